From an optimization exercise on the open Yosys and OpenROAD flow, aimed at small area and a short achievable clock period; shortcuts taken in it are not production practice. RTL that was checked went through simulation tests only; none was proved equivalent to the original. The runs stand in the order in which they began. Some may have run side by side, so a run need not build on the results above it, and the first need not be the original design. Not every run is shown, and edits may drop behaviour that the tests do not exercise. The RTL of runs 2 and 3 was laid out without a check of its function. Power and IR drop assume default switching activity.

==> flow/design.v <==
package bmu_pkg;
  localparam int xlen    = 32;
  localparam int shamt_w = 5;
  localparam int cnt_w   = 6;
  typedef struct packed {
    logic add;
    logic sub;
    logic unsign;
    logic slt;
    logic land;
    logic lor;
    logic lxor;
    logic zbb;
    logic sll;
    logic srl;
    logic sra;
    logic rol;
    logic ror;
    logic bext;
    logic clz;
    logic ctz;
    logic cpop;
    logic sext_b;
    logic sext_h;
    logic min;
    logic max;
    logic pack;
    logic packu;
    logic packh;
    logic grev;
    logic gorc;
    logic bset;
    logic bclr;
    logic binv;
    logic sh1add;
    logic sh2add;
    logic sh3add;
    logic zba;
  } bmu_op_t;
  typedef struct packed {
    logic add;
    logic sub;
    logic unsign;
    logic slt;
    logic land;
    logic lor;
    logic lxor;
    logic zbb;
    logic sll;
    logic srl;
    logic sra;
    logic rol;
    logic ror;
    logic bext;
    logic clz;
    logic ctz;
    logic cpop;
    logic sext_b;
    logic sext_h;
    logic min;
    logic max;
    logic pack;
    logic packu;
    logic packh;
    logic rev8;
    logic orc_b;
    logic bset;
    logic bclr;
    logic binv;
    logic sh1add;
    logic sh2add;
    logic sh3add;
    logic zba;
  } bmu_ctl_t;
endpackage
`timescale 1ns/100ps
import bmu_pkg::*;
module bmu_adder (
  input  bmu_pkg::bmu_ctl_t          ctl,
  input  logic [xlen-1:0]   a,
  input  logic [xlen-1:0]   b,
  output logic [xlen-1:0]   sum,
  output logic              lt
);
  logic [xlen-1:0] a_sh;
  logic [xlen-1:0] bm;
  logic [xlen-1:0] raw;
  logic            cout;
  logic            ov;
  logic            sel_adder;
  always_comb begin
    if (ctl.sh3add) begin
      a_sh = {a[xlen-4:0], 3'b000};
    end else if (ctl.sh2add) begin
      a_sh = {a[xlen-3:0], 2'b00};
    end else if (ctl.sh1add) begin
      a_sh = {a[xlen-2:0], 1'b0};
    end else begin
      a_sh = a;
    end
  end
  assign bm = ctl.sub ? ~b : b;
  assign {cout, raw} = {1'b0, a_sh} + {1'b0, bm} + {{xlen{1'b0}}, ctl.sub};
  assign ov = (~a_sh[xlen-1] & ~bm[xlen-1] &  raw[xlen-1]) |
              ( a_sh[xlen-1] &  bm[xlen-1] & ~raw[xlen-1]);
  assign lt = ctl.unsign ? ~cout : (raw[xlen-1] ^ ov);
  assign sel_adder = (ctl.add | ctl.sub | ctl.zba) & ~ctl.slt & ~ctl.min & ~ctl.max;
  assign sum = sel_adder ? raw : '0;
endmodule
`timescale 1ns/100ps
import bmu_pkg::*;
module bmu_shifter (
  input  bmu_pkg::bmu_ctl_t          ctl,
  input  logic [xlen-1:0]   a,
  input  logic [xlen-1:0]   b,
  output logic [xlen-1:0]   sout
);
  logic [shamt_w-1:0]  rshamt;
  logic [shamt_w-1:0]  lshamt;
  logic [shamt_w-1:0]  amt;
  logic [2*xlen-2:0]   ext;
  logic [2*xlen-2:0]   shifted;
  logic [xlen-1:0]     mask;
  logic                sel_shift;
  logic                left;
  assign rshamt = b[shamt_w-1:0];
  assign lshamt = ~rshamt + 1'b1;
  assign left = ctl.sll | ctl.rol;
  assign amt  = left ? lshamt : rshamt;
  always_comb begin
    ext[xlen-1:0] = a;
    if (ctl.sra) begin
      ext[2*xlen-2:xlen] = {(xlen-1){a[xlen-1]}};
    end else if (ctl.rol | ctl.ror | ctl.sll) begin
      ext[2*xlen-2:xlen] = a[xlen-2:0];
    end else begin
      ext[2*xlen-2:xlen] = '0;
    end
  end
  assign shifted = ext >> amt;
  assign mask = {xlen{1'b1}} << (ctl.sll ? rshamt : {shamt_w{1'b0}});
  assign sel_shift = ctl.sll | ctl.srl | ctl.sra | ctl.rol | ctl.ror;
  always_comb begin
    if (sel_shift) begin
      sout = shifted[xlen-1:0] & mask;
    end else if (ctl.bext) begin
      sout = {{(xlen-1){1'b0}}, shifted[0]};
    end else begin
      sout = '0;
    end
  end
endmodule
`timescale 1ns/100ps
import bmu_pkg::*;
module bmu_bitcount (
  input  bmu_pkg::bmu_ctl_t          ctl,
  input  logic [xlen-1:0]   a,
  output logic [cnt_w-1:0]  count
);
  logic [xlen-1:0]  a_rev;
  logic [xlen-1:0]  lzd_in;
  logic [cnt_w-1:0] lz;
  logic [cnt_w-1:0] pop;
  always_comb begin
    for (int i = 0; i < xlen; i++) begin
      a_rev[i] = a[xlen-1-i];
    end
  end
  assign lzd_in = ctl.ctz ? a_rev : a;
  always_comb begin
    lz = cnt_w'(xlen);
    for (int i = 0; i < xlen; i++) begin
      if (lzd_in[i]) begin
        lz = cnt_w'(xlen - 1 - i);
      end
    end
  end
  always_comb begin
    pop = '0;
    for (int i = 0; i < xlen; i++) begin
      pop = pop + {{(cnt_w-1){1'b0}}, a[i]};
    end
  end
  always_comb begin
    if (ctl.clz | ctl.ctz) begin
      count = lz;
    end else if (ctl.cpop) begin
      count = pop;
    end else begin
      count = '0;
    end
  end
endmodule
`timescale 1ns/100ps
import bmu_pkg::*;
module bmu_bitlogic (
  input  bmu_pkg::bmu_ctl_t          ctl,
  input  logic [xlen-1:0]   a,
  input  logic [xlen-1:0]   b,
  input  logic              lt,
  output logic [xlen-1:0]   lout
);
  logic [xlen-1:0] logic_res;
  logic [xlen-1:0] sext_res;
  logic [xlen-1:0] pack_res;
  logic [xlen-1:0] byte_res;
  logic [xlen-1:0] onehot;
  logic [xlen-1:0] sb_res;
  logic [xlen-1:0] minmax_res;
  logic            sel_a;
  assign logic_res = ({xlen{ctl.land & ~ctl.zbb}} & (a &  b)) |
                     ({xlen{ctl.lor  & ~ctl.zbb}} & (a |  b)) |
                     ({xlen{ctl.lxor & ~ctl.zbb}} & (a ^  b)) |
                     ({xlen{ctl.land &  ctl.zbb}} & (a & ~b)) |
                     ({xlen{ctl.lor  &  ctl.zbb}} & (a | ~b)) |
                     ({xlen{ctl.lxor &  ctl.zbb}} & (a ^ ~b));
  assign sext_res = ({xlen{ctl.sext_b}} & {{24{a[7]}}, a[7:0]}) |
                    ({xlen{ctl.sext_h}} & {{16{a[15]}}, a[15:0]});
  assign pack_res = ({xlen{ctl.pack}}  & {a[15:0], b[15:0]}) |
                    ({xlen{ctl.packu}} & {a[31:16], b[31:16]}) |
                    ({xlen{ctl.packh}} & {16'b0, a[7:0], b[7:0]});
  assign byte_res = ({xlen{ctl.rev8}}  & {a[7:0], a[15:8], a[23:16], a[31:24]}) |
                    ({xlen{ctl.orc_b}} & {{8{|a[31:24]}}, {8{|a[23:16]}},
                                          {8{|a[15:8]}}, {8{|a[7:0]}}});
  assign onehot = {{(xlen-1){1'b0}}, 1'b1} << b[shamt_w-1:0];
  assign sb_res = ({xlen{ctl.bset}} & (a |  onehot)) |
                  ({xlen{ctl.bclr}} & (a & ~onehot)) |
                  ({xlen{ctl.binv}} & (a ^  onehot));
  assign sel_a = ctl.min ? lt : ~lt;
  assign minmax_res = (ctl.min | ctl.max) ? (sel_a ? a : b) : '0;
  assign lout = logic_res | sext_res | pack_res | byte_res | sb_res | minmax_res;
endmodule
`timescale 1ns/100ps
import bmu_pkg::*;
module bit_manipulation_unit #(
  parameter bit zbb_en = 1'b1,
  parameter bit zbs_en = 1'b1,
  parameter bit zba_en = 1'b1,
  parameter bit zbp_en = 1'b1
) (
  input  logic              clk,
  input  logic              rst_n,
  input  logic              valid_in,
  input  bmu_pkg::bmu_op_t           op,
  input  logic              csr_ren,
  input  logic [xlen-1:0]   csr_rddata,
  input  logic [xlen-1:0]   a,
  input  logic [xlen-1:0]   b,
  output logic [xlen-1:0]   result,
  output logic              result_valid,
  output logic              error
);
  localparam bit zbx_en = zbb_en | zbp_en;
  bmu_pkg::bmu_ctl_t         ctl;
  logic [xlen-1:0]  sum;
  logic [xlen-1:0]  sout;
  logic [xlen-1:0]  lout;
  logic [cnt_w-1:0] count;
  logic             lt;
  logic             err_d;
  logic [xlen-1:0]  merged;
  logic [xlen-1:0]  result_d;
  always_comb begin
    ctl.add    = op.add;
    ctl.sub    = op.sub;
    ctl.unsign = op.unsign;
    ctl.slt    = op.slt;
    ctl.land   = op.land;
    ctl.lor    = op.lor;
    ctl.lxor   = op.lxor;
    ctl.sll    = op.sll;
    ctl.srl    = op.srl;
    ctl.sra    = op.sra;
    ctl.clz    = op.clz & zbb_en;
    ctl.ctz    = op.ctz & zbb_en;
    ctl.cpop   = op.cpop & zbb_en;
    ctl.sext_b = op.sext_b & zbb_en;
    ctl.sext_h = op.sext_h & zbb_en;
    ctl.min    = op.min & zbb_en;
    ctl.max    = op.max & zbb_en;
    ctl.zbb    = op.zbb & zbx_en;
    ctl.rol    = op.rol & zbx_en;
    ctl.ror    = op.ror & zbx_en;
    ctl.pack   = op.pack & zbx_en;
    ctl.packh  = op.packh & zbx_en;
    ctl.rev8   = op.grev & zbx_en & (b[shamt_w-1:0] == 5'd24);
    ctl.orc_b  = op.gorc & zbx_en & (b[shamt_w-1:0] == 5'd7);
    ctl.packu  = op.packu & zbp_en;
    ctl.bset   = op.bset & zbs_en;
    ctl.bclr   = op.bclr & zbs_en;
    ctl.binv   = op.binv & zbs_en;
    ctl.bext   = op.bext & zbs_en;
    ctl.sh1add = op.sh1add & zba_en;
    ctl.sh2add = op.sh2add & zba_en;
    ctl.sh3add = op.sh3add & zba_en;
    ctl.zba    = op.zba & zba_en;
  end
  bmu_adder u_adder (
    .ctl (ctl),
    .a   (a),
    .b   (b),
    .sum (sum),
    .lt  (lt)
  );
  bmu_shifter u_shifter (
    .ctl  (ctl),
    .a    (a),
    .b    (b),
    .sout (sout)
  );
  bmu_bitcount u_bitcount (
    .ctl   (ctl),
    .a     (a),
    .count (count)
  );
  bmu_bitlogic u_bitlogic (
    .ctl  (ctl),
    .a    (a),
    .b    (b),
    .lt   (lt),
    .lout (lout)
  );
  assign err_d = (csr_ren & (op != '0)) |
                 (~ctl.zba & (ctl.sh1add | ctl.sh2add | ctl.sh3add)) |
                 (ctl.zba & ctl.sub);
  assign merged = sum | sout | lout |
                  {{(xlen-cnt_w){1'b0}}, count} |
                  {{(xlen-1){1'b0}}, ctl.slt & lt} |
                  (csr_ren ? csr_rddata : '0);
  assign result_d = err_d ? '0 : merged;
  always_ff @(posedge clk or negedge rst_n) begin
    if (!rst_n) begin
      result       <= '0;
      error        <= 1'b0;
      result_valid <= 1'b0;
    end else begin
      result_valid <= valid_in;
      if (valid_in) begin
        result <= result_d;
        error  <= err_d;
      end
    end
  end
endmodule
==> flow/run.sh <==
#!/bin/bash
# synth_recipe.tcl (not shown) runs the flow's synth.tcl, then flattens the netlist and writes it again
# the make line also repeats each setting of config.mk as NAME=value (left out here)
make -C /OpenROAD-flow-scripts/flow DESIGN_CONFIG=/design/flow/config.mk WORK_HOME=/design/flow/orfs CLKGATE_MAP_FILE= SYNTH_SCRIPT=/design/flow/synth_recipe.tcl finish
==> flow/config.mk <==
export PLATFORM = sky130hd
export DESIGN_NAME = bit_manipulation_unit
export DESIGN_NICKNAME = bit_manipulation_unit
export VERILOG_FILES = /design/flow/design.v
export SDC_FILE = /design/flow/constraint.sdc
export NUM_CORES = 4
export LEC_CHECK = 0
export CAP_MARGIN = 20
export CORE_MARGIN = 2
export CORE_UTILIZATION = 30
export SLEW_MARGIN = 20
==> flow/constraint.sdc <==
create_clock -name core_clock -period 7.0 [get_ports {clk}]
set_input_delay 1.4000 -clock core_clock [delete_from_list [all_inputs] [get_ports {clk}]]
set_output_delay 1.4000 -clock core_clock [all_outputs]
set_load 0.01 [all_outputs]
==> flow_metrics.py, run 1 <==
metrics = {
    "outcome": {
        "status": "finished clean",
    },
    "setup_path": {
        "crit_fanout": 2,
        "required_ps": 7150,
        "cp-end-kind": "flip-flop",
        "reg2reg_slack_ps": 4220,
        "cp-start-kind": "input pin",
        "rr_endpoint": "result[22]$_DFFE_PN0P_",
        "reg2reg_depth": 8,
        "crit_arrival_ps": 6880,
        "worstSetupPathType": "in2reg",
        "r2r_start": "result[22]$_DFFE_PN0P_",
    },
    "floorplan": {
        "die_height_um": 230,
        "start_util_pct": 30.5,
        "die_area_um2": 53100,
        "ios": 167,
        "core_area_um2": 50400,
        "rows": 82,
        "die_w_um": 230,
    },
    "finish": {
        "design_area_um2": 18600,
        "finalNonFillerCells": 2937,
        "drive_above_1_share_pct": 11.4,
        "fin_nets": 2660,
        "area_delta_synth_final_pct": 21.2,
    },
    "global_route": {
        "grt_pass1_wl_mm": 137,
        "grt_max_degree": 62,
        "grt_use_total_pct": 35.8,
        "grt_overflow": 0,
        "grt_pass1_vias": 18506,
        "antenna_found_initial": 3,
    },
    "synth": {
        "postSynthCellCount": 2100,
        "async_flop_share_pct": 100,
        "ys_warn_count": 4,
        "synthDistinctLibCells": 87,
        "synth_seq_cells": 34,
        "synth_flop_cell": "dfrtp_1",
        "ys_seq_area_share_pct": 5.54,
        "synth_area_per_cell_um2": 7.32,
        "synth_common_cells": "ha_1 (239), nand2_1 (221), a21oi_1 (182)",
        "synth_nets": 2497,
        "yosys.area.top_type": "ha_1",
        "synth_edf_count": 0,
        "yosysMostFrequentCell": "ha_1",
        "syn-cell-area_um2": 15400,
        "synth_top_area_share_pct": 19.5,
        "yosys-top-cells-area": "ha_1 (19%), mux2i_1 (6.1%), a21oi_1 (5.9%)",
    },
    "pwr": {
        "powerDensity_nw_per_um2": 152,
        "swShare_pct": 53.6,
        "internal-power_mw": 1.31,
        "ir_worst_vdd_mv": 0.148,
        "power.share.clock_pct": 9.2,
        "power_frac_seq_pct": 8.3,
        "combPwrFrac_pct": 82.5,
        "netSwitchingPower_mw": 1.52,
        "p_leak_nw": 7.88,
    },
    "sta": {
        "drv_slew": 0,
        "hold_slack_ps": 496,
        "rsz0062_at_grt": "false",
        "setup_viol": 0,
        "period_share_pct": 96.1,
        "setup_tns_ps": 0,
        "min_period_ps": 6730,
        "relSlewSlack_pct": 13.8,
        "tightest_slew_ps": 1290,
        "hold_viol": 0,
        "finClkSkew_ps": 0,
        "setup_slack_ps": 270,
        "clock.fmax_mhz": 149,
    },
    "detailed_routing": {
        "drtPass1Iterations": 6,
        "via_per_inst": 6.72,
        "drc": 0,
        "wirelength_mm": 98.3,
        "vias": 19730,
        "first_iter_violations": 2881,
        "wl_per_cell_um": 33.5,
        "drt.antenna.violating_nets": 0,
    },
    "place": {
        "dp.cells": 2928,
        "postPlaceCellArea_um2": 18400,
        "dpl.hpwl_mm": 76.1,
        "gp_congestion": 1.07,
        "place_worst_setup_slack_ps": -85.6,
        "portBuffers": 166,
    },
    "min_path": {
        "holdPathEnd": "error$_DFFE_PN0P_",
        "hold_start": "error$_DFFE_PN0P_",
        "min_path_type": "reg2reg",
        "hold_path_depth": 2,
    },
    "cts": {
        "cts-root-buf": "clkbuf_16",
        "clk_pin_slew_ps": 60,
        "cts.htree.levels": 2,
        "cts_buffers": 5,
        "cts_num_sinks": 34,
        "clockBufferDepth": 2,
        "cts_tree": "done",
        "clkLatencyLatePin_ps": 280,
        "cts.hold.buffers_added": 0,
        "postCtsSetupBuffers": 0,
    },
    "job": {
        "cap_violations": 0,
    },
}
-- power groups by stage --
| stage | Clock [mW] | Combinational (mW) | Sequential, mW |
|---|---|---|---|
| 3_5_place_dp | 0 | 2.20 | 0.237 |
| 3_3_place_gp | 0 | 2.21 | 0.237 |
| 2_1_floorplan | 0 | 1.34 | 0.232 |
| 4_1_cts | 0.258 | 2.22 | 0.234 |
| 6_report | 0.260 | 2.33 | 0.234 |
| 5_1_grt | 0.270 | 2.48 | 0.235 |
-- worst max-delay path by stage --
stage	cells after the start	to	slack [ps]	start
final	17	result[1]$_DFFE_PN0P_	270	a[1]
after floorplan	18	result[2]$_DFFE_PN0P_	350	a[0]
after detailed placement	18	result[2]$_DFFE_PN0P_	-90	a[24]
after global placement	18	result[2]$_DFFE_PN0P_	-50	a[24]
after global routing	18	result[2]$_DFFE_PN0P_	30	a[24]
after CTS	18	result[2]$_DFFE_PN0P_	210	a[24]
-- sequential cells by signal, indices dropped and copies added (netlist names) --
| name | count |
|---|---|
| error | 1 |
| result_valid | 1 |
| result | 32 |
-- critical path, stage by stage --
cell and delay [ps]:
clkdlybuf4s50_1 480, inv_1 60, ha_1 260, inv_1 50, fa_1 500, fa_1 440
fa_1 520, fa_1 440, fa_1 510, fa_1 430, fa_2 380, fa_2 570
o221ai_1 150, nor3_1 210, o31ai_1 110, a221oi_1 250, a21oi_1 120
-- cell usage in the layout (no fill, tap or decap), types with 12 or more instances in the layout --
cell type        count
nand3_1             59
clkdlybuf4s50_1    159
o21ai_0            135
fa_1                23
dfrtp_1             34
nand2_1            221
a22oi_1             33
ha_1               239
mux4_2              24
mux2i_1             92
buf_4              169
nor2_1             141
mux2_2              13
inv_1              104
a21oi_1            182
xor2_1              43
nor4_1              12
a21o_1              17
a222oi_1            24
nor3_1              55
nor2b_1             13
a211oi_1            24
xnor2_1             16
a31oi_1             24
o221ai_1            34
o21ai_1             18
a22o_1              17
o2111ai_1           17
a2111oi_0           16
nand4_1             25
and2_1              14
a221oi_1            49
o211ai_1            24
-- area by class of cell --
class                      count  area [um^2]
clock inverter                 1         30.0
multi-input combinational   1779        13500
tap                          672          841
inverter                     107          402
clock buffer                   7          133
fill                        5312        31800
timing repair buffer         336         2920
sequential                    34          851
antenna                        1         2.50
-- per-stage QoR --
step                util (%)  total power, mW
floorplan                  -             1.57
global placement        36.6             2.44
detailed placement      36.6             2.44
CTS                     36.9             2.71
global route            37.0             2.99
finish                  37.0             2.83
-- cells by family (layout without fill, tap and decap cells) --
kind of cell | Yosys count | count (layout) | share of synthesized area [%]
buffers and inverters | 287 | 451 | 7.26
AO/OA/AOI/OAI | 728 | 728 | 32.5
other | 0 | 1 | 0
flip-flops | 34 | 34 | 5.54
multiplexers | 130 | 130 | 10.5
XOR/XNOR | 63 | 63 | 3.59
adder cells (fa/ha/maj) | 264 | 264 | 22.7
AND/OR/NAND/NOR | 594 | 594 | 17.9
-- per-layer routing --
layer	wire length [um]	GRT usage [%]	share of wire, %	up-vias
met3	13400	11.3	14	411
met5	13	0	0.013	-
met4	8460	23.9	8.6	2
li1	-	-	-	8244
met1	36800	44.9	37	9459
met2	39600	52.5	40	1614
-- timing repair --
action                     in CTS  in global routing
setup endpoints to repair       0                  1
hold endpoints to repair        0                  0
gates resized for setup         0                  3
==> run 2: changes to the inputs <==
==> flow/design.v (replaced) <==
package bmu_pkg;
  localparam int xlen    = 32;
  localparam int shamt_w = 5;
  localparam int cnt_w   = 6;
  typedef struct packed {
    logic add;
    logic sub;
    logic unsign;
    logic slt;
    logic land;
    logic lor;
    logic lxor;
    logic zbb;
    logic sll;
    logic srl;
    logic sra;
    logic rol;
    logic ror;
    logic bext;
    logic clz;
    logic ctz;
    logic cpop;
    logic sext_b;
    logic sext_h;
    logic min;
    logic max;
    logic pack;
    logic packu;
    logic packh;
    logic grev;
    logic gorc;
    logic bset;
    logic bclr;
    logic binv;
    logic sh1add;
    logic sh2add;
    logic sh3add;
    logic zba;
  } bmu_op_t;
endpackage
`timescale 1ns/100ps
import bmu_pkg::*;
module bmu_adder (
  input  logic [xlen-1:0] x,
  input  logic [xlen-1:0] b,
  input  logic            sub,
  input  logic            unsign,
  output logic [xlen-1:0] sum,
  output logic            lt
);
  logic g1, g2, q2, g3, q3, g4, q4, g5, q5, g6, q6, g7, q7, g8, q8, g9, q9, g10, q10, g11, q11, g12, q12, g13, q13, g14, q14, g15, q15, g16, q16, g17, g18, q18, g19, q19, g20, q20, g21, q21, g22, q22, g23, q23, g24, q24, g25, q25, g26, q26, g27, q27, g28, q28, g29, q29, g30, q30, g31, q31, g32, g33, g34, q34, g35, q35, g36, q36, g37, q37, g38, q38, g39, q39, g40, q40, g41, q41, g42, q42, g43, q43, g44, q44, g45, q45, g46, g47, g48, g49, g50, q50, g51, q51, g52, q52, g53, q53, g54, q54, g55, q55, g56, q56, g57, q57, g58, g59, g60, g61, g62, g63, g64, g65, g66, g67, g68, g69, g70, g71, g72, g73, g74, g75, g76, g77, g78, g79, g80, g81;
  logic [xlen-1:0] y, p;
  assign y = b ^ {xlen{sub}};
  assign p = x ^ y;
  assign g1 = (x[0] & y[0]) | (p[0] & sub);
  assign g2 = (x[2] & y[2]) | (p[2] & (x[1] & y[1]));
  assign q2 = p[2] & p[1];
  assign g3 = (x[4] & y[4]) | (p[4] & (x[3] & y[3]));
  assign q3 = p[4] & p[3];
  assign g4 = (x[6] & y[6]) | (p[6] & (x[5] & y[5]));
  assign q4 = p[6] & p[5];
  assign g5 = (x[8] & y[8]) | (p[8] & (x[7] & y[7]));
  assign q5 = p[8] & p[7];
  assign g6 = (x[10] & y[10]) | (p[10] & (x[9] & y[9]));
  assign q6 = p[10] & p[9];
  assign g7 = (x[12] & y[12]) | (p[12] & (x[11] & y[11]));
  assign q7 = p[12] & p[11];
  assign g8 = (x[14] & y[14]) | (p[14] & (x[13] & y[13]));
  assign q8 = p[14] & p[13];
  assign g9 = (x[16] & y[16]) | (p[16] & (x[15] & y[15]));
  assign q9 = p[16] & p[15];
  assign g10 = (x[18] & y[18]) | (p[18] & (x[17] & y[17]));
  assign q10 = p[18] & p[17];
  assign g11 = (x[20] & y[20]) | (p[20] & (x[19] & y[19]));
  assign q11 = p[20] & p[19];
  assign g12 = (x[22] & y[22]) | (p[22] & (x[21] & y[21]));
  assign q12 = p[22] & p[21];
  assign g13 = (x[24] & y[24]) | (p[24] & (x[23] & y[23]));
  assign q13 = p[24] & p[23];
  assign g14 = (x[26] & y[26]) | (p[26] & (x[25] & y[25]));
  assign q14 = p[26] & p[25];
  assign g15 = (x[28] & y[28]) | (p[28] & (x[27] & y[27]));
  assign q15 = p[28] & p[27];
  assign g16 = (x[30] & y[30]) | (p[30] & (x[29] & y[29]));
  assign q16 = p[30] & p[29];
  assign g17 = g2 | (q2 & g1);
  assign g18 = g3 | (q3 & g2);
  assign q18 = q3 & q2;
  assign g19 = g4 | (q4 & g3);
  assign q19 = q4 & q3;
  assign g20 = g5 | (q5 & g4);
  assign q20 = q5 & q4;
  assign g21 = g6 | (q6 & g5);
  assign q21 = q6 & q5;
  assign g22 = g7 | (q7 & g6);
  assign q22 = q7 & q6;
  assign g23 = g8 | (q8 & g7);
  assign q23 = q8 & q7;
  assign g24 = g9 | (q9 & g8);
  assign q24 = q9 & q8;
  assign g25 = g10 | (q10 & g9);
  assign q25 = q10 & q9;
  assign g26 = g11 | (q11 & g10);
  assign q26 = q11 & q10;
  assign g27 = g12 | (q12 & g11);
  assign q27 = q12 & q11;
  assign g28 = g13 | (q13 & g12);
  assign q28 = q13 & q12;
  assign g29 = g14 | (q14 & g13);
  assign q29 = q14 & q13;
  assign g30 = g15 | (q15 & g14);
  assign q30 = q15 & q14;
  assign g31 = g16 | (q16 & g15);
  assign q31 = q16 & q15;
  assign g32 = g18 | (q18 & g1);
  assign g33 = g19 | (q19 & g17);
  assign g34 = g20 | (q20 & g18);
  assign q34 = q20 & q18;
  assign g35 = g21 | (q21 & g19);
  assign q35 = q21 & q19;
  assign g36 = g22 | (q22 & g20);
  assign q36 = q22 & q20;
  assign g37 = g23 | (q23 & g21);
  assign q37 = q23 & q21;
  assign g38 = g24 | (q24 & g22);
  assign q38 = q24 & q22;
  assign g39 = g25 | (q25 & g23);
  assign q39 = q25 & q23;
  assign g40 = g26 | (q26 & g24);
  assign q40 = q26 & q24;
  assign g41 = g27 | (q27 & g25);
  assign q41 = q27 & q25;
  assign g42 = g28 | (q28 & g26);
  assign q42 = q28 & q26;
  assign g43 = g29 | (q29 & g27);
  assign q43 = q29 & q27;
  assign g44 = g30 | (q30 & g28);
  assign q44 = q30 & q28;
  assign g45 = g31 | (q31 & g29);
  assign q45 = q31 & q29;
  assign g46 = g34 | (q34 & g1);
  assign g47 = g35 | (q35 & g17);
  assign g48 = g36 | (q36 & g32);
  assign g49 = g37 | (q37 & g33);
  assign g50 = g38 | (q38 & g34);
  assign q50 = q38 & q34;
  assign g51 = g39 | (q39 & g35);
  assign q51 = q39 & q35;
  assign g52 = g40 | (q40 & g36);
  assign q52 = q40 & q36;
  assign g53 = g41 | (q41 & g37);
  assign q53 = q41 & q37;
  assign g54 = g42 | (q42 & g38);
  assign q54 = q42 & q38;
  assign g55 = g43 | (q43 & g39);
  assign q55 = q43 & q39;
  assign g56 = g44 | (q44 & g40);
  assign q56 = q44 & q40;
  assign g57 = g45 | (q45 & g41);
  assign q57 = q45 & q41;
  assign g58 = g50 | (q50 & g1);
  assign g59 = g51 | (q51 & g17);
  assign g60 = g52 | (q52 & g32);
  assign g61 = g53 | (q53 & g33);
  assign g62 = g54 | (q54 & g46);
  assign g63 = g55 | (q55 & g47);
  assign g64 = g56 | (q56 & g48);
  assign g65 = g57 | (q57 & g49);
  assign g66 = (x[1] & y[1]) | (p[1] & g1);
  assign g67 = (x[3] & y[3]) | (p[3] & g17);
  assign g68 = (x[5] & y[5]) | (p[5] & g32);
  assign g69 = (x[7] & y[7]) | (p[7] & g33);
  assign g70 = (x[9] & y[9]) | (p[9] & g46);
  assign g71 = (x[11] & y[11]) | (p[11] & g47);
  assign g72 = (x[13] & y[13]) | (p[13] & g48);
  assign g73 = (x[15] & y[15]) | (p[15] & g49);
  assign g74 = (x[17] & y[17]) | (p[17] & g58);
  assign g75 = (x[19] & y[19]) | (p[19] & g59);
  assign g76 = (x[21] & y[21]) | (p[21] & g60);
  assign g77 = (x[23] & y[23]) | (p[23] & g61);
  assign g78 = (x[25] & y[25]) | (p[25] & g62);
  assign g79 = (x[27] & y[27]) | (p[27] & g63);
  assign g80 = (x[29] & y[29]) | (p[29] & g64);
  assign g81 = (x[31] & y[31]) | (p[31] & g65);
  assign sum = p ^ {g65, g80, g64, g79, g63, g78, g62, g77, g61, g76, g60, g75, g59, g74, g58, g73, g49, g72, g48, g71, g47, g70, g46, g69, g33, g68, g32, g67, g17, g66, g1, sub};
  logic c31, c32;
  assign c31 = g65;
  assign c32 = g81;
  assign lt = unsign ? ~c32 : ~((~x[xlen-1] & ~y[xlen-1]) | (p[xlen-1] & c31));
endmodule
`timescale 1ns/100ps
import bmu_pkg::*;
module bmu_shifter (
  input  logic [xlen-1:0]    a,
  input  logic [shamt_w-1:0] amt,      
  input  logic [3:0]         swap16,   
  input  logic [xlen-1:0]    mask,
  input  logic               fill,
  input  logic [xlen-1:0]    fmask,
  output logic [xlen-1:0]    r2,
  output logic [xlen-1:0]    sout
);
  logic [xlen-1:0] r1, r4, r8, r16;
  assign r1 = amt[0] ? {a[xlen-2:0],  a[xlen-1]}      : a;
  assign r2 = amt[1] ? {r1[xlen-3:0], r1[xlen-1-:2]}  : r1;
  assign r4 = amt[2] ? {r2[xlen-5:0], r2[xlen-1-:4]}  : r2;
  assign r8 = amt[3] ? {r4[xlen-9:0], r4[xlen-1-:8]}  : r4;
  always_comb begin
    for (int k = 0; k < 4; k++) begin
      r16[8*k +: 8] = swap16[k] ? r8[8*((k+2)%4) +: 8] : r8[8*k +: 8];
    end
  end
  assign sout = (r16 & mask) | ({xlen{fill}} & fmask);
endmodule
`timescale 1ns/100ps
import bmu_pkg::*;
module bmu_bitcount (
  input  logic [xlen-1:0]   a,
  input  logic              clz,
  input  logic              ctz,
  input  logic              cpop,
  output logic [cnt_w-1:0]  count,
  output logic [3:0]        nzb
);
  logic [xlen-1:0]  a_rev;
  logic [xlen-1:0]  lzd_in;
  logic [cnt_w-1:0] lz;
  logic [cnt_w-1:0] pop;
  always_comb begin
    for (int i = 0; i < xlen; i++) begin
      a_rev[i] = a[xlen-1-i];
    end
  end
  assign lzd_in = ctz ? a_rev : a;
  always_comb begin
    lz = cnt_w'(xlen);
    for (int i = 0; i < xlen; i++) begin
      if (lzd_in[i]) begin
        lz = cnt_w'(xlen - 1 - i);
      end
    end
  end
  bmu_popcount u_pop (
    .a (a),
    .y (pop)
  );
  assign count = ({cnt_w{clz | ctz}} & lz) | ({cnt_w{cpop}} & pop);
  always_comb begin
    for (int k = 0; k < 4; k++) begin
      nzb[k] = |a[8*k +: 8];
    end
  end
endmodule
module bmu_popcount(input logic [31:0] a, output logic [5:0] y);
  logic w1, w2, w3, w4, w5, w6, w7, w8, w9, w10, w11, w12, w13, w14, w15, w16, w17, w18, w19, w20, w21, w22, w23, w24, w25, w26, w27, w28, w29, w30, w31, w32, w33, w34, w35, w36, w37, w38, w39, w40, w41, w42, w43, w44, w45, w46, w47, w48, w49, w50, w51, w52;
  assign w1 = a[0] ^ a[1] ^ a[2];
  assign w2 = (a[0] ^ a[1]) ? a[2] : a[0];
  assign w3 = a[3] ^ a[4] ^ a[5];
  assign w4 = (a[3] ^ a[4]) ? a[5] : a[3];
  assign w5 = a[6] ^ a[7] ^ a[8];
  assign w6 = (a[6] ^ a[7]) ? a[8] : a[6];
  assign w7 = a[9] ^ a[10] ^ a[11];
  assign w8 = (a[9] ^ a[10]) ? a[11] : a[9];
  assign w9 = a[12] ^ a[13] ^ a[14];
  assign w10 = (a[12] ^ a[13]) ? a[14] : a[12];
  assign w11 = a[15] ^ a[16] ^ a[17];
  assign w12 = (a[15] ^ a[16]) ? a[17] : a[15];
  assign w13 = a[18] ^ a[19] ^ a[20];
  assign w14 = (a[18] ^ a[19]) ? a[20] : a[18];
  assign w15 = a[21] ^ a[22] ^ a[23];
  assign w16 = (a[21] ^ a[22]) ? a[23] : a[21];
  assign w17 = a[24] ^ a[25] ^ a[26];
  assign w18 = (a[24] ^ a[25]) ? a[26] : a[24];
  assign w19 = a[27] ^ a[28] ^ a[29];
  assign w20 = (a[27] ^ a[28]) ? a[29] : a[27];
  assign w21 = w1 ^ w3 ^ w5;
  assign w22 = (w1 ^ w3) ? w5 : w1;
  assign w23 = w7 ^ w9 ^ w11;
  assign w24 = (w7 ^ w9) ? w11 : w7;
  assign w25 = w13 ^ w15 ^ w17;
  assign w26 = (w13 ^ w15) ? w17 : w13;
  assign w27 = w19 ^ a[30] ^ a[31];
  assign w28 = (w19 ^ a[30]) ? a[31] : w19;
  assign w29 = w2 ^ w4 ^ w6;
  assign w30 = (w2 ^ w4) ? w6 : w2;
  assign w31 = w8 ^ w10 ^ w12;
  assign w32 = (w8 ^ w10) ? w12 : w8;
  assign w33 = w14 ^ w16 ^ w18;
  assign w34 = (w14 ^ w16) ? w18 : w14;
  assign w35 = w21 ^ w23 ^ w25;
  assign w36 = (w21 ^ w23) ? w25 : w21;
  assign w37 = w22 ^ w24 ^ w26;
  assign w38 = (w22 ^ w24) ? w26 : w22;
  assign w39 = w28 ^ w29 ^ w31;
  assign w40 = (w28 ^ w29) ? w31 : w28;
  assign w41 = w30 ^ w32 ^ w34;
  assign w42 = (w30 ^ w32) ? w34 : w30;
  assign w43 = w36 ^ w37 ^ w39;
  assign w44 = (w36 ^ w37) ? w39 : w36;
  assign w45 = w38 ^ w40 ^ w41;
  assign w46 = (w38 ^ w40) ? w41 : w38;
  assign w47 = w43 ^ w33 ^ w20;
  assign w48 = (w43 ^ w33) ? w20 : w43;
  assign w49 = w48 ^ w44 ^ w45;
  assign w50 = (w48 ^ w44) ? w45 : w48;
  assign w51 = w50 ^ w46 ^ w42;
  assign w52 = (w50 ^ w46) ? w42 : w50;
  assign y = {1'b0, w52, w51, w49, w47, w35} + {1'b0, 1'b0, 1'b0, 1'b0, 1'b0, w27};
endmodule
`timescale 1ns/100ps
import bmu_pkg::*;
module bmu_bitlogic (
  input  logic [xlen-1:0] a,
  input  logic [xlen-1:0] x,
  input  logic [19:0]     tt,    
  output logic [xlen-1:0] lout
);
  for (genvar i = 0; i < xlen; i++) begin : g_bit
    localparam int r = (i == 0) ? 0 : (i < 8) ? 1 : i / 8 + 1;
    logic [3:0] t;
    assign t       = tt[4*r +: 4];
    assign lout[i] = a[i] ? (x[i] ? t[3] : t[2]) : (x[i] ? t[1] : t[0]);
  end
endmodule
`timescale 1ns/100ps
import bmu_pkg::*;
module bit_manipulation_unit (
  input  logic              clk,
  input  logic              rst_n,
  input  logic              valid_in,
  input  bmu_pkg::bmu_op_t  op,
  input  logic              csr_ren,
  input  logic [xlen-1:0]   csr_rddata,
  input  logic [xlen-1:0]   a,
  input  logic [xlen-1:0]   b,
  output logic [xlen-1:0]   result,
  output logic              result_valid,
  output logic              error
);
  logic [shamt_w-1:0] s;
  logic               nc;
  logic               rev8, orcb;
  logic               lft, rgt, shn;
  logic [shamt_w-1:0] amt;
  logic [3:0]         swap16;
  logic [xlen-1:0]    therm;      
  logic [xlen-1:0]    onehot;
  logic [xlen-1:0]    mask, fmask;
  logic               fill;
  logic [xlen-1:0]    r2, xa, sout;
  logic [xlen-1:0]    sum;
  logic               lt;
  logic               adder_sel;
  logic [xlen-1:0]    xl, lout;
  logic [19:0]        tt;
  logic [cnt_w-1:0]   count;
  logic [3:0]         nzb;
  logic               sel_a;
  logic               csr_sel;
  logic               err_d;
  logic [xlen-1:0]    result_d;
  assign s  = b[shamt_w-1:0];
  assign nc = ~csr_ren;
  assign rev8 = op.grev & (s == 5'd24);
  assign orcb = op.gorc & (s == 5'd7);
  assign lft = op.sll | op.rol;
  assign rgt = op.srl | op.sra | op.ror | op.bext;
  assign shn = op.sh1add | op.sh2add | op.sh3add;
  assign amt = ({shamt_w{lft}} & s) |
               ({shamt_w{rgt}} & (~s + 5'd1)) |
               {op.pack, op.packh | op.grev, 3'b0};
  assign swap16 = {amt[4] | op.grev, amt[4], amt[4] | op.grev, amt[4]};
  always_comb begin
    for (int i = 0; i < xlen; i++) begin
      therm[i] = (i >= s);
    end
  end
  always_comb begin
    for (int i = 0; i < xlen; i++) begin
      onehot[i] = therm[i] & ((i == 0) ? 1'b1 : ~therm[i-1]);
    end
  end
  always_comb begin
    for (int i = 0; i < xlen; i++) begin
      mask[i] = nc & ((op.rol | op.ror | rev8) |
                      (op.sll & therm[i]) |
                      ((op.srl | op.sra) & therm[xlen-1-i]) |
                      (op.bext & (i == 0)) |
                      (op.pack & (i >= 16)) |
                      (op.packh & (i >= 8) & (i < 16)));
      fmask[i] = ~therm[xlen-1-i];
    end
  end
  assign fill = nc & op.sra & a[xlen-1];
  bmu_shifter u_shifter (
    .a      (a),
    .amt    (amt),
    .swap16 (swap16),
    .mask   (mask),
    .fill   (fill),
    .fmask  (fmask),
    .r2     (r2),
    .sout   (sout)
  );
  assign xa = ({xlen{~shn}}      & a) |
              ({xlen{op.sh1add}} & {a[xlen-2:0], 1'b0}) |
              ({xlen{op.sh2add}} & {a[xlen-3:0], 2'b0}) |
              ({xlen{op.sh3add}} & {a[xlen-4:0], 3'b0});
  bmu_adder u_adder (
    .x      (xa),
    .b      (b),
    .sub    (op.sub),
    .unsign (op.unsign),
    .sum    (sum),
    .lt     (lt)
  );
  assign adder_sel = nc & (op.add | (op.zba & ~op.sub) |
                           (op.sub & ~op.zba & ~op.slt & ~op.min & ~op.max));
  bmu_bitcount u_bitcount (
    .a     (a),
    .clz   (nc & op.clz),
    .ctz   (nc & op.ctz),
    .cpop  (nc & op.cpop),
    .count (count),
    .nzb   (nzb)
  );
  always_comb begin
    for (int i = 0; i < xlen; i++) begin
      if (op.bset | op.bclr | op.binv) begin
        xl[i] = onehot[i];
      end else if (op.packu & (i < 16)) begin
        xl[i] = b[(i + 16) % xlen];
      end else begin
        xl[i] = b[i];
      end
    end
  end
  assign sel_a = op.min ? lt : ~lt;
  always_comb begin
    logic [3:0] tcom;
    tcom = ({4{op.land & ~op.zbb}} & 4'b1000) |
           ({4{op.lor  & ~op.zbb}} & 4'b1110) |
           ({4{op.lxor & ~op.zbb}} & 4'b0110) |
           ({4{op.land &  op.zbb}} & 4'b0100) |
           ({4{op.lor  &  op.zbb}} & 4'b1101) |
           ({4{op.lxor &  op.zbb}} & 4'b1001) |
           ({4{op.min | op.max}}   & {1'b1, sel_a, ~sel_a, 1'b0}) |
           ({4{op.bset}}           & 4'b1110) |
           ({4{op.bclr}}           & 4'b0100) |
           ({4{op.binv}}           & 4'b0110);
    for (int r = 0; r < 5; r++) begin
      tt[4*r +: 4] = tcom;
      if (r <= 1) tt[4*r +: 4] |= {4{op.sext_b}} & 4'b1100;
      else        tt[4*r +: 4] |= {4{op.sext_b & a[7]}};
      if (r <= 2) tt[4*r +: 4] |= {4{op.sext_h}} & 4'b1100;
      else        tt[4*r +: 4] |= {4{op.sext_h & a[15]}};
      if (r <= 2) tt[4*r +: 4] |= {4{op.pack}} & 4'b1010;
      if (r <= 1) tt[4*r +: 4] |= {4{op.packh}} & 4'b1010;
      if (r <= 2) tt[4*r +: 4] |= {4{op.packu}} & 4'b1010;
      else        tt[4*r +: 4] |= {4{op.packu}} & 4'b1100;
      tt[4*r +: 4] |= {4{orcb & nzb[(r == 0) ? 0 : r - 1]}};
      if (r == 0) tt[4*r +: 4] |= {4{op.slt & lt}};
      tt[4*r +: 4] &= {4{nc}};
    end
  end
  bmu_bitlogic u_bitlogic (
    .a    (a),
    .x    (xl),
    .tt   (tt),
    .lout (lout)
  );
  assign csr_sel = csr_ren & (op == '0);
  assign err_d = (csr_ren & (op != '0)) |
                 (~op.zba & shn) |
                 (op.zba & op.sub);
  assign result_d = ({xlen{adder_sel}} & sum) | sout | lout |
                    {{(xlen-cnt_w){1'b0}}, count} |
                    ({xlen{csr_sel}} & csr_rddata);
  always_ff @(posedge clk or negedge rst_n) begin
    if (!rst_n) begin
      result       <= '0;
      error        <= 1'b0;
      result_valid <= 1'b0;
    end else begin
      result_valid <= valid_in;
      if (valid_in) begin
        result <= result_d;
        error  <= err_d;
      end
    end
  end
endmodule
==> flow_metrics.py, run 2 <==
metrics = {
    "sta": {
        "setup_slack_ps": 215,
        "clock.fmax_mhz": 147,
        "tightest_slew_ps": 1130,
        "finClkSkew_ps": 0,
        "hold_viol": 0,
        "setup_viol": 0,
        "drv_slew": 0,
        "min_period_ps": 6780,
        "relSlewSlack_pct": 24.5,
        "period_share_pct": 96.9,
    },
    "synth": {
        "ys_seq_area_share_pct": 8.16,
        "synth_common_cells": "nor2_1 (149), mux2i_1 (147), nand2_1 (133)",
        "synth_flop_cell": "dfrtp_1",
        "synth_edf_count": 0,
        "yosysMostFrequentCell": "nor2_1",
        "async_flop_share_pct": 100,
        "synth_seq_cells": 34,
        "synthDistinctLibCells": 81,
        "synth_area_per_cell_um2": 7.75,
        "yosys-top-cells-area": "mux2i_1 (14%), mux4_2 (8.2%), dfrtp_1 (8.2%)",
        "synth_top_area_share_pct": 14.1,
        "syn-cell-area_um2": 10400,
        "yosys.area.top_type": "mux2i_1",
        "ys_warn_count": 3,
        "postSynthCellCount": 1344,
        "synth_nets": 1536,
    },
    "setup_path": {
        "reg2reg_depth": 2,
        "cp-end-kind": "flip-flop",
        "crit_arrival_ps": 6970,
        "reg2reg_slack_ps": 6230,
        "rr_endpoint": "result[7]$_DFFE_PN0P_",
        "required_ps": 7180,
        "crit_fanout": 6,
        "r2r_start": "result[7]$_DFFE_PN0P_",
        "cp-start-kind": "input pin",
        "worstSetupPathType": "in2reg",
    },
    "place": {
        "postPlaceCellArea_um2": 13300,
        "portBuffers": 166,
        "dpl.hpwl_mm": 48.0,
        "gp_congestion": 0.988,
        "place_worst_setup_slack_ps": -796,
    },
    "finish": {
        "largest_reg_flops": 32,
        "reg_top3": "result x32, error x1, result_valid x1",
        "area_delta_synth_final_pct": 30.5,
        "n_antenna_cell": 0,
        "fill_cells": 3576,
        "fin_util_pct": 39.6,
        "final_common_cell": "clkdlybuf4s50_1",
        "regMostFlops": "result",
        "fin_nets": 1729,
        "drive_above_1_share_pct": 17.0,
        "layout_common_cells": "clkdlybuf4s50_1 (153), nor2_1 (149), mux2i_1 (146), buf_4 (141), nand2_1 (131)",
        "design_area_um2": 13600,
    },
    "pwr": {
        "internal-power_mw": 1.17,
        "p_leak_nw": 5.75,
        "total_power_mw": 2.35,
        "netSwitchingPower_mw": 1.18,
        "powerDensity_nw_per_um2": 173,
        "swShare_pct": 50.2,
        "power.share.clock_pct": 11.0,
        "combPwrFrac_pct": 77.5,
        "ir_worst_vdd_mv": 0.113,
        "power_frac_seq_pct": 11.5,
    },
    "job": {
        "cap_violations": 0,
    },
    "detailed_routing": {
        "drtPass1Iterations": 7,
        "drt.antenna.violating_nets": 0,
        "wirelength_mm": 58.4,
        "wl_per_cell_um": 29.3,
        "drc": 0,
        "via_per_inst": 6.24,
        "first_iter_violations": 1848,
        "vias": 12437,
    },
    "floorplan": {
        "rows": 68,
        "die_w_um": 190,
        "die_area_um2": 36200,
        "start_util_pct": 30.3,
        "ios": 167,
        "die_height_um": 190,
        "core_area_um2": 34400,
    },
    "cts": {
        "cts_num_sinks": 34,
        "cts_tree": "done",
        "clk_pin_slew_ps": 60,
        "cts-root-buf": "clkbuf_16",
        "clkLatencyLatePin_ps": 280,
        "cts_buffers": 5,
        "cts.htree.levels": 2,
        "clockBufferDepth": 2,
    },
    "global_route": {
        "grt_pass1_vias": 11955,
        "grt_use_total_pct": 31.5,
        "grt_max_degree": 39,
        "grt_overflow": 0,
        "antenna_found_initial": 0,
        "grt_pass1_wl_mm": 82.8,
    },
    "min_path": {
        "holdPathEnd": "result[25]$_DFFE_PN0P_",
        "hold_start": "result[25]$_DFFE_PN0P_",
        "hold_path_depth": 1,
        "min_path_type": "reg2reg",
    },
    "outcome": {
        "status": "finished clean",
    },
}
[run 2: cells by family (layout without fill, tap and decap cells)]
family	count (synthesis)	after routing	synth area share, %
AND/OR/NAND/NOR	405	405	17.1
AO/OA/AOI/OAI	373	373	25.8
multiplexers	194	194	23.3
buffers and inverters	182	376	6.97
XOR/XNOR	82	82	8.90
adder cells (fa/ha/maj)	74	74	9.77
flip-flops	34	34	8.16
[run 2: final cells by class]
class / count / area [um^2] / share of cell area, %
inverter: 58 / 218 / 1.60
clock buffer: 7 / 133 / 0.975
timing repair buffer: 310 / 2740 / 20.1
multi-input combinational: 1128 / 9060 / 66.6
clock inverter: 1 / 30.0 / 0.221
tap: 455 / 569 / 4.19
sequential: 34 / 851 / 6.26
[run 2: worst max path at each step]
stage / startpoint / to / slack [ps] / depth (start not counted)
after floorplan: op[3] / result[5]$_DFFE_PN0P_ / 3 / 28
after global placement: op[2] / result[2]$_DFFE_PN0P_ / -620 / 28
after detailed placement: op[1] / result[2]$_DFFE_PN0P_ / -800 / 25
after CTS: op[3] / result[5]$_DFFE_PN0P_ / 40 / 27
after global routing: op[1] / result[3]$_DFFE_PN0P_ / -7 / 26
final: op[1] / result[3]$_DFFE_PN0P_ / 220 / 26
[run 2: what timing repair did]
item                                    4_1_cts  5_1_grt
endpoints found under the setup margin       11       29
setup buffers                                 0        3
pin swaps                                     5       23
hold buffers                                  0        0
resized for setup                            12       33
[run 2: power by group through the flow]
stage	registers, mW	logic (mW)	clock network [mW]
after floorplan	0.285	0.989	0
after global placement	0.272	1.72	0
after detailed placement	0.273	1.73	0
after CTS	0.270	1.75	0.263
after global routing	0.274	1.92	0.272
final	0.269	1.82	0.260
[run 2: critical path, stage by stage]
cell and delay [ps]:
dlygate4sd2_1 320, a222oi_1 350, nand2_1 120, ha_1 330
a21o_1 170, a21o_1 170, a21o_1 160, a21o_1 190
a221oi_4 350, o31ai_2 140, a2111o_1 460, nand2_2 90
o21ai_2 70, nand3_2 70, nand2_2 80, fa_2 380
mux2i_4 200, nor3b_2 80, a2111oi_2 340, and2_1 220
a21oi_2 90, mux4_2 480, a2111oi_2 360, o31ai_1 140
a21oi_1 130, nor2_1 50
[run 2: metrics by stage]
stage          hold WS [ps]  cells  TNS, ps
3_3_place_gp            461   1982    -4350
6_report                477   1993        0
4_1_cts                 479   1990        0
5_1_grt                 494   1993    -7.85
3_5_place_dp            468   1982    -8240
2_1_floorplan           516   1344        0
[run 2: per-layer routing]
| metal | vias to the layer above | track usage (%) | part of all wire, % |
|---|---|---|---|
| met2 | 777 | 51.0 | 45 |
| met1 | 6075 | 40.5 | 40 |
| met5 | - | 0 | 0 |
| met3 | 126 | 5.82 | 9.2 |
| met4 | 0 | 14.3 | 5.2 |
| li1 | 5459 | - | - |
==> run 3: changes to the inputs <==
==> flow/flow/run.sh (new file) <==
#!/bin/bash
# Standard layout, with plain buffers (not delay cells) on the ports.
set -euo pipefail
PORTBUF="BUFFER_PORTS_ARGS=-buffer_cell sky130_fd_sc_hd__buf_2"
for step in synth floorplan place cts route finish; do
  bash standard.sh "$PORTBUF" "$step" > "log_$step.txt" 2>&1
done
==> flow/standard.sh (new file) <==
#!/bin/bash
# synth_recipe.tcl (not shown) runs the flow's synth.tcl, then flattens the netlist and writes it again
# the make line also repeats each setting of config.mk as NAME=value (left out here)
make -C /OpenROAD-flow-scripts/flow DESIGN_CONFIG=/design/flow/config.mk WORK_HOME=/design/flow/orfs CLKGATE_MAP_FILE= SYNTH_SCRIPT=/design/flow/synth_recipe.tcl "${@:-finish}"
removed: flow/run.sh
==> flow_metrics.py, run 3 <==
metrics = {
    "synth": {
        "postSynthCellCount": 1344,
        "synth_common_cells": "nor2_1 (149), mux2i_1 (147), nand2_1 (133)",
        "synth_area_per_cell_um2": 7.75,
        "ys_warn_count": 3,
        "yosys.area.top_type": "mux2i_1",
        "syn-cell-area_um2": 10400,
        "ys_seq_area_share_pct": 8.16,
        "synth_edf_count": 0,
        "synth_seq_cells": 34,
        "synth_top_area_share_pct": 14.1,
        "async_flop_share_pct": 100,
        "synthDistinctLibCells": 81,
        "synth_nets": 1536,
        "yosysMostFrequentCell": "nor2_1",
        "synth_flop_cell": "dfrtp_1",
        "yosys-top-cells-area": "mux2i_1 (14%), mux4_2 (8.2%), dfrtp_1 (8.2%)",
    },
    "place": {
        "dpl.hpwl_mm": 46.5,
        "portBuffers": 166,
        "gp_congestion": 1.06,
    },
    "min_path": {
        "hold_path_depth": 1,
        "min_path_type": "reg2reg",
        "hold_start": "result[12]$_DFFE_PN0P_",
        "holdPathEnd": "result[12]$_DFFE_PN0P_",
    },
    "pwr": {
        "ir_worst_vdd_mv": 0.0875,
        "powerDensity_nw_per_um2": 177,
        "internal-power_mw": 1.03,
        "p_leak_nw": 5.37,
        "netSwitchingPower_mw": 1.13,
        "combPwrFrac_pct": 76.8,
        "swShare_pct": 52.4,
        "power.share.clock_pct": 10.8,
        "power_frac_seq_pct": 12.5,
    },
    "sta": {
        "setup_tns_ps": 0,
        "rsz0062_at_grt": "false",
        "drv_slew": 0,
        "period_share_pct": 95.4,
        "setup_viol": 0,
        "clock.fmax_mhz": 150,
        "hold_viol": 0,
        "tightest_slew_ps": 1040,
        "min_period_ps": 6680,
        "finClkSkew_ps": 0,
        "relSlewSlack_pct": 30.1,
    },
    "finish": {
        "regArea_um2": 851,
        "area_delta_synth_final_pct": 16.6,
        "fin_util_pct": 35.4,
        "final_common_cell": "buf_2",
        "fill_cells": 3699,
        "multiInputGateArea_um2": 8930,
        "largest_reg_flops": 32,
        "fin_nets": 1666,
        "regMostFlops": "result",
        "drive_above_1_share_pct": 23.3,
        "layout_common_cells": "buf_2 (166), nor2_1 (149), mux2i_1 (146), nand2_1 (132), a21oi_1 (99)",
        "reg_top3": "result x32, error x1, result_valid x1",
    },
    "detailed_routing": {
        "first_iter_violations": 1564,
        "drtPass1Iterations": 10,
        "wl_per_cell_um": 29.2,
        "wirelength_mm": 56.4,
        "drt.antenna.violating_nets": 0,
        "vias": 12233,
        "drc": 0,
        "via_per_inst": 6.34,
    },
    "cts": {
        "cts_num_sinks": 34,
        "clockBufferDepth": 2,
        "clkLatencyLatePin_ps": 280,
        "cts_tree": "done",
        "cts-root-buf": "clkbuf_16",
        "cts_buffers": 5,
        "cts.htree.levels": 2,
        "clk_pin_slew_ps": 60,
    },
    "global_route": {
        "antenna_found_initial": 1,
        "grt_max_degree": 43,
        "grt_overflow": 0,
        "gr-usage-met3_pct": 5.28,
        "met1_usage_pct": 39.1,
        "globalRouteMet2Util_pct": 48.4,
        "grt_pass1_vias": 11519,
        "grt_use_total_pct": 30.3,
        "grt_pass1_wl_mm": 80.3,
        "busiest_layer": "met2",
    },
    "setup_path": {
        "critPathTopFamily": "compound AO/OA/AOI/OAI gates",
        "r2r_start": "result[7]$_DFFE_PN0P_",
        "crit_fanout": 10,
        "critical_path.most_common_cell": "a21o_1",
        "crit_arrival_ps": 6860,
        "reg2reg_slack_ps": 6240,
        "cp-end-kind": "flip-flop",
        "required_ps": 7180,
        "reg2reg_depth": 2,
        "worstSetupPathType": "in2reg",
        "cp_slowest_stage_delay_ps": 520,
        "cp_num_cells": 26,
        "rr_endpoint": "result[7]$_DFFE_PN0P_",
        "cp_num_buf_inv": 1,
        "slowest_stage": "mux4_2",
        "cp-start-kind": "input pin",
    },
    "floorplan": {
        "die_w_um": 190,
        "die_height_um": 190,
        "start_util_pct": 30.3,
        "rows": 68,
        "ios": 167,
        "core_area_um2": 34400,
        "die_area_um2": 36200,
    },
    "job": {
        "cap_violations": 0,
    },
    "outcome": {
        "status": "finished clean",
    },
}
[run 3: cell counts after synthesis]
Identical to the previous run, type by type.
[run 3: worst max path at each step]
stage / start / slack (ps) / to
floorplan: op[3] / 3 / result[5]$_DFFE_PN0P_
global placement: op[2] / 60 / result[5]$_DFFE_PN0P_
detailed placement: op[2] / -20 / result[5]$_DFFE_PN0P_
CTS: op[2] / 280 / result[5]$_DFFE_PN0P_
global route: op[2] / 1 / result[17]$_DFFE_PN0P_
finish: op[2] / 320 / result[5]$_DFFE_PN0P_
[run 3: cell type report]
class / instances / share of cell area, %
Tap cell: 455 / 4.68
Inverter: 58 / 1.79
Multi-Input combinational cell: 1128 / 73.5
Timing Repair Buffer: 247 / 11.8
Antenna cell: 1 / 0.0206
Sequential cell: 34 / 7.00
Clock buffer: 7 / 1.17
Clock inverter: 1 / 0.0412
[run 3: kinds of logic after synthesis]
| family | synth area share (%) |
|---|---|
| AOI/OAI and AO/OA | 25.8 |
| adders and majority gates | 9.77 |
| xor gates and xnor gates | 8.90 |
| DFF | 8.16 |
| muxes | 23.3 |
| and+or+nand+nor | 17.1 |
| buffers and inverters | 6.97 |
[run 3: repair_timing]
action / in CTS / in global routing
endpoints found under the setup margin: 0 / 8
setup buffers: 0 / 0
hold buffers: 0 / 0
resized for setup: 0 / 5
[run 3: per-stage QoR]
| step | instances | hold WS [ps] | area (um^2) | setup slack, ps | power (mW) |
|---|---|---|---|---|---|
| after global placement | 1922 | 456 | 12000 | 61.2 | 1.87 |
| final | 1931 | 470 | 12200 | 323 | 2.16 |
| after floorplan | 1344 | 516 | 10500 | 2.73 | 1.27 |
| after global routing | 1930 | 489 | 12200 | 1.27 | 2.28 |
| after CTS | 1930 | 476 | 12100 | 278 | 2.12 |
| after detailed placement | 1922 | 464 | 12000 | -23.6 | 1.88 |
[run 3: worst reg2reg max path: stages, from the launching register on]
cell and delay [ps]:
dfrtp_1 450, nor2_1 130, nor2_1 50
[run 3: power by group through the flow]
stage          clock (mW)  combinational, mW  sequential (mW)
2_1_floorplan           0              0.989            0.285
3_3_place_gp            0               1.60            0.270
3_5_place_dp            0               1.61            0.272
4_1_cts             0.236               1.61            0.268
5_1_grt             0.240               1.76            0.273
6_report            0.232               1.66            0.268
[run 3: routing by layer]
metal  wire length, um  part of all wire [%]
met1             22100                    39
met5                 0                     0
met4              3550                   6.3
met3              5690                    10
met2             25000                    44
==> run 4: changes to the inputs <==
--- a/flow/design.v
+++ b/flow/design.v
@@ -42,13 +42,19 @@
 import bmu_pkg::*;
 module bmu_adder (
-  input  logic [xlen-1:0] x,
+  input  logic [xlen-1:0] a,
+  input  logic            zba,      
+  input  logic            sh1,
+  input  logic            sh2,
+  input  logic            sh3,
   input  logic [xlen-1:0] b,
   input  logic            sub,
-  input  logic            unsign,
-  output logic [xlen-1:0] sum,
-  output logic            lt
+  output logic [xlen-1:0] sum
 );
-  logic g1, g2, q2, g3, q3, g4, q4, g5, q5, g6, q6, g7, q7, g8, q8, g9, q9, g10, q10, g11, q11, g12, q12, g13, q13, g14, q14, g15, q15, g16, q16, g17, g18, q18, g19, q19, g20, q20, g21, q21, g22, q22, g23, q23, g24, q24, g25, q25, g26, q26, g27, q27, g28, q28, g29, q29, g30, q30, g31, q31, g32, g33, g34, q34, g35, q35, g36, q36, g37, q37, g38, q38, g39, q39, g40, q40, g41, q41, g42, q42, g43, q43, g44, q44, g45, q45, g46, g47, g48, g49, g50, q50, g51, q51, g52, q52, g53, q53, g54, q54, g55, q55, g56, q56, g57, q57, g58, g59, g60, g61, g62, g63, g64, g65, g66, g67, g68, g69, g70, g71, g72, g73, g74, g75, g76, g77, g78, g79, g80, g81;
-  logic [xlen-1:0] y, p;
+  logic g1, g2, q2, g3, q3, g4, q4, g5, q5, g6, q6, g7, q7, g8, q8, g9, q9, g10, q10, g11, q11, g12, q12, g13, q13, g14, q14, g15, q15, g16, q16, g17, g18, q18, g19, q19, g20, q20, g21, q21, g22, q22, g23, q23, g24, q24, g25, q25, g26, q26, g27, q27, g28, q28, g29, q29, g30, q30, g31, q31, g32, g33, g34, q34, g35, q35, g36, q36, g37, q37, g38, q38, g39, q39, g40, q40, g41, q41, g42, q42, g43, q43, g44, q44, g45, q45, g46, g47, g48, g49, g50, q50, g51, q51, g52, q52, g53, q53, g54, q54, g55, q55, g56, q56, g57, q57, g58, g59, g60, g61, g62, g63, g64, g65, g66, g67, g68, g69, g70, g71, g72, g73, g74, g75, g76, g77, g78, g79, g80;
+  logic [xlen-1:0] x, y, p;
+  assign x = ({xlen{~zba}}  & a) |
+             ({xlen{sh1}} & {a[xlen-2:0], 1'b0}) |
+             ({xlen{sh2}} & {a[xlen-3:0], 2'b0}) |
+             ({xlen{sh3}} & {a[xlen-4:0], 3'b0});
   assign y = b ^ {xlen{sub}};
   assign p = x ^ y;
@@ -182,10 +188,75 @@
   assign g79 = (x[27] & y[27]) | (p[27] & g63);
   assign g80 = (x[29] & y[29]) | (p[29] & g64);
-  assign g81 = (x[31] & y[31]) | (p[31] & g65);
   assign sum = p ^ {g65, g80, g64, g79, g63, g78, g62, g77, g61, g76, g60, g75, g59, g74, g58, g73, g49, g72, g48, g71, g47, g70, g46, g69, g33, g68, g32, g67, g17, g66, g1, sub};
-  logic c31, c32;
-  assign c31 = g65;
-  assign c32 = g81;
-  assign lt = unsign ? ~c32 : ~((~x[xlen-1] & ~y[xlen-1]) | (p[xlen-1] & c31));
+endmodule
+module bmu_compare (
+  input  logic [xlen-1:0] a,
+  input  logic [xlen-1:0] b,
+  input  logic            unsign,
+  output logic            lt
+);
+  logic cg1, cg2, cp2, cg3, cg4, cp4, cg5, cp5, cg6, cp6, cg7, cg8, cp8, cg9, cp9, cg10, cp10, cg11, cp11, cg12, cp12, cg13, cp13, cg14, cp14, cg15, cg16, cp16, cg17, cp17, cg18, cp18, cg19, cp19, cg20, cp20, cg21, cp21, cg22, cp22, cg23, cp23, cg24, cp24, cg25, cp25, cg26, cp26, cg27, cp27, cg28, cp28, cg29, cp29, cg30, cp30, cg31;
+  logic [xlen-1:0] p, g;
+  assign p = a | ~b;
+  assign g = a & ~b;
+  assign cg1 = g[0] | p[0];
+  assign cg2 = g[2] | (p[2] & g[1]);
+  assign cp2 = p[2] & p[1];
+  assign cg3 = cg2 | (cp2 & cg1);
+  assign cg4 = g[4] | (p[4] & g[3]);
+  assign cp4 = p[4] & p[3];
+  assign cg5 = g[6] | (p[6] & g[5]);
+  assign cp5 = p[6] & p[5];
+  assign cg6 = cg5 | (cp5 & cg4);
+  assign cp6 = cp5 & cp4;
+  assign cg7 = cg6 | (cp6 & cg3);
+  assign cg8 = g[8] | (p[8] & g[7]);
+  assign cp8 = p[8] & p[7];
+  assign cg9 = g[10] | (p[10] & g[9]);
+  assign cp9 = p[10] & p[9];
+  assign cg10 = cg9 | (cp9 & cg8);
+  assign cp10 = cp9 & cp8;
+  assign cg11 = g[12] | (p[12] & g[11]);
+  assign cp11 = p[12] & p[11];
+  assign cg12 = g[14] | (p[14] & g[13]);
+  assign cp12 = p[14] & p[13];
+  assign cg13 = cg12 | (cp12 & cg11);
+  assign cp13 = cp12 & cp11;
+  assign cg14 = cg13 | (cp13 & cg10);
+  assign cp14 = cp13 & cp10;
+  assign cg15 = cg14 | (cp14 & cg7);
+  assign cg16 = g[16] | (p[16] & g[15]);
+  assign cp16 = p[16] & p[15];
+  assign cg17 = g[18] | (p[18] & g[17]);
+  assign cp17 = p[18] & p[17];
+  assign cg18 = cg17 | (cp17 & cg16);
+  assign cp18 = cp17 & cp16;
+  assign cg19 = g[20] | (p[20] & g[19]);
+  assign cp19 = p[20] & p[19];
+  assign cg20 = g[22] | (p[22] & g[21]);
+  assign cp20 = p[22] & p[21];
+  assign cg21 = cg20 | (cp20 & cg19);
+  assign cp21 = cp20 & cp19;
+  assign cg22 = cg21 | (cp21 & cg18);
+  assign cp22 = cp21 & cp18;
+  assign cg23 = g[24] | (p[24] & g[23]);
+  assign cp23 = p[24] & p[23];
+  assign cg24 = g[26] | (p[26] & g[25]);
+  assign cp24 = p[26] & p[25];
+  assign cg25 = cg24 | (cp24 & cg23);
+  assign cp25 = cp24 & cp23;
+  assign cg26 = g[28] | (p[28] & g[27]);
+  assign cp26 = p[28] & p[27];
+  assign cg27 = g[30] | (p[30] & g[29]);
+  assign cp27 = p[30] & p[29];
+  assign cg28 = cg27 | (cp27 & cg26);
+  assign cp28 = cp27 & cp26;
+  assign cg29 = cg28 | (cp28 & cg25);
+  assign cp29 = cp28 & cp25;
+  assign cg30 = cg29 | (cp29 & cg22);
+  assign cp30 = cp29 & cp22;
+  assign cg31 = cg30 | (cp30 & cg15);
+  assign lt = ~(unsign ? (g[xlen-1] | (p[xlen-1] & cg31)) :
+                        ((~a[xlen-1] & b[xlen-1]) | ((~a[xlen-1] | b[xlen-1]) & cg31)));
 endmodule
 `timescale 1ns/100ps
@@ -195,11 +266,7 @@
   input  logic [shamt_w-1:0] amt,      
   input  logic [3:0]         swap16,   
-  input  logic [xlen-1:0]    mask,
-  input  logic               fill,
-  input  logic [xlen-1:0]    fmask,
-  output logic [xlen-1:0]    r2,
-  output logic [xlen-1:0]    sout
+  output logic [xlen-1:0]    rot
 );
-  logic [xlen-1:0] r1, r4, r8, r16;
+  logic [xlen-1:0] r1, r2, r4, r8;
   assign r1 = amt[0] ? {a[xlen-2:0],  a[xlen-1]}      : a;
   assign r2 = amt[1] ? {r1[xlen-3:0], r1[xlen-1-:2]}  : r1;
@@ -208,8 +275,7 @@
   always_comb begin
     for (int k = 0; k < 4; k++) begin
-      r16[8*k +: 8] = swap16[k] ? r8[8*((k+2)%4) +: 8] : r8[8*k +: 8];
+      rot[8*k +: 8] = swap16[k] ? r8[8*((k+2)%4) +: 8] : r8[8*k +: 8];
     end
   end
-  assign sout = (r16 & mask) | ({xlen{fill}} & fmask);
 endmodule
 `timescale 1ns/100ps
@@ -252,59 +318,88 @@
   end
 endmodule
-module bmu_popcount(input logic [31:0] a, output logic [5:0] y);
-  logic w1, w2, w3, w4, w5, w6, w7, w8, w9, w10, w11, w12, w13, w14, w15, w16, w17, w18, w19, w20, w21, w22, w23, w24, w25, w26, w27, w28, w29, w30, w31, w32, w33, w34, w35, w36, w37, w38, w39, w40, w41, w42, w43, w44, w45, w46, w47, w48, w49, w50, w51, w52;
-  assign w1 = a[0] ^ a[1] ^ a[2];
-  assign w2 = (a[0] ^ a[1]) ? a[2] : a[0];
-  assign w3 = a[3] ^ a[4] ^ a[5];
-  assign w4 = (a[3] ^ a[4]) ? a[5] : a[3];
-  assign w5 = a[6] ^ a[7] ^ a[8];
-  assign w6 = (a[6] ^ a[7]) ? a[8] : a[6];
-  assign w7 = a[9] ^ a[10] ^ a[11];
-  assign w8 = (a[9] ^ a[10]) ? a[11] : a[9];
-  assign w9 = a[12] ^ a[13] ^ a[14];
-  assign w10 = (a[12] ^ a[13]) ? a[14] : a[12];
-  assign w11 = a[15] ^ a[16] ^ a[17];
-  assign w12 = (a[15] ^ a[16]) ? a[17] : a[15];
-  assign w13 = a[18] ^ a[19] ^ a[20];
-  assign w14 = (a[18] ^ a[19]) ? a[20] : a[18];
-  assign w15 = a[21] ^ a[22] ^ a[23];
-  assign w16 = (a[21] ^ a[22]) ? a[23] : a[21];
-  assign w17 = a[24] ^ a[25] ^ a[26];
-  assign w18 = (a[24] ^ a[25]) ? a[26] : a[24];
-  assign w19 = a[27] ^ a[28] ^ a[29];
-  assign w20 = (a[27] ^ a[28]) ? a[29] : a[27];
-  assign w21 = w1 ^ w3 ^ w5;
-  assign w22 = (w1 ^ w3) ? w5 : w1;
-  assign w23 = w7 ^ w9 ^ w11;
-  assign w24 = (w7 ^ w9) ? w11 : w7;
-  assign w25 = w13 ^ w15 ^ w17;
-  assign w26 = (w13 ^ w15) ? w17 : w13;
-  assign w27 = w19 ^ a[30] ^ a[31];
-  assign w28 = (w19 ^ a[30]) ? a[31] : w19;
-  assign w29 = w2 ^ w4 ^ w6;
-  assign w30 = (w2 ^ w4) ? w6 : w2;
-  assign w31 = w8 ^ w10 ^ w12;
-  assign w32 = (w8 ^ w10) ? w12 : w8;
-  assign w33 = w14 ^ w16 ^ w18;
-  assign w34 = (w14 ^ w16) ? w18 : w14;
-  assign w35 = w21 ^ w23 ^ w25;
-  assign w36 = (w21 ^ w23) ? w25 : w21;
-  assign w37 = w22 ^ w24 ^ w26;
-  assign w38 = (w22 ^ w24) ? w26 : w22;
-  assign w39 = w28 ^ w29 ^ w31;
-  assign w40 = (w28 ^ w29) ? w31 : w28;
-  assign w41 = w30 ^ w32 ^ w34;
-  assign w42 = (w30 ^ w32) ? w34 : w30;
-  assign w43 = w36 ^ w37 ^ w39;
-  assign w44 = (w36 ^ w37) ? w39 : w36;
-  assign w45 = w38 ^ w40 ^ w41;
-  assign w46 = (w38 ^ w40) ? w41 : w38;
-  assign w47 = w43 ^ w33 ^ w20;
-  assign w48 = (w43 ^ w33) ? w20 : w43;
-  assign w49 = w48 ^ w44 ^ w45;
-  assign w50 = (w48 ^ w44) ? w45 : w48;
-  assign w51 = w50 ^ w46 ^ w42;
-  assign w52 = (w50 ^ w46) ? w42 : w50;
-  assign y = {1'b0, w52, w51, w49, w47, w35} + {1'b0, 1'b0, 1'b0, 1'b0, 1'b0, w27};
+module bmu_popcount (
+  input  logic [31:0] a,
+  output logic [5:0] y
+);
+  logic w1, w2, w3, w4, w5, w6, w7, w8, w9, w10, w11, w12, w13, w14, w15, w16, w17, w18, w19, w20, w21, w22, w23, w24, w25, w26, w27, w28, w29, w30, w31, w32, w33, w34, w35, w36, w37, w38, w39, w40, w41, w42, w43, w44, w45, w46, w47, w48, w49, w50, w51, w52, w53, w54, w55, w56, w57, w58, w59, w60, w61, w62, w63, w64, w65, w66, w67, w68, w69, w70, w71, w72, w73, w74, w75, w76, w77, w78;
+  assign w1 = a[0] ^ a[10];
+  assign w2 = w1 ^ a[11];
+  assign w3 = w1 ? a[11] : a[0];
+  assign w4 = a[12] ^ a[13];
+  assign w5 = w4 ^ a[14];
+  assign w6 = w4 ? a[14] : a[12];
+  assign w7 = a[15] ^ a[16];
+  assign w8 = w7 ^ a[17];
+  assign w9 = w7 ? a[17] : a[15];
+  assign w10 = a[18] ^ a[19];
+  assign w11 = w10 ^ a[1];
+  assign w12 = w10 ? a[1] : a[18];
+  assign w13 = a[20] ^ a[21];
+  assign w14 = w13 ^ a[22];
+  assign w15 = w13 ? a[22] : a[20];
+  assign w16 = a[23] ^ a[24];
+  assign w17 = w16 ^ a[25];
+  assign w18 = w16 ? a[25] : a[23];
+  assign w19 = a[26] ^ a[27];
+  assign w20 = w19 ^ a[28];
+  assign w21 = w19 ? a[28] : a[26];
+  assign w22 = a[29] ^ a[2];
+  assign w23 = w22 ^ a[30];
+  assign w24 = w22 ? a[30] : a[29];
+  assign w25 = a[31] ^ a[3];
+  assign w26 = w25 ^ a[4];
+  assign w27 = w25 ? a[4] : a[31];
+  assign w28 = a[5] ^ a[6];
+  assign w29 = w28 ^ a[7];
+  assign w30 = w28 ? a[7] : a[5];
+  assign w31 = a[8] ^ a[9];
+  assign w32 = w31 ^ w11;
+  assign w33 = w31 ? w11 : a[8];
+  assign w34 = w14 ^ w17;
+  assign w35 = w34 ^ w2;
+  assign w36 = w34 ? w2 : w14;
+  assign w37 = w20 ^ w23;
+  assign w38 = w37 ^ w26;
+  assign w39 = w37 ? w26 : w20;
+  assign w40 = w29 ^ w5;
+  assign w41 = w40 ^ w8;
+  assign w42 = w40 ? w8 : w29;
+  assign w43 = w32 ^ w35;
+  assign w44 = w43 ^ w38;
+  assign w45 = w43 ? w38 : w32;
+  assign w46 = w12 ^ w15;
+  assign w47 = w46 ^ w18;
+  assign w48 = w46 ? w18 : w12;
+  assign w49 = w21 ^ w24;
+  assign w50 = w49 ^ w27;
+  assign w51 = w49 ? w27 : w21;
+  assign w52 = w3 ^ w30;
+  assign w53 = w52 ^ w6;
+  assign w54 = w52 ? w6 : w3;
+  assign w55 = w9 ^ w33;
+  assign w56 = w55 ^ w36;
+  assign w57 = w55 ? w36 : w9;
+  assign w58 = w39 ^ w42;
+  assign w59 = w58 ^ w47;
+  assign w60 = w58 ? w47 : w39;
+  assign w61 = w50 ^ w53;
+  assign w62 = w61 ^ w56;
+  assign w63 = w61 ? w56 : w50;
+  assign w64 = w45 ^ w59;
+  assign w65 = w64 ^ w62;
+  assign w66 = w64 ? w62 : w45;
+  assign w67 = w48 ^ w51;
+  assign w68 = w67 ^ w54;
+  assign w69 = w67 ? w54 : w48;
+  assign w70 = w57 ^ w60;
+  assign w71 = w70 ^ w63;
+  assign w72 = w70 ? w63 : w57;
+  assign w73 = w68 ^ w66;
+  assign w74 = w73 ^ w71;
+  assign w75 = w73 ? w71 : w68;
+  assign w76 = w69 ^ w72;
+  assign w77 = w76 ^ w75;
+  assign w78 = w76 ? w75 : w69;
+  assign y = {1'b0, w78, w77, w74, w65, w41} + {1'b0, 1'b0, 1'b0, 1'b0, 1'b0, w44};
 endmodule
 `timescale 1ns/100ps
@@ -338,79 +433,93 @@
   output logic              error
 );
+  localparam logic [3:0] T_A    = 4'b1100;
+  localparam logic [3:0] T_X    = 4'b1010;
+  localparam logic [3:0] T_AND  = 4'b1000;
+  localparam logic [3:0] T_ANDN = 4'b0100;
+  localparam logic [3:0] T_OR   = 4'b1110;
+  localparam logic [3:0] T_XOR  = 4'b0110;
+  localparam logic [3:0] T_ORN  = 4'b1101;
+  localparam logic [3:0] T_XNOR = 4'b1001;
   logic [shamt_w-1:0] s;
+  logic [shamt_w-1:0] ns;         
   logic               nc;
   logic               rev8, orcb;
-  logic               lft, rgt, shn;
+  logic               lft, rgt, shn, bitop, tsel;
   logic [shamt_w-1:0] amt;
   logic [3:0]         swap16;
+  logic [shamt_w:0]   u;
   logic [xlen-1:0]    therm;      
-  logic [xlen-1:0]    onehot;
-  logic [xlen-1:0]    mask, fmask;
-  logic               fill;
-  logic [xlen-1:0]    r2, xa, sout;
+  logic [xlen-1:0]    tx;
+  logic [xlen-1:0]    rot;
   logic [xlen-1:0]    sum;
   logic               lt;
   logic               adder_sel;
-  logic [xlen-1:0]    xl, lout;
+  logic [xlen-1:0]    x, lout;
   logic [19:0]        tt;
   logic [cnt_w-1:0]   count;
   logic [3:0]         nzb;
-  logic               sel_a;
+  logic               sel_a, fill;
+  logic               mm_a, mm_b;
   logic               csr_sel;
   logic               err_d;
   logic [xlen-1:0]    result_d;
   assign s  = b[shamt_w-1:0];
+  assign ns = ~s + 5'd1;
   assign nc = ~csr_ren;
   assign rev8 = op.grev & (s == 5'd24);
   assign orcb = op.gorc & (s == 5'd7);
-  assign lft = op.sll | op.rol;
-  assign rgt = op.srl | op.sra | op.ror | op.bext;
-  assign shn = op.sh1add | op.sh2add | op.sh3add;
+  assign lft   = op.sll | op.rol;
+  assign rgt   = op.srl | op.sra | op.ror | op.bext;
+  assign shn   = op.sh1add | op.sh2add | op.sh3add;
+  assign bitop = op.bset | op.bclr | op.binv;
   assign amt = ({shamt_w{lft}} & s) |
-               ({shamt_w{rgt}} & (~s + 5'd1)) |
+               ({shamt_w{rgt}} & ns) |
                {op.pack, op.packh | op.grev, 3'b0};
   assign swap16 = {amt[4] | op.grev, amt[4], amt[4] | op.grev, amt[4]};
+  bmu_shifter u_shifter (
+    .a      (a),
+    .amt    (amt),
+    .swap16 (swap16),
+    .rot    (rot)
+  );
+  assign u = (op.srl | op.sra) ? {s == 5'd0, ns} : {1'b0, s};
   always_comb begin
     for (int i = 0; i < xlen; i++) begin
-      therm[i] = (i >= s);
+      therm[i] = ~u[shamt_w] & (i >= u[shamt_w-1:0]);
     end
   end
   always_comb begin
     for (int i = 0; i < xlen; i++) begin
-      onehot[i] = therm[i] & ((i == 0) ? 1'b1 : ~therm[i-1]);
+      tx[i] = therm[i] & ~((i == 0) ? 1'b0 : (bitop & therm[i-1]));
     end
   end
+  assign tsel = op.sll | op.srl | op.sra | bitop;
   always_comb begin
     for (int i = 0; i < xlen; i++) begin
-      mask[i] = nc & ((op.rol | op.ror | rev8) |
-                      (op.sll & therm[i]) |
-                      ((op.srl | op.sra) & therm[xlen-1-i]) |
-                      (op.bext & (i == 0)) |
-                      (op.pack & (i >= 16)) |
-                      (op.packh & (i >= 8) & (i < 16)));
-      fmask[i] = ~therm[xlen-1-i];
+      if (csr_ren) begin
+        x[i] = csr_rddata[i];
+      end else if (tsel) begin
+        x[i] = tx[i];
+      end else if (op.packu & (i < 16)) begin
+        x[i] = b[(i + 16) % xlen];
+      end else begin
+        x[i] = b[i];
+      end
     end
   end
-  assign fill = nc & op.sra & a[xlen-1];
-  bmu_shifter u_shifter (
-    .a      (a),
-    .amt    (amt),
-    .swap16 (swap16),
-    .mask   (mask),
-    .fill   (fill),
-    .fmask  (fmask),
-    .r2     (r2),
-    .sout   (sout)
-  );
-  assign xa = ({xlen{~shn}}      & a) |
-              ({xlen{op.sh1add}} & {a[xlen-2:0], 1'b0}) |
-              ({xlen{op.sh2add}} & {a[xlen-3:0], 2'b0}) |
-              ({xlen{op.sh3add}} & {a[xlen-4:0], 3'b0});
   bmu_adder u_adder (
-    .x      (xa),
+    .a      (a),
+    .zba    (op.zba),
+    .sh1    (op.sh1add),
+    .sh2    (op.sh2add),
+    .sh3    (op.sh3add),
     .b      (b),
     .sub    (op.sub),
+    .sum    (sum)
+  );
+  bmu_compare u_compare (
+    .a      (a),
+    .b      (b),
     .unsign (op.unsign),
-    .sum    (sum),
     .lt     (lt)
   );
@@ -425,46 +534,40 @@
     .nzb   (nzb)
   );
-  always_comb begin
-    for (int i = 0; i < xlen; i++) begin
-      if (op.bset | op.bclr | op.binv) begin
-        xl[i] = onehot[i];
-      end else if (op.packu & (i < 16)) begin
-        xl[i] = b[(i + 16) % xlen];
-      end else begin
-        xl[i] = b[i];
-      end
-    end
-  end
   assign sel_a = op.min ? lt : ~lt;
+  assign fill  = a[xlen-1];
   always_comb begin
     logic [3:0] tcom;
-    tcom = ({4{op.land & ~op.zbb}} & 4'b1000) |
-           ({4{op.lor  & ~op.zbb}} & 4'b1110) |
-           ({4{op.lxor & ~op.zbb}} & 4'b0110) |
-           ({4{op.land &  op.zbb}} & 4'b0100) |
-           ({4{op.lor  &  op.zbb}} & 4'b1101) |
-           ({4{op.lxor &  op.zbb}} & 4'b1001) |
-           ({4{op.min | op.max}}   & {1'b1, sel_a, ~sel_a, 1'b0}) |
-           ({4{op.bset}}           & 4'b1110) |
-           ({4{op.bclr}}           & 4'b0100) |
-           ({4{op.binv}}           & 4'b0110);
+    tcom = ({4{op.land & ~op.zbb}} & T_AND)  |
+           ({4{op.lor  & ~op.zbb}} & T_OR)   |
+           ({4{op.lxor & ~op.zbb}} & T_XOR)  |
+           ({4{op.land &  op.zbb}} & T_ANDN) |
+           ({4{op.lor  &  op.zbb}} & T_ORN)  |
+           ({4{op.lxor &  op.zbb}} & T_XNOR) |
+           ({4{op.sll}}            & T_AND)  |
+           ({4{op.srl}}            & T_ANDN) |
+           ({4{op.sra}}            & {fill, 1'b1, fill, 1'b0}) |
+           ({4{op.rol | op.ror | rev8}} & T_A) |
+           ({4{op.bset}}           & T_OR)   |
+           ({4{op.bclr}}           & T_ANDN) |
+           ({4{op.binv}}           & T_XOR);
     for (int r = 0; r < 5; r++) begin
       tt[4*r +: 4] = tcom;
-      if (r <= 1) tt[4*r +: 4] |= {4{op.sext_b}} & 4'b1100;
+      if (r == 0) tt[4*r +: 4] |= {4{op.bext}} & T_A;
+      if (r <= 1) tt[4*r +: 4] |= {4{op.sext_b}} & T_A;
       else        tt[4*r +: 4] |= {4{op.sext_b & a[7]}};
-      if (r <= 2) tt[4*r +: 4] |= {4{op.sext_h}} & 4'b1100;
+      if (r <= 2) tt[4*r +: 4] |= {4{op.sext_h}} & T_A;
       else        tt[4*r +: 4] |= {4{op.sext_h & a[15]}};
-      if (r <= 2) tt[4*r +: 4] |= {4{op.pack}} & 4'b1010;
-      if (r <= 1) tt[4*r +: 4] |= {4{op.packh}} & 4'b1010;
-      if (r <= 2) tt[4*r +: 4] |= {4{op.packu}} & 4'b1010;
-      else        tt[4*r +: 4] |= {4{op.packu}} & 4'b1100;
+      if (r <= 2) tt[4*r +: 4] |= {4{op.pack | op.packu}} & T_X;
+      else        tt[4*r +: 4] |= {4{op.pack | op.packu}} & T_A;
+      if (r <= 1) tt[4*r +: 4] |= {4{op.packh}} & T_X;
+      if (r == 2) tt[4*r +: 4] |= {4{op.packh}} & T_A;
       tt[4*r +: 4] |= {4{orcb & nzb[(r == 0) ? 0 : r - 1]}};
-      if (r == 0) tt[4*r +: 4] |= {4{op.slt & lt}};
       tt[4*r +: 4] &= {4{nc}};
+      tt[4*r +: 4] |= {4{csr_sel}} & T_X;
     end
   end
   bmu_bitlogic u_bitlogic (
-    .a    (a),
-    .x    (xl),
+    .a    (rot),
+    .x    (x),
     .tt   (tt),
     .lout (lout)
@@ -474,7 +577,10 @@
                  (~op.zba & shn) |
                  (op.zba & op.sub);
-  assign result_d = ({xlen{adder_sel}} & sum) | sout | lout |
+  assign mm_a = nc & (op.min | op.max) & sel_a;
+  assign mm_b = nc & (op.min | op.max) & ~sel_a;
+  assign result_d = lout | ({xlen{adder_sel}} & sum) |
+                    ({xlen{mm_a}} & a) | ({xlen{mm_b}} & b) |
                     {{(xlen-cnt_w){1'b0}}, count} |
-                    ({xlen{csr_sel}} & csr_rddata);
+                    {{(xlen-1){1'b0}}, nc & op.slt & lt};
   always_ff @(posedge clk or negedge rst_n) begin
     if (!rst_n) begin
==> flow/flow/run.sh (replaced) <==
#!/bin/bash
# Own layout flow: the standard flow (standard.sh) with
#  - synthesis kept hierarchical per module until the final flatten, and the
#    ABC mapping script replaced by flow/area.abc (delay mapping with area
#    recovery, no blanket upsizing); everything else in synth_recipe.tcl unchanged
#  - plain buf_2 port buffers instead of delay cells
#  - timing repair aimed at a setup slack margin
# Each step's full output goes to log_<step>.txt in this folder.
set -euo pipefail
HERE=$(pwd)
cat > "$HERE/own_synth.tcl" <<TCL
# replace the -script of ORFS's abc call, then run the standard flow's synthesis as is
proc abc {args} {
  set i [lsearch -exact \$args -script]
  if {\$i >= 0} { lset args [expr {\$i + 1}] $HERE/flow/area.abc }
  yosys abc {*}\$args
}
source $HERE/synth_recipe.tcl
TCL
ARGS=(
  "SYNTH_SCRIPT=$HERE/own_synth.tcl"
  "SYNTH_HIERARCHICAL=1"
  "SYNTH_MINIMUM_KEEP_SIZE=0"
  "BUFFER_PORTS_ARGS=-buffer_cell sky130_fd_sc_hd__buf_2"
  "SETUP_SLACK_MARGIN=2.5"
)
for step in synth floorplan place cts route finish; do
  bash standard.sh "${ARGS[@]}" "$step" > "log_$step.txt" 2>&1
done
==> flow/flow/area.abc (new file) <==
&get -n
&st
&dch
&nf -R 1000
&put
topo
stime -c
==> flow_metrics.py, run 4 <==
metrics = {
    "outcome": {
        "status": "finished clean",
    },
    "global_route": {
        "grt_pass1_vias": 12025,
        "antenna_found_initial": 0,
        "grt_pass1_wl_mm": 74.0,
        "grt_use_total_pct": 27.3,
        "grt_max_degree": 68,
        "grt_overflow": 0,
    },
    "synth": {
        "yosys.area_share.simple_pct": 21.0,
        "async_flop_share_pct": 100,
        "postSynthCellCount": 1348,
        "synth_nets": 1533,
        "synth_flop_cell": "dfrtp_1",
        "synthMuxAreaShare_pct": 23.1,
        "synth_fa_ha_area_share_pct": 9.63,
        "synth_top_area_share_pct": 10.7,
        "synthDistinctLibCells": 60,
        "synth_compound_area_share_pct": 26.3,
        "synth_common_cells": "nand2_1 (226), nor2_1 (135), a21oi_1 (118)",
        "yosys.area.top_type": "mux4_2",
        "synth_seq_cells": 34,
        "synth_xor_area_share_pct": 9.29,
        "syn-cell-area_um2": 10100,
        "synth_area_per_cell_um2": 7.50,
        "ys_seq_area_share_pct": 8.41,
        "yosys-top-cells-area": "mux4_2 (11%), mux2i_1 (8.9%), dfrtp_1 (8.4%)",
        "synth_edf_count": 0,
        "synth_comb_area_leader": "compound AO/OA/AOI/OAI gates",
        "yosysMostFrequentCell": "nand2_1",
        "ys_warn_count": 9,
    },
    "sta": {
        "finClkSkew_ps": 0,
        "tightest_slew_ps": 923,
        "min_period_ps": 4580,
        "period_share_pct": 65.5,
        "rsz0062_at_grt": "true",
        "clock.fmax_mhz": 218,
        "drv_slew": 0,
        "setup_viol": 0,
        "setup_tns_ps": 0,
        "hold_viol": 0,
        "relSlewSlack_pct": 38.5,
    },
    "pwr": {
        "ir_worst_vdd_mv": 0.126,
        "p_leak_nw": 5.29,
        "netSwitchingPower_mw": 1.18,
        "power.share.clock_pct": 10.5,
        "powerDensity_nw_per_um2": 177,
        "swShare_pct": 50.5,
        "total_power_mw": 2.34,
        "internal-power_mw": 1.16,
        "power_frac_seq_pct": 12.4,
        "combPwrFrac_pct": 77.2,
    },
    "setup_path": {
        "crit_arrival_ps": 4730,
        "crit_fanout": 12,
        "required_ps": 7140,
        "cp-end-kind": "flip-flop",
        "cp-start-kind": "input pin",
        "worstSetupPathType": "in2reg",
    },
    "finish": {
        "fin_nets": 1759,
        "n_antenna_cell": 0,
        "finalNonFillerCells": 2023,
        "reg_top3": "result x32, error x1, result_valid x1",
        "final_common_cell": "nand2_1",
        "layout_common_cells": "nand2_1 (217), buf_2 (124), nor2_1 (120), a21oi_1 (96), mux2i_1 (80)",
        "drive_above_1_share_pct": 26.8,
        "area_delta_synth_final_pct": 30.8,
        "regMostFlops": "result",
        "largest_reg_flops": 32,
    },
    "floorplan": {
        "rows": 67,
        "start_util_pct": 30.3,
        "die_area_um2": 35200,
        "core_area_um2": 33400,
        "die_w_um": 188,
        "die_height_um": 188,
        "ios": 167,
    },
    "detailed_routing": {
        "first_iter_violations": 1807,
        "via_per_inst": 6.31,
        "drc": 0,
        "wl_per_cell_um": 24.8,
        "vias": 12766,
        "drt.antenna.violating_nets": 0,
        "drtPass1Iterations": 11,
        "wirelength_mm": 50.2,
    },
    "place": {
        "dpl.hpwl_mm": 37.3,
        "portBuffers": 166,
        "dp.cells": 1974,
        "gp_congestion": 0.989,
    },
    "job": {
        "cap_violations": 0,
    },
    "cts": {
        "cts_buffers": 5,
        "clk_pin_slew_ps": 70,
        "clkLatencyLatePin_ps": 290,
        "cts.hold.buffers_added": 0,
        "cts.htree.levels": 2,
        "cts_num_sinks": 34,
        "clockBufferDepth": 2,
        "cts_tree": "done",
        "cts-root-buf": "clkbuf_16",
    },
    "min_path": {
        "min_path_type": "reg2reg",
    },
}
==> run 4: final timing paths <==
check	start	end	slack, ps	cells after the start
worst max-delay path	op[22]	result[0]$_DFFE_PN0P_	2420	14
worst min-delay path	result[26]$_DFFE_PN0P_	result[26]$_DFFE_PN0P_	540	2
worst max register to register	result[7]$_DFFE_PN0P_	result[7]$_DFFE_PN0P_	6220	2
worst min register to register	result[26]$_DFFE_PN0P_	result[26]$_DFFE_PN0P_	540	2
max in group asynchronous	rst_n	result[25]$_DFFE_PN0P_	5170	1
min in group asynchronous	rst_n	result[4]$_DFFE_PN0P_	1240	1
==> run 4: cell type report <==
type,count,area [um^2]
Sequential cell,34,851
Clock buffer,6,139
Clock inverter,2,12.5
Timing Repair inverter,1,8.76
Inverter,62,262
Tap cell,448,561
Timing Repair Buffer,217,1520
Fill cell,3486,20100
Multi-Input combinational cell,1253,9870
==> run 4: power groups by stage <==
stage | sequential (mW) | clock (mW) | combinational (mW)
6_report | 0.289 | 0.245 | 1.80
4_1_cts | 0.289 | 0.248 | 1.67
5_1_grt | 0.296 | 0.253 | 1.93
2_1_floorplan | 0.301 | 0 | 0.994
3_5_place_dp | 0.292 | 0 | 1.54
3_3_place_gp | 0.293 | 0 | 1.52
==> run 4: repair_timing <==
item / in CTS / in global routing
setup buffers: 22 / 16
pin swaps: 21 / 27
gates resized for setup: 148 / 129
setup endpoints to repair: 32 / 32
hold endpoints to repair: 0 / 0
cloned: 2 / 1
==> run 4: per-module statistics from Yosys, one instance, submodules excluded <==
module                 cell area, um^2  flip-flops and latches
bmu_adder                         2160                       0
bmu_bitcount                       759                       0
bmu_popcount                       806                       0
bmu_bitlogic                       721                       0
bit_manipulation_unit             3510                      34
bmu_compare                        536                       0
bmu_shifter                       1620                       0
==> run 4: worst max-delay path, cell delays in order <==
cell and delay, ps:
buf_2 130, or2_4 250, or3_4 380, nor2_4 160, nor2_4 120, mux2_1 350, o21ai_0 320, mux2i_1 210
o21ai_0 260, mux2i_1 120, mux4_2 360, a311o_1 360, a221oi_2 180, a31oi_1 120
==> run 4: kinds of logic after synthesis <==
family,Yosys count
AO/OA/AOI/OAI,415
XOR/XNOR,104
adder cells (fa/ha/maj),73
buffers and inverters,62
flip-flops,34
multiplexers,169
AND/OR/NAND/NOR,491
==> run 4: per-layer routing <==
metal	vias to the layer above	global-route usage (%)	share of wire (%)
met5	-	0	0
met1	6045	36.1	40
met4	0	14.6	6.3
li1	5641	-	-
met2	897	41.8	43
met3	183	5.50	11
==> run 4: through the flow <==
| step | utilization (%) | cell area [um^2] | setup WS [ps] | hold WS (ps) |
|---|---|---|---|---|
| floorplan | - | 10200 | 2350 | 537 |
| global placement | 35.0 | 11700 | 1260 | 532 |
| CTS | 37.6 | 12500 | 2470 | 540 |
| detailed placement | 35.0 | 11700 | 1280 | 531 |
| finish | 39.6 | 13200 | 2420 | 538 |
| global route | 39.6 | 13200 | 2270 | 553 |
==> run 5: changes to the inputs <==
--- a/flow/design.v
+++ b/flow/design.v
@@ -264,9 +264,25 @@
 module bmu_shifter (
   input  logic [xlen-1:0]    a,
-  input  logic [shamt_w-1:0] amt,      
-  input  logic [3:0]         swap16,   
+  input  logic [shamt_w-1:0] s,
+  input  logic               sll,
+  input  logic               rol,
+  input  logic               srl,
+  input  logic               sra,
+  input  logic               ror,
+  input  logic               bext,
+  input  logic               pack,
+  input  logic               packh,
+  input  logic               grev,
   output logic [xlen-1:0]    rot
 );
-  logic [xlen-1:0] r1, r2, r4, r8;
+  logic [shamt_w-1:0] ns;
+  logic [shamt_w-1:0] amt;
+  logic [3:0]         swap16;
+  logic [xlen-1:0]    r1, r2, r4, r8;
+  assign ns  = ~s + 5'd1;
+  assign amt = ({shamt_w{sll | rol}} & s) |
+               ({shamt_w{srl | sra | ror | bext}} & ns) |
+               {pack, packh | grev, 3'b0};
+  assign swap16 = {amt[4] | grev, amt[4], amt[4] | grev, amt[4]};
   assign r1 = amt[0] ? {a[xlen-2:0],  a[xlen-1]}      : a;
   assign r2 = amt[1] ? {r1[xlen-3:0], r1[xlen-1-:2]}  : r1;
@@ -286,5 +302,6 @@
   input  logic              ctz,
   input  logic              cpop,
-  output logic [cnt_w-1:0]  count,
+  input  logic [cnt_w-1:0]  oth,     
+  output logic [cnt_w-1:0]  res,     
   output logic [3:0]        nzb
 );
@@ -307,9 +324,85 @@
     end
   end
-  bmu_popcount u_pop (
-    .a (a),
-    .y (pop)
-  );
-  assign count = ({cnt_w{clz | ctz}} & lz) | ({cnt_w{cpop}} & pop);
+  logic pc_w1, pc_w2, pc_w3, pc_w4, pc_w5, pc_w6, pc_w7, pc_w8, pc_w9, pc_w10, pc_w11, pc_w12, pc_w13, pc_w14, pc_w15, pc_w16, pc_w17, pc_w18, pc_w19, pc_w20, pc_w21, pc_w22, pc_w23, pc_w24, pc_w25, pc_w26, pc_w27, pc_w28, pc_w29, pc_w30, pc_w31, pc_w32, pc_w33, pc_w34, pc_w35, pc_w36, pc_w37, pc_w38, pc_w39, pc_w40, pc_w41, pc_w42, pc_w43, pc_w44, pc_w45, pc_w46, pc_w47, pc_w48, pc_w49, pc_w50, pc_w51, pc_w52, pc_w53, pc_w54, pc_w55, pc_w56, pc_w57, pc_w58, pc_w59, pc_w60, pc_w61, pc_w62, pc_w63, pc_w64, pc_w65, pc_w66, pc_w67, pc_w68, pc_w69, pc_w70, pc_w71, pc_w72, pc_w73, pc_w74, pc_w75, pc_w76, pc_w77, pc_w78;
+  assign pc_w1 = a[0] ^ a[10];
+  assign pc_w2 = pc_w1 ^ a[11];
+  assign pc_w3 = pc_w1 ? a[11] : a[0];
+  assign pc_w4 = a[12] ^ a[13];
+  assign pc_w5 = pc_w4 ^ a[14];
+  assign pc_w6 = pc_w4 ? a[14] : a[12];
+  assign pc_w7 = a[15] ^ a[16];
+  assign pc_w8 = pc_w7 ^ a[17];
+  assign pc_w9 = pc_w7 ? a[17] : a[15];
+  assign pc_w10 = a[18] ^ a[19];
+  assign pc_w11 = pc_w10 ^ a[1];
+  assign pc_w12 = pc_w10 ? a[1] : a[18];
+  assign pc_w13 = a[20] ^ a[21];
+  assign pc_w14 = pc_w13 ^ a[22];
+  assign pc_w15 = pc_w13 ? a[22] : a[20];
+  assign pc_w16 = a[23] ^ a[24];
+  assign pc_w17 = pc_w16 ^ a[25];
+  assign pc_w18 = pc_w16 ? a[25] : a[23];
+  assign pc_w19 = a[26] ^ a[27];
+  assign pc_w20 = pc_w19 ^ a[28];
+  assign pc_w21 = pc_w19 ? a[28] : a[26];
+  assign pc_w22 = a[29] ^ a[2];
+  assign pc_w23 = pc_w22 ^ a[30];
+  assign pc_w24 = pc_w22 ? a[30] : a[29];
+  assign pc_w25 = a[31] ^ a[3];
+  assign pc_w26 = pc_w25 ^ a[4];
+  assign pc_w27 = pc_w25 ? a[4] : a[31];
+  assign pc_w28 = a[5] ^ a[6];
+  assign pc_w29 = pc_w28 ^ a[7];
+  assign pc_w30 = pc_w28 ? a[7] : a[5];
+  assign pc_w31 = a[8] ^ a[9];
+  assign pc_w32 = pc_w31 ^ pc_w11;
+  assign pc_w33 = pc_w31 ? pc_w11 : a[8];
+  assign pc_w34 = pc_w14 ^ pc_w17;
+  assign pc_w35 = pc_w34 ^ pc_w2;
+  assign pc_w36 = pc_w34 ? pc_w2 : pc_w14;
+  assign pc_w37 = pc_w20 ^ pc_w23;
+  assign pc_w38 = pc_w37 ^ pc_w26;
+  assign pc_w39 = pc_w37 ? pc_w26 : pc_w20;
+  assign pc_w40 = pc_w29 ^ pc_w5;
+  assign pc_w41 = pc_w40 ^ pc_w8;
+  assign pc_w42 = pc_w40 ? pc_w8 : pc_w29;
+  assign pc_w43 = pc_w32 ^ pc_w35;
+  assign pc_w44 = pc_w43 ^ pc_w38;
+  assign pc_w45 = pc_w43 ? pc_w38 : pc_w32;
+  assign pc_w46 = pc_w12 ^ pc_w15;
+  assign pc_w47 = pc_w46 ^ pc_w18;
+  assign pc_w48 = pc_w46 ? pc_w18 : pc_w12;
+  assign pc_w49 = pc_w21 ^ pc_w24;
+  assign pc_w50 = pc_w49 ^ pc_w27;
+  assign pc_w51 = pc_w49 ? pc_w27 : pc_w21;
+  assign pc_w52 = pc_w3 ^ pc_w30;
+  assign pc_w53 = pc_w52 ^ pc_w6;
+  assign pc_w54 = pc_w52 ? pc_w6 : pc_w3;
+  assign pc_w55 = pc_w9 ^ pc_w33;
+  assign pc_w56 = pc_w55 ^ pc_w36;
+  assign pc_w57 = pc_w55 ? pc_w36 : pc_w9;
+  assign pc_w58 = pc_w39 ^ pc_w42;
+  assign pc_w59 = pc_w58 ^ pc_w47;
+  assign pc_w60 = pc_w58 ? pc_w47 : pc_w39;
+  assign pc_w61 = pc_w50 ^ pc_w53;
+  assign pc_w62 = pc_w61 ^ pc_w56;
+  assign pc_w63 = pc_w61 ? pc_w56 : pc_w50;
+  assign pc_w64 = pc_w45 ^ pc_w59;
+  assign pc_w65 = pc_w64 ^ pc_w62;
+  assign pc_w66 = pc_w64 ? pc_w62 : pc_w45;
+  assign pc_w67 = pc_w48 ^ pc_w51;
+  assign pc_w68 = pc_w67 ^ pc_w54;
+  assign pc_w69 = pc_w67 ? pc_w54 : pc_w48;
+  assign pc_w70 = pc_w57 ^ pc_w60;
+  assign pc_w71 = pc_w70 ^ pc_w63;
+  assign pc_w72 = pc_w70 ? pc_w63 : pc_w57;
+  assign pc_w73 = pc_w68 ^ pc_w66;
+  assign pc_w74 = pc_w73 ^ pc_w71;
+  assign pc_w75 = pc_w73 ? pc_w71 : pc_w68;
+  assign pc_w76 = pc_w69 ^ pc_w72;
+  assign pc_w77 = pc_w76 ^ pc_w75;
+  assign pc_w78 = pc_w76 ? pc_w75 : pc_w69;
+  assign pop = {1'b0, pc_w78, pc_w77, pc_w74, pc_w65, pc_w41} + {1'b0, 1'b0, 1'b0, 1'b0, 1'b0, pc_w44};
+  assign res = ({cnt_w{clz | ctz}} & lz) | ({cnt_w{cpop}} & pop) | oth;
   always_comb begin
     for (int k = 0; k < 4; k++) begin
@@ -318,102 +411,55 @@
   end
 endmodule
-module bmu_popcount (
-  input  logic [31:0] a,
-  output logic [5:0] y
-);
-  logic w1, w2, w3, w4, w5, w6, w7, w8, w9, w10, w11, w12, w13, w14, w15, w16, w17, w18, w19, w20, w21, w22, w23, w24, w25, w26, w27, w28, w29, w30, w31, w32, w33, w34, w35, w36, w37, w38, w39, w40, w41, w42, w43, w44, w45, w46, w47, w48, w49, w50, w51, w52, w53, w54, w55, w56, w57, w58, w59, w60, w61, w62, w63, w64, w65, w66, w67, w68, w69, w70, w71, w72, w73, w74, w75, w76, w77, w78;
-  assign w1 = a[0] ^ a[10];
-  assign w2 = w1 ^ a[11];
-  assign w3 = w1 ? a[11] : a[0];
-  assign w4 = a[12] ^ a[13];
-  assign w5 = w4 ^ a[14];
-  assign w6 = w4 ? a[14] : a[12];
-  assign w7 = a[15] ^ a[16];
-  assign w8 = w7 ^ a[17];
-  assign w9 = w7 ? a[17] : a[15];
-  assign w10 = a[18] ^ a[19];
-  assign w11 = w10 ^ a[1];
-  assign w12 = w10 ? a[1] : a[18];
-  assign w13 = a[20] ^ a[21];
-  assign w14 = w13 ^ a[22];
-  assign w15 = w13 ? a[22] : a[20];
-  assign w16 = a[23] ^ a[24];
-  assign w17 = w16 ^ a[25];
-  assign w18 = w16 ? a[25] : a[23];
-  assign w19 = a[26] ^ a[27];
-  assign w20 = w19 ^ a[28];
-  assign w21 = w19 ? a[28] : a[26];
-  assign w22 = a[29] ^ a[2];
-  assign w23 = w22 ^ a[30];
-  assign w24 = w22 ? a[30] : a[29];
-  assign w25 = a[31] ^ a[3];
-  assign w26 = w25 ^ a[4];
-  assign w27 = w25 ? a[4] : a[31];
-  assign w28 = a[5] ^ a[6];
-  assign w29 = w28 ^ a[7];
-  assign w30 = w28 ? a[7] : a[5];
-  assign w31 = a[8] ^ a[9];
-  assign w32 = w31 ^ w11;
-  assign w33 = w31 ? w11 : a[8];
-  assign w34 = w14 ^ w17;
-  assign w35 = w34 ^ w2;
-  assign w36 = w34 ? w2 : w14;
-  assign w37 = w20 ^ w23;
-  assign w38 = w37 ^ w26;
-  assign w39 = w37 ? w26 : w20;
-  assign w40 = w29 ^ w5;
-  assign w41 = w40 ^ w8;
-  assign w42 = w40 ? w8 : w29;
-  assign w43 = w32 ^ w35;
-  assign w44 = w43 ^ w38;
-  assign w45 = w43 ? w38 : w32;
-  assign w46 = w12 ^ w15;
-  assign w47 = w46 ^ w18;
-  assign w48 = w46 ? w18 : w12;
-  assign w49 = w21 ^ w24;
-  assign w50 = w49 ^ w27;
-  assign w51 = w49 ? w27 : w21;
-  assign w52 = w3 ^ w30;
-  assign w53 = w52 ^ w6;
-  assign w54 = w52 ? w6 : w3;
-  assign w55 = w9 ^ w33;
-  assign w56 = w55 ^ w36;
-  assign w57 = w55 ? w36 : w9;
-  assign w58 = w39 ^ w42;
-  assign w59 = w58 ^ w47;
-  assign w60 = w58 ? w47 : w39;
-  assign w61 = w50 ^ w53;
-  assign w62 = w61 ^ w56;
-  assign w63 = w61 ? w56 : w50;
-  assign w64 = w45 ^ w59;
-  assign w65 = w64 ^ w62;
-  assign w66 = w64 ? w62 : w45;
-  assign w67 = w48 ^ w51;
-  assign w68 = w67 ^ w54;
-  assign w69 = w67 ? w54 : w48;
-  assign w70 = w57 ^ w60;
-  assign w71 = w70 ^ w63;
-  assign w72 = w70 ? w63 : w57;
-  assign w73 = w68 ^ w66;
-  assign w74 = w73 ^ w71;
-  assign w75 = w73 ? w71 : w68;
-  assign w76 = w69 ^ w72;
-  assign w77 = w76 ^ w75;
-  assign w78 = w76 ? w75 : w69;
-  assign y = {1'b0, w78, w77, w74, w65, w41} + {1'b0, 1'b0, 1'b0, 1'b0, 1'b0, w44};
-endmodule
 `timescale 1ns/100ps
 import bmu_pkg::*;
 module bmu_bitlogic (
-  input  logic [xlen-1:0] a,
-  input  logic [xlen-1:0] x,
-  input  logic [19:0]     tt,    
-  output logic [xlen-1:0] lout
+  input  logic [xlen-1:0]    rot,
+  input  logic [xlen-1:0]    b,
+  input  logic [xlen-1:0]    csr_rddata,
+  input  logic               csr_ren,
+  input  logic               sll,
+  input  logic               srl_sra,
+  input  logic               bitop,     
+  input  logic               packu,
+  input  logic [19:0]        tt,        
+  output logic [xlen-1:0]    lout
 );
+  logic [shamt_w-1:0] s;
+  logic [shamt_w:0]   u;
+  logic [xlen-1:0]    therm;      
+  logic [xlen-1:0]    tx;
+  logic [xlen-1:0]    x;
+  logic               tsel;
+  assign s = b[shamt_w-1:0];
+  assign u = srl_sra ? {s == 5'd0, ~s + 5'd1} : {1'b0, s};
+  always_comb begin
+    for (int i = 0; i < xlen; i++) begin
+      therm[i] = ~u[shamt_w] & (i >= u[shamt_w-1:0]);
+    end
+  end
+  always_comb begin
+    for (int i = 0; i < xlen; i++) begin
+      tx[i] = therm[i] & ~((i == 0) ? 1'b0 : (bitop & therm[i-1]));
+    end
+  end
+  assign tsel = sll | srl_sra | bitop;
+  always_comb begin
+    for (int i = 0; i < xlen; i++) begin
+      if (csr_ren) begin
+        x[i] = csr_rddata[i];
+      end else if (tsel) begin
+        x[i] = tx[i];
+      end else if (packu & (i < 16)) begin
+        x[i] = b[(i + 16) % xlen];
+      end else begin
+        x[i] = b[i];
+      end
+    end
+  end
   for (genvar i = 0; i < xlen; i++) begin : g_bit
     localparam int r = (i == 0) ? 0 : (i < 8) ? 1 : i / 8 + 1;
     logic [3:0] t;
     assign t       = tt[4*r +: 4];
-    assign lout[i] = a[i] ? (x[i] ? t[3] : t[2]) : (x[i] ? t[1] : t[0]);
+    assign lout[i] = rot[i] ? (x[i] ? t[3] : t[2]) : (x[i] ? t[1] : t[0]);
   end
 endmodule
@@ -442,20 +488,15 @@
   localparam logic [3:0] T_XNOR = 4'b1001;
   logic [shamt_w-1:0] s;
-  logic [shamt_w-1:0] ns;         
   logic               nc;
   logic               rev8, orcb;
-  logic               lft, rgt, shn, bitop, tsel;
-  logic [shamt_w-1:0] amt;
-  logic [3:0]         swap16;
-  logic [shamt_w:0]   u;
-  logic [xlen-1:0]    therm;      
-  logic [xlen-1:0]    tx;
+  logic               shn, bitop;
   logic [xlen-1:0]    rot;
   logic [xlen-1:0]    sum;
   logic               lt;
   logic               adder_sel;
-  logic [xlen-1:0]    x, lout;
+  logic [xlen-1:0]    lout;
   logic [19:0]        tt;
-  logic [cnt_w-1:0]   count;
+  logic [cnt_w-1:0]   low;
+  logic [xlen-1:0]    mid;
   logic [3:0]         nzb;
   logic               sel_a, fill;
@@ -465,47 +506,23 @@
   logic [xlen-1:0]    result_d;
   assign s  = b[shamt_w-1:0];
-  assign ns = ~s + 5'd1;
-  assign nc = ~csr_ren;
+  assign nc = valid_in & ~csr_ren;
   assign rev8 = op.grev & (s == 5'd24);
   assign orcb = op.gorc & (s == 5'd7);
-  assign lft   = op.sll | op.rol;
-  assign rgt   = op.srl | op.sra | op.ror | op.bext;
   assign shn   = op.sh1add | op.sh2add | op.sh3add;
   assign bitop = op.bset | op.bclr | op.binv;
-  assign amt = ({shamt_w{lft}} & s) |
-               ({shamt_w{rgt}} & ns) |
-               {op.pack, op.packh | op.grev, 3'b0};
-  assign swap16 = {amt[4] | op.grev, amt[4], amt[4] | op.grev, amt[4]};
   bmu_shifter u_shifter (
     .a      (a),
-    .amt    (amt),
-    .swap16 (swap16),
+    .s      (s),
+    .sll    (op.sll),
+    .rol    (op.rol),
+    .srl    (op.srl),
+    .sra    (op.sra),
+    .ror    (op.ror),
+    .bext   (op.bext),
+    .pack   (op.pack),
+    .packh  (op.packh),
+    .grev   (op.grev),
     .rot    (rot)
   );
-  assign u = (op.srl | op.sra) ? {s == 5'd0, ns} : {1'b0, s};
-  always_comb begin
-    for (int i = 0; i < xlen; i++) begin
-      therm[i] = ~u[shamt_w] & (i >= u[shamt_w-1:0]);
-    end
-  end
-  always_comb begin
-    for (int i = 0; i < xlen; i++) begin
-      tx[i] = therm[i] & ~((i == 0) ? 1'b0 : (bitop & therm[i-1]));
-    end
-  end
-  assign tsel = op.sll | op.srl | op.sra | bitop;
-  always_comb begin
-    for (int i = 0; i < xlen; i++) begin
-      if (csr_ren) begin
-        x[i] = csr_rddata[i];
-      end else if (tsel) begin
-        x[i] = tx[i];
-      end else if (op.packu & (i < 16)) begin
-        x[i] = b[(i + 16) % xlen];
-      end else begin
-        x[i] = b[i];
-      end
-    end
-  end
   bmu_adder u_adder (
     .a      (a),
@@ -531,5 +548,6 @@
     .ctz   (nc & op.ctz),
     .cpop  (nc & op.cpop),
-    .count (count),
+    .oth   (mid[cnt_w-1:0]),
+    .res   (low),
     .nzb   (nzb)
   );
@@ -568,10 +586,16 @@
   end
   bmu_bitlogic u_bitlogic (
-    .a    (rot),
-    .x    (x),
-    .tt   (tt),
-    .lout (lout)
+    .rot        (rot),
+    .b          (b),
+    .csr_rddata (csr_rddata),
+    .csr_ren    (csr_ren),
+    .sll        (op.sll),
+    .srl_sra    (op.srl | op.sra),
+    .bitop      (bitop),
+    .packu      (op.packu),
+    .tt         (tt),
+    .lout       (lout)
   );
-  assign csr_sel = csr_ren & (op == '0);
+  assign csr_sel = valid_in & csr_ren & (op == '0);
   assign err_d = (csr_ren & (op != '0)) |
                  (~op.zba & shn) |
@@ -579,8 +603,8 @@
   assign mm_a = nc & (op.min | op.max) & sel_a;
   assign mm_b = nc & (op.min | op.max) & ~sel_a;
-  assign result_d = lout | ({xlen{adder_sel}} & sum) |
-                    ({xlen{mm_a}} & a) | ({xlen{mm_b}} & b) |
-                    {{(xlen-cnt_w){1'b0}}, count} |
-                    {{(xlen-1){1'b0}}, nc & op.slt & lt};
+  assign mid = lout | ({xlen{adder_sel}} & sum) |
+               ({xlen{mm_a}} & a) | ({xlen{mm_b}} & b) |
+               {{(xlen-1){1'b0}}, nc & op.slt & lt};
+  assign result_d = {mid[xlen-1:cnt_w], low};
   always_ff @(posedge clk or negedge rst_n) begin
     if (!rst_n) begin
@@ -590,6 +614,6 @@
     end else begin
       result_valid <= valid_in;
+      result <= result_d | (result & {xlen{~valid_in}});
       if (valid_in) begin
-        result <= result_d;
         error  <= err_d;
       end
==> flow_metrics.py, run 5 <==
metrics = {
    "global_route": {
        "grt_pass1_wl_mm": 73.6,
        "antenna_found_initial": 0,
        "grt_use_total_pct": 27.3,
        "grt_pass1_vias": 11737,
        "grt_overflow": 0,
        "grt_max_degree": 42,
    },
    "detailed_routing": {
        "wirelength_mm": 50.3,
        "drc": 0,
        "drt.antenna.violating_nets": 0,
        "first_iter_violations": 1557,
        "drtPass1Iterations": 9,
        "via_per_inst": 6.27,
        "wl_per_cell_um": 25.3,
        "vias": 12480,
    },
    "floorplan": {
        "core_area_um2": 33400,
        "die_w_um": 187,
        "die_area_um2": 35100,
        "ios": 167,
        "rows": 67,
        "die_height_um": 187,
        "start_util_pct": 30.2,
    },
    "synth": {
        "syn-cell-area_um2": 10100,
        "ys_seq_area_share_pct": 8.43,
        "synth_nets": 1500,
        "synth_common_cells": "nand2_1 (195), mux2i_1 (156), a21oi_1 (116)",
        "synth_area_per_cell_um2": 7.71,
        "synth_top_area_share_pct": 15.5,
        "async_flop_share_pct": 100,
        "yosys.area.top_type": "mux2i_1",
        "synth_seq_cells": 34,
        "synth_edf_count": 0,
        "synth_flop_cell": "dfrtp_1",
        "ys_warn_count": 10,
        "yosys-top-cells-area": "mux2i_1 (15%), dfrtp_1 (8.4%), nand2_1 (7.3%)",
        "yosysMostFrequentCell": "nand2_1",
        "postSynthCellCount": 1309,
        "synthDistinctLibCells": 61,
    },
    "sta": {
        "clock.fmax_mhz": 215,
        "setup_tns_ps": 0,
        "hold_viol": 0,
        "hold_slack_ps": 469,
        "setup_viol": 0,
        "finClkSkew_ps": 0,
        "period_share_pct": 66.3,
        "relSlewSlack_pct": 31.4,
        "rsz0062_at_grt": "true",
        "drv_slew": 0,
        "min_period_ps": 4640,
        "tightest_slew_ps": 1020,
    },
    "pwr": {
        "power.share.clock_pct": 10.1,
        "power_frac_seq_pct": 12.7,
        "total_power_mw": 2.40,
        "netSwitchingPower_mw": 1.20,
        "powerDensity_nw_per_um2": 176,
        "ir_worst_vdd_mv": 0.0874,
        "p_leak_nw": 5.42,
        "combPwrFrac_pct": 77.1,
        "swShare_pct": 50.1,
        "internal-power_mw": 1.20,
    },
    "finish": {
        "area_delta_synth_final_pct": 35.1,
        "drive_above_1_share_pct": 29.9,
        "multiInputGateArea_um2": 10100,
        "regMostFlops": "result",
        "fill_cells": 3421,
        "layout_common_cells": "nand2_1 (191), buf_2 (139), nor2_1 (96), mux2i_1 (92), a21oi_1 (88)",
        "regArea_um2": 851,
        "largest_reg_flops": 32,
        "reg_top3": "result x32, error x1, result_valid x1",
        "fin_nets": 1733,
        "n_antenna_cell": 0,
        "final_common_cell": "nand2_1",
    },
    "job": {
        "cap_violations": 0,
    },
    "setup_path": {
        "cp-end-kind": "flip-flop",
        "cp-start-kind": "input pin",
        "worstSetupPathType": "in2reg",
        "crit_arrival_ps": 4830,
        "crit_fanout": 9,
        "required_ps": 7180,
    },
    "cts": {
        "cts_buffers": 5,
        "cts-root-buf": "clkbuf_16",
        "clkLatencyLatePin_ps": 310,
        "cts.htree.levels": 2,
        "cts.hold.buffers_added": 0,
        "cts_tree": "done",
        "clk_pin_slew_ps": 60,
        "cts_num_sinks": 34,
        "clockBufferDepth": 2,
    },
    "place": {
        "dpl.hpwl_mm": 37.1,
        "gp_congestion": 0.960,
        "portBuffers": 166,
    },
    "outcome": {
        "status": "finished clean",
    },
    "min_path": {
        "min_path_type": "reg2reg",
    },
}
## run 5: cell count changes after synthesis, moves of 16 or more
| cell | delta |
|---|---|
| nand2_1 | -31 |
| mux4_2 | -16 |
| mux2i_1 | +66 |
| o21ai_0 | -24 |
| a31oi_1 | -39 |
| nor2_1 | -27 |
| a221o_1 | +55 |
## run 5: what timing repair did
item | CTS | global route
setup endpoints to repair | 32 | 31
setup buffers | 27 | 10
pin swaps | 21 | 28
cloned | 5 | 1
resized for setup | 185 | 170
## run 5: kinds of logic after synthesis
logic type | Yosys count | share of synthesized area (%)
multiplexers | 207 | 24.7
XOR/XNOR | 98 | 8.51
adder cells (fa/ha/maj) | 70 | 9.50
AO/OA/AOI/OAI | 410 | 28.2
AND/OR/NAND/NOR | 419 | 18.0
flip-flops | 34 | 8.43
buffers and inverters | 71 | 2.64
## run 5: modules after synthesis, one instance, submodules excluded
module	cell area [um^2]	times used
bit_manipulation_unit	2030	1
bmu_adder	2160	1
bmu_bitcount	1610	1
bmu_bitlogic	2050	1
bmu_compare	536	1
bmu_shifter	1710	1
## run 5: worst max-delay path, stage by stage
cell and delay [ps]:
buf_6 90, or4_4 600, o21ai_4 280, buf_6 140
buf_12 150, mux2i_1 120, mux2_4 330, o21ai_1 220
mux2i_1 160, mux2i_2 350, mux4_2 410, a221o_1 310
a221o_1 260
## run 5: area by class of cell
cell class	instances	area share, %
multi-input combinational	1205	74.4
timing repair buffer	224	12.0
sequential	34	6.24
tap	448	4.11
inverter	71	2.15
clock buffer	7	1.05
timing repair inverter	1	0.0642
clock inverter	1	0.0367
## run 5: power groups by stage
stage,Clock (mW),Combinational [mW],Sequential [mW]
after floorplan,0,0.989,0.324
after global placement,0,1.52,0.311
after detailed placement,0,1.53,0.310
after CTS,0.245,1.70,0.306
after global routing,0.250,1.99,0.313
final,0.243,1.85,0.306
## run 5: metrics by stage
stage                     setup WS (ps)  util (%)  instance area [um^2]  std cells
after floorplan                    1740         -                 10100       1309
after global placement             1450      35.0                 11700       1940
after detailed placement           1380      35.0                 11700       1940
after CTS                          2450      38.4                 12800       1980
after global routing               2300      40.9                 13600       1991
final                              2360      40.9                 13600       1991
## run 5: layer usage
layer  up-vias  track usage (%)  wire length, um
met5         -                0                0
met4         0             14.0             2880
met3       147             4.90             4750
met2       772             42.2            21900
met1      5984             36.4            20700
li1       5577                -                -
## run 5: final timing paths
path,start,end,slack [ps],cells after the start
hold reg to reg,result[4]$_DFF_PN0_,result[4]$_DFF_PN0_,470,1
max in group asynchronous,rst_n,result[4]$_DFF_PN0_,5120,1
setup reg to reg,result[7]$_DFF_PN0_,result[7]$_DFF_PN0_,5810,2
setup / recovery,op[20],result[22]$_DFF_PN0_,2360,13
hold / removal,result[4]$_DFF_PN0_,result[4]$_DFF_PN0_,470,1
min in group asynchronous,rst_n,result[26]$_DFF_PN0_,1250,1
==> run 6: changes to the inputs <==
--- a/flow/design.v
+++ b/flow/design.v
@@ -426,27 +426,27 @@
 );
   logic [shamt_w-1:0] s;
-  logic [shamt_w:0]   u;
   logic [xlen-1:0]    therm;      
   logic [xlen-1:0]    tx;
   logic [xlen-1:0]    x;
-  logic               tsel;
   assign s = b[shamt_w-1:0];
-  assign u = srl_sra ? {s == 5'd0, ~s + 5'd1} : {1'b0, s};
   always_comb begin
     for (int i = 0; i < xlen; i++) begin
-      therm[i] = ~u[shamt_w] & (i >= u[shamt_w-1:0]);
+      therm[i] = (i >= s);
     end
   end
   always_comb begin
     for (int i = 0; i < xlen; i++) begin
-      tx[i] = therm[i] & ~((i == 0) ? 1'b0 : (bitop & therm[i-1]));
+      if (srl_sra) begin
+        tx[i] = therm[xlen-1-i];
+      end else begin
+        tx[i] = therm[i] & ~((i == 0) ? 1'b0 : (bitop & therm[i-1]));
+      end
     end
   end
-  assign tsel = sll | srl_sra | bitop;
   always_comb begin
     for (int i = 0; i < xlen; i++) begin
       if (csr_ren) begin
         x[i] = csr_rddata[i];
-      end else if (tsel) begin
+      end else if (sll | srl_sra | bitop) begin
         x[i] = tx[i];
       end else if (packu & (i < 16)) begin
@@ -506,5 +506,5 @@
   logic [xlen-1:0]    result_d;
   assign s  = b[shamt_w-1:0];
-  assign nc = valid_in & ~csr_ren;
+  assign nc = ~csr_ren;
   assign rev8 = op.grev & (s == 5'd24);
   assign orcb = op.gorc & (s == 5'd7);
@@ -563,6 +563,6 @@
            ({4{op.lxor &  op.zbb}} & T_XNOR) |
            ({4{op.sll}}            & T_AND)  |
-           ({4{op.srl}}            & T_ANDN) |
-           ({4{op.sra}}            & {fill, 1'b1, fill, 1'b0}) |
+           ({4{op.srl}}            & T_AND)  |
+           ({4{op.sra}}            & {1'b1, fill, 1'b0, fill}) |
            ({4{op.rol | op.ror | rev8}} & T_A) |
            ({4{op.bset}}           & T_OR)   |
@@ -597,5 +597,5 @@
     .lout       (lout)
   );
-  assign csr_sel = valid_in & csr_ren & (op == '0);
+  assign csr_sel = csr_ren & (op == '0);
   assign err_d = (csr_ren & (op != '0)) |
                  (~op.zba & shn) |
@@ -614,6 +614,6 @@
     end else begin
       result_valid <= valid_in;
-      result <= result_d | (result & {xlen{~valid_in}});
       if (valid_in) begin
+        result <= result_d;
         error  <= err_d;
       end
--- a/flow/flow/run.sh
+++ b/flow/flow/run.sh
@@ -5,5 +5,6 @@
 #    recovery, no blanket upsizing); everything else in synth_recipe.tcl unchanged
 #  - plain buf_2 port buffers instead of delay cells
-#  - timing repair aimed at a setup slack margin
+#  - timing repair aimed at a setup slack margin up to CTS, and no second
+#    repair pass after global routing
 # Each step's full output goes to log_<step>.txt in this folder.
 set -euo pipefail
@@ -24,4 +25,5 @@
   "BUFFER_PORTS_ARGS=-buffer_cell sky130_fd_sc_hd__buf_2"
   "SETUP_SLACK_MARGIN=2.5"
+  "SKIP_INCREMENTAL_REPAIR=1"
 )
 for step in synth floorplan place cts route finish; do
==> flow_metrics.py, run 6 <==
metrics = {
    "setup_path": {
        "reg2reg_depth": 1,
        "rr_endpoint": "result[0]$_DFFE_PN0P_",
        "cp_num_buf_inv": 3,
        "crit_fanout": 9,
        "cp-start-kind": "input pin",
        "worstSetupPathType": "in2reg",
        "r2r_start": "result[0]$_DFFE_PN0P_",
        "slowest_stage": "or4_4",
        "required_ps": 7170,
        "reg2reg_slack_ps": 6170,
        "cp_num_cells": 17,
        "cp_slowest_stage_delay_ps": 590,
        "crit_arrival_ps": 4940,
        "cp-end-kind": "flip-flop",
        "crit_chain": "buf_2 -> or4_4 -> o21ai_4 -> buf_12 -> buf_12 -> mux2i_1 -> mux2i_1 -> nor2_1 -> a21oi_2 -> mux2i_1 -> mux2i_1 -> mux4_2 -> a221oi_2 -> nand2_1 -> a21oi_1 -> o21ai_1 -> mux2_1",
        "critical_path.most_common_cell": "mux2i_1",
        "cp-startpoint": "op[20]",
        "critPathTopFamily": "multiplexers",
    },
    "global_route": {
        "met1_usage_pct": 35.2,
        "grt_pass1_vias": 11891,
        "grt_max_degree": 65,
        "antenna_found_initial": 0,
        "grt_pass1_wl_mm": 73.9,
        "grt_use_total_pct": 27.3,
        "gr-usage-met3_pct": 6.60,
        "grt_overflow": 0,
        "globalRouteMet2Util_pct": 41.6,
        "busiest_layer": "met2",
    },
    "place": {
        "postPlaceCellArea_um2": 11700,
        "place_worst_setup_slack_ps": 1340,
        "dpl.hpwl_mm": 36.8,
        "dp.cells": 1978,
        "portBuffers": 166,
        "gp_congestion": 1.06,
    },
    "outcome": {
        "status": "finished clean",
    },
    "synth": {
        "ys_warn_count": 10,
        "yosysMostFrequentCell": "nand2_1",
        "synth_seq_cells": 34,
        "postSynthCellCount": 1341,
        "synthDistinctLibCells": 59,
        "async_flop_share_pct": 100,
        "yosys.area.top_type": "mux2i_1",
        "synth_flop_cell": "dfrtp_1",
        "synth_common_cells": "nand2_1 (201), mux2i_1 (150), nor2_1 (127)",
        "synth_top_area_share_pct": 14.9,
        "synth_edf_count": 0,
        "synth_area_per_cell_um2": 7.52,
        "ys_seq_area_share_pct": 8.44,
        "yosys-top-cells-area": "mux2i_1 (15%), dfrtp_1 (8.4%), nand2_1 (7.5%)",
        "syn-cell-area_um2": 10100,
        "synth_nets": 1527,
    },
    "sta": {
        "drv_slew": 0,
        "relSlewSlack_pct": 39.6,
        "hold_viol": 0,
        "setup_viol": 0,
        "hold_slack_ps": 497,
        "setup_tns_ps": 0,
        "min_period_ps": 4770,
        "setup_slack_ps": 2230,
        "clock.fmax_mhz": 210,
        "period_share_pct": 68.1,
        "finClkSkew_ps": 0,
        "tightest_slew_ps": 903,
    },
    "detailed_routing": {
        "drt.antenna.violating_nets": 0,
        "drc": 0,
        "wl_per_cell_um": 24.5,
        "vias": 12592,
        "first_iter_violations": 1771,
        "wirelength_mm": 49.7,
        "via_per_inst": 6.22,
        "drtPass1Iterations": 10,
    },
    "pwr": {
        "internal-power_mw": 1.13,
        "p_leak_nw": 5.10,
        "netSwitchingPower_mw": 1.14,
        "combPwrFrac_pct": 73.9,
        "power_frac_seq_pct": 12.4,
        "power.share.clock_pct": 13.7,
        "powerDensity_nw_per_um2": 178,
        "ir_worst_vdd_mv": 0.135,
        "total_power_mw": 2.27,
        "swShare_pct": 50.2,
    },
    "cts": {
        "postCtsSetupBuffers": 34,
        "cts_num_sinks": 34,
        "cts_buffers": 5,
        "clk_pin_slew_ps": 60,
        "cts_tree": "done",
        "clkLatencyLatePin_ps": 290,
        "clockBufferDepth": 2,
        "cts.htree.levels": 2,
        "cts.hold.buffers_added": 0,
        "cts-root-buf": "clkbuf_16",
        "ctsResizeCount": 132,
    },
    "finish": {
        "area_delta_synth_final_pct": 26.3,
        "final_common_cell": "nand2_1",
        "regMostFlops": "result",
        "largest_reg_flops": 32,
        "fin_util_pct": 38.2,
        "reg_top3": "result x32, error x1, result_valid x1",
        "drive_above_1_share_pct": 21.4,
        "fin_nets": 1760,
        "layout_common_cells": "nand2_1 (199), buf_2 (150), mux2i_1 (141), nor2_1 (125), a21oi_1 (111)",
        "design_area_um2": 12700,
        "finalNonFillerCells": 2024,
    },
    "min_path": {
        "holdPathEnd": "result[1]$_DFFE_PN0P_",
        "hold_start": "result[1]$_DFFE_PN0P_",
        "min_path_type": "reg2reg",
        "hold_path_depth": 1,
    },
    "floorplan": {
        "rows": 67,
        "start_util_pct": 30.3,
        "die_w_um": 187,
        "die_area_um2": 35100,
        "die_height_um": 187,
        "ios": 167,
        "core_area_um2": 33300,
    },
    "job": {
        "cap_violations": 0,
    },
}
-- run 6: cell types whose count changed after synthesis, moves of 12 or more --
cell | before | now
nor2_1 | 108 | 127
a221o_1 | 57 | 6
a221oi_1 | 9 | 37
a31oi_1 | 11 | 45
nand3_1 | 27 | 15
mux2_1 | 19 | 31
-- run 6: kinds of logic after synthesis --
logic type	count (synthesis)	synth area share (%)
flip-flops	34	8.44
AO/OA/AOI/OAI	425	27.4
multiplexers	213	25.5
adder cells (fa/ha/maj)	65	8.89
AND/OR/NAND/NOR	444	19.1
XOR/XNOR	95	8.25
buffers and inverters	65	2.42
-- run 6: routing by layer --
layer  share of wire (%)  routed length, um  vias to the layer above
met5                   0                  0                        -
met3                  11               5450                      169
met4                 6.6               3270                        0
li1                    -                  -                     5657
met2                  42              21100                      878
met1                  40              19900                     5888
-- run 6: final cells by class --
class / instances / area, um^2
Fill cell: 3479 / 20600
Multi-Input combinational cell: 1243 / 9370
Timing Repair Buffer: 225 / 1500
Sequential cell: 34 / 851
Tap cell: 448 / 561
Inverter: 65 / 251
Clock buffer: 5 / 125
Clock inverter: 3 / 68.8
Antenna cell: 1 / 2.50
-- run 6: how the worst max path moves through the flow --
stage,to,slack [ps]
3_5_place_dp,result[1]$_DFFE_PN0P_,1340
5_1_grt,result[1]$_DFFE_PN0P_,1960
4_1_cts,result[0]$_DFFE_PN0P_,2380
3_3_place_gp,result[1]$_DFFE_PN0P_,1350
2_1_floorplan,result[0]$_DFFE_PN0P_,1560
6_report,result[1]$_DFFE_PN0P_,2230
-- run 6: power by group through the flow --
stage | Sequential [mW] | Clock (mW) | Combinational (mW)
4_1_cts | 0.284 | 0.316 | 1.64
3_3_place_gp | 0.286 | 0 | 1.50
3_5_place_dp | 0.287 | 0 | 1.51
5_1_grt | 0.290 | 0.322 | 1.82
6_report | 0.282 | 0.311 | 1.68
2_1_floorplan | 0.302 | 0 | 0.960
-- run 6: modules after synthesis (local to each module, per instance) --
module | area [um^2] | times used
bmu_shifter | 1710 | 1
bit_manipulation_unit | 2070 | 1
bmu_bitcount | 1610 | 1
bmu_bitlogic | 2000 | 1
bmu_compare | 536 | 1
bmu_adder | 2160 | 1
==> run 7: changes to the inputs <==
--- a/flow/design.v
+++ b/flow/design.v
@@ -306,22 +306,42 @@
   output logic [3:0]        nzb
 );
-  logic [xlen-1:0]  a_rev;
-  logic [xlen-1:0]  lzd_in;
+  logic [15:0]      v1;
+  logic [7:0]       v2;
+  logic [3:0]       v3;
+  logic [1:0]       v4;
+  logic             v5;
+  logic             c1 [16];
+  logic [1:0]       c2 [8];
+  logic [2:0]       c3 [4];
+  logic [3:0]       c4 [2];
+  logic [4:0]       c5;
   logic [cnt_w-1:0] lz;
   logic [cnt_w-1:0] pop;
   always_comb begin
-    for (int i = 0; i < xlen; i++) begin
-      a_rev[i] = a[xlen-1-i];
+    for (int i = 0; i < 16; i++) begin
+      v1[i] = a[2*i+1] | a[2*i];
+      c1[i] = ctz ? ~a[2*i] : ~a[2*i+1];
     end
-  end
-  assign lzd_in = ctz ? a_rev : a;
-  always_comb begin
-    lz = cnt_w'(xlen);
-    for (int i = 0; i < xlen; i++) begin
-      if (lzd_in[i]) begin
-        lz = cnt_w'(xlen - 1 - i);
-      end
+    for (int i = 0; i < 8; i++) begin
+      v2[i] = v1[2*i+1] | v1[2*i];
+      c2[i] = ctz ? (v1[2*i]   ? {1'b0, c1[2*i]}   : {1'b1, c1[2*i+1]})
+                  : (v1[2*i+1] ? {1'b0, c1[2*i+1]} : {1'b1, c1[2*i]});
+    end
+    for (int i = 0; i < 4; i++) begin
+      v3[i] = v2[2*i+1] | v2[2*i];
+      c3[i] = ctz ? (v2[2*i]   ? {1'b0, c2[2*i]}   : {1'b1, c2[2*i+1]})
+                  : (v2[2*i+1] ? {1'b0, c2[2*i+1]} : {1'b1, c2[2*i]});
+    end
+    for (int i = 0; i < 2; i++) begin
+      v4[i] = v3[2*i+1] | v3[2*i];
+      c4[i] = ctz ? (v3[2*i]   ? {1'b0, c3[2*i]}   : {1'b1, c3[2*i+1]})
+                  : (v3[2*i+1] ? {1'b0, c3[2*i+1]} : {1'b1, c3[2*i]});
     end
+    v5 = v4[1] | v4[0];
+    c5 = ctz ? (v4[0] ? {1'b0, c4[0]} : {1'b1, c4[1]})
+             : (v4[1] ? {1'b0, c4[1]} : {1'b1, c4[0]});
+    lz = v5 ? {1'b0, c5} : 6'd32;
   end
+  assign nzb = v3;
   logic pc_w1, pc_w2, pc_w3, pc_w4, pc_w5, pc_w6, pc_w7, pc_w8, pc_w9, pc_w10, pc_w11, pc_w12, pc_w13, pc_w14, pc_w15, pc_w16, pc_w17, pc_w18, pc_w19, pc_w20, pc_w21, pc_w22, pc_w23, pc_w24, pc_w25, pc_w26, pc_w27, pc_w28, pc_w29, pc_w30, pc_w31, pc_w32, pc_w33, pc_w34, pc_w35, pc_w36, pc_w37, pc_w38, pc_w39, pc_w40, pc_w41, pc_w42, pc_w43, pc_w44, pc_w45, pc_w46, pc_w47, pc_w48, pc_w49, pc_w50, pc_w51, pc_w52, pc_w53, pc_w54, pc_w55, pc_w56, pc_w57, pc_w58, pc_w59, pc_w60, pc_w61, pc_w62, pc_w63, pc_w64, pc_w65, pc_w66, pc_w67, pc_w68, pc_w69, pc_w70, pc_w71, pc_w72, pc_w73, pc_w74, pc_w75, pc_w76, pc_w77, pc_w78;
   assign pc_w1 = a[0] ^ a[10];
@@ -405,9 +425,4 @@
   assign pop = {1'b0, pc_w78, pc_w77, pc_w74, pc_w65, pc_w41} + {1'b0, 1'b0, 1'b0, 1'b0, 1'b0, pc_w44};
   assign res = ({cnt_w{clz | ctz}} & lz) | ({cnt_w{cpop}} & pop) | oth;
-  always_comb begin
-    for (int k = 0; k < 4; k++) begin
-      nzb[k] = |a[8*k +: 8];
-    end
-  end
 endmodule
 `timescale 1ns/100ps
==> flow_metrics.py, run 7 <==
metrics = {
    "place": {
        "gp_congestion": 1.00,
        "place_worst_setup_slack_ps": 1290,
        "portBuffers": 166,
        "dpl.hpwl_mm": 36.6,
    },
    "cts": {
        "clockBufferDepth": 2,
        "cts_buffers": 5,
        "clk_pin_slew_ps": 60,
        "postCtsSetupBuffers": 21,
        "ctsResizeCount": 98,
        "cts_num_sinks": 34,
        "cts-root-buf": "clkbuf_16",
        "cts.hold.buffers_added": 0,
        "cts.htree.levels": 2,
        "cts_tree": "done",
        "clkLatencyLatePin_ps": 310,
    },
    "setup_path": {
        "cp_num_cells": 16,
        "reg2reg_slack_ps": 6200,
        "cp-start-kind": "input pin",
        "cp_slowest_stage_delay_ps": 560,
        "cp_num_buf_inv": 3,
        "crit_chain": "buf_2 -> or4_4 -> o21ai_4 -> buf_4 -> buf_16 -> mux2i_1 -> mux2_1 -> o21ai_0 -> mux2i_1 -> mux2i_1 -> mux4_2 -> a221oi_1 -> nand2_1 -> a31oi_1 -> o21ai_0 -> mux2_1",
        "required_ps": 7180,
        "critical_path.most_common_cell": "mux2i_1",
        "cp-end-kind": "flip-flop",
        "crit_arrival_ps": 5050,
        "worstSetupPathType": "in2reg",
        "slowest_stage": "or4_4",
        "critPathTopFamily": "multiplexers",
        "reg2reg_depth": 1,
        "crit_fanout": 16,
    },
    "finish": {
        "regArea_um2": 851,
        "final_common_cell": "nand2_1",
        "largest_reg_flops": 32,
        "area_delta_synth_final_pct": 23.4,
        "layout_common_cells": "nand2_1 (196), buf_2 (150), nor2_1 (142), mux2i_1 (122), a21oi_1 (119)",
        "reg_top3": "result x32, error x1, result_valid x1",
        "regMostFlops": "result",
        "multiInputGateArea_um2": 9140,
        "drive_above_1_share_pct": 19.8,
        "fill_cells": 3424,
        "fin_nets": 1737,
    },
    "sta": {
        "setup_slack_ps": 2130,
        "finClkSkew_ps": 0,
        "clock.fmax_mhz": 205,
        "min_period_ps": 4870,
        "drv_slew": 0,
        "setup_viol": 0,
        "tightest_slew_ps": 908,
        "setup_tns_ps": 0,
        "period_share_pct": 69.6,
        "relSlewSlack_pct": 39.5,
        "hold_viol": 0,
    },
    "floorplan": {
        "rows": 66,
        "die_w_um": 186,
        "die_height_um": 186,
        "ios": 167,
        "core_area_um2": 32600,
        "die_area_um2": 34700,
        "start_util_pct": 30.5,
    },
    "synth": {
        "yosys.area.top_type": "mux2i_1",
        "yosysMostFrequentCell": "nand2_1",
        "synth_nets": 1524,
        "synth_edf_count": 0,
        "synth_area_per_cell_um2": 7.44,
        "ys_warn_count": 14,
        "synthDistinctLibCells": 61,
        "yosys-top-cells-area": "mux2i_1 (13%), dfrtp_1 (8.5%), nand2_1 (7.4%)",
        "synth_flop_cell": "dfrtp_1",
        "async_flop_share_pct": 100,
        "synth_seq_cells": 34,
        "syn-cell-area_um2": 9950,
        "ys_seq_area_share_pct": 8.55,
        "synth_common_cells": "nand2_1 (197), nor2_1 (144), a21oi_1 (130), mux2i_1 (130), o21ai_0 (77)",
        "postSynthCellCount": 1338,
        "synth_top_area_share_pct": 13.1,
    },
    "outcome": {
        "status": "finished clean",
    },
    "detailed_routing": {
        "first_iter_violations": 1646,
        "drt.antenna.violating_nets": 0,
        "wl_per_cell_um": 24.2,
        "wirelength_mm": 48.4,
        "drtPass1Iterations": 9,
        "vias": 12469,
        "via_per_inst": 6.25,
        "drc": 0,
    },
    "pwr": {
        "p_leak_nw": 4.90,
        "total_power_mw": 2.25,
        "powerDensity_nw_per_um2": 183,
        "ir_worst_vdd_mv": 0.0798,
    },
    "min_path": {
        "hold_path_depth": 1,
        "min_path_type": "reg2reg",
    },
    "job": {
        "cap_violations": 0,
    },
    "global_route": {
        "grt_use_total_pct": 27.4,
        "grt_max_degree": 65,
        "grt_pass1_vias": 11620,
        "grt_overflow": 0,
        "grt_pass1_wl_mm": 71.4,
        "antenna_found_initial": 2,
    },
}
==> run 7: where the power goes <==
part	internal [mW]	switching [mW]	leakage, nW
Sequential	0.248	0.0314	0.362
Clock	0.205	0.104	0.0940
Combinational	0.692	0.970	4.44
Total	1.15	1.11	4.90
==> run 7: area by class of cell <==
class	instances	share of cell area (%)
antenna	1	0.0204
tap	442	4.50
inverter	67	2.10
clock buffer	5	1.02
timing repair buffer	206	10.5
clock inverter	3	0.560
sequential	34	6.93
multi-input combinational	1237	74.4
==> run 7: cell families after synthesis <==
logic type	count (synthesis)	share of synthesized area, %
simple gates	464	20.3
compound gates	421	27.6
mux	189	23.4
xor+xnor	95	8.36
fa+ha+maj	68	9.30
buf+inv	67	2.53
flops	34	8.55
==> run 7: Yosys stat by module, one instance, submodules excluded <==
module	cells	cell area, um^2
bmu_bitcount	235	1480
bmu_bitlogic	257	2010
bit_manipulation_unit	242	2070
bmu_compare	97	536
bmu_adder	296	2160
bmu_shifter	211	1710
==> run 7: per-layer routing <==
metal | share of wire (%) | GRT usage (%)
met5 | 0.019 | 0
met4 | 5.4 | 12.6
met3 | 11 | 5.26
met2 | 43 | 42.3
met1 | 41 | 37.1
==> run 7: worst paths after layout <==
kind,start,endpoint
min in group asynchronous,rst_n,result[26]$_DFFE_PN0P_
worst min register to register,result[5]$_DFFE_PN0P_,result[5]$_DFFE_PN0P_
worst max register to register,result[3]$_DFFE_PN0P_,result[3]$_DFFE_PN0P_
max in group asynchronous,rst_n,result[2]$_DFFE_PN0P_
worst max-delay path,op[22],result[5]$_DFFE_PN0P_
worst min-delay path,result[5]$_DFFE_PN0P_,result[5]$_DFFE_PN0P_
==> run 7: through the flow <==
step / instances / instance area (um^2) / utilization (%) / hold slack [ps]
6_report: 1995 / 12300 / 37.6 / 493
4_1_cts: 1994 / 12300 / 37.6 / 493
2_1_floorplan: 1338 / 10000 / - / 529
5_1_grt: 1995 / 12300 / 37.6 / 515
3_3_place_gp: 1962 / 11500 / 35.3 / 477
3_5_place_dp: 1963 / 11500 / 35.4 / 479
==> run 8: changes to the inputs <==
--- a/flow/design.v
+++ b/flow/design.v
@@ -432,4 +432,6 @@
   input  logic [xlen-1:0]    b,
   input  logic [xlen-1:0]    csr_rddata,
+  input  logic [xlen-1:0]    q,         
+  input  logic               idle,
   input  logic               csr_ren,
   input  logic               sll,
@@ -461,5 +463,7 @@
   always_comb begin
     for (int i = 0; i < xlen; i++) begin
-      if (csr_ren) begin
+      if (idle) begin
+        x[i] = q[i];
+      end else if (csr_ren) begin
         x[i] = csr_rddata[i];
       end else if (sll | srl_sra | bitop) begin
@@ -521,5 +525,5 @@
   logic [xlen-1:0]    result_d;
   assign s  = b[shamt_w-1:0];
-  assign nc = ~csr_ren;
+  assign nc = valid_in & ~csr_ren;
   assign rev8 = op.grev & (s == 5'd24);
   assign orcb = op.gorc & (s == 5'd7);
@@ -597,5 +601,5 @@
       tt[4*r +: 4] |= {4{orcb & nzb[(r == 0) ? 0 : r - 1]}};
       tt[4*r +: 4] &= {4{nc}};
-      tt[4*r +: 4] |= {4{csr_sel}} & T_X;
+      tt[4*r +: 4] |= {4{csr_sel | ~valid_in}} & T_X;
     end
   end
@@ -604,4 +608,6 @@
     .b          (b),
     .csr_rddata (csr_rddata),
+    .q          (result),
+    .idle       (~valid_in),
     .csr_ren    (csr_ren),
     .sll        (op.sll),
@@ -612,5 +618,5 @@
     .lout       (lout)
   );
-  assign csr_sel = csr_ren & (op == '0);
+  assign csr_sel = valid_in & csr_ren & (op == '0);
   assign err_d = (csr_ren & (op != '0)) |
                  (~op.zba & shn) |
@@ -629,6 +635,6 @@
     end else begin
       result_valid <= valid_in;
+      result <= result_d;
       if (valid_in) begin
-        result <= result_d;
         error  <= err_d;
       end
==> flow_metrics.py, run 8 <==
metrics = {
    "synth": {
        "synth_xor_area_share_pct": 8.30,
        "synth_edf_count": 0,
        "ys_seq_area_share_pct": 8.49,
        "yosysMostFrequentCell": "nand2_1",
        "synth_flop_cell": "dfrtp_1",
        "yosys-top-cells-area": "mux2i_1 (13%), nand2_1 (8.5%), dfrtp_1 (8.5%)",
        "synthDistinctLibCells": 58,
        "postSynthCellCount": 1360,
        "yosys.area.top_type": "mux2i_1",
        "synth_fa_ha_area_share_pct": 9.23,
        "synth_top_area_share_pct": 13.0,
        "async_flop_share_pct": 100,
        "synthMuxAreaShare_pct": 22.6,
        "synth_common_cells": "nand2_1 (227), a21oi_1 (143), mux2i_1 (130)",
        "synth_seq_cells": 34,
        "synth_compound_area_share_pct": 28.3,
        "synth_area_per_cell_um2": 7.37,
        "synth_comb_area_leader": "compound AO/OA/AOI/OAI gates",
        "synth_nets": 1546,
        "yosys.area_share.simple_pct": 20.1,
        "ys_warn_count": 14,
        "syn-cell-area_um2": 10000,
    },
    "pwr": {
        "powerDensity_nw_per_um2": 182,
        "p_leak_nw": 4.98,
        "power_frac_seq_pct": 14.1,
        "swShare_pct": 52.0,
        "netSwitchingPower_mw": 1.16,
        "internal-power_mw": 1.07,
        "combPwrFrac_pct": 74.5,
        "ir_worst_vdd_mv": 0.143,
        "power.share.clock_pct": 11.4,
    },
    "finish": {
        "area_delta_synth_final_pct": 22.3,
        "fin_nets": 1762,
        "drive_above_1_share_pct": 18.3,
        "reg_top3": "result x32, error x1, result_valid x1",
        "regMostFlops": "result",
        "final_common_cell": "nand2_1",
        "n_antenna_cell": 0,
        "largest_reg_flops": 32,
        "design_area_um2": 12300,
        "layout_common_cells": "nand2_1 (226), buf_2 (150), a21oi_1 (136), mux2i_1 (127), nor2_1 (103)",
    },
    "min_path": {
        "holdPathEnd": "error$_DFFE_PN0P_",
        "min_path_type": "reg2reg",
        "hold_start": "error$_DFFE_PN0P_",
        "hold_path_depth": 1,
    },
    "detailed_routing": {
        "highest_layer": "met4",
        "drtPass1Iterations": 6,
        "via_per_inst": 6.35,
        "wl_per_cell_um": 25.9,
        "wirelength_met1_mm": 21.3,
        "first_iter_violations": 1960,
        "drt.antenna.violating_nets": 0,
        "drc": 0,
        "wirelength_mm": 52.4,
        "vias": 12830,
        "met2_length_mm": 22.2,
        "route.met3.wl_mm": 6.32,
    },
    "setup_path": {
        "cp-start-kind": "input pin",
        "rr_endpoint": "result[0]$_DFF_PN0_",
        "worstSetupPathType": "in2reg",
        "r2r_start": "result[0]$_DFF_PN0_",
        "required_ps": 7200,
        "crit_arrival_ps": 4850,
        "reg2reg_slack_ps": 4990,
        "reg2reg_depth": 6,
        "cp-end-kind": "flip-flop",
        "crit_fanout": 6,
    },
    "cts": {
        "cts-root-buf": "clkbuf_16",
        "clkLatencyLatePin_ps": 310,
        "cts_buffers": 5,
        "ctsResizeCount": 69,
        "cts.hold.buffers_added": 0,
        "cts.htree.levels": 2,
        "cts_num_sinks": 34,
        "clk_pin_slew_ps": 70,
        "clockBufferDepth": 2,
        "cts_tree": "done",
        "postCtsSetupBuffers": 20,
    },
    "sta": {
        "setup_viol": 0,
        "hold_viol": 0,
        "min_period_ps": 4660,
        "clock.fmax_mhz": 215,
        "drv_slew": 0,
        "setup_tns_ps": 0,
        "tightest_slew_ps": 1250,
        "relSlewSlack_pct": 15.9,
        "period_share_pct": 66.5,
        "finClkSkew_ps": 0,
    },
    "floorplan": {
        "rows": 66,
        "core_area_um2": 32700,
        "die_area_um2": 34900,
        "die_height_um": 187,
        "ios": 167,
        "die_w_um": 187,
        "start_util_pct": 30.7,
    },
    "place": {
        "postPlaceCellArea_um2": 11600,
        "portBuffers": 166,
        "dpl.hpwl_mm": 38.8,
        "gp_congestion": 1.02,
    },
    "job": {
        "cap_violations": 0,
    },
    "outcome": {
        "status": "finished clean",
    },
    "global_route": {
        "grt_max_degree": 65,
        "grt_pass1_wl_mm": 76.3,
        "grt_overflow": 0,
        "grt_pass1_vias": 11923,
        "grt_use_total_pct": 28.7,
        "antenna_found_initial": 0,
    },
}
## run 8: changes by cell type after synthesis, sizes merged, moves of 4 or more
cell,delta
mux2,-5
a31oi,-32
a21oi,+13
o21ai,+25
and2,+4
nand2,+30
a221oi,+4
nand3,+4
clkinv,+12
nor2,-39
nand2b,+5
## run 8: worst max-delay path by stage
stage / startpoint / end / slack (ps) / cells after the start
floorplan: op[22] / result[2]$_DFF_PN0_ / 1840 / 11
global placement: b[14] / result[26]$_DFF_PN0_ / 1200 / 14
detailed placement: a[6] / result[26]$_DFF_PN0_ / 1160 / 13
CTS: op[20] / result[0]$_DFF_PN0_ / 2490 / 13
global route: b[2] / result[1]$_DFF_PN0_ / 2160 / 15
finish: b[14] / result[1]$_DFF_PN0_ / 2340 / 16
## run 8: layout make-up
class	count	area, um^2
Fill cell	3561	20400
Clock inverter	2	12.5
Multi-Input combinational cell	1250	9150
Tap cell	442	553
Clock buffer	6	139
Timing Repair Buffer	206	1260
Inverter	79	300
Sequential cell	34	851
## run 8: critical path, stage by stage
cell and delay [ps]:
buf_2 160, nor2b_1 160, nor2_1 190, o22ai_1 160
or4_4 600, a21oi_4 220, a2111oi_2 90, o21ai_2 310
a31oi_2 190, xor2_2 220, buf_4 160, nor3b_4 160
buf_4 220, a221oi_1 240, nand2_1 90, a211o_1 270
## run 8: stage by stage
step                      instances  total power, mW  util (%)  hold WS (ps)  setup WS, ps
after floorplan                1360             1.27         -           552          1840
after global placement         1988             1.82      35.6           510          1200
after detailed placement       1988             1.84      35.6           514          1160
after CTS                      2019             2.20      37.5           529          2490
after global routing           2019             2.35      37.5           544          2160
final                          2019             2.23      37.5           523          2340
## run 8: metal layers
layer / track usage, % / vias up
met5: 0 / -
met2: 43.8 / 907
met4: 11.1 / 0
met3: 7.11 / 152
met1: 38.8 / 6099
li1: - / 5672
## run 8: modules after synthesis, one instance, submodules excluded
module,flip-flops and latches,cells
bmu_adder,0,296
bmu_bitlogic,0,299
bmu_compare,0,97
bmu_bitcount,0,235
bmu_shifter,0,211
bit_manipulation_unit,34,222
## run 8: cells by family (layout without fill, tap and decap cells)
logic type | count (synthesis) | in the layout
adder cells (fa/ha/maj) | 68 | 68
buffers and inverters | 79 | 293
AO/OA/AOI/OAI | 439 | 440
XOR/XNOR | 95 | 95
multiplexers | 184 | 184
AND/OR/NAND/NOR | 461 | 463
flip-flops | 34 | 34
## run 8: power groups by stage
stage	logic [mW]	registers, mW	clock network, mW
after floorplan	0.957	0.316	0
after global placement	1.51	0.317	0
after detailed placement	1.52	0.314	0
after CTS	1.63	0.311	0.253
after global routing	1.78	0.318	0.259
final	1.66	0.315	0.254
==> run 9: changes to the inputs <==
--- a/flow/design.v
+++ b/flow/design.v
@@ -194,5 +194,9 @@
   input  logic [xlen-1:0] b,
   input  logic            unsign,
-  output logic            lt
+  input  logic            min,      
+  input  logic            max,
+  output logic            lt,
+  output logic            mm_a,     
+  output logic            mm_b      
 );
   logic cg1, cg2, cp2, cg3, cg4, cp4, cg5, cp5, cg6, cp6, cg7, cg8, cp8, cg9, cp9, cg10, cp10, cg11, cp11, cg12, cp12, cg13, cp13, cg14, cp14, cg15, cg16, cp16, cg17, cp17, cg18, cp18, cg19, cp19, cg20, cp20, cg21, cp21, cg22, cp22, cg23, cp23, cg24, cp24, cg25, cp25, cg26, cp26, cg27, cp27, cg28, cp28, cg29, cp29, cg30, cp30, cg31;
@@ -259,4 +263,6 @@
   assign lt = ~(unsign ? (g[xlen-1] | (p[xlen-1] & cg31)) :
                         ((~a[xlen-1] & b[xlen-1]) | ((~a[xlen-1] | b[xlen-1]) & cg31)));
+  assign mm_a = (min & lt) | (max & ~lt);
+  assign mm_b = (min & ~lt) | (max & lt);
 endmodule
 `timescale 1ns/100ps
@@ -439,5 +445,7 @@
   input  logic               bitop,     
   input  logic               packu,
-  input  logic [19:0]        tt,        
+  input  logic [19:0]        tt,
+  input  logic               mm_a,      
+  input  logic               mm_b,        
   output logic [xlen-1:0]    lout
 );
@@ -479,5 +487,5 @@
     localparam int r = (i == 0) ? 0 : (i < 8) ? 1 : i / 8 + 1;
     logic [3:0] t;
-    assign t       = tt[4*r +: 4];
+    assign t       = tt[4*r +: 4] | {1'b0, mm_a, mm_b, 1'b0};
     assign lout[i] = rot[i] ? (x[i] ? t[3] : t[2]) : (x[i] ? t[1] : t[0]);
   end
@@ -519,5 +527,5 @@
   logic [xlen-1:0]    mid;
   logic [3:0]         nzb;
-  logic               sel_a, fill;
+  logic               fill;
   logic               mm_a, mm_b;
   logic               csr_sel;
@@ -558,5 +566,9 @@
     .b      (b),
     .unsign (op.unsign),
-    .lt     (lt)
+    .min    (nc & op.min),
+    .max    (nc & op.max),
+    .lt     (lt),
+    .mm_a   (mm_a),
+    .mm_b   (mm_b)
   );
   assign adder_sel = nc & (op.add | (op.zba & ~op.sub) |
@@ -571,5 +583,4 @@
     .nzb   (nzb)
   );
-  assign sel_a = op.min ? lt : ~lt;
   assign fill  = a[xlen-1];
   always_comb begin
@@ -587,5 +598,6 @@
            ({4{op.bset}}           & T_OR)   |
            ({4{op.bclr}}           & T_ANDN) |
-           ({4{op.binv}}           & T_XOR);
+           ({4{op.binv}}           & T_XOR)  |
+           ({4{op.min | op.max}}   & 4'b1000);
     for (int r = 0; r < 5; r++) begin
       tt[4*r +: 4] = tcom;
@@ -616,4 +628,6 @@
     .packu      (op.packu),
     .tt         (tt),
+    .mm_a       (mm_a),
+    .mm_b       (mm_b),
     .lout       (lout)
   );
@@ -622,8 +636,5 @@
                  (~op.zba & shn) |
                  (op.zba & op.sub);
-  assign mm_a = nc & (op.min | op.max) & sel_a;
-  assign mm_b = nc & (op.min | op.max) & ~sel_a;
   assign mid = lout | ({xlen{adder_sel}} & sum) |
-               ({xlen{mm_a}} & a) | ({xlen{mm_b}} & b) |
                {{(xlen-1){1'b0}}, nc & op.slt & lt};
   assign result_d = {mid[xlen-1:cnt_w], low};
--- a/flow/flow/run.sh
+++ b/flow/flow/run.sh
@@ -24,5 +24,5 @@
   "SYNTH_MINIMUM_KEEP_SIZE=0"
   "BUFFER_PORTS_ARGS=-buffer_cell sky130_fd_sc_hd__buf_2"
-  "SETUP_SLACK_MARGIN=2.5"
+  "SETUP_SLACK_MARGIN=2.7"
   "SKIP_INCREMENTAL_REPAIR=1"
 )
==> flow_metrics.py, run 9 <==
metrics = {
    "outcome": {
        "status": "finished clean",
    },
    "cts": {
        "clk_pin_slew_ps": 60,
        "clkLatencyLatePin_ps": 300,
        "ctsResizeCount": 137,
        "postCtsSetupBuffers": 17,
        "cts_num_sinks": 34,
        "cts.hold.buffers_added": 0,
        "clockBufferDepth": 2,
        "cts_buffers": 5,
        "cts.htree.levels": 2,
        "cts_tree": "done",
        "cts-root-buf": "clkbuf_16",
    },
    "finish": {
        "layout_common_cells": "nand2_1 (185), a21oi_1 (149), mux2i_1 (147), buf_2 (135), nor2_1 (126)",
        "fin_util_pct": 37.6,
        "n_antenna_cell": 0,
        "fin_nets": 1775,
        "regMostFlops": "result",
        "reg_top3": "result x32, error x1, result_valid x1",
        "drive_above_1_share_pct": 17.5,
        "area_delta_synth_final_pct": 23.4,
        "final_common_cell": "nand2_1",
        "fill_cells": 3456,
        "largest_reg_flops": 32,
    },
    "pwr": {
        "ir_worst_vdd_mv": 0.117,
        "power_frac_seq_pct": 13.4,
        "p_leak_nw": 5.25,
        "swShare_pct": 49.5,
        "internal-power_mw": 1.16,
        "combPwrFrac_pct": 74.9,
        "powerDensity_nw_per_um2": 188,
        "power.share.clock_pct": 11.7,
        "netSwitchingPower_mw": 1.14,
    },
    "synth": {
        "ys_seq_area_share_pct": 8.55,
        "synth_nets": 1572,
        "yosys.area_share.simple_pct": 21.7,
        "postSynthCellCount": 1386,
        "synth_fa_ha_area_share_pct": 9.31,
        "synthDistinctLibCells": 60,
        "synth_flop_cell": "dfrtp_1",
        "synth_compound_area_share_pct": 29.7,
        "synth_seq_cells": 34,
        "synth_comb_area_leader": "compound AO/OA/AOI/OAI gates",
        "yosys.area.top_type": "mux2i_1",
        "synth_xor_area_share_pct": 8.28,
        "synth_area_per_cell_um2": 7.18,
        "ys_warn_count": 14,
        "async_flop_share_pct": 100,
        "synth_top_area_share_pct": 15.1,
        "synth_common_cells": "nand2_1 (188), a21oi_1 (156), mux2i_1 (150)",
        "syn-cell-area_um2": 9950,
        "synth_edf_count": 0,
        "synthMuxAreaShare_pct": 20.0,
        "yosys-top-cells-area": "mux2i_1 (15%), dfrtp_1 (8.6%), a21oi_1 (7.9%)",
        "yosysMostFrequentCell": "nand2_1",
    },
    "floorplan": {
        "die_w_um": 186,
        "ios": 167,
        "start_util_pct": 30.5,
        "die_height_um": 186,
        "rows": 66,
        "die_area_um2": 34600,
        "core_area_um2": 32600,
    },
    "global_route": {
        "grt_use_total_pct": 27.2,
        "grt_pass1_vias": 11576,
        "grt_pass1_wl_mm": 70.6,
        "antenna_found_initial": 0,
        "grt_max_degree": 71,
        "grt_overflow": 0,
    },
    "detailed_routing": {
        "vias": 12322,
        "wl_per_cell_um": 23.3,
        "drt.antenna.violating_nets": 0,
        "wirelength_mm": 47.4,
        "drc": 0,
        "via_per_inst": 6.06,
        "first_iter_violations": 1642,
        "drtPass1Iterations": 8,
    },
    "setup_path": {
        "slowest_stage": "o41ai_4",
        "cp_slowest_stage_delay_ps": 500,
        "cp-start-kind": "input pin",
        "crit_chain": "buf_2 -> clkinv_1 -> a222oi_1 -> nand3_1 -> o41ai_4 -> a31oi_2 -> mux2_4 -> or2_4 -> mux4_2 -> a21o_1",
        "crit_fanout": 15,
        "required_ps": 7190,
        "cp-end-kind": "flip-flop",
        "worstSetupPathType": "in2reg",
        "crit_arrival_ps": 4600,
    },
    "place": {
        "gp_congestion": 0.976,
        "portBuffers": 166,
        "dpl.hpwl_mm": 36.6,
    },
    "sta": {
        "setup_tns_ps": 0,
        "min_period_ps": 4410,
        "drv_slew": 0,
        "finClkSkew_ps": 0,
        "relSlewSlack_pct": 29.4,
        "tightest_slew_ps": 1050,
        "hold_viol": 0,
        "period_share_pct": 62.9,
        "setup_viol": 0,
        "clock.fmax_mhz": 227,
    },
    "job": {
        "cap_violations": 0,
    },
    "min_path": {
        "min_path_type": "reg2reg",
    },
}
-- run 9: cell types whose count changed after synthesis, moves of 5 or more --
cell      delta
a31oi_1      +5
mux2i_1     +20
clkinv_1    -13
a211oi_1    +13
o22ai_1      +5
nor2b_1     +21
or2_0       +10
a221oi_1    -34
mux4_2      -20
nand2_1     -39
a21oi_1     +13
nor2_1      +23
a21o_1      +35
o21a_1       -5
-- run 9: per-module statistics from Yosys, one instance, submodules excluded --
module | cells | cell area [um^2]
bmu_shifter | 211 | 1710
bit_manipulation_unit | 159 | 1590
bmu_adder | 293 | 2160
bmu_bitcount | 235 | 1480
bmu_compare | 93 | 556
bmu_bitlogic | 395 | 2450
-- run 9: area by class of cell --
type | instances | area, um^2 | area share [%]
multi-input combinational | 1286 | 9210 | 75.0
timing repair buffer | 195 | 1220 | 9.93
sequential | 34 | 851 | 6.93
tap | 442 | 553 | 4.51
inverter | 66 | 262 | 2.13
clock buffer | 5 | 125 | 1.02
clock inverter | 3 | 45.0 | 0.367
timing repair inverter | 1 | 8.76 | 0.0714
-- run 9: per-stage QoR --
step	cells	hold slack, ps	cell area (um^2)	setup WS (ps)	total power [mW]
global placement	2006	502	11500	1660	1.84
CTS	2032	528	12300	2690	2.29
finish	2032	525	12300	2590	2.31
detailed placement	2006	514	11500	1470	1.84
floorplan	1386	552	10000	2300	1.31
global route	2032	550	12300	2400	2.48
-- run 9: path summary, 6_finish.rpt --
check | startpoint | end | slack, ps | cells after the start
max in group asynchronous | rst_n | result[5]$_DFF_PN0_ | 5180 | 1
hold / removal | error$_DFFE_PN0P_ | error$_DFFE_PN0P_ | 520 | 1
hold reg to reg | error$_DFFE_PN0P_ | error$_DFFE_PN0P_ | 520 | 1
setup / recovery | a[25] | result[27]$_DFF_PN0_ | 2590 | 10
setup reg to reg | result[0]$_DFF_PN0_ | result[0]$_DFF_PN0_ | 5270 | 8
min in group asynchronous | rst_n | result[28]$_DFF_PN0_ | 1220 | 1
-- run 9: power groups by stage --
stage	combinational (mW)	clock, mW	sequential [mW]
after global placement	1.52	0	0.313
final	1.73	0.270	0.310
after global routing	1.88	0.282	0.316
after floorplan	0.980	0	0.333
after detailed placement	1.53	0	0.313
after CTS	1.70	0.274	0.310
-- run 9: critical path: cells and delay by family --
family | cells | cell delay [ps]
compound gates | 4 | 1330
mux | 2 | 850
buf+inv | 2 | 460
simple gates | 2 | 540
-- run 9: logic make-up after synthesis --
family                     after synthesis
muxes                                  181
buffers and inverters                   66
adders and majority gates               68
xor gates and xnor gates                94
and+or+nand+nor                        478
AOI/OAI and AO/OA                      465
DFF                                     34
-- run 9: per-layer routing --
layer	up-vias	wire (um)	track usage, %
met5	-	0	0
met4	0	2300	12.2
met3	112	4550	3.70
met2	740	20700	42.9
met1	5820	19800	36.8
li1	5650	-	-
==> run 10: changes to the inputs <==
--- a/flow/flow/run.sh
+++ b/flow/flow/run.sh
@@ -2,6 +2,7 @@
 # Own layout flow: the standard flow (standard.sh) with
 #  - synthesis kept hierarchical per module until the final flatten, and the
-#    ABC mapping script replaced by flow/area.abc (delay mapping with area
-#    recovery, no blanket upsizing); everything else in synth_recipe.tcl unchanged
+#    ABC mapping script replaced by flow/area.abc (area-oriented mapping, no
+#    blanket upsizing; timing is left to the repair steps); everything else in
+#    synth_recipe.tcl unchanged
 #  - plain buf_2 port buffers instead of delay cells
 #  - timing repair aimed at a setup slack margin up to CTS, and no second
==> flow_metrics.py, run 10 <==
metrics = {
    "outcome": {
        "status": "finished clean",
    },
    "floorplan": {
        "core_area_um2": 32600,
        "die_height_um": 186,
        "die_area_um2": 34600,
        "start_util_pct": 30.5,
        "ios": 167,
        "rows": 66,
        "die_w_um": 186,
    },
    "synth": {
        "async_flop_share_pct": 100,
        "synth_common_cells": "nand2_1 (188), a21oi_1 (156), mux2i_1 (150)",
        "syn-cell-area_um2": 9950,
        "synth_nets": 1572,
        "ys_warn_count": 14,
        "postSynthCellCount": 1386,
        "synth_seq_cells": 34,
        "yosys.area.top_type": "mux2i_1",
        "synth_top_area_share_pct": 15.1,
        "yosys-top-cells-area": "mux2i_1 (15%), dfrtp_1 (8.6%), a21oi_1 (7.9%)",
        "ys_seq_area_share_pct": 8.55,
        "synth_area_per_cell_um2": 7.18,
        "synth_flop_cell": "dfrtp_1",
        "synth_edf_count": 0,
        "yosysMostFrequentCell": "nand2_1",
        "synthDistinctLibCells": 60,
    },
    "place": {
        "postPlaceCellArea_um2": 11500,
        "dpl.hpwl_mm": 36.6,
        "gp_congestion": 0.976,
        "portBuffers": 166,
        "dp.cells": 2006,
        "place_worst_setup_slack_ps": 1470,
    },
    "sta": {
        "tightest_slew_ps": 1050,
        "drv_slew": 0,
        "setup_tns_ps": 0,
        "relSlewSlack_pct": 29.4,
        "clock.fmax_mhz": 227,
        "period_share_pct": 62.9,
        "setup_slack_ps": 2590,
        "setup_viol": 0,
        "hold_viol": 0,
        "hold_slack_ps": 525,
        "min_period_ps": 4410,
        "finClkSkew_ps": 0,
    },
    "pwr": {
        "power_frac_seq_pct": 13.4,
        "netSwitchingPower_mw": 1.14,
        "swShare_pct": 49.5,
        "power.share.clock_pct": 11.7,
        "ir_worst_vdd_mv": 0.117,
        "p_leak_nw": 5.25,
        "powerDensity_nw_per_um2": 188,
        "combPwrFrac_pct": 74.9,
        "internal-power_mw": 1.16,
    },
    "cts": {
        "cts_tree": "done",
        "cts.hold.buffers_added": 0,
        "cts.htree.levels": 2,
        "cts-root-buf": "clkbuf_16",
        "clockBufferDepth": 2,
        "postCtsSetupBuffers": 17,
        "ctsResizeCount": 137,
        "cts_buffers": 5,
        "clkLatencyLatePin_ps": 300,
        "clk_pin_slew_ps": 60,
        "cts_num_sinks": 34,
    },
    "finish": {
        "area_delta_synth_final_pct": 23.4,
        "final_common_cell": "nand2_1",
        "layout_common_cells": "nand2_1 (185), a21oi_1 (149), mux2i_1 (147), buf_2 (135), nor2_1 (126)",
        "design_area_um2": 12300,
        "regArea_um2": 851,
        "multiInputGateArea_um2": 9210,
        "n_antenna_cell": 0,
        "fill_cells": 3456,
        "reg_top3": "result x32, error x1, result_valid x1",
        "largest_reg_flops": 32,
        "drive_above_1_share_pct": 17.5,
        "finalNonFillerCells": 2032,
        "regMostFlops": "result",
        "fin_nets": 1775,
    },
    "detailed_routing": {
        "drtPass1Iterations": 8,
        "via_per_inst": 6.06,
        "wl_per_cell_um": 23.3,
        "vias": 12322,
        "drt.antenna.violating_nets": 0,
        "first_iter_violations": 1642,
        "wirelength_mm": 47.4,
        "drc": 0,
    },
    "global_route": {
        "grt_use_total_pct": 27.2,
        "grt_pass1_vias": 11576,
        "grt_max_degree": 71,
        "grt_pass1_wl_mm": 70.6,
        "antenna_found_initial": 0,
        "grt_overflow": 0,
    },
    "min_path": {
        "min_path_type": "reg2reg",
        "hold_path_depth": 1,
        "holdPathEnd": "error$_DFFE_PN0P_",
        "hold_start": "error$_DFFE_PN0P_",
    },
    "setup_path": {
        "cp_slowest_stage_delay_ps": 500,
        "reg2reg_depth": 8,
        "crit_fanout": 15,
        "cp-start-kind": "input pin",
        "cp-end-kind": "flip-flop",
        "crit_chain": "buf_2 -> clkinv_1 -> a222oi_1 -> nand3_1 -> o41ai_4 -> a31oi_2 -> mux2_4 -> or2_4 -> mux4_2 -> a21o_1",
        "reg2reg_slack_ps": 5270,
        "crit_arrival_ps": 4600,
        "required_ps": 7190,
        "slowest_stage": "o41ai_4",
        "r2r_start": "result[0]$_DFF_PN0_",
        "rr_endpoint": "result[0]$_DFF_PN0_",
        "worstSetupPathType": "in2reg",
    },
    "job": {
        "cap_violations": 0,
    },
}
run 10: cell type report:
type                            instances  share of cell area [%]
Clock buffer                            5                    1.02
Clock inverter                          3                   0.367
Inverter                               66                    2.13
Multi-Input combinational cell       1286                    75.0
Sequential cell                        34                    6.93
Tap cell                              442                    4.51
Timing Repair Buffer                  195                    9.93
Timing Repair inverter                  1                  0.0714
run 10: through the flow:
stage               power, mW  utilization [%]
finish                   2.31             37.6
global route             2.48             37.6
CTS                      2.29             37.6
floorplan                1.31                -
global placement         1.84             35.2
detailed placement       1.84             35.2
run 10: kinds of logic after synthesis:
logic type | Yosys count | synth area share, %
compound gates | 465 | 29.7
xor+xnor | 94 | 8.28
fa+ha+maj | 68 | 9.31
buf+inv | 66 | 2.49
flops | 34 | 8.55
mux | 181 | 20.0
simple gates | 478 | 21.7
run 10: worst max-delay path, delay by kind of cell:
kind | cells | cell delay [ps]
AO/OA/AOI/OAI | 4 | 1330
multiplexers | 2 | 850
AND/OR/NAND/NOR | 2 | 540
buffers and inverters | 2 | 460
run 10: worst max-delay path by stage:
stage           start              endpoint  slack (ps)  cells past startpoint
6_report        a[25]  result[27]$_DFF_PN0_        2590                     10
5_1_grt         op[0]  result[27]$_DFF_PN0_        2400                     16
4_1_cts         b[14]  result[27]$_DFF_PN0_        2690                     13
3_5_place_dp    a[14]  result[27]$_DFF_PN0_        1470                     13
3_3_place_gp    a[14]  result[27]$_DFF_PN0_        1660                     13
2_1_floorplan  op[22]   result[1]$_DFF_PN0_        2300                      9
run 10: modules after synthesis (local to each module, per instance):
module                 flops+latches  cell area, um^2  copies in the design  cells inside
bmu_compare                        0              556                     1            93
bmu_bitlogic                       0             2450                     1           395
bmu_shifter                        0             1710                     1           211
bmu_bitcount                       0             1480                     1           235
bit_manipulation_unit             34             1590                     1           159
bmu_adder                          0             2160                     1           293
run 10: routing by layer:
metal | vias to the layer above | track usage [%] | part of all wire [%]
li1 | 5650 | - | -
met5 | - | 0 | 0
met1 | 5820 | 36.8 | 42
met4 | 0 | 12.2 | 4.9
met3 | 112 | 3.70 | 9.6
met2 | 740 | 42.9 | 44
run 10: power groups by stage:
stage | clock network (mW) | registers, mW | logic (mW)
floorplan | 0 | 0.333 | 0.980
global placement | 0 | 0.313 | 1.52
detailed placement | 0 | 0.313 | 1.53
CTS | 0.274 | 0.310 | 1.70
global route | 0.282 | 0.316 | 1.88
finish | 0.270 | 0.310 | 1.73
==> run 11: changes to the inputs <==
==> flow/run.sh (new file) <==
#!/bin/bash
# synth_recipe.tcl (not shown) runs the flow's synth.tcl, then flattens the netlist and writes it again
# the make line also repeats each setting of config.mk as NAME=value (left out here)
make -C /OpenROAD-flow-scripts/flow DESIGN_CONFIG=/design/flow/config.mk WORK_HOME=/design/flow/orfs CLKGATE_MAP_FILE= SYNTH_SCRIPT=/design/flow/synth_recipe.tcl finish
--- a/flow/config.mk
+++ b/flow/config.mk
@@ -9,3 +9,6 @@
 export CORE_MARGIN = 2
 export CORE_UTILIZATION = 30
+export SETUP_SLACK_MARGIN = 2.5
 export SLEW_MARGIN = 20
+export SYNTH_HIERARCHICAL = 1
+export SYNTH_MINIMUM_KEEP_SIZE = 0
removed: flow/flow/run.sh
removed: flow/flow/area.abc
removed: flow/standard.sh
==> flow_metrics.py, run 11 <==
metrics = {
    "outcome": {
        "status": "finished clean",
    },
    "detailed_routing": {
        "drc": 0,
        "first_iter_violations": 2014,
        "drt.antenna.violating_nets": 0,
        "via_per_inst": 6.37,
        "vias": 13640,
        "drtPass1Iterations": 7,
        "wirelength_mm": 56.9,
        "wl_per_cell_um": 26.6,
    },
    "min_path": {
        "min_path_type": "reg2reg",
        "holdPathEnd": "error$_DFFE_PN0P_",
        "hold_start": "error$_DFFE_PN0P_",
        "hold_path_depth": 1,
    },
    "setup_path": {
        "cp_slowest_stage_delay_ps": 570,
        "cp-startpoint": "b[23]",
        "rr_endpoint": "result[2]$_DFF_PN0_",
        "worstSetupPathType": "in2reg",
        "slowest_stage": "or4_4",
        "required_ps": 7190,
        "r2r_start": "result[2]$_DFF_PN0_",
        "cp-end-kind": "flip-flop",
        "reg2reg_slack_ps": 4980,
        "crit_chain": "dlygate4sd2_1 -> inv_1 -> o21ai_2 -> or4_4 -> o211ai_4 -> o311a_1 -> a21oi_4 -> or2_4 -> mux4_2 -> a32o_2 -> a211oi_2 -> o21ai_1 -> a21o_1",
        "reg2reg_depth": 6,
        "crit_arrival_ps": 4720,
        "cp-start-kind": "input pin",
        "crit_fanout": 6,
    },
    "floorplan": {
        "die_height_um": 199,
        "die_area_um2": 39800,
        "rows": 71,
        "core_area_um2": 37700,
        "ios": 167,
        "start_util_pct": 30.4,
        "die_w_um": 199,
    },
    "global_route": {
        "antenna_found_initial": 0,
        "grt_pass1_wl_mm": 81.4,
        "grt_pass1_vias": 12627,
        "grt_use_total_pct": 27.5,
        "grt_max_degree": 40,
        "grt_overflow": 0,
    },
    "finish": {
        "largest_reg_flops": 32,
        "multiInputGateArea_um2": 10400,
        "layout_common_cells": "nand2_1 (114), inv_1 (106), mux2i_1 (104), clkdlybuf4s50_1 (93), o21ai_0 (89)",
        "fill_cells": 3865,
        "reg_top3": "result x32, error x1, result_valid x1",
        "regArea_um2": 851,
        "fin_nets": 1816,
        "area_delta_synth_final_pct": 30.4,
        "final_common_cell": "nand2_1",
        "n_antenna_cell": 0,
        "finalNonFillerCells": 2142,
        "drive_above_1_share_pct": 22.9,
        "regMostFlops": "result",
    },
    "pwr": {
        "total_power_mw": 2.59,
        "power_frac_seq_pct": 12.5,
        "p_leak_nw": 6.07,
        "combPwrFrac_pct": 76.6,
        "power.share.clock_pct": 10.9,
        "internal-power_mw": 1.32,
        "swShare_pct": 49.1,
        "ir_worst_vdd_mv": 0.175,
        "powerDensity_nw_per_um2": 174,
        "netSwitchingPower_mw": 1.27,
    },
    "synth": {
        "yosys-top-cells-area": "mux2i_1 (14%), dfrtp_1 (7.4%), mux4_2 (5.1%)",
        "postSynthCellCount": 1452,
        "syn-cell-area_um2": 11500,
        "synth_flop_cell": "dfrtp_1",
        "synth_seq_cells": 34,
        "synth_top_area_share_pct": 13.7,
        "yosysMostFrequentCell": "mux2i_1",
        "yosys.area.top_type": "mux2i_1",
        "ys_seq_area_share_pct": 7.43,
        "ys_warn_count": 14,
        "synth_nets": 1638,
        "async_flop_share_pct": 100,
        "synth_common_cells": "mux2i_1 (157), nand2_1 (114), inv_1 (111)",
        "synth_area_per_cell_um2": 7.89,
        "synth_edf_count": 0,
        "synthDistinctLibCells": 102,
    },
    "sta": {
        "tightest_slew_ps": 1150,
        "relSlewSlack_pct": 23.5,
        "setup_slack_ps": 2480,
        "hold_viol": 0,
        "period_share_pct": 64.6,
        "clock.fmax_mhz": 221,
        "finClkSkew_ps": 0,
        "rsz0062_at_grt": "true",
        "hold_slack_ps": 531,
        "drv_slew": 0,
        "min_period_ps": 4520,
        "setup_tns_ps": 0,
        "setup_viol": 0,
    },
    "cts": {
        "clockBufferDepth": 2,
        "cts_num_sinks": 34,
        "cts_buffers": 5,
        "cts.hold.buffers_added": 0,
        "cts_tree": "done",
        "clk_pin_slew_ps": 70,
        "cts-root-buf": "clkbuf_16",
        "clkLatencyLatePin_ps": 300,
        "cts.htree.levels": 2,
    },
    "place": {
        "dpl.hpwl_mm": 42.3,
        "portBuffers": 166,
        "place_worst_setup_slack_ps": 1180,
        "gp_congestion": 1.05,
        "dp.cells": 2067,
    },
    "job": {
        "cap_violations": 0,
    },
}
==> run 11: cell types whose count changed in the layout (fill, tap and decap cells not counted), sizes merged, moves of 17 or more <==
cell / delta
a222oi: -27
nor2: -47
clkbuf: +26
mux2: +18
a221o: +27
a21oi: -76
nand2: -74
clkdlybuf4s50: +93
xnor2: -18
inv: +109
buf: -81
nand2b: +17
clkinv: -66
nor2b: -17
==> run 11: how the worst max path moves through the flow <==
stage	endpoint	slack, ps	cells past startpoint
CTS	result[14]$_DFF_PN0_	2480	16
global placement	result[26]$_DFF_PN0_	1230	13
finish	result[14]$_DFF_PN0_	2480	13
detailed placement	result[28]$_DFF_PN0_	1180	13
floorplan	result[3]$_DFF_PN0_	2500	12
global route	result[3]$_DFF_PN0_	2410	13
==> run 11: final cells by class <==
cell class / count / share of cell area [%]
clock inverters: 2 / 0.251
flip-flops and latches: 34 / 5.70
clock buffers: 6 / 0.863
multi-input cells: 1214 / 69.5
repair buffers: 264 / 16.6
well taps: 511 / 4.28
inverters: 111 / 2.82
==> run 11: cells by family (layout without fill, tap and decap cells) <==
group,count (synthesis),count (layout),synth area share (%)
compound gates,456,457,28.4
xor+xnor,83,83,7.80
fa+ha+maj,75,75,8.75
buf+inv,205,383,7.99
flops,34,34,7.43
mux,220,220,22.5
simple gates,379,379,17.1
==> run 11: Yosys stat by module, one instance, submodules excluded <==
module	flops+latches	cells
bit_manipulation_unit	34	157
bmu_adder	0	337
bmu_bitcount	0	229
bmu_bitlogic	0	422
bmu_compare	0	110
bmu_shifter	0	197
==> run 11: worst max-delay path: cells and delay by family <==
| family | cells | cell delay, ps |
|---|---|---|
| AO/OA/AOI/OAI | 8 | 1490 |
| AND/OR/NAND/NOR | 2 | 840 |
| buffers and inverters | 2 | 510 |
| multiplexers | 1 | 460 |
==> run 11: repair_timing <==
action / 4_1_cts / 5_1_grt
setup buffers: 44 / 17
resized for setup: 226 / 156
pin swaps: 31 / 32
gates cloned: 5 / 1
endpoints found under the setup margin: 32 / 27
==> run 11: power groups by stage <==
stage / Sequential, mW / Clock, mW / Combinational [mW]
final: 0.325 / 0.282 / 1.99
after global routing: 0.327 / 0.289 / 2.09
after CTS: 0.320 / 0.281 / 1.84
after detailed placement: 0.323 / 0 / 1.74
after global placement: 0.324 / 0 / 1.72
after floorplan: 0.325 / 0 / 1.04
==> run 11: metal layers <==
metal  part of all wire (%)  global-route usage (%)  up-vias  wire (um)
met4                    5.8                    11.7        0       3320
met3                     12                    5.45      219       6600
met5                      0                       0        -          0
met2                     43                    42.7      970      24400
met1                     40                    37.0     6615      22600
li1                       -                       -     5836          -
==> run 11: through the flow <==
step                      cell area [um^2]  utilization, %
after floorplan                      11500               -
final                                14900            39.6
after detailed placement             13500            35.9
after global placement               13500            35.9
after CTS                            14500            38.4
after global routing                 14900            39.6
==> run 12: changes to the inputs <==
--- a/flow/design.v
+++ b/flow/design.v
@@ -49,5 +49,6 @@
   input  logic [xlen-1:0] b,
   input  logic            sub,
-  output logic [xlen-1:0] sum
+  input  logic            asel,     
+  output logic [xlen-1:0] cs        
 );
   logic g1, g2, q2, g3, q3, g4, q4, g5, q5, g6, q6, g7, q7, g8, q8, g9, q9, g10, q10, g11, q11, g12, q12, g13, q13, g14, q14, g15, q15, g16, q16, g17, g18, q18, g19, q19, g20, q20, g21, q21, g22, q22, g23, q23, g24, q24, g25, q25, g26, q26, g27, q27, g28, q28, g29, q29, g30, q30, g31, q31, g32, g33, g34, q34, g35, q35, g36, q36, g37, q37, g38, q38, g39, q39, g40, q40, g41, q41, g42, q42, g43, q43, g44, q44, g45, q45, g46, g47, g48, g49, g50, q50, g51, q51, g52, q52, g53, q53, g54, q54, g55, q55, g56, q56, g57, q57, g58, g59, g60, g61, g62, g63, g64, g65, g66, g67, g68, g69, g70, g71, g72, g73, g74, g75, g76, g77, g78, g79, g80;
@@ -188,5 +189,5 @@
   assign g79 = (x[27] & y[27]) | (p[27] & g63);
   assign g80 = (x[29] & y[29]) | (p[29] & g64);
-  assign sum = p ^ {g65, g80, g64, g79, g63, g78, g62, g77, g61, g76, g60, g75, g59, g74, g58, g73, g49, g72, g48, g71, g47, g70, g46, g69, g33, g68, g32, g67, g17, g66, g1, sub};
+  assign cs = {xlen{asel}} & {g65, g80, g64, g79, g63, g78, g62, g77, g61, g76, g60, g75, g59, g74, g58, g73, g49, g72, g48, g71, g47, g70, g46, g69, g33, g68, g32, g67, g17, g66, g1, sub};
 endmodule
 module bmu_compare (
@@ -280,4 +281,8 @@
   input  logic               packh,
   input  logic               grev,
+  input  logic               sh1,      
+  input  logic               sh2,
+  input  logic               sh3,
+  input  logic               zba,
   output logic [xlen-1:0]    rot
 );
@@ -289,8 +294,9 @@
   assign amt = ({shamt_w{sll | rol}} & s) |
                ({shamt_w{srl | sra | ror | bext}} & ns) |
-               {pack, packh | grev, 3'b0};
+               {pack, packh | grev, 1'b0,
+                zba & (sh2 | sh3), zba & (sh1 | sh3)};
   assign swap16 = {amt[4] | grev, amt[4], amt[4] | grev, amt[4]};
-  assign r1 = amt[0] ? {a[xlen-2:0],  a[xlen-1]}      : a;
-  assign r2 = amt[1] ? {r1[xlen-3:0], r1[xlen-1-:2]}  : r1;
+  assign r1 = amt[0] ? {a[xlen-2:0],  a[xlen-1] & ~zba}          : a;
+  assign r2 = amt[1] ? {r1[xlen-3:0], r1[xlen-1-:2] & {2{~zba}}} : r1;
   assign r4 = amt[2] ? {r2[xlen-5:0], r2[xlen-1-:4]}  : r2;
   assign r8 = amt[3] ? {r4[xlen-9:0], r4[xlen-1-:8]}  : r4;
@@ -519,5 +525,5 @@
   logic               shn, bitop;
   logic [xlen-1:0]    rot;
-  logic [xlen-1:0]    sum;
+  logic [xlen-1:0]    cs;
   logic               lt;
   logic               adder_sel;
@@ -550,4 +556,8 @@
     .packh  (op.packh),
     .grev   (op.grev),
+    .sh1    (op.sh1add),
+    .sh2    (op.sh2add),
+    .sh3    (op.sh3add),
+    .zba    (op.zba),
     .rot    (rot)
   );
@@ -560,5 +570,6 @@
     .b      (b),
     .sub    (op.sub),
-    .sum    (sum)
+    .asel   (adder_sel),
+    .cs     (cs)
   );
   bmu_compare u_compare (
@@ -599,5 +610,7 @@
            ({4{op.bclr}}           & T_ANDN) |
            ({4{op.binv}}           & T_XOR)  |
-           ({4{op.min | op.max}}   & 4'b1000);
+           ({4{op.min | op.max}}   & 4'b1000) |
+           ({4{adder_sel & ~op.sub}} & T_XOR) |
+           ({4{adder_sel &  op.sub}} & T_XNOR);
     for (int r = 0; r < 5; r++) begin
       tt[4*r +: 4] = tcom;
@@ -636,6 +649,5 @@
                  (~op.zba & shn) |
                  (op.zba & op.sub);
-  assign mid = lout | ({xlen{adder_sel}} & sum) |
-               {{(xlen-1){1'b0}}, nc & op.slt & lt};
+  assign mid = (lout ^ cs) | {{(xlen-1){1'b0}}, nc & op.slt & lt};
   assign result_d = {mid[xlen-1:cnt_w], low};
   always_ff @(posedge clk or negedge rst_n) begin
==> flow/flow/run.sh (new file) <==
#!/bin/bash
# Own layout flow: the standard flow (standard.sh) with
#  - synthesis kept hierarchical per module until the final flatten, and the
#    ABC mapping script replaced by flow/area.abc (area-oriented mapping, no
#    blanket upsizing; timing is left to the repair steps); everything else in
#    synth_recipe.tcl unchanged
#  - plain buf_2 port buffers instead of delay cells
#  - timing repair aimed at a setup slack margin up to CTS, and no second
#    repair pass after global routing
# Each step's full output goes to log_<step>.txt in this folder.
set -euo pipefail
HERE=$(pwd)
cat > "$HERE/own_synth.tcl" <<TCL
# replace the -script of ORFS's abc call, then run the standard flow's synthesis as is
proc abc {args} {
  set i [lsearch -exact \$args -script]
  if {\$i >= 0} { lset args [expr {\$i + 1}] $HERE/flow/area.abc }
  yosys abc {*}\$args
}
source $HERE/synth_recipe.tcl
TCL
ARGS=(
  "SYNTH_SCRIPT=$HERE/own_synth.tcl"
  "SYNTH_HIERARCHICAL=1"
  "SYNTH_MINIMUM_KEEP_SIZE=0"
  "BUFFER_PORTS_ARGS=-buffer_cell sky130_fd_sc_hd__buf_2"
  "SETUP_SLACK_MARGIN=2.7"
  "SKIP_INCREMENTAL_REPAIR=1"
)
for step in synth floorplan place cts route finish; do
  bash standard.sh "${ARGS[@]}" "$step" > "log_$step.txt" 2>&1
done
==> flow/flow/area.abc (new file) <==
&get -n
&st
&dch
&nf -R 1000
&put
topo
stime -c
==> flow/standard.sh (new file) <==
#!/bin/bash
# synth_recipe.tcl (not shown) runs the flow's synth.tcl, then flattens the netlist and writes it again
# the make line also repeats each setting of config.mk as NAME=value (left out here)
make -C /OpenROAD-flow-scripts/flow DESIGN_CONFIG=/design/flow/config.mk WORK_HOME=/design/flow/orfs CLKGATE_MAP_FILE= SYNTH_SCRIPT=/design/flow/synth_recipe.tcl "${@:-finish}"
--- a/flow/config.mk
+++ b/flow/config.mk
@@ -9,6 +9,3 @@
 export CORE_MARGIN = 2
 export CORE_UTILIZATION = 30
-export SETUP_SLACK_MARGIN = 2.5
 export SLEW_MARGIN = 20
-export SYNTH_HIERARCHICAL = 1
-export SYNTH_MINIMUM_KEEP_SIZE = 0
removed: flow/run.sh
==> flow_metrics.py, run 12 <==
metrics = {
    "floorplan": {
        "die_w_um": 184,
        "start_util_pct": 30.2,
        "die_area_um2": 34000,
        "die_height_um": 184,
        "ios": 167,
        "rows": 66,
        "core_area_um2": 32300,
    },
    "finish": {
        "reg_top3": "result x32, error x1, result_valid x1",
        "n_antenna_cell": 0,
        "area_delta_synth_final_pct": 25.0,
        "fin_nets": 1765,
        "largest_reg_flops": 32,
        "final_common_cell": "nand2_1",
        "drive_above_1_share_pct": 19.4,
        "regMostFlops": "result",
        "layout_common_cells": "nand2_1 (185), a21oi_1 (156), buf_2 (141), mux2i_1 (135), nor2_1 (130)",
    },
    "place": {
        "gp_congestion": 1.01,
        "portBuffers": 166,
        "dpl.hpwl_mm": 37.1,
    },
    "pwr": {
        "ir_worst_vdd_mv": 0.140,
        "total_power_mw": 2.26,
        "p_leak_nw": 5.24,
        "powerDensity_nw_per_um2": 186,
    },
    "setup_path": {
        "cp-startpoint": "op[23]",
        "required_ps": 7160,
        "crit_arrival_ps": 4570,
        "reg2reg_slack_ps": 5270,
        "reg2reg_depth": 8,
        "cp-start-kind": "input pin",
        "r2r_start": "result[0]$_DFF_PN0_",
        "worstSetupPathType": "in2reg",
        "cp-end-kind": "flip-flop",
        "crit_fanout": 8,
        "rr_endpoint": "result[0]$_DFF_PN0_",
    },
    "synth": {
        "synth_common_cells": "nand2_1 (189), a21oi_1 (163), mux2i_1 (147)",
        "synth_seq_cells": 34,
        "yosys-top-cells-area": "mux2i_1 (15%), dfrtp_1 (8.7%), a21oi_1 (8.4%)",
        "yosysMostFrequentCell": "nand2_1",
        "synth_area_per_cell_um2": 7.03,
        "postSynthCellCount": 1386,
        "synth_flop_cell": "dfrtp_1",
        "synth_top_area_share_pct": 15.1,
        "synthDistinctLibCells": 61,
        "async_flop_share_pct": 100,
        "yosys.area.top_type": "mux2i_1",
        "synth_edf_count": 0,
        "ys_seq_area_share_pct": 8.73,
        "synth_nets": 1557,
        "syn-cell-area_um2": 9750,
        "ys_warn_count": 14,
    },
    "sta": {
        "setup_tns_ps": 0,
        "min_period_ps": 4420,
        "setup_viol": 0,
        "period_share_pct": 63.1,
        "clock.fmax_mhz": 226,
        "hold_viol": 0,
        "relSlewSlack_pct": 10.0,
        "drv_slew": 0,
        "tightest_slew_ps": 1340,
        "finClkSkew_ps": 0,
    },
    "global_route": {
        "grt_overflow": 0,
        "antenna_found_initial": 0,
        "grt_max_degree": 71,
        "grt_use_total_pct": 28.5,
        "grt_pass1_vias": 11910,
        "grt_pass1_wl_mm": 73.2,
    },
    "outcome": {
        "status": "finished clean",
    },
    "detailed_routing": {
        "drc": 0,
        "drtPass1Iterations": 9,
        "wirelength_mm": 49.3,
        "drt.antenna.violating_nets": 0,
        "wl_per_cell_um": 24.2,
        "via_per_inst": 6.16,
        "vias": 12538,
        "first_iter_violations": 1657,
    },
    "job": {
        "cap_violations": 0,
    },
    "cts": {
        "cts_buffers": 5,
        "clkLatencyLatePin_ps": 300,
        "cts.htree.levels": 2,
        "cts-root-buf": "clkbuf_16",
        "ctsResizeCount": 135,
        "cts_num_sinks": 34,
        "cts.hold.buffers_added": 0,
        "cts_tree": "done",
        "postCtsSetupBuffers": 21,
        "clockBufferDepth": 2,
        "clk_pin_slew_ps": 60,
    },
    "min_path": {
        "holdPathEnd": "error$_DFFE_PN0P_",
        "hold_start": "error$_DFFE_PN0P_",
        "min_path_type": "reg2reg",
        "hold_path_depth": 1,
    },
}
-- run 12: stage by stage --
stage | cells | worst slack, ps | util, % | area (um^2) | hold slack (ps)
5_1_grt | 2036 | 2410 | 37.7 | 12200 | 549
4_1_cts | 2036 | 2700 | 37.7 | 12200 | 537
3_3_place_gp | 2004 | 1320 | 35.0 | 11300 | 519
6_report | 2036 | 2580 | 37.7 | 12200 | 554
3_5_place_dp | 2004 | 1270 | 35.0 | 11300 | 522
2_1_floorplan | 1386 | 2630 | - | 9850 | 552
-- run 12: layout make-up --
class	instances	area [um^2]
fillers	3528	20100
multi-input cells	1297	9160
repair buffers	197	1200
flip-flops and latches	34	851
well taps	442	553
inverters	58	238
clock buffers	6	139
clock inverters	1	30.0
repair inverters	1	5.00
-- run 12: worst max-delay path: stages --
cell     delay, ps
buf_2          110
or4_4          570
o21ai_4        190
buf_12         160
nand2_8        100
mux2i_4        250
mux2_2         310
mux2i_1        230
mux2i_1        150
mux2i_2        320
o31ai_2        130
o32ai_2        140
xnor2_1        150
o21ai_1        110
a21oi_1        160
o31ai_1         90
-- run 12: cells by family after synthesis --
| logic type | share of synthesized area (%) |
|---|---|
| compound gates | 30.1 |
| buf+inv | 2.23 |
| mux | 20.2 |
| simple gates | 22.8 |
| xor+xnor | 9.61 |
| flops | 8.73 |
| fa+ha+maj | 6.42 |
-- run 12: power breakdown --
part	total [mW]	leakage, nW	internal (mW)	switching (mW)
combinational	1.66	4.75	0.690	0.969
sequential	0.319	0.408	0.271	0.0474
clock	0.287	0.0829	0.177	0.110
-- run 12: worst max-delay path by stage --
stage / to / slack, ps / cells past startpoint
after detailed placement: result[30]$_DFF_PN0_ / 1270 / 15
after global placement: result[30]$_DFF_PN0_ / 1320 / 15
after global routing: result[28]$_DFF_PN0_ / 2410 / 11
final: result[0]$_DFF_PN0_ / 2580 / 16
after CTS: result[13]$_DFF_PN0_ / 2700 / 13
after floorplan: result[1]$_DFF_PN0_ / 2630 / 11
-- run 12: routing by layer --
layer | track usage [%] | up-vias | share of wire, %
li1 | - | 5705 | -
met1 | 37.8 | 5947 | 41
met4 | 14.7 | 0 | 5.8
met2 | 44.7 | 759 | 43
met3 | 4.43 | 127 | 9.4
met5 | 0 | - | 0
-- run 12: per-module statistics from Yosys (local to each module, per instance) --
module                 times used  flops+latches  cell area [um^2]  cells inside
bmu_shifter                     1              0              1730           219
bit_manipulation_unit           1             34              1650           161
bmu_bitlogic                    1              0              2450           395
bmu_bitcount                    1              0              1480           235
bmu_compare                     1              0               556            93
bmu_adder                       1              0              1870           283

## what the ideal ports hide
How much do the figures lean on ideal ports? The routed layouts below were timed once more, with nothing changed but the port constraints. Step 1 sets driving cells, clkbuf_16 on the clock port and buf_2 on the other inputs (assumed; they add their load-dependent delay and slew). Step 2 moves the port delays by t, midway between the first and last clock arrival at a register: inputs arrive t later, outputs are due t later. That takes back most of the time a late clock gives input paths. a / b / c = ideal ports / drivers / drivers and shift; a / b = the first two.
| run | shift t [ns] | slack for setup (ns) | worst setup path at the end |
|---|---|---|---|
| run 1 | 0.328 | 0.270 / 0.287 / -0.041 | input to register |
| run 2 | 0.331 | 0.215 / 0.240 / -0.091 | input to register |
| run 3 | 0.328 | 0.323 / 0.343 / 0.015 | input to register |
| run 4 | 0.332 | 2.416 / 2.438 / 2.106 | input to register |
| run 5 | 0.345 | 2.357 / 2.370 / 2.026 | input to register |
| run 6 | 0.327 | 2.235 / 2.254 / 1.927 | input to register |
| run 7 | 0.335 | 2.128 / 2.137 / 1.802 | input to register |
| run 8 | 0.340 | 2.344 / 2.361 / 2.021 | input to register |
| run 9 | 0.344 | 2.595 / 2.615 / 2.271 | input to register |
| run 10 | 0.344 | 2.595 / 2.615 / 2.271 | input to register |
| run 11 | 0.345 | 2.477 / 2.492 / 2.147 | input to register |
| run 12 | 0.347 | 2.585 / 2.601 / 2.254 | input to register |
Met with ideal ports but missed after step 2: setup timing in run 1 and run 2.
